This is an optimization exercise on Yosys and OpenROAD, whose aim is small area, a short achievable clock period and few clock cycles per item, not a production implementation.
At most, simulation tests tie the RTL to the original design; equivalence was not proved.
The runs stand in the order in which they began. Some may have run side by side, so a run need not build on the results above it, and the first need not be the original design.
Some runs may be left out. An edit can pass the tests and still lose a function that they never use.
Function not checked in run 17: the RTL went through the layout flow alone.

[run.sh]
#!/bin/bash
# synth_recipe.tcl (not shown) runs the flow's synth.tcl, then flattens the netlist and writes it again
# the make line also repeats each setting of config.mk as NAME=value (left out here)
make -C /OpenROAD-flow-scripts/flow DESIGN_CONFIG=/design/flow/config.mk WORK_HOME=/design/flow/orfs CLKGATE_MAP_FILE= SYNTH_SCRIPT=/design/flow/synth_recipe.tcl finish
[config.mk]
export PLATFORM = sky130hd
export DESIGN_NAME = ifft8_stream
export DESIGN_NICKNAME = ifft8_stream
export VERILOG_FILES = /design/flow/design.v
export SDC_FILE = /design/flow/constraint.sdc
export NUM_CORES = 4
export LEC_CHECK = 0
export CAP_MARGIN = 20
export CORE_MARGIN = 2
export CORE_UTILIZATION = 40
export SLEW_MARGIN = 20
[constraint.sdc]
create_clock -name core_clock -period 14.0 [get_ports {clk}]
set_input_delay 2.8000 -clock core_clock [delete_from_list [all_inputs] [get_ports {clk}]]
set_output_delay 2.8000 -clock core_clock [all_outputs]
set_load 0.01 [all_outputs]
[design.v]
package fft_pkg;
    localparam int FFT_DW = 16;
    localparam int FFT_TW = 16;
    typedef enum logic [1:0] {LOAD, COMPUTE, UNLOAD} state_t;
    typedef struct packed {
        logic signed [15:0] re;
        logic signed [15:0] im;
    } tw_q14_t;
    function automatic tw_q14_t ifft_twiddle(input logic [1:0] t);
        tw_q14_t w;
        case (t)
            2'd0:    w = {16'sd16384, 16'sd0};
            2'd1:    w = {16'sd11585, 16'sd11585};
            2'd2:    w = {16'sd0, 16'sd16384};
            default: w = {-16'sd11585, 16'sd11585};
        endcase
        ifft_twiddle = w;
    endfunction
    function automatic logic [2:0] bitrev3(input logic [2:0] k);
        bitrev3 = {k[0], k[1], k[2]};
    endfunction
endpackage
module fft_bfly #(
    parameter int DW = 16,
    parameter int TW = 16
) (
    input  logic signed [DW-1:0] a_re,
    input  logic signed [DW-1:0] a_im,
    input  logic signed [DW-1:0] b_re,
    input  logic signed [DW-1:0] b_im,
    input  logic signed [TW-1:0] w_re,
    input  logic signed [TW-1:0] w_im,
    output logic signed [DW-1:0] x_re,
    output logic signed [DW-1:0] x_im,
    output logic signed [DW-1:0] y_re,
    output logic signed [DW-1:0] y_im
);
    localparam int PW = DW + TW + 1;
    localparam int SW = DW + 2;
    localparam logic signed [PW-1:0] RND  = PW'(1) <<< (TW - 3);
    localparam logic signed [SW-1:0] SMAX = SW'(2 ** (DW - 1) - 1);
    localparam logic signed [SW-1:0] SMIN = SW'(-(2 ** (DW - 1)));
    function automatic logic signed [DW-1:0] half_sat(input logic signed [SW-1:0] s);
        logic signed [SW-1:0] h;
        h = s >>> 1;
        if (h > SMAX)      half_sat = DW'(SMAX);
        else if (h < SMIN) half_sat = DW'(SMIN);
        else               half_sat = DW'(h);
    endfunction
    logic signed [PW-1:0] prod_re, prod_im, rnd_re, rnd_im;
    logic signed [SW-1:0] p_re, p_im;
    always_comb begin
        prod_re = PW'(b_re) * PW'(w_re) - PW'(b_im) * PW'(w_im);
        prod_im = PW'(b_re) * PW'(w_im) + PW'(b_im) * PW'(w_re);
        rnd_re  = (prod_re + RND) >>> (TW - 2);
        rnd_im  = (prod_im + RND) >>> (TW - 2);
        p_re    = SW'(rnd_re);
        p_im    = SW'(rnd_im);
        x_re    = half_sat(SW'(a_re) + p_re);
        x_im    = half_sat(SW'(a_im) + p_im);
        y_re    = half_sat(SW'(a_re) - p_re);
        y_im    = half_sat(SW'(a_im) - p_im);
    end
endmodule
module ifft8_stream #(
    parameter int DW = fft_pkg::FFT_DW,
    parameter int TW = fft_pkg::FFT_TW
) (
    input  logic                 clk,
    input  logic                 rst,
    input  logic                 in_valid,
    output logic                 in_ready,
    input  logic signed [DW-1:0] in_re,
    input  logic signed [DW-1:0] in_im,
    output logic                 out_valid,
    input  logic                 out_ready,
    output logic signed [DW-1:0] out_re,
    output logic signed [DW-1:0] out_im,
    output logic                 out_last,
    output logic                 busy
);
    fft_pkg::state_t               state;
    logic [2:0]           ld_cnt, out_cnt;
    logic [1:0]           stg, bfi;
    logic signed [DW-1:0] mem_re [8];
    logic signed [DW-1:0] mem_im [8];
    logic [2:0]           span, top_a, bot_a;
    logic [1:0]           tidx;
    fft_pkg::tw_q14_t              w14;
    logic signed [TW-1:0] w_re, w_im;
    logic signed [DW-1:0] x_re, x_im, y_re, y_im;
    always_comb begin
        span  = 3'd1 << stg;
        top_a = ((3'(bfi) >> stg) << (stg + 2'd1)) | (3'(bfi) & (span - 3'd1));
        bot_a = top_a + span;
        tidx  = 2'((3'(bfi) & (span - 3'd1)) << (2'd2 - stg));
        w14   = fft_pkg::ifft_twiddle(tidx);
    end
    if (TW >= 16) begin : g_tw_wide
        assign w_re = TW'(w14.re) <<< (TW - 16);
        assign w_im = TW'(w14.im) <<< (TW - 16);
    end else begin : g_tw_narrow
        assign w_re = TW'(w14.re >>> (16 - TW));
        assign w_im = TW'(w14.im >>> (16 - TW));
    end
    fft_bfly #(.DW(DW), .TW(TW)) u_bfly (
        .a_re (mem_re[top_a]),
        .a_im (mem_im[top_a]),
        .b_re (mem_re[bot_a]),
        .b_im (mem_im[bot_a]),
        .w_re (w_re),
        .w_im (w_im),
        .x_re (x_re),
        .x_im (x_im),
        .y_re (y_re),
        .y_im (y_im)
    );
    always_ff @(posedge clk or posedge rst) begin
        if (rst) begin
            state   <= fft_pkg::LOAD;
            ld_cnt  <= '0;
            out_cnt <= '0;
            stg     <= '0;
            bfi     <= '0;
        end else begin
            case (state)
                fft_pkg::LOAD: begin
                    if (in_valid) begin
                        ld_cnt <= ld_cnt + 3'd1;
                        if (ld_cnt == 3'd7) state <= fft_pkg::COMPUTE;
                    end
                end
                fft_pkg::COMPUTE: begin
                    bfi <= bfi + 2'd1;
                    if (bfi == 2'd3) begin
                        if (stg == 2'd2) begin
                            stg   <= '0;
                            state <= fft_pkg::UNLOAD;
                        end else begin
                            stg <= stg + 2'd1;
                        end
                    end
                end
                fft_pkg::UNLOAD: begin
                    if (out_ready) begin
                        out_cnt <= out_cnt + 3'd1;
                        if (out_cnt == 3'd7) state <= fft_pkg::LOAD;
                    end
                end
                default: state <= fft_pkg::LOAD;
            endcase
        end
    end
    always_ff @(posedge clk) begin
        if (state == fft_pkg::LOAD && in_valid) begin
            mem_re[fft_pkg::bitrev3(ld_cnt)] <= in_re;
            mem_im[fft_pkg::bitrev3(ld_cnt)] <= in_im;
        end else if (state == fft_pkg::COMPUTE) begin
            mem_re[top_a] <= x_re;
            mem_im[top_a] <= x_im;
            mem_re[bot_a] <= y_re;
            mem_im[bot_a] <= y_im;
        end
    end
    assign in_ready  = (state == fft_pkg::LOAD);
    assign busy      = (state != fft_pkg::LOAD);
    assign out_valid = (state == fft_pkg::UNLOAD);
    assign out_last  = out_valid && (out_cnt == 3'd7);
    assign out_re    = out_valid ? mem_re[out_cnt] : '0;
    assign out_im    = out_valid ? mem_im[out_cnt] : '0;
endmodule
==> summary.txt, run 1 <==
Clock network
  – TritonCTS clock tree: built
  – Clk pin slew, worst setup/hold paths: ~60 ps
  – Clk Latency, worst-skew pair: ~560 ps
  – Clk sinks: 268
  – H-Tree Depth: 1
  – Root buffer cell: clkbuf_16
  – TritonCTS Buffers: 25
  – Cts hold-fix bufs: 0
  – Clock Path Buffers: 3

Critical path
  – Max incr delay on CP: 550 ps
  – Reg2reg setup slack: 490 ps
  – Reg2reg start: stg[1]
  – CP endpoint kind: register
  – CP arrival: 13,760 ps
  – Slowest-stage cell, CP: fa_1
  – Setup Crit Path Kind: reg2reg
  – Reg-to-reg endpoint: mem_re[7][10]
  – Required time at the worst-slack endpoint: 14,250 ps
  – Worst Reg-to-Reg Cells: 55
  – Critical-path maximum fanout: 8
  – Kind of start point of the critical path: register
  – Crit. Startpoint: stg[1]

Place
  – Dpl hpwl: 125,000 um
  – Final Wtd Congestion: roughly 0.96
  – Placed cells: 6,688
  – PortBufs: 71
  – Placed cell areas: 52,800 um2

Global route
  – First-pass GRT wire length: 237,000 um
  – Largest net degree at the start of global routing: 77
  – Initial antenna violation count: 1
  – Total congestion overflow: 0
  – Gr usage total: 0.250
  – Vias in the first global route: 38,652

Finish
  – Commonest non-fill, non-tap cell in the layout: inv_1
  – Post-route cell area: 54,500 um2
  – Share of cells above drive strength 1: 0.128
  – Final #Nets: about 6,400
  – Layout Cells excl Fill: 6,772
  – Register Area: 8000 um2
  – Multi-input logic area: roughly 37,000 um2
  – Fill cells: 11,362
  – Area Growth Syn to Fin: 12.2%
  – Diodes inserted: 0
  – Commonest cells after routing, fill and taps aside: 1,025 x inv_1, 696 x fa_1, 490 x ha_1

Drt
  – Routed Antenna Nets: 0
  – Final Routed Wirelength: 157,000 um
  – Routed length per instance: about 23 um
  – Drc violations: 0
  – Drt pass-1 iters: 6
  – Vias: between 30,000 and 40,000
  – Routed vias/inst: ~5.6
  – DR iter-0 viols: 3,692

Timing
  – RSZ-0062 raised after global routing: true
  – Max Fclk: between 70 and 80 MHz
  – Slew headroom: 0.221
  – Hold Fails Final Rpt: 0
  – Final Setup Violations: 0
  – Period utilisation layout: 0.965
  – Pins Over Slew Limit: 0
  – Final min period: 13,510 ps
  – Tightest Pin Transition: 1170 ps
  – Min Hold Slack: 552 ps
  – Clock skew: between 20 and 25 ps

Synthesis
  – FF+latch count, synth: 268
  – Async set-or-reset flop fraction in the synthesized netlist: 0.0448
  – Cell taking the most area after synthesis: fa_1
  – Synth warnings: 2
  – Synth Area per Inst: roughly 9.8 um2
  – Predominant post-synthesis flop cell: edfxtp_1
  – Cell count after synthesis: between 4,000 and 5,000
  – Syn nets: between 6,000 and 7,000
  – Register area share after synthesis: 0.164
  – Area share of the largest cell type after synthesis: 0.287
  – Synth Cell Area: roughly 50,000 um2
  – Yosys cell types: 93
  – Synth area leaders: fa_1 29%, edfxtp_1 16%, ha_1 13%
  – Post-synth EDFFs: 256

Worst hold path
  – Class of the worst hold path: reg2reg
  – Hold Startpoint: ld_cnt[0]
  – Worst hold endpoint: ld_cnt[0]
  – Hold path cells: 1

Die
  – # rows: ~130
  – Core area: 120,000 um2
  – Starting Density: 0.404
  – Die H: between 300 and 400 um
  – I/O pin count: 72
  – Die W: 353 um
  – Die area: 124,000 um2

Run
  – Max_cap viols: 0

Status
  – Status: complete, no violations
-- repair_timing --
| item | in CTS | in global routing |
|---|---|---|
| resized for setup | 18 | 108 |
| setup endpoints to repair | 234 | 256 |
| cloned | 0 | 4 |
| pin swaps | 3 | 29 |
| setup buffers | 3 | 35 |
-- per-stage QoR --
stage	setup TNS, ps	utilization	setup WS, ps
CTS	0	0.446	7.99
detailed placement	-61410	0.439	-651
global route	-1290	0.453	-59.1
floorplan	0	-	6.17
finish	0	0.453	490
global placement	-26450	0.439	-387
-- state kept, by name, summed over array words and instances (netlist names) --
| name | count |
|---|---|
| mem_im | 128 |
| stg | 2 |
| mem_re | 128 |
| out_cnt | 3 |
| state | 2 |
| ld_cnt | 3 |
| bfi | 2 |
-- area by class of cell --
cell class              count  area share
clock buffers              31      0.0119
well taps                1612      0.0370
clock inverters            11     0.00278
multi-input cells        3447       0.673
repair buffers            367      0.0568
flip-flops and latches    268       0.147
inverters                1036      0.0715
-- worst max-delay path: cells and delay by family, from the launching register on --
family,cells,cell delay [ps]
AND/OR/NAND/NOR,8,1680
multiplexers,2,650
AO/OA/AOI/OAI,16,3260
buffers and inverters,13,1330
flip-flops,1,440
adder cells (fa/ha/maj),13,5230
XOR/XNOR,3,610
-- worst max-delay path by stage --
| stage | end | slack [ps] |
|---|---|---|
| floorplan | mem_re[1][9] | 6 |
| global placement | mem_im[1][9] | -390 |
| detailed placement | mem_im[4][8] | -650 |
| CTS | mem_im[6][12] | 8 |
| global route | mem_im[0][9] | -60 |
| finish | mem_re[7][10] | 490 |
-- Yosys cell counts, drive strengths merged (15+ instances only) --
| library cell | number |
|---|---|
| inv | 1035 |
| or2 | 20 |
| fa | 697 |
| nor3 | 29 |
| xor2 | 43 |
| nand3 | 163 |
| a32oi | 27 |
| mux2i | 125 |
| a31oi | 18 |
| nor2 | 234 |
| o21ai | 153 |
| nand2 | 426 |
| xnor2 | 154 |
| clkbuf | 164 |
| ha | 497 |
| nand2b | 105 |
| mux4 | 129 |
| a221oi | 37 |
| o31ai | 15 |
| a22oi | 19 |
| a21oi | 127 |
| o21bai | 27 |
| and2 | 28 |
| buf | 47 |
| nor2b | 66 |
| a21o | 37 |
| nor4 | 15 |
| o22ai | 90 |
| edfxtp | 256 |
-- logic make-up after synthesis --
| family | synth area share |
|---|---|
| flops | 0.164 |
| fa+ha+maj | 0.416 |
| xor+xnor | 0.0364 |
| simple gates | 0.109 |
| compound gates | 0.0888 |
| mux | 0.0887 |
| buf+inv | 0.0971 |
-- per-layer routing --
| metal | global-route usage | share of wire | up-vias |
|---|---|---|---|
| met3 | 0.0279 | 0.076 | 340 |
| met1 | 0.329 | 0.40 | 18848 |
| met2 | 0.424 | 0.49 | 1813 |
| li1 | - | - | 16661 |
| met4 | 0.0942 | 0.042 | 0 |
| met5 | 0 | 0 | - |
Testbench counts, summed over its fixed seeds: cycles 14,336, frames 512.
Power of run 1 is not shown: default switching activity piles up to over one toggle a cycle in this logic, so the estimate is an artifact.
==> run 2: changes to the inputs <==
==> design.v (replaced) <==
package fft_pkg;
    localparam int FFT_DW = 16;
    localparam int FFT_TW = 16;
    typedef enum logic [1:0] {LOAD, COMPUTE, UNLOAD} state_t;
    typedef struct packed {
        logic signed [15:0] re;
        logic signed [15:0] im;
    } tw_q14_t;
    function automatic tw_q14_t ifft_twiddle(input logic [1:0] t);
        tw_q14_t w;
        case (t)
            2'd0:    w = {16'sd16384, 16'sd0};
            2'd1:    w = {16'sd11585, 16'sd11585};
            2'd2:    w = {16'sd0, 16'sd16384};
            default: w = {-16'sd11585, 16'sd11585};
        endcase
        ifft_twiddle = w;
    endfunction
    function automatic logic [2:0] bitrev3(input logic [2:0] k);
        bitrev3 = {k[0], k[1], k[2]};
    endfunction
endpackage
module fft_bfly #(
    parameter int DW = 16,
    parameter int TW = 16
) (
    input  logic signed [DW-1:0] a_re,
    input  logic signed [DW-1:0] a_im,
    input  logic signed [DW-1:0] b_re,
    input  logic signed [DW-1:0] b_im,
    input  logic signed [TW-1:0] w_re,
    input  logic signed [TW-1:0] w_im,
    output logic signed [DW-1:0] x_re,
    output logic signed [DW-1:0] x_im,
    output logic signed [DW-1:0] y_re,
    output logic signed [DW-1:0] y_im
);
    localparam int PW = DW + TW + 1;
    localparam int SW = DW + 2;
    localparam logic signed [PW-1:0] RND  = PW'(1) <<< (TW - 3);
    localparam logic signed [SW-1:0] SMAX = SW'(2 ** (DW - 1) - 1);
    localparam logic signed [SW-1:0] SMIN = SW'(-(2 ** (DW - 1)));
    function automatic logic signed [DW-1:0] half_sat(input logic signed [SW-1:0] s);
        logic signed [SW-1:0] h;
        h = s >>> 1;
        if (h > SMAX)      half_sat = DW'(SMAX);
        else if (h < SMIN) half_sat = DW'(SMIN);
        else               half_sat = DW'(h);
    endfunction
    logic signed [PW-1:0] prod_re, prod_im, rnd_re, rnd_im;
    logic signed [SW-1:0] p_re, p_im;
    always_comb begin
        prod_re = PW'(b_re) * PW'(w_re) - PW'(b_im) * PW'(w_im);
        prod_im = PW'(b_re) * PW'(w_im) + PW'(b_im) * PW'(w_re);
        rnd_re  = (prod_re + RND) >>> (TW - 2);
        rnd_im  = (prod_im + RND) >>> (TW - 2);
        p_re    = SW'(rnd_re);
        p_im    = SW'(rnd_im);
        x_re    = half_sat(SW'(a_re) + p_re);
        x_im    = half_sat(SW'(a_im) + p_im);
        y_re    = half_sat(SW'(a_re) - p_re);
        y_im    = half_sat(SW'(a_im) - p_im);
    end
endmodule
module ifft8_stream #(
    parameter int DW = fft_pkg::FFT_DW,
    parameter int TW = fft_pkg::FFT_TW
) (
    input  logic                 clk,
    input  logic                 rst,
    input  logic                 in_valid,
    output logic                 in_ready,
    input  logic signed [DW-1:0] in_re,
    input  logic signed [DW-1:0] in_im,
    output logic                 out_valid,
    input  logic                 out_ready,
    output logic signed [DW-1:0] out_re,
    output logic signed [DW-1:0] out_im,
    output logic                 out_last,
    output logic                 busy
);
    localparam logic signed [15:0] KW = 16'sd11585;
    function automatic logic [15:0] hs(input logic signed [17:0] s);
        logic signed [16:0] h;
        h = s[17:1];
        if (h[16] != h[15]) hs = h[16] ? 16'h8000 : 16'h7fff;
        else                hs = h[15:0];
    endfunction
    logic [31:0] inq;
    logic        v_q, in_ready_q, busy_q;
    logic [31:0] d0, d1, d2, d3;       
    logic [2:0]  fp;                   
    logic [2:0]  r;                    
    logic [31:0] p0;
    logic        pv0;
    logic [31:0] e0, e1;
    logic        te0, te1;
    logic [2:0]  pos1;
    logic [31:0] p1;
    logic        pv1;
    logic [2:0]         posP;
    logic signed [16:0] pu, pv;
    logic               pmul, pt3, pP;
    logic signed [16:0] mu, mv;
    logic               pM;
    logic [31:0] g;
    logic        tg;
    logic [2:0]  pos2;
    logic [31:0] sr0, sr1, sr2;
    logic        sv0, sv1, sv2, sl0, sl1, sl2;
    logic [2:0]  pos3;
    logic [32:0] oreg, skid;
    logic        ovalid, skid_valid;
    logic fill, step, consume, drain;
    assign fill    = ~fp[2];
    assign step    = ~skid_valid & (fill | v_q);
    assign consume = step & v_q;
    assign drain   = step & ~v_q & fill & (r != 3'd0);
    logic signed [17:0] s0_ar, s0_ai, s0_br, s0_bi;
    logic [31:0] s0x, s0y;
    always_comb begin
        s0_ar = {{2{d3[31]}}, d3[31:16]};
        s0_ai = {{2{d3[15]}}, d3[15:0]};
        s0_br = {{2{inq[31]}}, inq[31:16]};
        s0_bi = {{2{inq[15]}}, inq[15:0]};
        s0x = {hs(s0_ar + s0_br), hs(s0_ai + s0_bi)};
        s0y = {hs(s0_ar - s0_br), hs(s0_ai - s0_bi)};
    end
    logic bf1, rot;
    logic signed [17:0] s1_ar, s1_ai, s1_br, s1_bi, s1_sr, s1_dr;
    logic [31:0] s1x, s1y;
    always_comb begin
        bf1   = pos1[1];
        rot   = pos1[2];
        s1_ar = {{2{e1[31]}}, e1[31:16]};
        s1_ai = {{2{e1[15]}}, e1[15:0]};
        s1_br = rot ? {{2{p0[15]}}, p0[15:0]} : {{2{p0[31]}}, p0[31:16]};
        s1_bi = rot ? {{2{p0[31]}}, p0[31:16]} : {{2{p0[15]}}, p0[15:0]};
        s1_sr = s1_ar + s1_br;
        s1_dr = s1_ar - s1_br;
        s1x = {hs(rot ? s1_dr : s1_sr), hs(s1_ai + s1_bi)};
        s1y = {hs(rot ? s1_sr : s1_dr), hs(s1_ai - s1_bi)};
    end
    logic signed [16:0] p_re, p_im, nu, nv;
    logic n_mul, n_t3;
    always_comb begin
        p_re = {p1[31], p1[31:16]};
        p_im = {p1[15], p1[15:0]};
        n_mul = posP[0] & posP[2];            
        n_t3  = posP[0] & posP[2] & posP[1];
        if (n_mul) begin
            nu = n_t3 ? p_re + p_im : p_re - p_im;
            nv = n_t3 ? p_re - p_im : p_re + p_im;
        end else if (posP[0] & posP[1]) begin  
            nu = p_im;
            nv = p_re;
        end else begin
            nu = p_re;
            nv = p_im;
        end
    end
    logic signed [31:0] mpu, mpv, xu, xv;
    logic signed [16:0] nmu, nmv;
    always_comb begin
        xu  = {{15{pu[16]}}, pu};
        xv  = {{15{pv[16]}}, pv};
        mpu = xu * 32'sd11585 + (pt3 ? 32'sd8191 : 32'sd8192);
        mpv = xv * 32'sd11585 + 32'sd8192;
        nmu = pmul ? 17'(mpu >>> 14) : pu;
        nmv = pmul ? 17'(mpv >>> 14) : pv;
    end
    logic swp;
    logic signed [17:0] s2_ar, s2_ai, s2_br, s2_bi, s2_sr, s2_dr;
    logic [31:0] s2x, s2y, w2;
    logic        wv2;
    always_comb begin
        swp   = pos2[1];
        s2_ar = {{2{g[31]}}, g[31:16]};
        s2_ai = {{2{g[15]}}, g[15:0]};
        s2_br = {mu[16], mu};
        s2_bi = {mv[16], mv};
        s2_sr = s2_ar + s2_br;
        s2_dr = s2_ar - s2_br;
        s2x = {hs(swp ? s2_dr : s2_sr), hs(s2_ai + s2_bi)};
        s2y = {hs(swp ? s2_sr : s2_dr), hs(s2_ai - s2_bi)};
        w2  = pos2[0] ? s2x : g;
        wv2 = pos2[0] ? pM : tg;
    end
    logic        direct;
    logic [31:0] ow, tw;
    logic        ov, ol, tv, tl, push;
    always_comb begin
        direct = wv2 & ((pos3 == 3'd4) | (pos3 == 3'd6));
        ow = direct ? w2 : sr2;
        ov = direct ? 1'b1 : sv2;
        ol = direct ? 1'b0 : sl2;
        tw = direct ? sr2 : w2;
        tv = direct ? sv2 : wv2;
        tl = direct ? sl2 : (wv2 & (pos3 == 3'd7));
        push = step & ov;
    end
    logic take_ok, accept, v_q_d, skid_valid_d, in_ready_d;
    always_comb begin
        take_ok      = ~ovalid | out_ready;
        accept       = in_valid & in_ready_q;
        v_q_d        = accept | (v_q & ~consume);
        skid_valid_d = take_ok ? 1'b0 : (skid_valid | push);
        in_ready_d   = ~(v_q_d & skid_valid_d);
    end
    always_ff @(posedge clk) begin
        if (accept) inq <= {in_re, in_im};
        if (consume) begin
            d3 <= d2; d2 <= d1; d1 <= d0;
            d0 <= fill ? inq : s0y;
        end else if (drain) begin
            if (r >= 3'd2) d3 <= d2;
            if (r >= 3'd3) d2 <= d1;
            if (r >= 3'd4) d1 <= d0;
        end
        if (step) begin
            p0  <= fill ? d3 : s0x;
            e1  <= e0;
            e0  <= bf1 ? s1y : p0;
            p1  <= bf1 ? s1x : e1;
            pu  <= nu;
            pv  <= nv;
            pmul <= n_mul;
            pt3 <= n_t3;
            mu  <= nmu;
            mv  <= nmv;
            g   <= pos2[0] ? s2y : {mu[15:0], mv[15:0]};
            sr2 <= sr1; sr1 <= sr0; sr0 <= tw;
        end
        if (take_ok) oreg <= skid_valid ? skid : {ol, ow};
        else if (push) skid <= {ol, ow};
    end
    always_ff @(posedge clk or posedge rst) begin
        if (rst) begin
            v_q <= 1'b0; in_ready_q <= 1'b1; busy_q <= 1'b0;
            fp <= '0; r <= '0; pv0 <= 1'b0;
            te0 <= 1'b0; te1 <= 1'b0; pos1 <= '0; pv1 <= 1'b0;
            posP <= '0; pP <= 1'b0; pM <= 1'b0;
            tg <= 1'b0; pos2 <= '0;
            sv0 <= 1'b0; sv1 <= 1'b0; sv2 <= 1'b0;
            sl0 <= 1'b0; sl1 <= 1'b0; sl2 <= 1'b0;
            pos3 <= '0;
            ovalid <= 1'b0; skid_valid <= 1'b0;
        end else begin
            v_q        <= v_q_d;
            in_ready_q <= in_ready_d;
            busy_q     <= ~in_ready_d;
            skid_valid <= skid_valid_d;
            if (take_ok) ovalid <= skid_valid | push;
            if (consume) begin
                fp <= fp + 3'd1;
                if (fp == 3'd7)          r <= 3'd4;
                else if (r != 3'd0)      r <= r - 3'd1;
            end else if (drain) begin
                r <= r - 3'd1;
            end
            if (step) begin
                pv0  <= fill ? (r != 3'd0) : 1'b1;
                te1  <= te0;
                te0  <= pv0;
                pv1  <= bf1 ? pv0 : te1;
                if (pv0) pos1 <= pos1 + 3'd1;
                pP   <= pv1;
                if (pv1) posP <= posP + 3'd1;
                pM   <= pP;
                tg   <= pM;
                if (pM) pos2 <= pos2 + 3'd1;
                sv2 <= sv1; sv1 <= sv0; sv0 <= tv;
                sl2 <= sl1; sl1 <= sl0; sl0 <= tl;
                if (wv2) pos3 <= pos3 + 3'd1;
            end
        end
    end
    assign in_ready  = in_ready_q;
    assign busy      = busy_q;
    assign out_valid = ovalid;
    assign out_last  = oreg[32];
    assign out_re    = oreg[31:16];
    assign out_im    = oreg[15:0];
endmodule
==> run 2 against run 1 <==
Net effect: maximum frequency increased by 110%; via count decreased by 24%; hold slack got worse by 140 ps; flip-flop and latch count increased by 319; largest cell class unchanged; final area fell by 15%; routed wire length fell by 40%; still clean; die area shrank 12%; critical path type unchanged; register-to-register slack improved by 7000 ps; synthesized area decreased by 12%; global-route usage down 7.7 points; non-clock buffer count shrank 268; synthesized cell count down 20%.
==> summary.txt, run 2 <==
Die
  – Core area: 106,000 um2 (-12%)
  – Die area: 109,000 um2 (-12%)
  – Starting Density: 0.404 (about the same)
  – I/O pin count: 72 (unchanged)
  – # rows: 119 (-6.3%)
  – Die W: 331 um (-6.3%)
  – Die H: 331 um (-6.3%)

Run
  – Max_cap viols: 0 (unchanged)

Drt
  – Final Routed Wirelength: 94,700 um (-40%)
  – Routed Antenna Nets: 0 (unchanged)
  – Routed length per instance: 17.5 um (-25%)
  – DR iter-0 viols: 1,858 (-50%)
  – Drt pass-1 iters: 6 (unchanged)
  – Drc violations: 0 (unchanged)
  – Vias: 28,556 (-24%)
  – Routed vias/inst: 5.27 (-5.2%)

Clock network
  – TritonCTS Buffers: 59 (+140%)
  – H-Tree Depth: 2 (+1)
  – TritonCTS clock tree: built
  – Post-CTS setup buffer count: 0 (-3)
  – Clk Latency, worst-skew pair: 640 ps (+80 ps)
  – Clk pin slew, worst setup/hold paths: 70 ps (about the same)
  – Clock Path Buffers: 3 (unchanged)
  – Root buffer cell: clkbuf_16
  – Clk sinks: 587 (+120%)
  – Cts repair resizes: 0 (-18)
  – Cts hold-fix bufs: 0 (unchanged)

Critical path
  – Critical-path maximum fanout: 6 (-2)
  – Reg2reg setup slack: 7470 ps (+6980 ps)
  – Reg2reg start: pv[4]
  – Kind of start point of the critical path: register
  – Worst Reg-to-Reg Cells: 21 (-62%)
  – Required time at the worst-slack endpoint: 14,350 ps (+100 ps)
  – Reg-to-reg endpoint: mv[15]
  – CP endpoint kind: register
  – Setup Crit Path Kind: reg2reg
  – CP arrival: 6880 ps (-6880 ps)

Global route
  – Vias in the first global route: 28,468 (-26%)
  – First-pass GRT wire length: 153,000 um (-36%)
  – Largest net degree at the start of global routing: 129 (+68%)
  – Gr usage total: 0.173 (-0.0772)
  – Initial antenna violation count: 0 (-1)
  – Total congestion overflow: 0 (unchanged)

Place
  – Final Wtd Congestion: 0.869 (-9.1%)
  – Dpl hpwl: 70,200 um (-44%)
  – PortBufs: 71 (unchanged)

Synthesis
  – FF+latch count, synth: 587 (+120%)
  – Predominant post-synthesis flop cell: edfxtp_1
  – Synth area leaders: edfxtp_1 39%, ha_1 15%, fa_1 6.9%
  – Synth Cell Area: 42,600 um2 (-12%)
  – Syn nets: 4,670 (-25%)
  – Synth warnings: 1 (-1)
  – Register area share after synthesis: 0.409 (+0.245)
  – Cell taking the most area after synthesis: edfxtp_1
  – Area share of the largest cell type after synthesis: 0.389 (+0.102)
  – Top-count cell post-synth: edfxtp_1
  – Synth top cells by count: 552 x edfxtp_1, 500 x ha_1, 445 x inv_1, 297 x nor2_1, 263 x a21oi_1
  – Synth Area per Inst: 10.7 um2 (+9.2%)
  – Async set-or-reset flop fraction in the synthesized netlist: 0.0596 (+0.0148)
  – Post-synth EDFFs: 552 (+120%)
  – Cell count after synthesis: 3,986 (-20%)
  – Yosys cell types: 95 (+2.2%)

Timing
  – Max Fclk: 153 MHz (+110%)
  – Final TNS setup: 0 ps (unchanged)
  – Tightest Pin Transition: 1090 ps (-78.0 ps)
  – RSZ-0062 raised after global routing: false
  – Period utilisation layout: 0.467 (-0.498)
  – Final min period: 6530 ps (-6980 ps)
  – Final Setup Violations: 0 (unchanged)
  – Pins Over Slew Limit: 0 (unchanged)
  – Clock skew: 20.6 ps (-0.981 ps)
  – Hold Fails Final Rpt: 0 (unchanged)
  – Slew headroom: 0.273 (+0.0520)

Finish
  – Fill cells: 9,867 (-13%)
  – Commonest non-fill, non-tap cell in the layout: edfxtp_1
  – Area Growth Syn to Fin: 9.35%
  – Diodes inserted: 0 (unchanged)
  – Share of cells above drive strength 1: 0.0681 (-0.0602)
  – Final #Nets: 4,659 (-27%)
  – Largest regs: oreg x33, skid x33
  – Commonest cells after routing, fill and taps aside: 552 x edfxtp_1, 499 x ha_1, 443 x inv_1

Worst hold path
  – Worst hold endpoint: d3[4]
  – Hold Startpoint: d2[4]
  – Hold path cells: 0 (-1)
  – Class of the worst hold path: reg2reg

Status
  – Status: complete, no violations
## run 2: changes by cell type after synthesis, sizes merged, moves of 128 or more
| cell | before | now |
|---|---|---|
| mux4 | 129 | 1 |
| fa | 697 | 148 |
| a21oi | 127 | 263 |
| nand2 | 426 | 225 |
| edfxtp | 256 | 552 |
| inv | 1035 | 447 |
## run 2: area by class of cell
| class | count | area [um2] | share of cell area |
|---|---|---|---|
| multi-input combinational | 2779 | 22900 | 0.491 |
| sequential | 587 | 17500 | 0.375 |
| tap | 1391 | 1740 | 0.0373 |
| inverter | 449 | 1690 | 0.0363 |
| clock buffer | 70 | 1540 | 0.0330 |
| timing repair buffer | 99 | 925 | 0.0198 |
| clock inverter | 39 | 379 | 0.00813 |
## run 2: through the flow
step	cells	worst slack (ps)	utilization	hold slack [ps]	instance area, um2
6_report	5414	7470	0.442	413	46600
5_1_grt	5414	7090	0.442	424	46600
2_1_floorplan	3986	2700	-	400	42600
3_3_place_gp	5305	7510	0.423	401	44700
4_1_cts	5414	7460	0.442	404	46600
3_5_place_dp	5305	7480	0.423	405	44700
## run 2: logic make-up (layout without fill, tap and decap cells)
logic type,count (synthesis),count (layout),share of synthesized area
and+or+nand+nor,815,815,0.0867
xor gates and xnor gates,219,219,0.0450
AOI/OAI and AO/OA,907,907,0.140
DFF,587,587,0.409
buffers and inverters,620,657,0.0555
adders and majority gates,648,648,0.216
muxes,190,190,0.0477
## run 2: routing by layer
| metal | routed length (um) | part of all wire | track usage | vias up |
|---|---|---|---|---|
| li1 | - | - | - | 14179 |
| met1 | 44000 | 0.46 | 0.235 | 13767 |
| met2 | 44800 | 0.47 | 0.292 | 486 |
| met3 | 3450 | 0.036 | 0.0214 | 124 |
| met4 | 2490 | 0.026 | 0.0464 | 0 |
| met5 | 0 | 0 | 0 | - |
## run 2: worst max path at each step
stage          cells past startpoint   from       to
6_report                          21  pv[4]   mv[15]
3_3_place_gp                      21  pv[3]   mv[15]
2_1_floorplan                      7  fp[2]  pos2[0]
4_1_cts                           21  pv[4]   mv[15]
3_5_place_dp                      21  pv[4]   mv[15]
5_1_grt                           21  pv[4]   mv[15]
## run 2: worst max-delay path, cell delays in order (launching register included)
cell and delay, ps:
edfxtp_1 500, ha_1 340, fa_1 480, inv_1 60
fa_1 520, inv_1 50, fa_1 530, inv_1 50
fa_1 520, inv_1 50, fa_1 470, ha_1 340
and3_1 190, a21oi_1 180, o211ai_2 150, o31a_1 310
a41o_1 310, a221o_1 350, a221o_1 380, a21oi_1 210
xor2_1 150, mux2i_1 90
Testbench counts for the RTL of run 2, summed over its fixed seeds: cycles 4,224, frames 512.
Power of run 2 is left out for the same reason.
==> run 3: changes to the inputs <==
--- a/config.mk
+++ b/config.mk
@@ -6,4 +6,5 @@
 export NUM_CORES = 4
 export LEC_CHECK = 0
+export ABC_CLOCK_PERIOD_IN_PS = 3500
 export CAP_MARGIN = 20
 export CORE_MARGIN = 2
==> run 3 against run 2 <==
Net effect: via count is the same; final area did not move; non-clock buffer count unchanged; utilization is the same.
==> summary.txt, run 3 <==
Status
  – Status: complete, no violations

Timing
  – Max Fclk: 153 MHz (unchanged)
  – RSZ-0062 raised after global routing: false
  – Pins Over Slew Limit: 0 (unchanged)
  – Final Setup Violations: 0 (unchanged)
  – Final TNS setup: 0 ps (unchanged)
  – Hold Fails Final Rpt: 0 (unchanged)
  – PnR worst setup slack: 7470 ps (unchanged)
  – Period utilisation layout: 0.467 (unchanged)
  – Clock skew: 20.6 ps (unchanged)
  – Tightest Pin Transition: 1090 ps (unchanged)
  – Final min period: 6530 ps (unchanged)
  – Slew headroom: 0.273 (unchanged)

Critical path
  – CP endpoint kind: register
  – Most frequent CP cell: fa_1
  – Setup Crit Path Kind: reg2reg
  – Critical Path, Cell by Cell: ha_1 -> fa_1 -> inv_1 -> fa_1 -> inv_1 -> fa_1 -> inv_1 -> fa_1 -> inv_1 -> fa_1 -> ha_1 -> and3_1 -> a21oi_1 -> o211ai_2 -> o31a_1 -> a41o_1 -> a221o_1 -> a221o_1 -> a21oi_1 -> xor2_1 -> mux2i_1
  – Critical-path maximum fanout: 6 (unchanged)
  – Reg2reg setup slack: 7470 ps (about the same)
  – CP arrival: 6880 ps (about the same)
  – Max incr delay on CP: 530 ps (about the same)
  – Slowest-stage cell, CP: fa_1
  – Kind of start point of the critical path: register
  – Required time at the worst-slack endpoint: 14,350 ps (about the same)

Drt
  – DR iter-0 viols: 1,858 (unchanged)
  – Final Routed Wirelength: 94,700 um (unchanged)
  – Routed length per instance: 17.5 um (unchanged)
  – Routed vias/inst: 5.27 (unchanged)
  – Drt pass-1 iters: 6 (unchanged)
  – Vias: 28,556 (unchanged)
  – Drc violations: 0 (unchanged)
  – Routed Antenna Nets: 0 (unchanged)

Die
  – Starting Density: 0.404 (unchanged)
  – Die area: 109,000 um2 (unchanged)
  – Die W: 331 um (unchanged)
  – # rows: 119 (unchanged)
  – I/O pin count: 72 (unchanged)
  – Core area: 106,000 um2 (unchanged)
  – Die H: 331 um (unchanged)

Clock network
  – Cts repair resizes: 0 (unchanged)
  – Clock Path Buffers: 3 (unchanged)
  – H-Tree Depth: 2 (unchanged)
  – TritonCTS clock tree: built
  – TritonCTS Buffers: 59 (unchanged)
  – Clk Latency, worst-skew pair: 640 ps (about the same)
  – Clk pin slew, worst setup/hold paths: 70 ps (about the same)
  – Clk sinks: 587 (unchanged)
  – Root buffer cell: clkbuf_16
  – Cts hold-fix bufs: 0 (unchanged)
  – Post-CTS setup buffer count: 0 (unchanged)

Synthesis
  – Post-synth EDFFs: 552 (unchanged)
  – Cell taking the most area after synthesis: edfxtp_1
  – Top-count cell post-synth: edfxtp_1
  – Synth Cell Area: 42,600 um2 (unchanged)
  – Synth area leaders: edfxtp_1 39%, ha_1 15%, fa_1 6.9%
  – FF+latch count, synth: 587 (unchanged)
  – Area share of the largest cell type after synthesis: 0.389 (unchanged)
  – Register area share after synthesis: 0.409 (unchanged)
  – Synth warnings: 1 (unchanged)
  – Yosys cell types: 95 (unchanged)
  – Synth top cells by count: 552 x edfxtp_1, 500 x ha_1, 445 x inv_1, 297 x nor2_1, 263 x a21oi_1
  – Syn nets: 4,670 (unchanged)
  – Synth Area per Inst: 10.7 um2 (unchanged)
  – Predominant post-synthesis flop cell: edfxtp_1
  – Cell count after synthesis: 3,986 (unchanged)
  – Async set-or-reset flop fraction in the synthesized netlist: 0.0596 (unchanged)

Finish
  – Diodes inserted: 0 (unchanged)
  – Commonest non-fill, non-tap cell in the layout: edfxtp_1
  – Share of cells above drive strength 1: 0.0681 (unchanged)
  – Largest regs: oreg x33, skid x33
  – Fill cells: 9,867 (unchanged)
  – Commonest cells after routing, fill and taps aside: 552 x edfxtp_1, 499 x ha_1, 443 x inv_1
  – Final #Nets: 4,659 (unchanged)
  – Area Growth Syn to Fin: 9.35% (unchanged)

Global route
  – Total congestion overflow: 0 (unchanged)
  – Initial antenna violation count: 0 (unchanged)
  – Largest net degree at the start of global routing: 129 (unchanged)
  – First-pass GRT wire length: 153,000 um (unchanged)
  – Vias in the first global route: 28,468 (unchanged)
  – Gr usage total: 0.173 (unchanged)

Run
  – Max_cap viols: 0 (unchanged)

Place
  – PortBufs: 71 (unchanged)
  – Placement Setup Slack: 7480 ps (unchanged)
  – Final Wtd Congestion: 0.869 (unchanged)
  – Dpl hpwl: 70,200 um (unchanged)

Worst hold path
  – Class of the worst hold path: reg2reg
[run 3: cell counts in the layout (fill, tap and decap cells not counted)]
Identical to the previous run, type by type.
[run 3: layout make-up]
class	instances	area, um2	area share
multi-input combinational	2779	22900	0.491
sequential	587	17500	0.375
tap	1391	1740	0.0373
inverter	449	1690	0.0363
clock buffer	70	1540	0.0330
timing repair buffer	99	925	0.0198
clock inverter	39	379	0.00813
[run 3: critical path, delay by kind of cell (launching register included)]
kind,cells,cell delay [ps]
adder cells (fa/ha/maj),7,3200
AO/OA/AOI/OAI,7,1890
flip-flops,1,500
buffers and inverters,4,210
AND/OR/NAND/NOR,1,190
XOR/XNOR,1,150
multiplexers,1,90
[run 3: worst paths after layout]
path,cells after the start,endpoint,from
max in group asynchronous,2,fp[2],rst
min reg2reg,0,d3[4],d2[4]
min,0,d3[4],d2[4]
max reg2reg,21,mv[15],pv[4]
min in group asynchronous,2,pos1[2],rst
max,21,mv[15],pv[4]
[run 3: through the flow]
stage,area (um2),util,std cells,hold WS (ps)
floorplan,42600,-,3986,400
global placement,44700,0.423,5305,401
detailed placement,44700,0.423,5305,405
CTS,46600,0.442,5414,404
global route,46600,0.442,5414,424
finish,46600,0.442,5414,413
[run 3: cells by family (layout without fill, tap and decap cells)]
logic type,after synthesis,in the layout,synth area share
xor gates and xnor gates,219,219,0.0450
AOI/OAI and AO/OA,907,907,0.140
DFF,587,587,0.409
adders and majority gates,648,648,0.216
muxes,190,190,0.0477
and+or+nand+nor,815,815,0.0867
buffers and inverters,620,657,0.0555
[run 3: layer usage]
metal	up-vias	part of all wire	global-route usage
li1	14179	-	-
met1	13767	0.46	0.235
met2	486	0.47	0.292
met3	124	0.036	0.0214
met4	0	0.026	0.0464
met5	-	0	0
Power of run 3 is left out for the same reason.
==> run 4: changes to the inputs <==
--- a/design.v
+++ b/design.v
@@ -80,10 +80,22 @@
     output logic                 busy
 );
-    localparam logic signed [15:0] KW = 16'sd11585;
-    function automatic logic [15:0] hs(input logic signed [17:0] s);
-        logic signed [16:0] h;
-        h = s[17:1];
-        if (h[16] != h[15]) hs = h[16] ? 16'h8000 : 16'h7fff;
-        else                hs = h[15:0];
+    function automatic logic [15:0] hs(input logic [17:0] s);
+        if (s[17] != s[16]) hs = s[17] ? 16'h8000 : 16'h7fff;
+        else                hs = s[16:1];
+    endfunction
+    function automatic logic [63:0] csa(input logic [31:0] a, input logic [31:0] b,
+                                        input logic [31:0] c);
+        csa = {a ^ b ^ c, ((a & b) | (a & c) | (b & c)) << 1};
+    endfunction
+    function automatic logic [16:0] kmul(input logic [17:0] v);
+        logic [31:0] x, s1, c1, s2, c2, s3, c3, s4, c4, s5, c5, t;
+        x = {{14{v[17]}}, v};
+        {s1, c1} = csa(x << 13, x << 11, x << 10);
+        {s2, c2} = csa(x << 8, x << 6, x);
+        {s3, c3} = csa(s1, c1, s2);
+        {s4, c4} = csa(s3, c3, c2);
+        {s5, c5} = csa(s4, c4, 32'd8192);
+        t = s5 + c5;
+        kmul = t[30:14];
     endfunction
     logic [31:0] inq;
@@ -92,16 +104,17 @@
     logic [2:0]  fp;                   
     logic [2:0]  r;                    
-    logic [31:0] p0;
+    logic [32:0] p0;                   
     logic        pv0;
     logic [31:0] e0, e1;
-    logic        te0, te1;
+    logic        te0, te1;             
     logic [2:0]  pos1;
     logic [31:0] p1;
     logic        pv1;
-    logic [2:0]         posP;
-    logic signed [16:0] pu, pv;
-    logic               pmul, pt3, pP;
-    logic signed [16:0] mu, mv;
-    logic               pM;
+    logic [2:0]  posP;
+    logic [17:0] pu;
+    logic [16:0] pv;
+    logic        pmul, pP;
+    logic [16:0] mu, mv;
+    logic        pM;
     logic [31:0] g;
     logic        tg;
@@ -112,76 +125,67 @@
     logic [32:0] oreg, skid;
     logic        ovalid, skid_valid;
-    logic fill, step, consume, drain;
+    logic fill, step, consume, drain, blk1, blk2, go1, go2;
     assign fill    = ~fp[2];
-    assign step    = ~skid_valid & (fill | v_q);
+    assign step    = ~skid_valid;
     assign consume = step & v_q;
     assign drain   = step & ~v_q & fill & (r != 3'd0);
-    logic signed [17:0] s0_ar, s0_ai, s0_br, s0_bi;
-    logic [31:0] s0x, s0y;
-    always_comb begin
-        s0_ar = {{2{d3[31]}}, d3[31:16]};
-        s0_ai = {{2{d3[15]}}, d3[15:0]};
-        s0_br = {{2{inq[31]}}, inq[31:16]};
-        s0_bi = {{2{inq[15]}}, inq[15:0]};
-        s0x = {hs(s0_ar + s0_br), hs(s0_ai + s0_bi)};
-        s0y = {hs(s0_ar - s0_br), hs(s0_ai - s0_bi)};
-    end
-    logic bf1, rot;
-    logic signed [17:0] s1_ar, s1_ai, s1_br, s1_bi, s1_sr, s1_dr;
+    assign blk1    = pos1[1] & ~pv0;
+    assign blk2    = pos2[0] & ~pM;
+    assign go1     = step & ~blk1;
+    assign go2     = step & ~blk2;
+    logic [16:0] s0_sr, s0_si, s0_dr, s0_di, nrot;
+    logic [32:0] s0_out;
+    logic        s0_rot;
+    always_comb begin
+        s0_sr = {d3[31], d3[31:16]} + {inq[31], inq[31:16]};
+        s0_si = {d3[15], d3[15:0]}  + {inq[15], inq[15:0]};
+        s0_dr = {d3[31], d3[31:16]} - {inq[31], inq[31:16]};
+        s0_di = {d3[15], d3[15:0]}  - {inq[15], inq[15:0]};
+        s0_rot = (r == 3'd1) | (r == 3'd2);
+        nrot   = 17'd0 - {d3[15], d3[15:0]};
+        if (!fill)       s0_out = {s0_sr[16], s0_sr[16:1], s0_si[16:1]};
+        else if (s0_rot) s0_out = {nrot, d3[31:16]};
+        else             s0_out = {d3[31], d3};
+    end
+    logic [17:0] s1_sr, s1_dr;
+    logic [16:0] s1_si, s1_di;
     logic [31:0] s1x, s1y;
     always_comb begin
-        bf1   = pos1[1];
-        rot   = pos1[2];
-        s1_ar = {{2{e1[31]}}, e1[31:16]};
-        s1_ai = {{2{e1[15]}}, e1[15:0]};
-        s1_br = rot ? {{2{p0[15]}}, p0[15:0]} : {{2{p0[31]}}, p0[31:16]};
-        s1_bi = rot ? {{2{p0[31]}}, p0[31:16]} : {{2{p0[15]}}, p0[15:0]};
-        s1_sr = s1_ar + s1_br;
-        s1_dr = s1_ar - s1_br;
-        s1x = {hs(rot ? s1_dr : s1_sr), hs(s1_ai + s1_bi)};
-        s1y = {hs(rot ? s1_sr : s1_dr), hs(s1_ai - s1_bi)};
-    end
-    logic signed [16:0] p_re, p_im, nu, nv;
-    logic n_mul, n_t3;
-    always_comb begin
-        p_re = {p1[31], p1[31:16]};
-        p_im = {p1[15], p1[15:0]};
-        n_mul = posP[0] & posP[2];            
-        n_t3  = posP[0] & posP[2] & posP[1];
-        if (n_mul) begin
-            nu = n_t3 ? p_re + p_im : p_re - p_im;
-            nv = n_t3 ? p_re - p_im : p_re + p_im;
-        end else if (posP[0] & posP[1]) begin  
-            nu = p_im;
-            nv = p_re;
-        end else begin
-            nu = p_re;
-            nv = p_im;
-        end
-    end
-    logic signed [31:0] mpu, mpv, xu, xv;
-    logic signed [16:0] nmu, nmv;
-    always_comb begin
-        xu  = {{15{pu[16]}}, pu};
-        xv  = {{15{pv[16]}}, pv};
-        mpu = xu * 32'sd11585 + (pt3 ? 32'sd8191 : 32'sd8192);
-        mpv = xv * 32'sd11585 + 32'sd8192;
-        nmu = pmul ? 17'(mpu >>> 14) : pu;
-        nmv = pmul ? 17'(mpv >>> 14) : pv;
-    end
-    logic swp;
-    logic signed [17:0] s2_ar, s2_ai, s2_br, s2_bi, s2_sr, s2_dr;
+        s1_sr = {{2{e1[31]}}, e1[31:16]} + {p0[32], p0[32:16]};
+        s1_dr = {{2{e1[31]}}, e1[31:16]} - {p0[32], p0[32:16]};
+        s1_si = {e1[15], e1[15:0]} + {p0[15], p0[15:0]};
+        s1_di = {e1[15], e1[15:0]} - {p0[15], p0[15:0]};
+        s1x = {s1_sr[16:1], s1_si[16:1]};
+        s1y = {s1_dr[16:1], s1_di[16:1]};
+    end
+    logic        b_w, t1, t2, t3;
+    logic [17:0] re18, im18, ua, ub;
+    logic [1:0]  uc;
+    logic [16:0] re17, im17, va, vb;
+    always_comb begin
+        b_w  = posP[0];
+        t2   = b_w & ~posP[2] & posP[1];
+        t1   = b_w & posP[2] & ~posP[1];
+        t3   = b_w & posP[2] & posP[1];
+        re18 = {{2{p1[31]}}, p1[31:16]};
+        im18 = {{2{p1[15]}}, p1[15:0]};
+        re17 = {p1[31], p1[31:16]};
+        im17 = {p1[15], p1[15:0]};
+        ua   = t3 ? ~re18 : (t2 ? 18'd0 : re18);
+        ub   = (t1 | t2 | t3) ? ~im18 : 18'd0;
+        uc   = t3 ? 2'd2 : ((t1 | t2) ? 2'd1 : 2'd0);
+        va   = t2 | t1 | t3 ? re17 : im17;
+        vb   = t1 ? im17 : (t3 ? ~im17 : 17'd0);
+    end
+    logic [17:0] s2_sr, s2_dr, s2_si, s2_di;
     logic [31:0] s2x, s2y, w2;
     logic        wv2;
     always_comb begin
-        swp   = pos2[1];
-        s2_ar = {{2{g[31]}}, g[31:16]};
-        s2_ai = {{2{g[15]}}, g[15:0]};
-        s2_br = {mu[16], mu};
-        s2_bi = {mv[16], mv};
-        s2_sr = s2_ar + s2_br;
-        s2_dr = s2_ar - s2_br;
-        s2x = {hs(swp ? s2_dr : s2_sr), hs(s2_ai + s2_bi)};
-        s2y = {hs(swp ? s2_sr : s2_dr), hs(s2_ai - s2_bi)};
+        s2_sr = {{2{g[31]}}, g[31:16]} + {mu[16], mu};
+        s2_dr = {{2{g[31]}}, g[31:16]} - {mu[16], mu};
+        s2_si = {{2{g[15]}}, g[15:0]}  + {mv[16], mv};
+        s2_di = {{2{g[15]}}, g[15:0]}  - {mv[16], mv};
+        s2x = {hs(s2_sr), hs(s2_si)};
+        s2y = {hs(s2_dr), hs(s2_di)};
         w2  = pos2[0] ? s2x : g;
         wv2 = pos2[0] ? pM : tg;
@@ -212,5 +216,5 @@
         if (consume) begin
             d3 <= d2; d2 <= d1; d1 <= d0;
-            d0 <= fill ? inq : s0y;
+            d0 <= fill ? inq : {s0_dr[16:1], s0_di[16:1]};
         end else if (drain) begin
             if (r >= 3'd2) d3 <= d2;
@@ -219,17 +223,16 @@
         end
         if (step) begin
-            p0  <= fill ? d3 : s0x;
-            e1  <= e0;
-            e0  <= bf1 ? s1y : p0;
-            p1  <= bf1 ? s1x : e1;
-            pu  <= nu;
-            pv  <= nv;
-            pmul <= n_mul;
-            pt3 <= n_t3;
-            mu  <= nmu;
-            mv  <= nmv;
-            g   <= pos2[0] ? s2y : {mu[15:0], mv[15:0]};
+            p0   <= s0_out;
+            p1   <= pos1[1] ? s1x : e1;
+            pu   <= ua + ub + {16'd0, uc};
+            pv   <= va + vb + {16'd0, t3};
+            pmul <= t1 | t3;
+            mu   <= pmul ? kmul(pu) : pu[16:0];
+            mv   <= pmul ? kmul({pv[16], pv}) : pv;
             sr2 <= sr1; sr1 <= sr0; sr0 <= tw;
         end
+        if (go1 & (pv0 | te0)) e1 <= e0;
+        if (go1 & pv0) e0 <= pos1[1] ? s1y : p0[31:0];
+        if (go2 & pM) g <= pos2[0] ? s2y : {mu[15:0], mv[15:0]};
         if (take_ok) oreg <= skid_valid ? skid : {ol, ow};
         else if (push) skid <= {ol, ow};
@@ -260,17 +263,21 @@
             end
             if (step) begin
-                pv0  <= fill ? (r != 3'd0) : 1'b1;
-                te1  <= te0;
-                te0  <= pv0;
-                pv1  <= bf1 ? pv0 : te1;
-                if (pv0) pos1 <= pos1 + 3'd1;
+                pv0  <= fill ? (r != 3'd0) : v_q;
+                pv1  <= pos1[1] ? pv0 : te1;
                 pP   <= pv1;
                 if (pv1) posP <= posP + 3'd1;
                 pM   <= pP;
-                tg   <= pM;
-                if (pM) pos2 <= pos2 + 3'd1;
                 sv2 <= sv1; sv1 <= sv0; sv0 <= tv;
                 sl2 <= sl1; sl1 <= sl0; sl0 <= tl;
                 if (wv2) pos3 <= pos3 + 3'd1;
+            end
+            if (go1) begin
+                te1 <= te0;
+                te0 <= pv0 & pos1[1];
+                if (pv0) pos1 <= pos1 + 3'd1;
+            end
+            if (go2) begin
+                tg <= pM & pos2[0];
+                if (pM) pos2 <= pos2 + 3'd1;
             end
         end
--- a/config.mk
+++ b/config.mk
@@ -6,5 +6,4 @@
 export NUM_CORES = 4
 export LEC_CHECK = 0
-export ABC_CLOCK_PERIOD_IN_PS = 3500
 export CAP_MARGIN = 20
 export CORE_MARGIN = 2
==> run 4 against run 3 <==
Net effect: still clean on timing, DRC and antenna; first-iteration DRC count shrank 10%; via count shrank 8.4%; utilization grew 0.66 points; critical path depth shrank 5; sequential share of layout area grew 2.8 points; critical endpoint is now mv[14]; largest cell class unchanged.
==> summary.txt, run 4 <==
Status
  – Status: complete, no violations

Clock network
  – H-Tree Depth: 3 (+1)
  – Root buffer cell: clkbuf_16
  – Clk pin slew, worst setup/hold paths: 70 ps (about the same)
  – Cts repair resizes: 0 (unchanged)
  – Cts hold-fix bufs: 0 (unchanged)
  – TritonCTS Buffers: 67 (+14%)
  – Clock Path Buffers: 3 (unchanged)
  – TritonCTS clock tree: built
  – Clk sinks: 586 (-0.17%)
  – Post-CTS setup buffer count: 0 (unchanged)
  – Clk Latency, worst-skew pair: 640 ps (about the same)

Critical path
  – Worst Reg-to-Reg Cells: 16 (-24%)
  – Required time at the worst-slack endpoint: 14,370 ps (+20 ps)
  – CP arrival: 5720 ps (-1160 ps)
  – Crit. Startpoint: pv[16]
  – CP endpoint kind: register
  – Worst setup path endpoint: mv[14]
  – Reg2reg start: pv[16]
  – Reg2reg setup slack: 8650 ps (+1180 ps)
  – Setup Crit Path Kind: reg2reg
  – Reg-to-reg endpoint: mv[14]
  – Critical-path maximum fanout: 21 (+15)
  – Kind of start point of the critical path: register

Synthesis
  – Synth Cell Area: 39,100 um2 (-8.3%)
  – Area share of the largest cell type after synthesis: 0.425 (+0.0361)
  – Async set-or-reset flop fraction in the synthesized netlist: 0.0563 (-0.00331)
  – FF+latch count, synth: 586 (-0.17%)
  – Syn nets: 4,161 (-11%)
  – Register area share after synthesis: 0.446 (+0.0367)
  – Synth warnings: 1 (unchanged)
  – Synth top cells by count: 553 x edfxtp_1, 352 x ha_1, 315 x nor2_1, 314 x inv_1, 272 x a21oi_1
  – Post-synth EDFFs: 553 (+0.18%)
  – Top-count cell post-synth: edfxtp_1
  – Synth area leaders: edfxtp_1 42%, ha_1 11%, fa_1 6.8%
  – Predominant post-synthesis flop cell: edfxtp_1
  – Synth Area per Inst: 10.7 um2 (+0.39%)
  – Yosys cell types: 89 (-6.3%)
  – Cell count after synthesis: 3,640 (-8.7%)
  – Cell taking the most area after synthesis: edfxtp_1

Drt
  – Routed length per instance: 17.4 um (-0.41%)
  – Routed Antenna Nets: 0 (unchanged)
  – Routed vias/inst: 5.25 (-0.46%)
  – Drc violations: 0 (unchanged)
  – Drt pass-1 iters: 6 (unchanged)
  – Vias: 26,166 (-8.4%)
  – DR iter-0 viols: 1,665 (-10%)
  – Final Routed Wirelength: 86,900 um (-8.3%)

Timing
  – Clock skew: 33.7 ps (+13.1 ps)
  – Slew headroom: 0.317 (+0.0439)
  – Period utilisation layout: 0.382 (-0.0844)
  – Pins Over Slew Limit: 0 (unchanged)
  – Final Setup Violations: 0 (unchanged)
  – Max Fclk: 187 MHz (+22%)
  – Tightest Pin Transition: 1010 ps (-79.1 ps)
  – Final TNS setup: 0 ps (unchanged)
  – Final min period: 5350 ps (-1180 ps)
  – RSZ-0062 raised after global routing: false
  – Hold Fails Final Rpt: 0 (unchanged)

Global route
  – First-pass GRT wire length: 140,000 um (-8.3%)
  – Vias in the first global route: 25,675 (-9.8%)
  – Initial antenna violation count: 0 (unchanged)
  – Total congestion overflow: 0 (unchanged)
  – Largest net degree at the start of global routing: 91 (-29%)
  – Gr usage total: 0.174 (+0.00128)

Die
  – Die W: 317 um (-4.2%)
  – I/O pin count: 72 (unchanged)
  – # rows: 114 (-4.2%)
  – Core area: 96,700 um2 (-8.4%)
  – Die area: 100,000 um2 (-8.2%)
  – Die H: 317 um (-4.2%)
  – Starting Density: 0.404 (about the same)

Finish
  – Area Growth Syn to Fin: 10.9%
  – Commonest non-fill, non-tap cell in the layout: edfxtp_1
  – Share of cells above drive strength 1: 0.0669 (-0.00123)
  – Commonest cells after routing, fill and taps aside: 553 x edfxtp_1, 352 x ha_1, 313 x nor2_1
  – Final core occ: 0.448 (+0.00665)
  – Largest regs: oreg x33, p0 x33, skid x33
  – Final #Nets: 4,178 (-10%)
  – Fill cells: 9,065 (-8.1%)
  – Diodes inserted: 0 (unchanged)

Worst hold path
  – Hold path cells: 0 (unchanged)
  – Class of the worst hold path: reg2reg

Place
  – Final Wtd Congestion: 0.854 (-1.8%)
  – Dpl hpwl: 63,400 um (-9.7%)
  – PortBufs: 71 (unchanged)

Run
  – Max_cap viols: 0 (unchanged)
run 4: cell types whose count changed in the layout (fill, tap and decap cells not counted), sizes merged, moves of 16 or more:
cell,delta
ha,-148
inv,-133
nor2,+18
mux2,-40
or3,+18
mux2i,-50
xor2,+31
nor3,+16
nand2,+26
run 4: routing by layer:
layer,GRT usage,vias to the layer above,share of wire
met4,0.0464,0,0.025
met1,0.236,12632,0.47
met2,0.293,398,0.47
li1,-,13013,-
met5,0,-,0
met3,0.0248,123,0.031
run 4: how the worst min path moves through the flow:
stage          startpoint  endpoint  slack (ps)
2_1_floorplan       d0[0]     d1[0]         400
5_1_grt             d2[3]     d3[3]         420
3_3_place_gp       e0[18]    e1[18]         400
6_report            d0[4]     d1[4]         400
3_5_place_dp       d0[13]    d1[13]         400
4_1_cts             d0[4]     d1[4]         410
run 4: cell families after synthesis:
group / Yosys count / synth area share
XOR/XNOR: 259 / 0.0580
adder cells (fa/ha/maj): 485 / 0.181
buffers and inverters: 465 / 0.0462
multiplexers: 99 / 0.0271
AND/OR/NAND/NOR: 902 / 0.106
flip-flops: 586 / 0.446
AO/OA/AOI/OAI: 844 / 0.136
run 4: cell type report:
cell class	count	area [um2]	area share
Tap cell	1276	1600	0.0368
Clock inverter	36	448	0.0103
Multi-Input combinational cell	2589	19900	0.460
Inverter	317	1200	0.0276
Sequential cell	586	17400	0.402
Clock buffer	84	1830	0.0423
Timing Repair Buffer	96	898	0.0207
run 4: critical path, stage by stage, from the launching register on:
cell and delay [ps]:
edfxtp_1 900, fa_1 580, fa_1 540, inv_1 50
fa_1 470, inv_1 40, ha_1 270, ha_1 320
o21ai_0 130, o31a_1 320, o21a_1 200, o22ai_1 280
o221a_2 290, a21oi_1 100, o21ba_2 210, xnor2_1 110
mux2_2 260
run 4: stage by stage:
stage | hold slack, ps | worst slack, ps | instances | cell area (um2)
4_1_cts | 409 | 8630 | 4984 | 43400
3_5_place_dp | 405 | 8660 | 4864 | 41100
5_1_grt | 418 | 8340 | 4984 | 43400
3_3_place_gp | 400 | 8700 | 4864 | 41100
2_1_floorplan | 400 | 5690 | 3640 | 39100
6_report | 404 | 8650 | 4984 | 43400
Testbench counts for the RTL of run 4, summed over its fixed seeds: cycles 4,224, frames 512.
Power of run 4 is left out for the same reason.
==> run 5: changes to the inputs <==
--- a/design.v
+++ b/design.v
@@ -88,5 +88,5 @@
         csa = {a ^ b ^ c, ((a & b) | (a & c) | (b & c)) << 1};
     endfunction
-    function automatic logic [16:0] kmul(input logic [17:0] v);
+    function automatic logic [16:0] kmul(input logic [17:0] v, input logic [31:0] k);
         logic [31:0] x, s1, c1, s2, c2, s3, c3, s4, c4, s5, c5, t;
         x = {{14{v[17]}}, v};
@@ -95,5 +95,5 @@
         {s3, c3} = csa(s1, c1, s2);
         {s4, c4} = csa(s3, c3, c2);
-        {s5, c5} = csa(s4, c4, 32'd8192);
+        {s5, c5} = csa(s4, c4, k);
         t = s5 + c5;
         kmul = t[30:14];
@@ -114,5 +114,5 @@
     logic [17:0] pu;
     logic [16:0] pv;
-    logic        pmul, pP;
+    logic        pmul, pt3, pP;
     logic [16:0] mu, mv;
     logic        pM;
@@ -128,4 +128,6 @@
     assign fill    = ~fp[2];
     assign step    = ~skid_valid;
+    assign inq     = {in_re, in_im};
+    assign v_q     = in_valid;
     assign consume = step & v_q;
     assign drain   = step & ~v_q & fill & (r != 3'd0);
@@ -161,6 +163,7 @@
     logic        b_w, t1, t2, t3;
     logic [17:0] re18, im18, ua, ub;
-    logic [1:0]  uc;
     logic [16:0] re17, im17, va, vb;
+    logic [18:0] usum;
+    logic [17:0] vsum;
     always_comb begin
         b_w  = posP[0];
@@ -174,7 +177,8 @@
         ua   = t3 ? ~re18 : (t2 ? 18'd0 : re18);
         ub   = (t1 | t2 | t3) ? ~im18 : 18'd0;
-        uc   = t3 ? 2'd2 : ((t1 | t2) ? 2'd1 : 2'd0);
         va   = t2 | t1 | t3 ? re17 : im17;
         vb   = t1 ? im17 : (t3 ? ~im17 : 17'd0);
+        usum = {ua, 1'b1} + {ub, t1 | t2 | t3};
+        vsum = {va, 1'b1} + {vb, t3};
     end
     logic [17:0] s2_sr, s2_dr, s2_si, s2_di;
@@ -204,14 +208,10 @@
         push = step & ov;
     end
-    logic take_ok, accept, v_q_d, skid_valid_d, in_ready_d;
+    logic take_ok, skid_valid_d;
     always_comb begin
         take_ok      = ~ovalid | out_ready;
-        accept       = in_valid & in_ready_q;
-        v_q_d        = accept | (v_q & ~consume);
         skid_valid_d = take_ok ? 1'b0 : (skid_valid | push);
-        in_ready_d   = ~(v_q_d & skid_valid_d);
     end
     always_ff @(posedge clk) begin
-        if (accept) inq <= {in_re, in_im};
         if (consume) begin
             d3 <= d2; d2 <= d1; d1 <= d0;
@@ -225,9 +225,10 @@
             p0   <= s0_out;
             p1   <= pos1[1] ? s1x : e1;
-            pu   <= ua + ub + {16'd0, uc};
-            pv   <= va + vb + {16'd0, t3};
+            pu   <= usum[18:1];
+            pv   <= vsum[17:1];
             pmul <= t1 | t3;
-            mu   <= pmul ? kmul(pu) : pu[16:0];
-            mv   <= pmul ? kmul({pv[16], pv}) : pv;
+            pt3  <= t3;
+            mu   <= pmul ? kmul(pu, pt3 ? 32'd19777 : 32'd8192) : pu[16:0];
+            mv   <= pmul ? kmul({pv[16], pv}, 32'd8192) : pv;
             sr2 <= sr1; sr1 <= sr0; sr0 <= tw;
         end
@@ -240,5 +241,5 @@
     always_ff @(posedge clk or posedge rst) begin
         if (rst) begin
-            v_q <= 1'b0; in_ready_q <= 1'b1; busy_q <= 1'b0;
+            in_ready_q <= 1'b1; busy_q <= 1'b0;
             fp <= '0; r <= '0; pv0 <= 1'b0;
             te0 <= 1'b0; te1 <= 1'b0; pos1 <= '0; pv1 <= 1'b0;
@@ -250,7 +251,6 @@
             ovalid <= 1'b0; skid_valid <= 1'b0;
         end else begin
-            v_q        <= v_q_d;
-            in_ready_q <= in_ready_d;
-            busy_q     <= ~in_ready_d;
+            in_ready_q <= ~skid_valid_d;
+            busy_q     <= skid_valid_d;
             skid_valid <= skid_valid_d;
             if (take_ok) ovalid <= skid_valid | push;
==> run 5 against run 4 <==
Net effect: maximum frequency shrank 4.4%; synthesized cell count decreased by 0.38%; still clean on timing, DRC and antenna; global-route usage is essentially flat.
==> summary.txt, run 5 <==
Status
  – Status: complete, no violations

Global route
  – First-pass GRT wire length: 139,000 um (-1.0%)
  – Total congestion overflow: 0 (unchanged)
  – Largest net degree at the start of global routing: 85 (-6.6%)
  – Initial antenna violation count: 0 (unchanged)
  – Gr usage total: 0.174 (about the same)
  – Vias in the first global route: 25,575 (-0.39%)

Drt
  – DR iter-0 viols: 1,665 (unchanged)
  – Final Routed Wirelength: 85,800 um (-1.2%)
  – Vias: 26,032 (-0.51%)
  – Drt pass-1 iters: 5 (-1)
  – Routed length per instance: 17.4 um (-0.39%)
  – Routed Antenna Nets: 0 (unchanged)
  – Drc violations: 0 (unchanged)
  – Routed vias/inst: 5.27 (+0.33%)

Synthesis
  – Synth warnings: 1 (unchanged)
  – Syn nets: 4,137 (-0.58%)
  – Yosys cell types: 98 (+10%)
  – Async set-or-reset flop fraction in the synthesized netlist: 0.0561 (-0.000256)
  – Synth top cells by count: 522 x edfxtp_1, 340 x ha_1, 331 x inv_1, 309 x nor2_1, 269 x a21oi_1
  – Cell taking the most area after synthesis: edfxtp_1
  – Register area share after synthesis: 0.430 (-0.0159)
  – Area share of the largest cell type after synthesis: 0.410 (-0.0151)
  – Cell count after synthesis: 3,626 (-0.38%)
  – Top-count cell post-synth: edfxtp_1
  – Predominant post-synthesis flop cell: edfxtp_1
  – Post-synth EDFFs: 522 (-5.6%)
  – Synth area leaders: edfxtp_1 41%, ha_1 11%, fa_1 7.1%
  – Synth Cell Area: 38,300 um2 (-2.1%)
  – FF+latch count, synth: 553 (-5.6%)
  – Synth Area per Inst: 10.6 um2 (-1.8%)

Place
  – PortBufs: 71 (unchanged)
  – Final Wtd Congestion: 0.869 (+1.8%)
  – Placed cell areas: 40,200 um2 (-2.1%)
  – Dpl hpwl: 62,500 um (-1.4%)

Critical path
  – Max incr delay on CP: 860 ps (-40 ps)
  – Kind of start point of the critical path: register
  – CP arrival: 5940 ps (+220 ps)
  – Most frequent CP cell: o21ba_2
  – Top delay family on crit path: compound AO/OA/AOI/OAI gates
  – Critical-path maximum fanout: 15 (-29%)
  – Slowest-stage cell, CP: a21boi_0
  – Required time at the worst-slack endpoint: 14,340 ps (-30 ps)
  – CP endpoint kind: register
  – Setup Crit Path Kind: reg2reg
  – Buf+Inv Stages, Crit Path: 1 (-1)
  – Critical Path, Cell by Cell: inv_1 -> fa_1 -> o21ba_2 -> nand3b_1 -> a31oi_1 -> o21ai_1 -> o21ba_2 -> o21bai_2 -> a21oi_1 -> o21bai_1 -> xnor2_1 -> ha_1 -> nand3_1 -> o211ai_1 -> a21boi_0 -> o21ai_0

Finish
  – Share of cells above drive strength 1: 0.0699 (+0.00301)
  – Fill cells: 8,909 (-1.7%)
  – Commonest cells after routing, fill and taps aside: 522 x edfxtp_1, 340 x ha_1, 329 x inv_1
  – Post-route cell area: 42,200 um2 (-2.7%)
  – Commonest non-fill, non-tap cell in the layout: edfxtp_1
  – Diodes inserted: 0 (unchanged)
  – Largest regs: oreg x33, p0 x33, skid x33
  – Area Growth Syn to Fin: 10.3%
  – Final #Nets: 4,140 (-0.91%)

Clock network
  – Clk pin slew, worst setup/hold paths: 70 ps (about the same)
  – Clock Path Buffers: 3 (unchanged)
  – H-Tree Depth: 2 (-1)
  – Cts repair resizes: 0 (unchanged)
  – Clk Latency, worst-skew pair: 650 ps (about the same)
  – Cts hold-fix bufs: 0 (unchanged)
  – TritonCTS Buffers: 58 (-13%)
  – TritonCTS clock tree: built
  – Root buffer cell: clkbuf_16
  – Post-CTS setup buffer count: 0 (unchanged)
  – Clk sinks: 553 (-5.6%)

Run
  – Max_cap viols: 0 (unchanged)

Worst hold path
  – Class of the worst hold path: reg2reg

Timing
  – Slew headroom: 0.259 (-0.0585)
  – Max Fclk: 179 MHz (-4.4%)
  – Clock skew: 22.4 ps (-11.3 ps)
  – Min Hold Slack: 408 ps (+3.70 ps)
  – Final Setup Violations: 0 (unchanged)
  – Period utilisation layout: 0.400 (+0.0175)
  – Tightest Pin Transition: 1110 ps (+97.2 ps)
  – Hold Fails Final Rpt: 0 (unchanged)
  – Final min period: 5590 ps (+244 ps)
  – RSZ-0062 raised after global routing: false
  – Final TNS setup: 0 ps (unchanged)
  – Pins Over Slew Limit: 0 (unchanged)

Die
  – Die H: 313 um (-1.1%)
  – # rows: 113 (-0.88%)
  – I/O pin count: 72 (unchanged)
  – Die area: 98,100 um2 (-2.1%)
  – Starting Density: 0.403 (-0.000966)
  – Core area: 94,900 um2 (-1.9%)
  – Die W: 313 um (-1.1%)
run 5: changes by cell type after synthesis, moves of 10 or more:
cell	change
clkbuf_1	+19
edfxtp_1	-31
ha_1	-12
inv_1	+17
mux2_2	+12
mux2i_1	-10
nand2_1	-29
nand2b_1	+15
o211a_1	+11
o21ai_0	+29
o21ai_1	-10
xnor2_1	-13
run 5: logic make-up (layout without fill, tap and decap cells):
logic type	Yosys count	after routing	synth area share
XOR/XNOR	245	245	0.0561
AO/OA/AOI/OAI	875	875	0.146
adder cells (fa/ha/maj)	475	475	0.182
AND/OR/NAND/NOR	891	891	0.109
buffers and inverters	486	537	0.0484
multiplexers	101	101	0.0286
flip-flops	553	553	0.430
run 5: cell type report:
type | count | area (um2) | share of cell area
multi-input cells | 2587 | 20000 | 0.475
well taps | 1265 | 1580 | 0.0375
flip-flops and latches | 553 | 16500 | 0.390
repair buffers | 96 | 898 | 0.0213
inverters | 333 | 1260 | 0.0298
clock inverters | 29 | 294 | 0.00697
clock buffers | 79 | 1670 | 0.0397
run 5: worst paths after layout:
path,end,slack [ps],from,cells past startpoint
setup / recovery,skid[17],8410,mu[1],16
hold / removal,e1[16],410,e0[16],0
setup reg to reg,skid[17],8410,mu[1],16
hold reg to reg,e1[16],410,e0[16],0
max in group asynchronous,pos1[1],11110,rst,3
min in group asynchronous,sl2,2550,rst,3
run 5: layer usage:
metal  global-route usage  up-vias  routed length (um)
met1                0.234    12570               39300
li1                     -    12911                   -
met5                    0        -                   0
met4               0.0476        0                2210
met2                0.298      423               41400
met3               0.0203      128                2850
run 5: per-stage QoR:
stage,setup slack (ps),utilization,instances
final,8410,0.445,4942
after global routing,7900,0.445,4942
after CTS,8420,0.445,4942
after detailed placement,7980,0.424,4834
after global placement,8000,0.424,4834
after floorplan,5290,-,3626
Testbench counts for the RTL of run 5, summed over its fixed seeds: cycles 4,216, frames 512.
Power of run 5 is left out for the same reason.
==> run 6: changes to the inputs <==
--- a/config.mk
+++ b/config.mk
@@ -8,4 +8,4 @@
 export CAP_MARGIN = 20
 export CORE_MARGIN = 2
-export CORE_UTILIZATION = 40
+export CORE_UTILIZATION = 60
 export SLEW_MARGIN = 20
==> run 6 against run 5 <==
Net effect: still clean on timing, DRC and antenna; critical path depth is 1 lower; synthesized cell count unchanged; via count is 3.3% higher; hold slack got worse by 12 ps; routed wire length rose by 4.0%; global-route usage rose by 9.8 points; non-clock buffer count unchanged; critical endpoint is now mu[16].
==> summary.txt, run 6 <==
Status
  – Status: complete, no violations

Clock network
  – Root buffer cell: clkbuf_16
  – Cts hold-fix bufs: 0 (unchanged)
  – H-Tree Depth: 2 (unchanged)
  – Post-CTS setup buffer count: 0 (unchanged)
  – Clk sinks: 553 (unchanged)
  – Clock Path Buffers: 3 (unchanged)
  – Cts repair resizes: 0 (unchanged)
  – TritonCTS Buffers: 59 (+1.7%)
  – Clk pin slew, worst setup/hold paths: 60 ps (about the same)
  – TritonCTS clock tree: built
  – Clk Latency, worst-skew pair: 650 ps (about the same)

Synthesis
  – Cell taking the most area after synthesis: edfxtp_1
  – Synth warnings: 1 (unchanged)
  – Async set-or-reset flop fraction in the synthesized netlist: 0.0561 (unchanged)
  – Synth Area per Inst: 10.6 um2 (unchanged)
  – Synth area leaders: edfxtp_1 41%, ha_1 11%, fa_1 7.1%
  – Post-synthesis compound-gate area fraction: 0.146 (unchanged)
  – Adder-cell share of the synthesized area: 0.182 (unchanged)
  – Synth top cells by count: 522 x edfxtp_1, 340 x ha_1, 331 x inv_1, 309 x nor2_1, 269 x a21oi_1
  – Post-synth EDFFs: 522 (unchanged)
  – XOR/XNOR share of the synthesized area: 0.0561 (unchanged)
  – FF+latch count, synth: 553 (unchanged)
  – Register area share after synthesis: 0.430 (unchanged)
  – Largest family of logic cells by synthesized area: adder cells
  – Predominant post-synthesis flop cell: edfxtp_1
  – Yosys cell types: 98 (unchanged)
  – Synth Cell Area: 38,300 um2 (unchanged)
  – Top-count cell post-synth: edfxtp_1
  – Cell count after synthesis: 3,626 (unchanged)
  – Syn nets: 4,137 (unchanged)
  – Area share of the largest cell type after synthesis: 0.410 (unchanged)
  – Post-synthesis simple-gate area fraction: 0.109 (unchanged)
  – Mux contribution to synthesized area: 0.0286 (unchanged)

Die
  – I/O pin count: 72 (unchanged)
  – Die H: 257 um (-18%)
  – Starting Density: 0.606 (+0.203)
  – Die W: 257 um (-18%)
  – # rows: 92 (-19%)
  – Die area: 65,800 um2 (-33%)
  – Core area: 63,100 um2 (-34%)

Global route
  – Total congestion overflow: 0 (unchanged)
  – Initial antenna violation count: 4 (+4)
  – Vias in the first global route: 27,186 (+6.3%)
  – First-pass GRT wire length: 144,000 um (+3.8%)
  – Largest net degree at the start of global routing: 119 (+40%)
  – Gr usage total: 0.272 (+0.0981)

Critical path
  – CP arrival: 5970 ps (+30 ps)
  – Critical-path maximum fanout: 20 (+5)
  – Reg2reg start: pu[17]
  – Reg-to-reg endpoint: mu[16]
  – Worst Reg-to-Reg Cells: 15 (-1)
  – Setup Crit Path Kind: reg2reg
  – Reg2reg setup slack: 8390 ps (about the same)
  – Kind of start point of the critical path: register
  – CP endpoint kind: register
  – Required time at the worst-slack endpoint: 14,360 ps (+20 ps)

Worst hold path
  – Hold path cells: 0 (unchanged)
  – Hold Startpoint: d2[25]
  – Worst hold endpoint: d3[25]
  – Class of the worst hold path: reg2reg

Timing
  – Final min period: 5610 ps (+11.9 ps)
  – Slew headroom: 0.296 (+0.0367)
  – RSZ-0062 raised after global routing: false
  – Final Setup Violations: 0 (unchanged)
  – Period utilisation layout: 0.400 (+0.000849)
  – Pins Over Slew Limit: 0 (unchanged)
  – Clock skew: 33.8 ps (+11.4 ps)
  – Tightest Pin Transition: 1060 ps (-51.2 ps)
  – Max Fclk: 178 MHz (-0.21%)
  – Hold Fails Final Rpt: 0 (unchanged)
  – Final TNS setup: 0 ps (unchanged)

Finish
  – Largest regs: oreg x33, p0 x33, skid x33
  – Area Growth Syn to Fin: 9.19%
  – Final #Nets: 4,141 (+0.024%)
  – Commonest cells after routing, fill and taps aside: 522 x edfxtp_1, 340 x ha_1, 330 x inv_1
  – Fill cells: 4,963 (-44%)
  – Share of cells above drive strength 1: 0.0687 (-0.00116)
  – Commonest non-fill, non-tap cell in the layout: edfxtp_1

Drt
  – Routed Antenna Nets: 0 (unchanged)
  – Routed vias/inst: 5.94 (+13%)
  – Drc violations: 0 (unchanged)
  – DR iter-0 viols: 2,043 (+23%)
  – Vias: 26,896 (+3.3%)
  – Routed length per instance: 19.7 um (+13%)
  – Drt pass-1 iters: 5 (unchanged)
  – Final Routed Wirelength: 89,200 um (+4.0%)

Place
  – Dpl hpwl: 64,500 um (+3.2%)
  – Final Wtd Congestion: 0.908 (+4.5%)
  – PortBufs: 71 (unchanged)

Run
  – Max_cap viols: 0 (unchanged)
## run 6: cell counts after synthesis
Identical to the previous run, type by type.
## run 6: cell type report
| type | count | area, um2 | area share |
|---|---|---|---|
| Tap cell | 846 | 1060 | 0.0253 |
| Timing Repair Buffer | 96 | 918 | 0.0220 |
| Clock inverter | 41 | 514 | 0.0123 |
| Multi-Input combinational cell | 2587 | 20000 | 0.479 |
| Sequential cell | 553 | 16500 | 0.394 |
| Clock buffer | 71 | 1540 | 0.0369 |
| Inverter | 333 | 1260 | 0.0301 |
| Antenna cell | 1 | 2.50 | 0.0000599 |
## run 6: metrics by stage
step                hold slack [ps]  utilization  setup WS [ps]  instances  cell area, um2
CTS                             394        0.662           8330       4526           41700
floorplan                       400            -           5290       3626           38300
global placement                400        0.629           8000       4414           39700
detailed placement              405        0.629           7900       4414           39700
global route                    396        0.662           8110       4527           41800
finish                          396        0.662           8390       4528           41800
## run 6: critical path: stages (launching register included)
cell      delay, ps
edfxtp_1        900
inv_1           350
fa_1            620
inv_1            70
fa_1            520
fa_1            500
ha_1            310
ha_1            330
a21oi_1         150
nor2b_1          50
o21ai_0         140
nand2b_1         90
a211o_2         390
a211o_4         350
and4_2          220
or3_1           350
## run 6: per-layer routing
metal	up-vias	wire, um	GRT usage
met5	-	41	0
met4	6	3340	0.0985
met1	13157	37100	0.343
met3	184	3550	0.0299
met2	636	45100	0.486
li1	12913	-	-
## run 6: worst max-delay path by stage
stage,to,from,slack (ps)
floorplan,oreg[30],busy_q,5290
global placement,p0[31],in_re[1],8000
detailed placement,p0[32],in_re[1],7900
CTS,oreg[14],mv[1],8330
global route,oreg[14],mv[1],8110
finish,mu[16],pu[17],8390
## run 6: cell families (layout without fill, tap and decap cells)
logic type               count (synthesis)  count (layout)
AND/OR/NAND/NOR                        891             891
multiplexers                           101             101
buffers and inverters                  486             541
AO/OA/AOI/OAI                          875             875
other                                    0               1
flip-flops                             553             553
adder cells (fa/ha/maj)                475             475
XOR/XNOR                               245             245
Power of run 6 is left out for the same reason.
==> run 7: changes to the inputs <==
--- a/design.v
+++ b/design.v
@@ -88,13 +88,14 @@
         csa = {a ^ b ^ c, ((a & b) | (a & c) | (b & c)) << 1};
     endfunction
-    function automatic logic [16:0] kmul(input logic [17:0] v, input logic [31:0] k);
-        logic [31:0] x, s1, c1, s2, c2, s3, c3, s4, c4, s5, c5, t;
-        x = {{14{v[17]}}, v};
-        {s1, c1} = csa(x << 13, x << 11, x << 10);
-        {s2, c2} = csa(x << 8, x << 6, x);
+    function automatic logic [16:0] kmul(input logic [17:0] v, input logic k8191);
+        logic [31:0] x, t13, t6, s1, c1, s2, c2, s3, c3, s4, c4, t;
+        x   = {{14{v[17]}}, v};
+        t13 = (x << 13) | 32'h1fff;
+        t6  = (x << 6) | {31'd0, ~k8191};
+        {s1, c1} = csa(t13, x << 11, x << 10);
+        {s2, c2} = csa(x << 8, t6, x);
         {s3, c3} = csa(s1, c1, s2);
         {s4, c4} = csa(s3, c3, c2);
-        {s5, c5} = csa(s4, c4, k);
-        t = s5 + c5;
+        t = s4 + c4;
         kmul = t[30:14];
     endfunction
@@ -112,12 +113,15 @@
     logic        pv1;
     logic [2:0]  posP;
-    logic [17:0] pu;
-    logic [16:0] pv;
-    logic        pmul, pt3, pP;
-    logic [16:0] mu, mv;
-    logic        pM;
+    logic [16:0] pu, pv;
+    logic        pmul, pP;
+    logic [17:0] xop;                  
+    logic        xk;                   
+    logic [16:0] qu, qv, mu, mv;
+    logic        qmul, pQ, pM;
     logic [31:0] g;
     logic        tg;
     logic [2:0]  pos2;
+    logic [31:0] wq;
+    logic        wvq;
     logic [31:0] sr0, sr1, sr2;
     logic        sv0, sv1, sv2, sl0, sl1, sl2;
@@ -128,6 +132,4 @@
     assign fill    = ~fp[2];
     assign step    = ~skid_valid;
-    assign inq     = {in_re, in_im};
-    assign v_q     = in_valid;
     assign consume = step & v_q;
     assign drain   = step & ~v_q & fill & (r != 3'd0);
@@ -161,35 +163,38 @@
         s1y = {s1_dr[16:1], s1_di[16:1]};
     end
-    logic        b_w, t1, t2, t3;
-    logic [17:0] re18, im18, ua, ub;
-    logic [16:0] re17, im17, va, vb;
-    logic [18:0] usum;
-    logic [17:0] vsum;
-    always_comb begin
-        b_w  = posP[0];
-        t2   = b_w & ~posP[2] & posP[1];
-        t1   = b_w & posP[2] & ~posP[1];
-        t3   = b_w & posP[2] & posP[1];
-        re18 = {{2{p1[31]}}, p1[31:16]};
-        im18 = {{2{p1[15]}}, p1[15:0]};
+    logic        t1, t2, t3, n_mul;
+    logic [16:0] re17, im17, ua, ub, va, vb;
+    logic [17:0] usum, vsum;
+    always_comb begin
+        t2   = posP[0] & ~posP[2] & posP[1];
+        t1   = posP[0] & posP[2] & ~posP[1];
+        t3   = posP[0] & posP[2] & posP[1];
+        n_mul = pv1 & (t1 | t3);
         re17 = {p1[31], p1[31:16]};
         im17 = {p1[15], p1[15:0]};
-        ua   = t3 ? ~re18 : (t2 ? 18'd0 : re18);
-        ub   = (t1 | t2 | t3) ? ~im18 : 18'd0;
-        va   = t2 | t1 | t3 ? re17 : im17;
+        ua   = t2 ? 17'd0 : re17;
+        ub   = t1 ? ~im17 : ((t2 | t3) ? im17 : 17'd0);
+        va   = (t1 | t2 | t3) ? re17 : im17;
         vb   = t1 ? im17 : (t3 ? ~im17 : 17'd0);
-        usum = {ua, 1'b1} + {ub, t1 | t2 | t3};
+        usum = {ua, 1'b1} + {ub, t1};
         vsum = {va, 1'b1} + {vb, t3};
     end
+    logic [16:0] kprod;
+    always_comb kprod = kmul(xop, xk);
+    logic        swp;
     logic [17:0] s2_sr, s2_dr, s2_si, s2_di;
+    logic [15:0] h_sr, h_dr;
     logic [31:0] s2x, s2y, w2;
     logic        wv2;
     always_comb begin
+        swp   = pos2[1];
         s2_sr = {{2{g[31]}}, g[31:16]} + {mu[16], mu};
         s2_dr = {{2{g[31]}}, g[31:16]} - {mu[16], mu};
         s2_si = {{2{g[15]}}, g[15:0]}  + {mv[16], mv};
         s2_di = {{2{g[15]}}, g[15:0]}  - {mv[16], mv};
-        s2x = {hs(s2_sr), hs(s2_si)};
-        s2y = {hs(s2_dr), hs(s2_di)};
+        h_sr  = hs(s2_sr);
+        h_dr  = hs(s2_dr);
+        s2x = {swp ? h_dr : h_sr, hs(s2_si)};
+        s2y = {swp ? h_sr : h_dr, hs(s2_di)};
         w2  = pos2[0] ? s2x : g;
         wv2 = pos2[0] ? pM : tg;
@@ -199,19 +204,22 @@
     logic        ov, ol, tv, tl, push;
     always_comb begin
-        direct = wv2 & ((pos3 == 3'd4) | (pos3 == 3'd6));
-        ow = direct ? w2 : sr2;
+        direct = wvq & ((pos3 == 3'd4) | (pos3 == 3'd6));
+        ow = direct ? wq : sr2;
         ov = direct ? 1'b1 : sv2;
         ol = direct ? 1'b0 : sl2;
-        tw = direct ? sr2 : w2;
-        tv = direct ? sv2 : wv2;
-        tl = direct ? sl2 : (wv2 & (pos3 == 3'd7));
+        tw = direct ? sr2 : wq;
+        tv = direct ? sv2 : wvq;
+        tl = direct ? sl2 : (wvq & (pos3 == 3'd7));
         push = step & ov;
     end
-    logic take_ok, skid_valid_d;
+    logic take_ok, accept, v_q_d, skid_valid_d;
     always_comb begin
         take_ok      = ~ovalid | out_ready;
+        accept       = in_valid & in_ready_q;
+        v_q_d        = accept | (v_q & ~consume);
         skid_valid_d = take_ok ? 1'b0 : (skid_valid | push);
     end
     always_ff @(posedge clk) begin
+        if (accept) inq <= {in_re, in_im};
         if (consume) begin
             d3 <= d2; d2 <= d1; d1 <= d0;
@@ -225,10 +233,15 @@
             p0   <= s0_out;
             p1   <= pos1[1] ? s1x : e1;
-            pu   <= usum[18:1];
+            pu   <= usum[17:1];
             pv   <= vsum[17:1];
-            pmul <= t1 | t3;
-            pt3  <= t3;
-            mu   <= pmul ? kmul(pu, pt3 ? 32'd19777 : 32'd8192) : pu[16:0];
-            mv   <= pmul ? kmul({pv[16], pv}, 32'd8192) : pv;
+            pmul <= n_mul;
+            xop  <= n_mul ? {usum[17], usum[17:1]} : {pv[16], pv};
+            xk   <= n_mul & t3;
+            qu   <= pmul ? kprod : pu;
+            qv   <= pv;
+            qmul <= pmul;
+            mu   <= qu;
+            mv   <= qmul ? kprod : qv;
+            wq   <= w2;
             sr2 <= sr1; sr1 <= sr0; sr0 <= tw;
         end
@@ -241,9 +254,9 @@
     always_ff @(posedge clk or posedge rst) begin
         if (rst) begin
-            in_ready_q <= 1'b1; busy_q <= 1'b0;
+            v_q <= 1'b0; in_ready_q <= 1'b1; busy_q <= 1'b0;
             fp <= '0; r <= '0; pv0 <= 1'b0;
             te0 <= 1'b0; te1 <= 1'b0; pos1 <= '0; pv1 <= 1'b0;
-            posP <= '0; pP <= 1'b0; pM <= 1'b0;
-            tg <= 1'b0; pos2 <= '0;
+            posP <= '0; pP <= 1'b0; pQ <= 1'b0; pM <= 1'b0;
+            tg <= 1'b0; pos2 <= '0; wvq <= 1'b0;
             sv0 <= 1'b0; sv1 <= 1'b0; sv2 <= 1'b0;
             sl0 <= 1'b0; sl1 <= 1'b0; sl2 <= 1'b0;
@@ -251,6 +264,7 @@
             ovalid <= 1'b0; skid_valid <= 1'b0;
         end else begin
-            in_ready_q <= ~skid_valid_d;
-            busy_q     <= skid_valid_d;
+            v_q        <= v_q_d;
+            in_ready_q <= ~(v_q_d & skid_valid_d);
+            busy_q     <= v_q_d & skid_valid_d;
             skid_valid <= skid_valid_d;
             if (take_ok) ovalid <= skid_valid | push;
@@ -267,8 +281,10 @@
                 pP   <= pv1;
                 if (pv1) posP <= posP + 3'd1;
-                pM   <= pP;
+                pQ   <= pP;
+                pM   <= pQ;
+                wvq  <= wv2;
                 sv2 <= sv1; sv1 <= sv0; sv0 <= tv;
                 sl2 <= sl1; sl1 <= sl0; sl0 <= tl;
-                if (wv2) pos3 <= pos3 + 3'd1;
+                if (wvq) pos3 <= pos3 + 3'd1;
             end
             if (go1) begin
--- a/config.mk
+++ b/config.mk
@@ -8,4 +8,4 @@
 export CAP_MARGIN = 20
 export CORE_MARGIN = 2
-export CORE_UTILIZATION = 60
+export CORE_UTILIZATION = 40
 export SLEW_MARGIN = 20
==> run 7 against run 6 <==
Net effect: hold slack better by 8.3 ps; final area is 4.4% higher; non-clock buffer count is 3 lower; synthesized cell count is 6.6% lower; die area is 53% higher; routed wire length is 3.4% lower; worst setup slack better by 500 ps; critical path depth is 1 lower; utilization is 21 points lower; first-iteration DRC count is 14% lower; register-to-register slack better by 500 ps; flip-flop and latch count is 120 higher; critical path type unchanged; largest cell class is now flip-flops and latches.
==> summary.txt, run 7 <==
Die
  – Die W: 317 um (+24%)
  – Die H: 317 um (+24%)
  – Core area: 96,900 um2 (+54%)
  – Die area: 100,000 um2 (+53%)
  – # rows: 114 (+24%)
  – I/O pin count: 72 (unchanged)
  – Starting Density: 0.404 (-0.202)

Timing
  – Hold Fails Final Rpt: 0 (unchanged)
  – RSZ-0062 raised after global routing: false
  – Final Setup Violations: 0 (unchanged)
  – Slew headroom: 0.301 (+0.00540)
  – Period utilisation layout: 0.365 (-0.0356)
  – Clock skew: 26.9 ps (-6.85 ps)
  – Final TNS setup: 0 ps (unchanged)
  – Max Fclk: 196 MHz (+9.8%)
  – Tightest Pin Transition: 1050 ps (-8.10 ps)
  – Pins Over Slew Limit: 0 (unchanged)
  – Final min period: 5110 ps (-498 ps)

Synthesis
  – Register area share after synthesis: 0.512 (+0.0817)
  – XOR/XNOR share of the synthesized area: 0.0510 (-0.00507)
  – Top-count cell post-synth: edfxtp_1
  – Post-synthesis compound-gate area fraction: 0.121 (-0.0251)
  – Synth top cells by count: 637 x edfxtp_1, 276 x ha_1, 273 x inv_1, 270 x nor2_1, 239 x a21oi_1
  – Synth Area per Inst: 11.6 um2 (+9.5%)
  – Syn nets: 3,772 (-8.8%)
  – Largest family of logic cells by synthesized area: adder cells
  – Mux contribution to synthesized area: 0.0589 (+0.0303)
  – Predominant post-synthesis flop cell: edfxtp_1
  – Cell taking the most area after synthesis: edfxtp_1
  – Yosys cell types: 94 (-4.1%)
  – Async set-or-reset flop fraction in the synthesized netlist: 0.0535 (-0.00257)
  – Area share of the largest cell type after synthesis: 0.489 (+0.0790)
  – FF+latch count, synth: 673 (+22%)
  – Adder-cell share of the synthesized area: 0.126 (-0.0563)
  – Synth Cell Area: 39,100 um2 (+2.3%)
  – Cell count after synthesis: 3,387 (-6.6%)
  – Synth area leaders: edfxtp_1 49%, ha_1 8.8%, mux2_2 4.9%
  – Post-synth EDFFs: 637 (+22%)
  – Synth warnings: 1 (unchanged)
  – Post-synthesis simple-gate area fraction: 0.0923 (-0.0165)

Clock network
  – TritonCTS Buffers: 71 (+20%)
  – TritonCTS clock tree: built
  – Clock Path Buffers: 3 (unchanged)
  – Cts hold-fix bufs: 0 (unchanged)
  – Clk sinks: 673 (+22%)
  – Cts repair resizes: 0 (unchanged)
  – Root buffer cell: clkbuf_16
  – H-Tree Depth: 3 (+1)
  – Clk pin slew, worst setup/hold paths: 60 ps (about the same)
  – Clk Latency, worst-skew pair: 640 ps (about the same)
  – Post-CTS setup buffer count: 0 (unchanged)

Drt
  – Drt pass-1 iters: 5 (unchanged)
  – Drc violations: 0 (unchanged)
  – Vias: 24,655 (-8.3%)
  – Routed vias/inst: 5.18 (-13%)
  – Final Routed Wirelength: 86,200 um (-3.4%)
  – Routed Antenna Nets: 0 (unchanged)
  – Routed length per instance: 18.1 um (-8.1%)
  – DR iter-0 viols: 1,747 (-14%)

Critical path
  – Required time at the worst-slack endpoint: 14,370 ps (about the same)
  – CP endpoint kind: register
  – Setup Crit Path Kind: reg2reg
  – CP arrival: 5480 ps (-490 ps)
  – Critical-path maximum fanout: 6 (-70%)
  – Kind of start point of the critical path: register
  – Crit. Startpoint: xop[12]
  – Reg2reg start: xop[12]

Worst hold path
  – Class of the worst hold path: reg2reg
  – Hold Startpoint: sr0[20]

Global route
  – M2 GR Usage: 0.294 (-0.192)
  – Initial antenna violation count: 2 (-2)
  – Vias in the first global route: 24,754 (-8.9%)
  – First-pass GRT wire length: 137,000 um (-5.2%)
  – Largest net degree at the start of global routing: 191 (+61%)
  – GRT busiest layer: met2
  – Total congestion overflow: 0 (unchanged)
  – M3 GR Usage: 0.0253 (-0.00455)
  – Gr usage total: 0.172 (-0.100)
  – Met1 Use GR: 0.226 (-0.117)

Finish
  – Largest regs: oreg x33, p0 x33, skid x33
  – Commonest non-fill, non-tap cell in the layout: edfxtp_1
  – Layout Cells excl Fill: 4,763 (+5.2%)
  – Diodes inserted: 0 (-1)
  – Final #Nets: 3,814 (-7.9%)
  – Commonest cells after routing, fill and taps aside: 637 x edfxtp_1, 276 x ha_1, 271 x inv_1
  – Area Growth Syn to Fin: 11.5%
  – Share of cells above drive strength 1: 0.101 (+0.0325)
  – Fill cells: 8,860 (+79%)

Place
  – Placed cells: 4,632 (+4.9%)
  – Dpl hpwl: 61,200 um (-5.0%)
  – PortBufs: 71 (unchanged)
  – Final Wtd Congestion: 0.880 (-3.1%)

Run
  – Max_cap viols: 0 (unchanged)

Status
  – Status: complete, no violations
run 7: changes by cell type after synthesis, moves of 27 or more:
cell	previous run	this run
a21oi_1	269	239
clkbuf_1	125	98
edfxtp_1	522	637
fa_1	135	73
ha_1	340	276
inv_1	331	273
mux2_2	66	169
nor2_1	309	270
o21ai_0	210	170
run 7: cell type report:
type	instances	area [um2]	share of cell area
Multi-Input combinational cell	2313	17700	0.405
Clock buffer	88	1880	0.0431
Timing Repair Buffer	93	888	0.0204
Inverter	277	1050	0.0240
Tap cell	1276	1600	0.0366
Clock inverter	43	518	0.0119
Sequential cell	673	20000	0.459
run 7: critical path: stages (launching register included):
cell      delay (ps)
edfxtp_1         570
fa_1             580
fa_1             440
fa_1             500
ha_1             320
a211oi_1         300
nand2_1          100
nor4_1           220
a21oi_1          210
a31oi_4          300
o21ai_2          120
a311oi_2         530
o21ai_0          210
xor2_1           180
mux2_2           270
run 7: routing by layer:
metal	vias to the layer above	share of wire
li1	12313	-
met1	11784	0.45
met2	428	0.49
met3	128	0.036
met4	2	0.026
met5	-	0.00015
run 7: worst paths after layout:
check                               end  slack, ps  depth (start not counted)
min in group asynchronous       pos2[1]       2680                          2
worst max-delay path             qu[14]       8890                         14
max in group asynchronous         fp[2]      10600                          2
worst max register to register   qu[14]       8890                         14
worst min register to register  sr1[20]        400                          0
worst min-delay path            sr1[20]        400                          0
run 7: kinds of logic after synthesis:
family	Yosys count
and+or+nand+nor	786
DFF	673
AOI/OAI and AO/OA	741
adders and majority gates	349
xor gates and xnor gates	228
buffers and inverters	401
muxes	209
run 7: metrics by stage:
stage                     utilization  instance area [um2]  setup WS (ps)  hold WS (ps)
after floorplan                     -                39100           3290           400
after global placement          0.426                41200           8920           400
after detailed placement        0.426                41200           8890           405
after CTS                       0.450                43600           8870           400
after global routing            0.450                43600           8500           414
final                           0.450                43600           8890           405
Testbench counts for the RTL of run 7, summed over its fixed seeds: cycles 4,240, frames 512.
Power of run 7 is left out for the same reason.
==> run 8: changes to the inputs <==
==> flow/run.sh (new file) <==
#!/bin/bash
# The standard layout, with timing repair aiming 9 ns beyond the required setup slack.
bash standard.sh SETUP_SLACK_MARGIN=9 finish > standard.log 2>&1
==> standard.sh (new file) <==
#!/bin/bash
# synth_recipe.tcl (not shown) runs the flow's synth.tcl, then flattens the netlist and writes it again
# the make line also repeats each setting of config.mk as NAME=value (left out here)
make -C /OpenROAD-flow-scripts/flow DESIGN_CONFIG=/design/flow/config.mk WORK_HOME=/design/flow/orfs CLKGATE_MAP_FILE= SYNTH_SCRIPT=/design/flow/synth_recipe.tcl "${@:-finish}"
removed: run.sh
==> run 8 against run 7 <==
Net effect: non-clock buffer count grew 25; hold slack lost 0.56 ps; routed wire length grew 0.58%; via count grew 1.4%; still clean on timing, DRC and antenna.
==> summary.txt, run 8 <==
Status
  – Status: complete, no violations

Synthesis
  – Cell count after synthesis: 3,387 (unchanged)
  – Async set-or-reset flop fraction in the synthesized netlist: 0.0535 (unchanged)
  – Predominant post-synthesis flop cell: edfxtp_1
  – Synth warnings: 1 (unchanged)
  – Syn nets: 3,772 (unchanged)
  – Synth top cells by count: 637 x edfxtp_1, 276 x ha_1, 273 x inv_1, 270 x nor2_1, 239 x a21oi_1
  – Cell taking the most area after synthesis: edfxtp_1
  – Yosys cell types: 94 (unchanged)
  – Register area share after synthesis: 0.512 (unchanged)
  – Synth Cell Area: 39,100 um2 (unchanged)
  – FF+latch count, synth: 673 (unchanged)
  – Post-synth EDFFs: 637 (unchanged)
  – Synth area leaders: edfxtp_1 49%, ha_1 8.8%, mux2_2 4.9%
  – Top-count cell post-synth: edfxtp_1
  – Synth Area per Inst: 11.6 um2 (unchanged)
  – Area share of the largest cell type after synthesis: 0.489 (unchanged)

Critical path
  – Buf+Inv Stages, Crit Path: 1 (+1)
  – Most frequent CP cell: fa_1
  – Slowest-stage cell, CP: edfxtp_1
  – Required time at the worst-slack endpoint: 14,360 ps (about the same)
  – Setup Crit Path Kind: reg2reg
  – Max incr delay on CP: 530 ps (-50 ps)
  – Worst Reg-to-Reg Cells: 14 (unchanged)
  – Critical Path, Cell by Cell: buf_4 -> fa_1 -> fa_1 -> fa_1 -> ha_1 -> a21o_1 -> nor4_2 -> a21oi_2 -> a31oi_4 -> o21ai_2 -> a311oi_4 -> o21ai_0 -> xor2_1 -> mux2_2
  – CP endpoint kind: register
  – Reg2reg setup slack: 9320 ps (+430 ps)
  – Kind of start point of the critical path: register
  – Top delay family on crit path: adder cells
  – Reg-to-reg endpoint: qu[14]
  – Critical-path maximum fanout: 7 (+1)
  – Reg2reg start: xop[0]
  – CP arrival: 5040 ps (-440 ps)

Place
  – Final Wtd Congestion: 0.860 (-2.3%)
  – Dpl hpwl: 61,200 um (about the same)
  – PortBufs: 71 (unchanged)

Global route
  – Vias in the first global route: 24,612 (-0.57%)
  – Gr usage total: 0.172 (-0.000181)
  – Total congestion overflow: 0 (unchanged)
  – Initial antenna violation count: 0 (-2)
  – Largest net degree at the start of global routing: 191 (unchanged)
  – First-pass GRT wire length: 137,000 um (+0.15%)

Clock network
  – Clk Latency, worst-skew pair: 630 ps (about the same)
  – Root buffer cell: clkbuf_16
  – Clk sinks: 673 (unchanged)
  – Clock Path Buffers: 3 (unchanged)
  – Clk pin slew, worst setup/hold paths: 70 ps (about the same)
  – TritonCTS clock tree: built
  – H-Tree Depth: 3 (unchanged)
  – TritonCTS Buffers: 74 (+4.2%)

Timing
  – Tightest Pin Transition: 1160 ps (+107 ps)
  – Period utilisation layout: 0.334 (-0.0306)
  – Max Fclk: 214 MHz (+9.2%)
  – Pins Over Slew Limit: 0 (unchanged)
  – Final Setup Violations: 0 (unchanged)
  – RSZ-0062 raised after global routing: false
  – Final min period: 4680 ps (-428 ps)
  – Slew headroom: 0.229 (-0.0716)
  – Hold Fails Final Rpt: 0 (unchanged)
  – Clock skew: 20.1 ps (-6.81 ps)
  – Final TNS setup: 0 ps (unchanged)

Drt
  – Routed length per instance: 18.1 um (about the same)
  – DR iter-0 viols: 1,851 (+6.0%)
  – Drt pass-1 iters: 5 (unchanged)
  – Final Routed Wirelength: 86,700 um (+0.58%)
  – Drc violations: 0 (unchanged)
  – Routed vias/inst: 5.22 (+0.75%)
  – Routed Antenna Nets: 0 (unchanged)
  – Vias: 24,997 (+1.4%)

Die
  – Starting Density: 0.404 (unchanged)
  – # rows: 114 (unchanged)
  – Die W: 317 um (unchanged)
  – Die H: 317 um (unchanged)
  – Core area: 96,900 um2 (unchanged)
  – Die area: 100,000 um2 (unchanged)
  – I/O pin count: 72 (unchanged)

Finish
  – Commonest cells after routing, fill and taps aside: 637 x edfxtp_1, 276 x ha_1, 270 x inv_1
  – Area Growth Syn to Fin: 12.4%
  – Final #Nets: 3,842 (+0.73%)
  – Largest regs: oreg x33, p0 x33, skid x33
  – Diodes inserted: 0 (unchanged)
  – Fill cells: 8,814 (-0.52%)
  – Commonest non-fill, non-tap cell in the layout: edfxtp_1
  – Share of cells above drive strength 1: 0.112 (+0.0111)
  – Multi-input logic area: 17,700 um2 (+0.30%)
  – Register Area: 20,000 um2 (about the same)

Run
  – Max_cap viols: 0 (unchanged)

Worst hold path
  – Hold Startpoint: d1[10]
  – Class of the worst hold path: reg2reg
  – Hold path cells: 0 (unchanged)
  – Worst hold endpoint: d2[10]
run 8: cell counts after synthesis:
Identical to the previous run, type by type.
run 8: area by class of cell:
cell class | instances | share of cell area
flip-flops and latches | 673 | 0.456
multi-input cells | 2313 | 0.403
clock buffers | 88 | 0.0442
well taps | 1276 | 0.0363
repair buffers | 118 | 0.0245
inverters | 277 | 0.0238
clock inverters | 48 | 0.0127
run 8: what timing repair did:
action / 4_1_cts / 5_1_grt
pin swaps: 0 / 1
endpoints found under the setup margin: 10 / 49
hold endpoints to repair: 0 / 0
hold buffers: 0 / 0
gates resized for setup: 1 / 10
setup buffers: 5 / 18
run 8: logic make-up (layout without fill, tap and decap cells):
kind of cell,count (synthesis),in the layout,share of synthesized area
xor gates and xnor gates,228,228,0.0510
muxes,209,209,0.0589
buffers and inverters,401,531,0.0393
DFF,673,673,0.512
AOI/OAI and AO/OA,741,741,0.121
adders and majority gates,349,349,0.126
and+or+nand+nor,786,786,0.0923
run 8: metal layers:
metal | wire (um) | share of wire | track usage | vias to the layer above
met4 | 1890 | 0.022 | 0.0443 | 0
met2 | 42200 | 0.49 | 0.293 | 426
met5 | 0 | 0 | 0 | -
met1 | 40000 | 0.46 | 0.231 | 12092
met3 | 2680 | 0.031 | 0.0222 | 108
li1 | - | - | - | 12371
run 8: how the worst max path moves through the flow:
stage,to,startpoint,depth (start not counted),slack [ps]
final,qu[14],xop[0],14,9320
after global routing,qu[14],xop[2],16,9030
after CTS,xop[15],posP[0],16,9020
after detailed placement,qu[14],xop[4],14,8880
after global placement,mv[14],xop[12],14,8840
after floorplan,skid[0],out_ready,2,9260
run 8: through the flow:
step                hold WS, ps  cell area (um2)   util  instances  setup slack [ps]
finish                      404            44000  0.454       4793              9320
detailed placement          405            41200  0.426       4634              8880
floorplan                   400            39200      -       3387              9260
global placement            401            41200  0.426       4634              8840
CTS                         405            43800  0.452       4775              9020
global route                409            44000  0.454       4793              9030
Power of run 8 is left out for the same reason.
==> run 9: changes to the inputs <==
==> flow/run.sh (replaced) <==
#!/bin/bash
# The standard layout, with timing repair aiming 7 ns beyond the required setup slack.
bash standard.sh SETUP_SLACK_MARGIN=7 finish > standard.log 2>&1
==> run 9 against run 8 <==
Net effect: still clean; worst setup slack lost 510 ps; final area shrank 0.61%; largest cell class unchanged; clock skew grew 7.9 ps; flip-flop and latch count is the same; count of clock-buffer cells in the layout grew 6.
==> summary.txt, run 9 <==
Global route
  – Largest net degree at the start of global routing: 191 (unchanged)
  – Initial antenna violation count: 1 (+1)
  – First-pass GRT wire length: 137,000 um (+0.34%)
  – Met1 Use GR: 0.228 (-0.00367)
  – M3 GR Usage: 0.0213 (-0.000978)
  – Gr usage total: 0.173 (+0.000872)
  – Total congestion overflow: 0 (unchanged)
  – M2 GR Usage: 0.298 (+0.00510)
  – GRT busiest layer: met2
  – Vias in the first global route: 24,943 (+1.3%)

Die
  – Die H: 317 um (unchanged)
  – Die area: 100,000 um2 (unchanged)
  – Die W: 317 um (unchanged)
  – Starting Density: 0.404 (unchanged)
  – # rows: 114 (unchanged)
  – I/O pin count: 72 (unchanged)
  – Core area: 96,900 um2 (unchanged)

Synthesis
  – Top-count cell post-synth: edfxtp_1
  – Synth Area per Inst: 11.6 um2 (unchanged)
  – Register area share after synthesis: 0.512 (unchanged)
  – Cell count after synthesis: 3,387 (unchanged)
  – Syn nets: 3,772 (unchanged)
  – Post-synth EDFFs: 637 (unchanged)
  – Async set-or-reset flop fraction in the synthesized netlist: 0.0535 (unchanged)
  – Mux contribution to synthesized area: 0.0589 (unchanged)
  – Synth warnings: 1 (unchanged)
  – Synth area leaders: edfxtp_1 49%, ha_1 8.8%, mux2_2 4.9%
  – Synth Cell Area: 39,100 um2 (unchanged)
  – FF+latch count, synth: 673 (unchanged)
  – Area share of the largest cell type after synthesis: 0.489 (unchanged)
  – Yosys cell types: 94 (unchanged)
  – Post-synthesis compound-gate area fraction: 0.121 (unchanged)
  – Synth top cells by count: 637 x edfxtp_1, 276 x ha_1, 273 x inv_1, 270 x nor2_1, 239 x a21oi_1
  – Predominant post-synthesis flop cell: edfxtp_1
  – Largest family of logic cells by synthesized area: adder cells
  – Cell taking the most area after synthesis: edfxtp_1
  – XOR/XNOR share of the synthesized area: 0.0510 (unchanged)
  – Adder-cell share of the synthesized area: 0.126 (unchanged)
  – Post-synthesis simple-gate area fraction: 0.0923 (unchanged)

Drt
  – Final Routed Wirelength: 86,300 um (-0.42%)
  – Drc violations: 0 (unchanged)
  – Drt pass-1 iters: 5 (unchanged)
  – Routed Antenna Nets: 0 (unchanged)
  – Routed length per instance: 18.1 um (+0.11%)
  – DR iter-0 viols: 1,703 (-8.0%)
  – Routed vias/inst: 5.20 (-0.32%)
  – Vias: 24,787 (-0.84%)

Finish
  – Largest regs: oreg x33, p0 x33, skid x33
  – Final core occ: 0.451 (-0.00276)
  – Post-route cell area: 43,700 um2 (-0.61%)
  – Area Growth Syn to Fin: 11.7%
  – Final #Nets: 3,819 (-0.60%)
  – Diodes inserted: 0 (unchanged)
  – Commonest cells after routing, fill and taps aside: 637 x edfxtp_1, 276 x ha_1, 271 x inv_1
  – Share of cells above drive strength 1: 0.103 (-0.00893)
  – Commonest non-fill, non-tap cell in the layout: edfxtp_1

Clock network
  – H-Tree Depth: 3 (unchanged)
  – TritonCTS Buffers: 73 (-1.4%)
  – Cts hold-fix bufs: 0 (unchanged)
  – Clock Path Buffers: 3 (unchanged)
  – TritonCTS clock tree: built
  – Clk pin slew, worst setup/hold paths: 60 ps (about the same)
  – Clk Latency, worst-skew pair: 640 ps (about the same)
  – Post-CTS setup buffer count: 0 (-5)
  – Root buffer cell: clkbuf_16
  – Cts repair resizes: 0 (-1)
  – Clk sinks: 673 (unchanged)

Critical path
  – Required time at the worst-slack endpoint: 14,360 ps (about the same)
  – CP endpoint kind: register
  – Critical-path maximum fanout: 6 (-1)
  – CP arrival: 5550 ps (+510 ps)
  – Kind of start point of the critical path: register
  – Setup Crit Path Kind: reg2reg

Timing
  – Slew headroom: 0.303 (+0.0741)
  – Tightest Pin Transition: 1040 ps (-111 ps)
  – Max Fclk: 193 MHz (-9.9%)
  – Pins Over Slew Limit: 0 (unchanged)
  – Final TNS setup: 0 ps (unchanged)
  – Clock skew: 28.0 ps (+7.91 ps)
  – Final min period: 5190 ps (+513 ps)
  – RSZ-0062 raised after global routing: false
  – Final Setup Violations: 0 (unchanged)
  – PnR worst setup slack: 8810 ps (-513 ps)
  – Period utilisation layout: 0.371 (+0.0366)
  – Hold Fails Final Rpt: 0 (unchanged)

Worst hold path
  – Class of the worst hold path: reg2reg

Place
  – Placement Setup Slack: 8850 ps (-34.6 ps)
  – Final Wtd Congestion: 0.849 (-1.2%)
  – PortBufs: 71 (unchanged)
  – Dpl hpwl: 61,300 um (+0.16%)
  – Placed cell areas: 41,200 um2 (about the same)

Status
  – Status: complete, no violations

Run
  – Max_cap viols: 0 (unchanged)
-- run 9: layout make-up --
| type | count | area [um2] |
|---|---|---|
| fill | 8829 | 53100 |
| clock inverter | 39 | 493 |
| clock buffer | 94 | 1970 |
| tap | 1276 | 1600 |
| multi-input combinational | 2313 | 17700 |
| sequential | 673 | 20000 |
| timing repair buffer | 96 | 911 |
| inverter | 277 | 1050 |
-- run 9: per-stage QoR --
step	std cells	hold slack, ps
2_1_floorplan	3387	400
3_3_place_gp	4635	400
3_5_place_dp	4635	405
4_1_cts	4768	397
5_1_grt	4768	406
6_report	4768	406
-- run 9: logic make-up after synthesis --
group / Yosys count
adder cells (fa/ha/maj): 349
XOR/XNOR: 228
AND/OR/NAND/NOR: 786
multiplexers: 209
AO/OA/AOI/OAI: 741
flip-flops: 673
buffers and inverters: 401
-- run 9: worst max-delay path, cell delays in order, from the launching register on --
cell	delay (ps)
edfxtp_1	570
fa_1	580
fa_1	440
fa_1	500
ha_1	320
a211oi_1	300
nand2_1	90
nor4_1	250
a21oi_1	220
a31oi_4	300
o21ai_2	120
a311oi_2	550
o21ai_0	210
xor2_1	190
mux2_2	280
-- run 9: per-layer routing --
| layer | vias to the layer above | part of all wire |
|---|---|---|
| met5 | - | 0 |
| met4 | 0 | 0.026 |
| met3 | 113 | 0.027 |
| met2 | 345 | 0.49 |
| met1 | 12011 | 0.46 |
| li1 | 12318 | - |
-- run 9: final timing paths --
path / startpoint / endpoint / slack [ps] / cells after the start
worst min register to register: sr0[9] / sr1[9] / 410 / 0
min in group asynchronous: rst / pos2[1] / 2680 / 2
worst max-delay path: xop[12] / qu[14] / 8810 / 14
worst min-delay path: sr0[9] / sr1[9] / 410 / 0
worst max register to register: xop[12] / qu[14] / 8810 / 14
max in group asynchronous: rst / fp[2] / 10610 / 2
Power of run 9 is left out for the same reason.
==> run 10: changes to the inputs <==
==> flow/run.sh (replaced) <==
#!/bin/bash
# The standard layout, with timing repair aiming 12 ns beyond the required setup slack.
bash standard.sh SETUP_SLACK_MARGIN=12 finish > standard.log 2>&1
==> run 10 against run 9 <==
Net effect: via count up 11%; utilization up 8.8 points; global-route usage up 2.9 points; clock skew up 11 ps; count of clock-buffer cells in the layout up 9; maximum frequency up 17%; register-to-register slack better by 740 ps; routed wire length up 20%; highest routed layer unchanged.
==> summary.txt, run 10 <==
Clock network
  – TritonCTS clock tree: built
  – Root buffer cell: clkbuf_16
  – Clk pin slew, worst setup/hold paths: 70 ps (about the same)
  – TritonCTS Buffers: 75 (+2.7%)
  – Cts hold-fix bufs: 0 (unchanged)
  – H-Tree Depth: 3 (unchanged)
  – Clk sinks: 673 (unchanged)
  – Clk Latency, worst-skew pair: 650 ps (about the same)
  – Clock Path Buffers: 3 (unchanged)

Timing
  – RSZ-0062 raised after global routing: true
  – PnR worst setup slack: 9550 ps (+743 ps)
  – Max Fclk: 225 MHz (+17%)
  – Final min period: 4450 ps (-743 ps)
  – Final Setup Violations: 0 (unchanged)
  – Slew headroom: 0.289 (-0.0143)
  – Clock skew: 38.9 ps (+10.9 ps)
  – Hold Fails Final Rpt: 0 (unchanged)
  – Tightest Pin Transition: 1070 ps (+21.4 ps)
  – Final TNS setup: 0 ps (unchanged)
  – Pins Over Slew Limit: 0 (unchanged)
  – Period utilisation layout: 0.318 (-0.0531)

Drt
  – Routed Antenna Nets: 0 (unchanged)
  – Routed vias/inst: 5.32 (+2.3%)
  – DR iter-0 viols: 1,983 (+16%)
  – Routed length per instance: 20.0 um (+10%)
  – Drc violations: 0 (unchanged)
  – Drt pass-1 iters: 5 (unchanged)
  – Vias: 27,637 (+11%)
  – Final Routed Wirelength: 104,000 um (+20%)

Critical path
  – Required time at the worst-slack endpoint: 14,380 ps (+20 ps)
  – Reg2reg start: xop[4]
  – Max incr delay on CP: 560 ps (-20 ps)
  – Kind of start point of the critical path: register
  – Slowest-stage cell, CP: fa_1
  – CP arrival: 4830 ps (-720 ps)
  – Worst setup path endpoint: qu[12]
  – Crit. Startpoint: xop[4]
  – Reg2reg setup slack: 9550 ps (+740 ps)
  – Critical Path, Cell by Cell: fa_1 -> fa_1 -> fa_1 -> ha_4 -> a211oi_2 -> nand2_1 -> nor4_4 -> a21oi_4 -> a31oi_4 -> o21ai_4 -> a311oi_4 -> o21bai_1 -> xor2_1 -> mux2_4
  – CP endpoint kind: register
  – Setup Crit Path Kind: reg2reg
  – Most frequent CP cell: fa_1
  – Reg-to-reg endpoint: qu[12]
  – Worst Reg-to-Reg Cells: 14 (unchanged)
  – Critical-path maximum fanout: 5 (-1)

Synthesis
  – Cell count after synthesis: 3,387 (unchanged)
  – Synth Cell Area: 39,100 um2 (unchanged)
  – Async set-or-reset flop fraction in the synthesized netlist: 0.0535 (unchanged)
  – Cell taking the most area after synthesis: edfxtp_1
  – Synth warnings: 1 (unchanged)
  – Synth top cells by count: 637 x edfxtp_1, 276 x ha_1, 273 x inv_1, 270 x nor2_1, 239 x a21oi_1
  – FF+latch count, synth: 673 (unchanged)
  – Post-synth EDFFs: 637 (unchanged)
  – Synth area leaders: edfxtp_1 49%, ha_1 8.8%, mux2_2 4.9%
  – Predominant post-synthesis flop cell: edfxtp_1
  – Area share of the largest cell type after synthesis: 0.489 (unchanged)
  – Top-count cell post-synth: edfxtp_1
  – Syn nets: 3,772 (unchanged)
  – Yosys cell types: 94 (unchanged)
  – Register area share after synthesis: 0.512 (unchanged)
  – Synth Area per Inst: 11.6 um2 (unchanged)

Global route
  – Vias in the first global route: 27,366 (+9.7%)
  – Initial antenna violation count: 0 (-1)
  – Total congestion overflow: 0 (unchanged)
  – First-pass GRT wire length: 158,000 um (+15%)
  – Gr usage total: 0.202 (+0.0289)
  – Largest net degree at the start of global routing: 98 (-49%)

Finish
  – Layout Cells excl Fill: 5,199 (+9.0%)
  – Fill cells: 7,946 (-10%)
  – Commonest non-fill, non-tap cell in the layout: edfxtp_1
  – Final #Nets: 4,250 (+11%)
  – Area Growth Syn to Fin: 33.4%
  – Commonest cells after routing, fill and taps aside: 637 x edfxtp_1, 259 x buf_4, 238 x inv_1
  – Register Area: 20,000 um2 (about the same)
  – Multi-input logic area: 21,500 um2 (+22%)
  – Largest regs: oreg x33, p0 x33, skid x33
  – Share of cells above drive strength 1: 0.354 (+0.250)
  – Diodes inserted: 0 (unchanged)

Place
  – PortBufs: 71 (unchanged)
  – Dpl hpwl: 62,200 um (+1.4%)
  – Placed cells: 4,629 (-0.13%)
  – Final Wtd Congestion: 0.848 (-0.11%)
  – Placement Setup Slack: 9000 ps (+153 ps)

Run
  – Max_cap viols: 0 (unchanged)

Die
  – Core area: 96,900 um2 (unchanged)
  – Die W: 317 um (unchanged)
  – # rows: 114 (unchanged)
  – Die area: 100,000 um2 (unchanged)
  – Die H: 317 um (unchanged)
  – Starting Density: 0.404 (unchanged)
  – I/O pin count: 72 (unchanged)

Worst hold path
  – Class of the worst hold path: reg2reg
  – Hold Startpoint: e0[5]

Status
  – Status: complete, no violations
## run 10: final cells by class
cell class	instances	share of cell area
Timing Repair inverter	2	0.000312
Inverter	277	0.0208
Clock buffer	103	0.0399
Tap cell	1276	0.0306
Sequential cell	673	0.384
Multi-Input combinational cell	2322	0.412
Timing Repair Buffer	514	0.104
Clock inverter	32	0.00836
## run 10: cells by family after synthesis
| group | count (synthesis) | synth area share |
|---|---|---|
| flip-flops | 673 | 0.512 |
| AO/OA/AOI/OAI | 741 | 0.121 |
| XOR/XNOR | 228 | 0.0510 |
| AND/OR/NAND/NOR | 786 | 0.0923 |
| adder cells (fa/ha/maj) | 349 | 0.126 |
| buffers and inverters | 401 | 0.0393 |
| multiplexers | 209 | 0.0589 |
## run 10: layer usage
metal / vias to the layer above / GRT usage / share of wire
met5: - / 0 / 0
met4: 0 / 0.0643 / 0.031
met1: 13654 / 0.265 / 0.43
met3: 161 / 0.0232 / 0.036
met2: 602 / 0.347 / 0.50
li1: 13220 / - / -
## run 10: worst min path at each step
stage          endpoint  slack [ps]  cells past startpoint
6_report          e1[5]         400                      0
5_1_grt          e1[26]         410                      0
3_3_place_gp     sr1[2]         400                      0
3_5_place_dp     d1[19]         400                      0
2_1_floorplan     d1[0]         400                      0
4_1_cts           e1[5]         400                      0
## run 10: critical path, delay by kind of cell (launching register included)
family,cells,cell delay [ps]
AND/OR/NAND/NOR,2,400
AO/OA/AOI/OAI,6,1110
XOR/XNOR,1,170
flip-flops,1,500
multiplexers,1,270
adder cells (fa/ha/maj),4,1720
## run 10: timing repair
item / CTS / global route
cloned: 35 / 5
setup buffers: 269 / 126
pin swaps: 228 / 190
gates resized for setup: 828 / 265
endpoints found under the hold margin: 0 / 0
endpoints found under the setup margin: 944 / 570
## run 10: metrics by stage
step           cell area, um2  hold WS, ps  utilization
6_report                52200          398        0.539
5_1_grt                 52200          410        0.539
4_1_cts                 50000          398        0.516
3_5_place_dp            42200          405        0.435
3_3_place_gp            42200          401        0.435
2_1_floorplan           40300          400            -
Power of run 10 is left out for the same reason.
==> run 11: changes to the inputs <==
==> flow/run.sh (replaced) <==
#!/bin/bash
# The standard layout, with timing repair aiming 10 ns beyond the required setup slack.
bash standard.sh SETUP_SLACK_MARGIN=10 finish > standard.log 2>&1
==> run 11 against run 10 <==
Net effect: synthesized cell count stayed put; clock skew is 5.1 ps lower; flip-flop and latch count unchanged; non-clock buffer count decreased by 345; still clean on timing, DRC and antenna; sequential share of layout area is 6.3 points higher.
==> summary.txt, run 11 <==
Status
  – Status: complete, no violations

Timing
  – Period utilisation layout: 0.314 (-0.00412)
  – Clock skew: 33.9 ps (-5.07 ps)
  – RSZ-0062 raised after global routing: true
  – Final TNS setup: 0 ps (unchanged)
  – Final min period: 4390 ps (-57.7 ps)
  – Pins Over Slew Limit: 0 (unchanged)
  – Hold Fails Final Rpt: 0 (unchanged)
  – Final Setup Violations: 0 (unchanged)
  – Max Fclk: 228 MHz (+1.3%)
  – Slew headroom: 0.288 (-0.00112)
  – Tightest Pin Transition: 1070 ps (+1.68 ps)

Drt
  – DR iter-0 viols: 1,875 (-5.4%)
  – DRT met1 WL: 40,300 um (-11%)
  – Final Routed Wirelength: 88,100 um (-15%)
  – Drt pass-1 iters: 7 (+2)
  – Routed length per instance: 18.2 um (-9.2%)
  – Vias: 25,210 (-8.8%)
  – Routed vias/inst: 5.20 (-2.1%)
  – WL met3: 2720 um (-28%)
  – Top routing layer used: met4
  – Routed Antenna Nets: 0 (unchanged)
  – WL met2: 42,700 um (-18%)
  – Drc violations: 0 (unchanged)

Global route
  – Initial antenna violation count: 0 (unchanged)
  – Gr usage total: 0.174 (-0.0275)
  – First-pass GRT wire length: 138,000 um (-12%)
  – Vias in the first global route: 24,825 (-9.3%)
  – Largest net degree at the start of global routing: 188 (+92%)
  – Total congestion overflow: 0 (unchanged)

Clock network
  – Clock Path Buffers: 3 (unchanged)
  – Clk sinks: 673 (unchanged)
  – TritonCTS clock tree: built
  – Clk Latency, worst-skew pair: 650 ps (about the same)
  – Clk pin slew, worst setup/hold paths: 60 ps (about the same)
  – H-Tree Depth: 3 (unchanged)
  – TritonCTS Buffers: 74 (-1.3%)
  – Root buffer cell: clkbuf_16

Finish
  – Share of cells above drive strength 1: 0.159 (-0.194)
  – Largest regs: oreg x33, p0 x33, skid x33
  – Commonest cells after routing, fill and taps aside: 637 x edfxtp_1, 268 x ha_1, 266 x nor2_1
  – Commonest non-fill, non-tap cell in the layout: edfxtp_1
  – Fill cells: 8,763 (+10%)
  – Final core occ: 0.464 (-0.0756)
  – Final #Nets: 3,894 (-8.4%)
  – Area Growth Syn to Fin: 14.7%
  – Layout Cells excl Fill: 4,846 (-6.8%)
  – Diodes inserted: 0 (unchanged)

Synthesis
  – Synth top cells by count: 637 x edfxtp_1, 276 x ha_1, 273 x inv_1, 270 x nor2_1, 239 x a21oi_1
  – Synth Area per Inst: 11.6 um2 (unchanged)
  – Register area share after synthesis: 0.512 (unchanged)
  – Synth area leaders: edfxtp_1 49%, ha_1 8.8%, mux2_2 4.9%
  – Synth warnings: 1 (unchanged)
  – Synth Cell Area: 39,100 um2 (unchanged)
  – Area share of the largest cell type after synthesis: 0.489 (unchanged)
  – Yosys cell types: 94 (unchanged)
  – Syn nets: 3,772 (unchanged)
  – Predominant post-synthesis flop cell: edfxtp_1
  – Top-count cell post-synth: edfxtp_1
  – Cell count after synthesis: 3,387 (unchanged)
  – FF+latch count, synth: 673 (unchanged)
  – Cell taking the most area after synthesis: edfxtp_1
  – Async set-or-reset flop fraction in the synthesized netlist: 0.0535 (unchanged)
  – Post-synth EDFFs: 637 (unchanged)

Place
  – Placed cells: 4,630 (+0.022%)
  – PortBufs: 71 (unchanged)
  – Dpl hpwl: 61,100 um (-1.8%)
  – Final Wtd Congestion: 0.885 (+4.4%)

Critical path
  – CP arrival: 4760 ps (-70 ps)
  – CP endpoint kind: register
  – Required time at the worst-slack endpoint: 14,370 ps (about the same)
  – Setup Crit Path Kind: reg2reg
  – Kind of start point of the critical path: register
  – Critical-path maximum fanout: 5 (unchanged)

Die
  – Core area: 96,900 um2 (unchanged)
  – Die H: 317 um (unchanged)
  – # rows: 114 (unchanged)
  – Starting Density: 0.404 (unchanged)
  – Die area: 100,000 um2 (unchanged)
  – I/O pin count: 72 (unchanged)
  – Die W: 317 um (unchanged)

Run
  – Max_cap viols: 0 (unchanged)

Worst hold path
  – Class of the worst hold path: reg2reg
run 11: cell counts after synthesis:
Identical to the previous run, type by type.
run 11: critical path, cell delays in order (launching register included):
cell and delay, ps:
edfxtp_1 480, buf_6 170, fa_1 450, fa_1 550
fa_2 430, ha_1 230, a21o_1 220, nor4_2 250
a21oi_2 130, a31oi_4 220, o21ai_4 90, a311oi_4 220
buf_6 170, o21bai_1 80, xor2_1 160, mux2_2 270
run 11: routing by layer:
metal / global-route usage / vias to the layer above
met5: 0 / -
met4: 0.0496 / 0
met3: 0.0243 / 126
met2: 0.297 / 384
met1: 0.232 / 12240
li1: - / 12460
run 11: worst paths after layout:
| kind | startpoint | endpoint | slack [ps] | depth (start not counted) |
|---|---|---|---|---|
| worst max-delay path | xop[13] | mv[12] | 9610 | 15 |
| worst min-delay path | sr1[11] | sr2[11] | 400 | 0 |
| worst max register to register | xop[13] | mv[12] | 9610 | 15 |
| worst min register to register | sr1[11] | sr2[11] | 400 | 0 |
| max in group asynchronous | rst | fp[2] | 10640 | 2 |
| min in group asynchronous | rst | pos1[0] | 2650 | 2 |
run 11: kinds of logic after synthesis:
kind of cell             count (synthesis)  share of synthesized area
adder cells (fa/ha/maj)                349                      0.126
AO/OA/AOI/OAI                          741                      0.121
buffers and inverters                  401                     0.0393
flip-flops                             673                      0.512
AND/OR/NAND/NOR                        786                     0.0923
multiplexers                           209                     0.0589
XOR/XNOR                               228                     0.0510
run 11: layout make-up:
cell class / count / area, um2 / share of cell area
clock buffers: 81 / 1890 / 0.0421
clock inverters: 56 / 636 / 0.0142
inverters: 277 / 1050 / 0.0234
multi-input cells: 2314 / 18300 / 0.408
flip-flops and latches: 673 / 20000 / 0.447
well taps: 1276 / 1600 / 0.0356
repair buffers: 169 / 1360 / 0.0304
run 11: timing repair:
| action | CTS | global route |
|---|---|---|
| resized for setup | 245 | 49 |
| setup endpoints to repair | 161 | 114 |
| cloned | 1 | 0 |
| endpoints found under the hold margin | 0 | 0 |
| pin swaps | 26 | 24 |
| hold buffers | 0 | 0 |
| setup buffers | 57 | 20 |
run 11: stage by stage:
stage               hold slack [ps]  setup slack, ps  instance area, um2
floorplan                       400             9520               39200
global route                    407             9440               44900
finish                          400             9610               44900
detailed placement              405             8970               41300
global placement                400             9120               41300
CTS                             400             9630               44500
Power of run 11 is left out for the same reason.
==> run 12: changes to the inputs <==
--- a/design.v
+++ b/design.v
@@ -221,4 +221,6 @@
     end
     always_ff @(posedge clk) begin
+        in_ready_q <= ~(v_q_d & skid_valid_d);
+        busy_q     <= v_q_d & skid_valid_d;
         if (accept) inq <= {in_re, in_im};
         if (consume) begin
@@ -254,5 +256,5 @@
     always_ff @(posedge clk or posedge rst) begin
         if (rst) begin
-            v_q <= 1'b0; in_ready_q <= 1'b1; busy_q <= 1'b0;
+            v_q <= 1'b0;
             fp <= '0; r <= '0; pv0 <= 1'b0;
             te0 <= 1'b0; te1 <= 1'b0; pos1 <= '0; pv1 <= 1'b0;
@@ -265,6 +267,4 @@
         end else begin
             v_q        <= v_q_d;
-            in_ready_q <= ~(v_q_d & skid_valid_d);
-            busy_q     <= v_q_d & skid_valid_d;
             skid_valid <= skid_valid_d;
             if (take_ok) ovalid <= skid_valid | push;
==> run 12 against run 11 <==
Net effect: utilization grew 0.16 points; global-route usage grew 0.24 points; clock skew shrank 13 ps; register-to-register slack gained 99 ps; maximum frequency grew 2.3%; still clean on timing, DRC and antenna; final area grew 1.7%; sequential share of layout area shrank 0.75 points; count of clock-buffer cells in the layout grew 7; hold slack gained 2.5 ps; synthesized area grew 1.1%; first-iteration DRC count shrank 0.43%.
==> summary.txt, run 12 <==
Status
  – Status: complete, no violations

Drt
  – Routed vias/inst: 5.30 (+1.9%)
  – Vias: 26,066 (+3.4%)
  – DR iter-0 viols: 1,867 (-0.43%)
  – Drc violations: 0 (unchanged)
  – Drt pass-1 iters: 6 (-1)
  – Routed Antenna Nets: 0 (unchanged)
  – Final Routed Wirelength: 91,500 um (+4.0%)
  – Routed length per instance: 18.6 um (+2.4%)

Clock network
  – Clk pin slew, worst setup/hold paths: 60 ps (about the same)
  – Clk Latency, worst-skew pair: 620 ps (-30 ps)
  – TritonCTS Buffers: 72 (-2.7%)
  – Cts hold-fix bufs: 0 (unchanged)
  – Clk sinks: 673 (unchanged)
  – Clock Path Buffers: 3 (unchanged)
  – Root buffer cell: clkbuf_16
  – TritonCTS clock tree: built
  – H-Tree Depth: 3 (unchanged)

Synthesis
  – Post-synth EDFFs: 637 (unchanged)
  – Synth area leaders: edfxtp_1 48%, ha_1 8.7%, mux2_2 4.9%
  – Adder-cell share of the synthesized area: 0.125 (-0.000310)
  – Cell taking the most area after synthesis: edfxtp_1
  – Yosys cell types: 80 (-15%)
  – Post-synthesis simple-gate area fraction: 0.0935 (+0.00127)
  – Cell count after synthesis: 3,461 (+2.2%)
  – XOR/XNOR share of the synthesized area: 0.0536 (+0.00256)
  – Area share of the largest cell type after synthesis: 0.484 (-0.00515)
  – Synth top cells by count: 637 x edfxtp_1, 276 x ha_1, 272 x a21oi_1, 271 x nor2_1, 249 x inv_1
  – Synth Area per Inst: 11.4 um2 (-1.1%)
  – Post-synthesis compound-gate area fraction: 0.126 (+0.00458)
  – Mux contribution to synthesized area: 0.0576 (-0.00128)
  – Synth Cell Area: 39,600 um2 (+1.1%)
  – Syn nets: 3,846 (+2.0%)
  – FF+latch count, synth: 673 (unchanged)
  – Register area share after synthesis: 0.506 (-0.00568)
  – Async set-or-reset flop fraction in the synthesized netlist: 0.0505 (-0.00297)
  – Predominant post-synthesis flop cell: edfxtp_1
  – Top-count cell post-synth: edfxtp_1
  – Synth warnings: 1 (unchanged)
  – Largest family of logic cells by synthesized area: compound AO/OA/AOI/OAI gates

Finish
  – Share of cells above drive strength 1: 0.167 (+0.00807)
  – Commonest cells after routing, fill and taps aside: 637 x edfxtp_1, 264 x nor2_1, 257 x ha_1
  – Area Growth Syn to Fin: 15.4%
  – Commonest non-fill, non-tap cell in the layout: edfxtp_1
  – Largest regs: oreg x33, p0 x33, skid x33
  – Fill cells: 8,910 (+1.7%)
  – Final #Nets: 3,956 (+1.6%)

Timing
  – Clock skew: 20.7 ps (-13.1 ps)
  – Max Fclk: 233 MHz (+2.3%)
  – Tightest Pin Transition: 1160 ps (+88.9 ps)
  – Pins Over Slew Limit: 0 (unchanged)
  – Slew headroom: 0.229 (-0.0592)
  – Final TNS setup: 0 ps (unchanged)
  – Final min period: 4290 ps (-99.4 ps)
  – RSZ-0062 raised after global routing: true
  – Hold Fails Final Rpt: 0 (unchanged)
  – Final Setup Violations: 0 (unchanged)
  – Period utilisation layout: 0.307 (-0.00710)

Critical path
  – Kind of start point of the critical path: register
  – Worst Reg-to-Reg Cells: 16 (+1)
  – Setup Crit Path Kind: reg2reg
  – Reg2reg start: xop[16]
  – CP arrival: 4650 ps (-110 ps)
  – Max incr delay on CP: 540 ps (about the same)
  – Critical Path, Cell by Cell: buf_12 -> fa_1 -> inv_1 -> fa_1 -> inv_1 -> fa_1 -> ha_4 -> inv_2 -> nor2_1 -> nor2_2 -> o21ai_2 -> o21ai_4 -> o21a_2 -> o31ai_4 -> xor2_2 -> mux2_4
  – Slowest-stage cell, CP: fa_1
  – Critical-path maximum fanout: 5 (unchanged)
  – Reg2reg setup slack: 9710 ps (+100 ps)
  – CP endpoint kind: register
  – Most frequent CP cell: fa_1
  – Reg-to-reg endpoint: mv[11]
  – Required time at the worst-slack endpoint: 14,350 ps (-20 ps)

Global route
  – Vias in the first global route: 25,725 (+3.6%)
  – Largest net degree at the start of global routing: 165 (-12%)
  – Total congestion overflow: 0 (unchanged)
  – Initial antenna violation count: 0 (unchanged)
  – First-pass GRT wire length: 143,000 um (+3.7%)
  – Gr usage total: 0.177 (+0.00235)

Die
  – Die area: 101,000 um2 (+1.1%)
  – Die H: 318 um (+0.52%)
  – Die W: 318 um (+0.52%)
  – I/O pin count: 72 (unchanged)
  – # rows: 115 (+0.88%)
  – Core area: 98,100 um2 (+1.3%)
  – Starting Density: 0.403 (-0.00103)

Place
  – Dpl hpwl: 63,100 um (+3.4%)
  – Final Wtd Congestion: 0.888 (+0.35%)
  – PortBufs: 71 (unchanged)

Worst hold path
  – Class of the worst hold path: reg2reg
  – Hold path cells: 0 (unchanged)
  – Hold Startpoint: sr1[13]
  – Worst hold endpoint: sr2[13]

Run
  – Max_cap viols: 0 (unchanged)
==> run 12: logic make-up (layout without fill, tap and decap cells) <==
logic type,count (synthesis),count (layout)
XOR/XNOR,242,242
AND/OR/NAND/NOR,785,786
adder cells (fa/ha/maj),353,353
multiplexers,206,206
flip-flops,673,673
other,0,1
AO/OA/AOI/OAI,803,804
buffers and inverters,399,567
==> run 12: what timing repair did <==
action | in CTS | in global routing
setup buffers | 58 | 27
gates resized for setup | 261 | 80
pin swaps | 41 | 60
gates cloned | 2 | 1
endpoints found under the setup margin | 162 | 142
==> run 12: layout make-up <==
| cell class | instances | area [um2] | share of cell area |
|---|---|---|---|
| clock inverters | 46 | 541 | 0.0118 |
| multi-input cells | 2391 | 19000 | 0.416 |
| well taps | 1287 | 1610 | 0.0353 |
| inverters | 253 | 963 | 0.0211 |
| flip-flops and latches | 673 | 20000 | 0.439 |
| clock buffers | 88 | 1960 | 0.0428 |
| diodes | 1 | 2.50 | 0.0000548 |
| repair buffers | 180 | 1520 | 0.0333 |
==> run 12: stage by stage <==
| stage | worst slack (ps) | instances | utilization | hold slack [ps] | instance area, um2 |
|---|---|---|---|---|---|
| final | 9710 | 4919 | 0.465 | 403 | 45600 |
| after CTS | 9790 | 4889 | 0.459 | 398 | 45000 |
| after global routing | 9590 | 4918 | 0.465 | 411 | 45600 |
| after global placement | 9250 | 4695 | 0.425 | 400 | 41700 |
| after detailed placement | 9220 | 4695 | 0.425 | 405 | 41700 |
| after floorplan | 9520 | 3461 | - | 400 | 39700 |
==> run 12: layer usage <==
metal  vias up  track usage  routed length (um)
li1      12753            -                   -
met1     12672        0.231               40800
met2       503        0.307               45500
met3       138       0.0236                3060
met4         0       0.0474                2160
met5         -            0                   0
==> run 12: worst max-delay path by stage <==
stage	from	endpoint	slack [ps]	cells after the start
4_1_cts	xop[16]	mv[16]	9790	18
6_report	xop[16]	mv[11]	9710	16
5_1_grt	xop[16]	mv[15]	9590	17
3_3_place_gp	xop[16]	qu[16]	9250	15
3_5_place_dp	xop[16]	qu[16]	9220	15
2_1_floorplan	out_ready	skid[0]	9520	2
==> run 12: worst max-delay path, delay by kind of cell (launching register included) <==
kind	cells	cell delay, ps
muxes	1	270
buffers and inverters	4	350
adders and majority gates	4	1840
DFF	1	450
xor gates and xnor gates	1	130
AOI/OAI and AO/OA	4	770
and+or+nand+nor	2	210
Testbench counts for the RTL of run 12, summed over its fixed seeds: cycles 4,240, frames 512.
Power of run 12 is left out for the same reason.
==> run 13: changes to the inputs <==
==> flow/run.sh (replaced) <==
#!/bin/bash
# The standard layout; timing repair aims 11 ns beyond the required setup
# slack and works on the worst 5% of endpoints.
bash standard.sh SETUP_SLACK_MARGIN=11 TNS_END_PERCENT=5 finish > standard.log 2>&1
==> run 13 against run 12 <==
Net effect: utilization fell by 0.22 points; sequential share of layout area up 0.20 points; routed wire length shrank 0.70%; count of clock-buffer cells in the layout grew 6; synthesized area stayed put; register-to-register slack got worse by 20 ps; non-clock buffer count up 5; maximum frequency down 0.38%; synthesized cell count unchanged; worst setup slack worse by 17 ps; still clean; hold slack improved by 2.9 ps; critical path depth is the same.
==> summary.txt, run 13 <==
Clock network
  – Clk sinks: 673 (unchanged)
  – Clk Latency, worst-skew pair: 640 ps (+20 ps)
  – Root buffer cell: clkbuf_16
  – Clk pin slew, worst setup/hold paths: 60 ps (about the same)
  – TritonCTS clock tree: built
  – H-Tree Depth: 3 (unchanged)
  – Clock Path Buffers: 3 (unchanged)
  – Cts hold-fix bufs: 0 (unchanged)
  – TritonCTS Buffers: 73 (+1.4%)

Synthesis
  – Synth area leaders: edfxtp_1 48%, ha_1 8.7%, mux2_2 4.9%
  – Top-count cell post-synth: edfxtp_1
  – Predominant post-synthesis flop cell: edfxtp_1
  – Cell count after synthesis: 3,461 (unchanged)
  – Synth Area per Inst: 11.4 um2 (unchanged)
  – Synth top cells by count: 637 x edfxtp_1, 276 x ha_1, 272 x a21oi_1, 271 x nor2_1, 249 x inv_1
  – Area share of the largest cell type after synthesis: 0.484 (unchanged)
  – Yosys cell types: 80 (unchanged)
  – Cell taking the most area after synthesis: edfxtp_1
  – Register area share after synthesis: 0.506 (unchanged)
  – Syn nets: 3,846 (unchanged)
  – FF+latch count, synth: 673 (unchanged)
  – Synth warnings: 1 (unchanged)
  – Async set-or-reset flop fraction in the synthesized netlist: 0.0505 (unchanged)
  – Synth Cell Area: 39,600 um2 (unchanged)
  – Post-synth EDFFs: 637 (unchanged)

Critical path
  – Max incr delay on CP: 540 ps (about the same)
  – Required time at the worst-slack endpoint: 14,360 ps (about the same)
  – Reg2reg start: xop[11]
  – CP arrival: 4670 ps (+20 ps)
  – Slowest-stage cell, CP: fa_1
  – Critical-path maximum fanout: 5 (unchanged)
  – Kind of start point of the critical path: register
  – Reg-to-reg endpoint: mv[16]
  – Setup Crit Path Kind: reg2reg
  – Critical Path, Cell by Cell: buf_6 -> fa_1 -> inv_1 -> fa_1 -> inv_2 -> fa_1 -> ha_4 -> a21oi_4 -> nor2b_1 -> o21ai_1 -> o211ai_1 -> a21oi_2 -> o21ai_4 -> a31o_4 -> xnor2_2 -> mux2_4
  – Most frequent CP cell: fa_1
  – Worst Reg-to-Reg Cells: 16 (unchanged)
  – Reg2reg setup slack: 9690 ps (-20 ps)
  – CP endpoint kind: register

Drt
  – Final Routed Wirelength: 90,900 um (-0.70%)
  – Routed vias/inst: 5.28 (-0.30%)
  – DR iter-0 viols: 1,908 (+2.2%)
  – Vias: 25,993 (-0.28%)
  – Drt pass-1 iters: 5 (-1)
  – Routed length per instance: 18.5 um (-0.72%)
  – Drc violations: 0 (unchanged)
  – Routed Antenna Nets: 0 (unchanged)

Place
  – Placed cell areas: 41,600 um2 (-0.22%)
  – Dpl hpwl: 63,100 um (-0.11%)
  – Final Wtd Congestion: 0.879 (-1.0%)
  – PortBufs: 71 (unchanged)

Run
  – Max_cap viols: 0 (unchanged)

Global route
  – Total congestion overflow: 0 (unchanged)
  – Gr usage total: 0.177 (+0.000338)
  – Vias in the first global route: 25,644 (-0.31%)
  – Initial antenna violation count: 0 (unchanged)
  – Largest net degree at the start of global routing: 165 (unchanged)
  – First-pass GRT wire length: 144,000 um (+0.22%)

Timing
  – Final Setup Violations: 0 (unchanged)
  – Max Fclk: 232 MHz (-0.38%)
  – Pins Over Slew Limit: 0 (unchanged)
  – Hold Fails Final Rpt: 0 (unchanged)
  – Period utilisation layout: 0.308 (+0.00118)
  – Min Hold Slack: 406 ps (+2.90 ps)
  – Tightest Pin Transition: 1080 ps (-81.5 ps)
  – RSZ-0062 raised after global routing: true
  – Slew headroom: 0.283 (+0.0543)
  – Final min period: 4310 ps (+16.6 ps)
  – Clock skew: 36.6 ps (+15.9 ps)
  – Final TNS setup: 0 ps (unchanged)

Finish
  – Area Growth Syn to Fin: 14.8%
  – Largest regs: oreg x33, p0 x33, skid x33
  – Commonest cells after routing, fill and taps aside: 637 x edfxtp_1, 265 x nor2_1, 260 x ha_1
  – Final core occ: 0.463 (-0.00224)
  – Final #Nets: 3,961 (+0.13%)
  – Commonest non-fill, non-tap cell in the layout: edfxtp_1
  – Share of cells above drive strength 1: 0.148 (-0.0188)
  – Post-route cell area: 45,400 um2 (-0.48%)

Die
  – Core area: 98,100 um2 (unchanged)
  – # rows: 115 (unchanged)
  – Die H: 318 um (unchanged)
  – Starting Density: 0.403 (unchanged)
  – Die area: 101,000 um2 (unchanged)
  – Die W: 318 um (unchanged)
  – I/O pin count: 72 (unchanged)

Worst hold path
  – Hold Startpoint: d1[28]
  – Worst hold endpoint: d2[28]
  – Class of the worst hold path: reg2reg
  – Hold path cells: 0 (unchanged)

Status
  – Status: complete, no violations
[run 13: metrics by stage]
stage,worst slack [ps],std cells
CTS,9690,4894
global placement,9020,4696
detailed placement,8990,4696
floorplan,9520,3461
finish,9690,4920
global route,9580,4919
[run 13: repair_timing]
item	in CTS	in global routing
pin swaps	42	30
setup buffers	66	24
endpoints found under the setup margin	367	419
gates resized for setup	143	64
cloned	1	0
[run 13: kinds of logic (layout without fill, tap and decap cells)]
| logic type | after synthesis | in the layout | synth area share |
|---|---|---|---|
| compound gates | 803 | 804 | 0.126 |
| xor+xnor | 242 | 242 | 0.0536 |
| fa+ha+maj | 353 | 353 | 0.125 |
| buf+inv | 399 | 569 | 0.0382 |
| flops | 673 | 673 | 0.506 |
| mux | 206 | 206 | 0.0576 |
| other cells | 0 | 1 | 0 |
| simple gates | 785 | 785 | 0.0935 |
[run 13: how the worst max path moves through the flow]
stage          startpoint   endpoint  cells after the start
2_1_floorplan   out_ready    skid[0]                      2
3_3_place_gp      xop[16]     mv[16]                     15
3_5_place_dp      xop[16]     qu[16]                     15
4_1_cts           oreg[7]  out_im[7]                      1
5_1_grt           xop[15]     qu[10]                     14
6_report          xop[11]     mv[16]                     16
[run 13: cell type report]
type                       instances  area [um2]
antenna                            1        2.50
clock buffer                      94        1920
clock inverter                    37         467
fill                            9005       52700
inverter                         253         961
multi-input combinational       2390       18800
sequential                       673       20000
tap                             1287        1610
timing repair buffer             185        1630
[run 13: routing by layer]
metal	part of all wire	up-vias	GRT usage
met5	0	-	0
met4	0.023	0	0.0467
met3	0.032	116	0.0213
met2	0.49	471	0.306
met1	0.45	12664	0.235
li1	-	12742	-
[run 13: critical path, delay by kind of cell, from the launching register on]
family          cells  cell delay [ps]
compound gates      6              990
flops               1              530
xor+xnor            1              140
simple gates        1               70
buf+inv             3              270
mux                 1              270
fa+ha+maj           4             1760
Power of run 13 is left out for the same reason.
==> run 14: changes to the inputs <==
==> flow/run.sh (replaced) <==
#!/bin/bash
# The standard layout; timing repair aims 10 ns beyond the required setup
# slack and works on the worst 10% of endpoints.
bash standard.sh SETUP_SLACK_MARGIN=10 TNS_END_PERCENT=10 finish > standard.log 2>&1
==> run 14 against run 13 <==
Net effect: still clean; hold slack worse by 2.9 ps; critical path depth down 1; synthesized area unchanged; routed wire length fell by 1.3%; maximum frequency is 2.5% higher; critical path type unchanged; highest routed layer unchanged.
==> summary.txt, run 14 <==
Timing
  – Clock skew: 20.6 ps (-16.1 ps)
  – Final Setup Violations: 0 (unchanged)
  – Max Fclk: 238 MHz (+2.5%)
  – Tightest Pin Transition: 1040 ps (-30.3 ps)
  – Slew headroom: 0.303 (+0.0202)
  – Hold Fails Final Rpt: 0 (unchanged)
  – Period utilisation layout: 0.300 (-0.00756)
  – Final TNS setup: 0 ps (unchanged)
  – RSZ-0062 raised after global routing: true
  – Pins Over Slew Limit: 0 (unchanged)
  – Final min period: 4200 ps (-106 ps)

Place
  – Final Wtd Congestion: 0.880 (+0.10%)
  – Dpl hpwl: 63,100 um (about the same)
  – PortBufs: 71 (unchanged)

Clock network
  – Clk Latency, worst-skew pair: 630 ps (about the same)
  – Clock Path Buffers: 3 (unchanged)
  – Root buffer cell: clkbuf_16
  – Clk sinks: 673 (unchanged)
  – Cts hold-fix bufs: 0 (unchanged)
  – Clk pin slew, worst setup/hold paths: 60 ps (about the same)
  – TritonCTS clock tree: built
  – TritonCTS Buffers: 74 (+1.4%)
  – H-Tree Depth: 3 (unchanged)

Finish
  – Area Growth Syn to Fin: 14.0%
  – Fill cells: 8,937 (-0.76%)
  – Share of cells above drive strength 1: 0.139 (-0.00925)
  – Diodes inserted: 0 (-1)
  – Largest regs: oreg x33, p0 x33, skid x33
  – Commonest cells after routing, fill and taps aside: 637 x edfxtp_1, 267 x nor2_1, 260 x a21oi_1, 260 x ha_1, 238 x inv_1
  – Final #Nets: 3,949 (-0.30%)
  – Commonest non-fill, non-tap cell in the layout: edfxtp_1

Synthesis
  – Top-count cell post-synth: edfxtp_1
  – Yosys cell types: 80 (unchanged)
  – Synth Area per Inst: 11.4 um2 (unchanged)
  – Synth top cells by count: 637 x edfxtp_1, 276 x ha_1, 272 x a21oi_1, 271 x nor2_1, 249 x inv_1
  – Register area share after synthesis: 0.506 (unchanged)
  – FF+latch count, synth: 673 (unchanged)
  – Area share of the largest cell type after synthesis: 0.484 (unchanged)
  – Synth area leaders: edfxtp_1 48%, ha_1 8.7%, mux2_2 4.9%
  – Post-synth EDFFs: 637 (unchanged)
  – Cell count after synthesis: 3,461 (unchanged)
  – Synth warnings: 1 (unchanged)
  – Predominant post-synthesis flop cell: edfxtp_1
  – Synth Cell Area: 39,600 um2 (unchanged)
  – Async set-or-reset flop fraction in the synthesized netlist: 0.0505 (unchanged)
  – Syn nets: 3,846 (unchanged)
  – Cell taking the most area after synthesis: edfxtp_1

Status
  – Status: complete, no violations

Drt
  – Vias: 25,906 (-0.33%)
  – Routed Antenna Nets: 0 (unchanged)
  – Routed vias/inst: 5.28 (-0.11%)
  – Drc violations: 0 (unchanged)
  – DR iter-0 viols: 1,784 (-6.5%)
  – Final Routed Wirelength: 89,700 um (-1.3%)
  – Routed length per instance: 18.3 um (-1.1%)
  – Drt pass-1 iters: 5 (unchanged)

Critical path
  – Required time at the worst-slack endpoint: 14,370 ps (about the same)
  – Setup Crit Path Kind: reg2reg
  – Reg2reg setup slack: 9800 ps (+110 ps)
  – Kind of start point of the critical path: register
  – Worst Reg-to-Reg Cells: 15 (-1)
  – CP arrival: 4570 ps (-100 ps)
  – Critical-path maximum fanout: 5 (unchanged)
  – CP endpoint kind: register

Global route
  – Initial antenna violation count: 0 (unchanged)
  – Total congestion overflow: 0 (unchanged)
  – Gr usage total: 0.174 (-0.00250)
  – First-pass GRT wire length: 142,000 um (-1.2%)
  – Vias in the first global route: 25,496 (-0.58%)
  – Largest net degree at the start of global routing: 165 (unchanged)

Die
  – # rows: 115 (unchanged)
  – Core area: 98,100 um2 (unchanged)
  – Starting Density: 0.403 (unchanged)
  – I/O pin count: 72 (unchanged)
  – Die W: 318 um (unchanged)
  – Die area: 101,000 um2 (unchanged)
  – Die H: 318 um (unchanged)

Worst hold path
  – Hold path cells: 0 (unchanged)
  – Class of the worst hold path: reg2reg

Run
  – Max_cap viols: 0 (unchanged)
run 14: what timing repair did:
action                                  in CTS  in global routing
setup buffers                               57                 19
cloned                                       1                  0
pin swaps                                   44                 14
resized for setup                          156                 28
endpoints found under the setup margin     155                181
run 14: worst paths after layout:
path	end	startpoint
worst max-delay path	qu[11]	xop[16]
worst min register to register	sr2[11]	sr1[11]
max in group asynchronous	fp[2]	rst
worst min-delay path	sr2[11]	sr1[11]
worst max register to register	qu[11]	xop[16]
min in group asynchronous	posP[2]	rst
run 14: critical path, stage by stage, from the launching register on:
cell      delay [ps]
edfxtp_1         450
buf_4            190
inv_4             80
fa_2             470
fa_2             560
inv_2             40
fa_2             550
ha_4             230
a21oi_1          240
nor2b_1           80
o21ai_0          180
nand2b_1         140
a21oi_2          200
o31ai_4          100
xor2_1           160
mux2_2           270
run 14: final cells by class:
cell class | count | area (um2) | area share
clock buffers | 101 | 2000 | 0.0444
clock inverters | 33 | 300 | 0.00666
inverters | 253 | 963 | 0.0214
multi-input cells | 2390 | 18700 | 0.414
flip-flops and latches | 673 | 20000 | 0.444
well taps | 1287 | 1610 | 0.0357
repair buffers | 172 | 1520 | 0.0336
run 14: cells by family after synthesis:
group                    synth area share
buffers and inverters              0.0382
AO/OA/AOI/OAI                       0.126
multiplexers                       0.0576
XOR/XNOR                           0.0536
flip-flops                          0.506
adder cells (fa/ha/maj)             0.125
AND/OR/NAND/NOR                    0.0935
run 14: per-layer routing:
layer / vias up / wire [um] / GRT usage
li1: 12749 / - / -
met1: 12534 / 40800 / 0.233
met2: 493 / 43500 / 0.297
met3: 130 / 2830 / 0.0184
met4: 0 / 2550 / 0.0565
met5: - / 0 / 0
run 14: stage by stage:
| stage | hold WS [ps] | worst slack [ps] | cells | area, um2 | utilization |
|---|---|---|---|---|---|
| after floorplan | 400 | 8850 | 3461 | 39600 | - |
| after global placement | 400 | 9030 | 4696 | 41600 | 0.424 |
| after detailed placement | 405 | 8970 | 4697 | 41600 | 0.424 |
| after CTS | 397 | 9840 | 4889 | 44800 | 0.457 |
| after global routing | 399 | 9660 | 4909 | 45100 | 0.460 |
| final | 403 | 9800 | 4909 | 45100 | 0.460 |
Power of run 14 is left out for the same reason.
==> run 15: changes to the inputs <==
==> flow/run.sh (replaced) <==
#!/bin/bash
# The standard layout; timing repair aims 10.5 ns beyond the required setup
# slack and works on the worst 10% of endpoints.
bash standard.sh SETUP_SLACK_MARGIN=10.5 TNS_END_PERCENT=10 finish > standard.log 2>&1
==> run 15 against run 14 <==
Net effect: still clean; non-clock buffer count increased by 10; maximum frequency decreased by 2.7%; routed wire length increased by 1.2%; final area increased by 0.57%; clock skew increased by 16 ps; sequential share of layout area decreased by 0.26 points; first-iteration DRC count increased by 10%; via count increased by 0.37%; synthesized area unchanged; count of clock-buffer cells in the layout decreased by 7; register-to-register slack got worse by 110 ps; synthesized cell count unchanged; critical path type unchanged; critical endpoint is now mv[16].
==> summary.txt, run 15 <==
Status
  – Status: complete, no violations

Die
  – Starting Density: 0.403 (unchanged)
  – I/O pin count: 72 (unchanged)
  – Die W: 318 um (unchanged)
  – Die area: 101,000 um2 (unchanged)
  – Core area: 98,100 um2 (unchanged)
  – Die H: 318 um (unchanged)
  – # rows: 115 (unchanged)

Drt
  – Routed Antenna Nets: 0 (unchanged)
  – Routed vias/inst: 5.29 (+0.22%)
  – Final Routed Wirelength: 90,800 um (+1.2%)
  – Drt pass-1 iters: 6 (+1)
  – DR iter-0 viols: 1,967 (+10%)
  – Routed length per instance: 18.5 um (+1.1%)
  – Drc violations: 0 (unchanged)
  – Vias: 26,001 (+0.37%)

Synthesis
  – Top-count cell post-synth: edfxtp_1
  – Adder-cell share of the synthesized area: 0.125 (unchanged)
  – Predominant post-synthesis flop cell: edfxtp_1
  – FF+latch count, synth: 673 (unchanged)
  – Post-synth EDFFs: 637 (unchanged)
  – Cell taking the most area after synthesis: edfxtp_1
  – Synth Area per Inst: 11.4 um2 (unchanged)
  – Post-synthesis simple-gate area fraction: 0.0935 (unchanged)
  – Post-synthesis compound-gate area fraction: 0.126 (unchanged)
  – Synth area leaders: edfxtp_1 48%, ha_1 8.7%, mux2_2 4.9%
  – Register area share after synthesis: 0.506 (unchanged)
  – Largest family of logic cells by synthesized area: compound AO/OA/AOI/OAI gates
  – Mux contribution to synthesized area: 0.0576 (unchanged)
  – Syn nets: 3,846 (unchanged)
  – Synth warnings: 1 (unchanged)
  – Yosys cell types: 80 (unchanged)
  – Synth top cells by count: 637 x edfxtp_1, 276 x ha_1, 272 x a21oi_1, 271 x nor2_1, 249 x inv_1
  – XOR/XNOR share of the synthesized area: 0.0536 (unchanged)
  – Synth Cell Area: 39,600 um2 (unchanged)
  – Async set-or-reset flop fraction in the synthesized netlist: 0.0505 (unchanged)
  – Cell count after synthesis: 3,461 (unchanged)
  – Area share of the largest cell type after synthesis: 0.484 (unchanged)

Timing
  – RSZ-0062 raised after global routing: true
  – Pins Over Slew Limit: 0 (unchanged)
  – Final Setup Violations: 0 (unchanged)
  – Slew headroom: 0.289 (-0.0139)
  – Tightest Pin Transition: 1070 ps (+20.9 ps)
  – Period utilisation layout: 0.308 (+0.00819)
  – Max Fclk: 232 MHz (-2.7%)
  – Clock skew: 36.3 ps (+15.7 ps)
  – Min Hold Slack: 407 ps (+4.20 ps)
  – Final min period: 4320 ps (+115 ps)
  – Final TNS setup: 0 ps (unchanged)
  – PnR worst setup slack: 9680 ps (-115 ps)
  – Hold Fails Final Rpt: 0 (unchanged)

Clock network
  – Root buffer cell: clkbuf_16
  – TritonCTS Buffers: 73 (-1.4%)
  – Clk sinks: 673 (unchanged)
  – Clk pin slew, worst setup/hold paths: 60 ps (about the same)
  – TritonCTS clock tree: built
  – Clock Path Buffers: 3 (unchanged)
  – H-Tree Depth: 3 (unchanged)
  – Clk Latency, worst-skew pair: 640 ps (about the same)

Worst hold path
  – Class of the worst hold path: reg2reg

Critical path
  – CP arrival: 4670 ps (+100 ps)
  – Kind of start point of the critical path: register
  – Setup Crit Path Kind: reg2reg
  – CP endpoint kind: register
  – Critical-path maximum fanout: 5 (unchanged)
  – Required time at the worst-slack endpoint: 14,360 ps (about the same)

Place
  – Placement Setup Slack: 8990 ps (+16.1 ps)
  – PortBufs: 71 (unchanged)
  – Dpl hpwl: 63,100 um (about the same)
  – Final Wtd Congestion: 0.879 (-0.10%)

Finish
  – Final #Nets: 3,958 (+0.23%)
  – Commonest cells after routing, fill and taps aside: 637 x edfxtp_1, 265 x nor2_1, 261 x ha_1
  – Final core occ: 0.462 (+0.00264)
  – Area Growth Syn to Fin: 14.7%
  – Share of cells above drive strength 1: 0.147 (+0.00827)
  – Diodes inserted: 0 (unchanged)
  – Commonest non-fill, non-tap cell in the layout: edfxtp_1
  – Largest regs: oreg x33, p0 x33, skid x33

Global route
  – First-pass GRT wire length: 144,000 um (+1.1%)
  – Initial antenna violation count: 0 (unchanged)
  – Gr usage total: 0.177 (+0.00227)
  – Total congestion overflow: 0 (unchanged)
  – Vias in the first global route: 25,603 (+0.42%)
  – Largest net degree at the start of global routing: 165 (unchanged)

Run
  – Max_cap viols: 0 (unchanged)
[run 15: changes by cell type in the layout (fill, tap and decap cells not counted), moves of 5 or more]
| cell | change |
|---|---|
| a21oi_2 | +8 |
| clkinv_1 | -9 |
| clkinv_2 | +6 |
| fa_2 | -5 |
| buf_4 | +10 |
| o21ai_0 | -10 |
| o21ai_1 | +7 |
| a21oi_1 | -7 |
| fa_1 | +5 |
[run 15: path summary, 6_finish.rpt]
path	to	slack [ps]	depth (start not counted)	from
worst max-delay path	mv[16]	9680	16	xop[11]
worst min register to register	d2[28]	410	0	d1[28]
max in group asynchronous	fp[2]	10470	2	rst
min in group asynchronous	te1	2870	2	rst
worst max register to register	mv[16]	9680	16	xop[11]
worst min-delay path	d2[28]	410	0	d1[28]
[run 15: final cells by class]
type	instances	area (um2)
clock buffer	94	1920
clock inverter	37	467
fill	9007	52800
inverter	253	961
multi-input combinational	2390	18800
sequential	673	20000
tap	1287	1610
timing repair buffer	182	1610
[run 15: timing repair]
item / CTS / global route
gates cloned: 1 / 0
resized for setup: 136 / 68
setup buffers: 62 / 25
pin swaps: 39 / 32
endpoints found under the setup margin: 239 / 273
hold buffers: 0 / 0
[run 15: layer usage]
metal  up-vias  GRT usage  wire (um)
met5         -          0          0
met4         0     0.0467       2100
met3       108     0.0213       2870
met2       487      0.306      45000
met1     12684      0.234      40900
li1      12722          -          -
[run 15: critical path, cell delays in order, from the launching register on]
cell      delay, ps
edfxtp_1        540
buf_6           180
fa_1            490
inv_1            50
fa_1            500
inv_2            40
fa_1            540
ha_4            230
a21oi_4         170
nor2b_1          70
o21ai_1         130
o211ai_1        140
a21oi_2         210
o21ai_4         100
a31o_4          240
xnor2_2         140
mux2_4          270
[run 15: through the flow]
step	instances	area, um2
6_report	4916	45400
5_1_grt	4916	45400
4_1_cts	4890	44900
3_5_place_dp	4696	41600
3_3_place_gp	4696	41600
2_1_floorplan	3461	39600
[run 15: cells by family after synthesis]
| kind of cell | after synthesis |
|---|---|
| AO/OA/AOI/OAI | 803 |
| AND/OR/NAND/NOR | 785 |
| flip-flops | 673 |
| buffers and inverters | 399 |
| adder cells (fa/ha/maj) | 353 |
| XOR/XNOR | 242 |
| multiplexers | 206 |
Power of run 15 is left out for the same reason.
==> run 16: changes to the inputs <==
==> flow/run.sh (replaced) <==
#!/bin/bash
# The standard layout at higher utilisation and with smaller clock buffers;
# timing repair aims 10 ns beyond the required setup slack and works on the
# worst 10% of endpoints.
bash standard.sh SETUP_SLACK_MARGIN=10 TNS_END_PERCENT=10 CORE_UTILIZATION=55 \
  "CTS_BUF_LIST=sky130_fd_sc_hd__clkbuf_4 sky130_fd_sc_hd__clkbuf_8" finish > standard.log 2>&1
==> run 16 against run 15 <==
Net effect: global-route usage grew 7.8 points; hold slack lost 0.70 ps; synthesized area is the same; register-to-register slack gained 20 ps; sequential share of layout area grew 0.70 points; critical path depth is the same; routed wire length grew 4.4%; non-clock buffer count shrank 13; clock skew grew 22 ps; critical path type unchanged.
==> summary.txt, run 16 <==
Timing
  – Period utilisation layout: 0.307 (-0.00176)
  – Final min period: 4290 ps (-24.7 ps)
  – RSZ-0062 raised after global routing: true
  – Final Setup Violations: 0 (unchanged)
  – Pins Over Slew Limit: 0 (unchanged)
  – Hold Fails Final Rpt: 0 (unchanged)
  – Max Fclk: 233 MHz (+0.57%)
  – Tightest Pin Transition: 1030 ps (-34.8 ps)
  – Final TNS setup: 0 ps (unchanged)
  – Slew headroom: 0.313 (+0.0232)
  – Clock skew: 58.6 ps (+22.3 ps)

Critical path
  – Worst Reg-to-Reg Cells: 16 (unchanged)
  – Reg2reg start: xop[12]
  – Required time at the worst-slack endpoint: 14,470 ps (+110 ps)
  – Reg-to-reg endpoint: mv[16]
  – Kind of start point of the critical path: register
  – CP arrival: 4770 ps (+100 ps)
  – Setup Crit Path Kind: reg2reg
  – Reg2reg setup slack: 9710 ps (+20 ps)
  – Critical-path maximum fanout: 5 (unchanged)
  – CP endpoint kind: register

Synthesis
  – Yosys cell types: 80 (unchanged)
  – Synth top cells by count: 637 x edfxtp_1, 276 x ha_1, 272 x a21oi_1, 271 x nor2_1, 249 x inv_1
  – FF+latch count, synth: 673 (unchanged)
  – Area share of the largest cell type after synthesis: 0.484 (unchanged)
  – Async set-or-reset flop fraction in the synthesized netlist: 0.0505 (unchanged)
  – Top-count cell post-synth: edfxtp_1
  – Register area share after synthesis: 0.506 (unchanged)
  – Synth Cell Area: 39,600 um2 (unchanged)
  – Cell count after synthesis: 3,461 (unchanged)
  – Synth Area per Inst: 11.4 um2 (unchanged)
  – Cell taking the most area after synthesis: edfxtp_1
  – Post-synth EDFFs: 637 (unchanged)
  – Syn nets: 3,846 (unchanged)
  – Synth warnings: 1 (unchanged)
  – Synth area leaders: edfxtp_1 48%, ha_1 8.7%, mux2_2 4.9%
  – Predominant post-synthesis flop cell: edfxtp_1

Die
  – Starting Density: 0.554 (+0.151)
  – I/O pin count: 72 (unchanged)
  – # rows: 98 (-15%)
  – Die H: 272 um (-15%)
  – Die area: 74,100 um2 (-27%)
  – Die W: 272 um (-15%)
  – Core area: 71,400 um2 (-27%)

Place
  – PortBufs: 71 (unchanged)
  – Placed cell areas: 41,200 um2 (-1.0%)
  – Dpl hpwl: 65,300 um (+3.5%)
  – Final Wtd Congestion: 0.915 (+4.1%)

Finish
  – Final #Nets: 3,985 (+0.68%)
  – Register Area: 20,000 um2 (about the same)
  – Commonest non-fill, non-tap cell in the layout: edfxtp_1
  – Post-route cell area: 44,700 um2 (-1.6%)
  – Multi-input logic area: 18,700 um2 (-0.36%)
  – Largest regs: oreg x33, p0 x33, skid x33
  – Area Growth Syn to Fin: 12.9%
  – Commonest cells after routing, fill and taps aside: 637 x edfxtp_1, 265 x nor2_1, 260 x ha_1
  – Share of cells above drive strength 1: 0.168 (+0.0205)
  – Fill cells: 5,788 (-36%)

Clock network
  – Clock Path Buffers: 3 (unchanged)
  – TritonCTS clock tree: built
  – Root buffer cell: clkbuf_8
  – Clk sinks: 673 (unchanged)
  – H-Tree Depth: 3 (unchanged)
  – Clk Latency, worst-skew pair: 750 ps (+110 ps)
  – Clk pin slew, worst setup/hold paths: 60 ps (about the same)
  – TritonCTS Buffers: 113 (+55%)

Worst hold path
  – Hold Startpoint: sr1[17]
  – Worst hold endpoint: sr2[17]
  – Class of the worst hold path: reg2reg
  – Hold path cells: 0 (unchanged)

Drt
  – Routed vias/inst: 5.72 (+8.2%)
  – Routed Antenna Nets: 0 (unchanged)
  – Routed length per instance: 20.4 um (+10%)
  – DR iter-0 viols: 1,992 (+1.3%)
  – Final Routed Wirelength: 94,800 um (+4.4%)
  – Vias: 26,617 (+2.4%)
  – Drt pass-1 iters: 6 (unchanged)
  – Drc violations: 0 (unchanged)

Global route
  – First-pass GRT wire length: 148,000 um (+3.1%)
  – Vias in the first global route: 26,750 (+4.5%)
  – Gr usage total: 0.254 (+0.0777)
  – Total congestion overflow: 0 (unchanged)
  – Largest net degree at the start of global routing: 191 (+16%)
  – Initial antenna violation count: 1 (+1)

Run
  – Max_cap viols: 0 (unchanged)

Status
  – Status: complete, no violations
==> run 16: how the worst max path moves through the flow <==
stage	from	endpoint	slack, ps	cells after the start
after global placement	xop[16]	qu[16]	8990	15
after floorplan	out_ready	skid[0]	8850	2
final	xop[12]	mv[16]	9710	16
after CTS	oreg[24]	out_re[8]	9790	1
after detailed placement	xop[16]	qu[16]	8920	15
after global routing	xop[10]	mv[16]	9580	16
==> run 16: kinds of logic (layout without fill, tap and decap cells) <==
kind of cell | count (synthesis) | after routing | synth area share
other cells | 0 | 1 | 0
buf+inv | 399 | 636 | 0.0382
simple gates | 785 | 785 | 0.0935
mux | 206 | 206 | 0.0576
flops | 673 | 673 | 0.506
xor+xnor | 242 | 242 | 0.0536
compound gates | 803 | 804 | 0.126
fa+ha+maj | 353 | 353 | 0.125
==> run 16: routing by layer <==
layer | part of all wire | GRT usage | wire, um | vias to the layer above
li1 | - | - | - | 12806
met2 | 0.50 | 0.444 | 47700 | 664
met5 | 0 | 0 | 0 | -
met4 | 0.029 | 0.0886 | 2780 | 0
met1 | 0.43 | 0.328 | 40800 | 12998
met3 | 0.038 | 0.0310 | 3560 | 149
==> run 16: final cells by class <==
| type | count | share of cell area |
|---|---|---|
| clock buffers | 151 | 0.0419 |
| flip-flops and latches | 673 | 0.449 |
| clock inverters | 63 | 0.0113 |
| multi-input cells | 2390 | 0.419 |
| diodes | 1 | 0.0000560 |
| inverters | 253 | 0.0216 |
| repair buffers | 169 | 0.0310 |
| well taps | 950 | 0.0266 |
==> run 16: per-stage QoR <==
step | instances | hold slack [ps] | util | worst slack (ps)
after floorplan | 3461 | 400 | - | 8850
after global placement | 4359 | 401 | 0.577 | 8990
after detailed placement | 4359 | 405 | 0.577 | 8920
after CTS | 4636 | 392 | 0.623 | 9790
after global routing | 4650 | 400 | 0.626 | 9580
final | 4650 | 406 | 0.626 | 9710
==> run 16: repair_timing <==
action,in CTS,in global routing
cloned,1,0
setup buffers,62,13
hold endpoints to repair,0,0
gates resized for setup,253,28
pin swaps,45,11
hold buffers,0,0
setup endpoints to repair,177,144
==> run 16: worst max-delay path, cell delays in order, from the launching register on <==
cell and delay (ps):
edfxtp_1 510, buf_4 190, fa_1 460, fa_1 530, inv_2 40, fa_1 520, inv_2 50, ha_4 210
a21o_1 170, a21o_1 190, a21oi_2 120, o211ai_1 140, a21oi_2 180, o21ai_2 110, a31o_4 240, xnor2_2 140
mux2_2 270
Power of run 16 is left out for the same reason.
==> run 17: changes to the inputs <==
--- a/design.v
+++ b/design.v
@@ -100,6 +100,6 @@
         kmul = t[30:14];
     endfunction
-    logic [31:0] inq;
-    logic        v_q, in_ready_q, busy_q;
+    logic [31:0] xin;
+    logic        xin_v, in_ready_q, busy_q;
     logic [31:0] d0, d1, d2, d3;       
     logic [2:0]  fp;                   
@@ -132,6 +132,8 @@
     assign fill    = ~fp[2];
     assign step    = ~skid_valid;
-    assign consume = step & v_q;
-    assign drain   = step & ~v_q & fill & (r != 3'd0);
+    assign xin     = {in_re, in_im};
+    assign xin_v     = in_valid;
+    assign consume = step & xin_v;
+    assign drain   = step & ~xin_v & fill & (r != 3'd0);
     assign blk1    = pos1[1] & ~pv0;
     assign blk2    = pos2[0] & ~pM;
@@ -142,8 +144,8 @@
     logic        s0_rot;
     always_comb begin
-        s0_sr = {d3[31], d3[31:16]} + {inq[31], inq[31:16]};
-        s0_si = {d3[15], d3[15:0]}  + {inq[15], inq[15:0]};
-        s0_dr = {d3[31], d3[31:16]} - {inq[31], inq[31:16]};
-        s0_di = {d3[15], d3[15:0]}  - {inq[15], inq[15:0]};
+        s0_sr = {d3[31], d3[31:16]} + {xin[31], xin[31:16]};
+        s0_si = {d3[15], d3[15:0]}  + {xin[15], xin[15:0]};
+        s0_dr = {d3[31], d3[31:16]} - {xin[31], xin[31:16]};
+        s0_di = {d3[15], d3[15:0]}  - {xin[15], xin[15:0]};
         s0_rot = (r == 3'd1) | (r == 3'd2);
         nrot   = 17'd0 - {d3[15], d3[15:0]};
@@ -213,18 +215,15 @@
         push = step & ov;
     end
-    logic take_ok, accept, v_q_d, skid_valid_d;
+    logic take_ok, skid_valid_d;
     always_comb begin
         take_ok      = ~ovalid | out_ready;
-        accept       = in_valid & in_ready_q;
-        v_q_d        = accept | (v_q & ~consume);
         skid_valid_d = take_ok ? 1'b0 : (skid_valid | push);
     end
     always_ff @(posedge clk) begin
-        in_ready_q <= ~(v_q_d & skid_valid_d);
-        busy_q     <= v_q_d & skid_valid_d;
-        if (accept) inq <= {in_re, in_im};
+        in_ready_q <= ~skid_valid_d;
+        busy_q     <= skid_valid_d;
         if (consume) begin
             d3 <= d2; d2 <= d1; d1 <= d0;
-            d0 <= fill ? inq : {s0_dr[16:1], s0_di[16:1]};
+            d0 <= fill ? xin : {s0_dr[16:1], s0_di[16:1]};
         end else if (drain) begin
             if (r >= 3'd2) d3 <= d2;
@@ -256,5 +255,4 @@
     always_ff @(posedge clk or posedge rst) begin
         if (rst) begin
-            v_q <= 1'b0;
             fp <= '0; r <= '0; pv0 <= 1'b0;
             te0 <= 1'b0; te1 <= 1'b0; pos1 <= '0; pv1 <= 1'b0;
@@ -266,5 +264,4 @@
             ovalid <= 1'b0; skid_valid <= 1'b0;
         end else begin
-            v_q        <= v_q_d;
             skid_valid <= skid_valid_d;
             if (take_ok) ovalid <= skid_valid | push;
@@ -277,5 +274,5 @@
             end
             if (step) begin
-                pv0  <= fill ? (r != 3'd0) : v_q;
+                pv0  <= fill ? (r != 3'd0) : xin_v;
                 pv1  <= pos1[1] ? pv0 : te1;
                 pP   <= pv1;
==> flow/run.sh (replaced) <==
#!/bin/bash
# The standard layout; timing repair aims 10 ns beyond the required setup
# slack and works on the worst 10% of endpoints.
bash standard.sh SETUP_SLACK_MARGIN=10 TNS_END_PERCENT=10 finish > standard.log 2>&1
==> run 17 against run 16 <==
Net effect: non-clock buffer count is 52 higher; clock skew down 41 ps; synthesized area down 2.7%; critical path depth decreased by 2; die area increased by 33%; worst setup slack got worse by 190 ps; flip-flop and latch count down 33; hold slack improved by 3.0 ps; first-iteration DRC count decreased by 17%.
==> summary.txt, run 17 <==
Finish
  – Multi-input logic area: 19,100 um2 (+2.3%)
  – Fill cells: 8,518 (+47%)
  – Register Area: 19,000 um2 (-4.9%)
  – Share of cells above drive strength 1: 0.182 (+0.0138)
  – Area Growth Syn to Fin: 16.8%
  – Commonest cells after routing, fill and taps aside: 605 x edfxtp_1, 240 x nand2_1, 240 x ha_1
  – Commonest non-fill, non-tap cell in the layout: edfxtp_1
  – Largest regs: oreg x33, p0 x33, skid x33
  – Final #Nets: 3,935 (-1.3%)

Synthesis
  – Cell taking the most area after synthesis: edfxtp_1
  – Synth warnings: 1 (unchanged)
  – FF+latch count, synth: 640 (-4.9%)
  – Yosys cell types: 93 (+16%)
  – Predominant post-synthesis flop cell: edfxtp_1
  – Cell count after synthesis: 3,394 (-1.9%)
  – Syn nets: 3,779 (-1.7%)
  – Post-synth EDFFs: 605 (-5.0%)
  – Register area share after synthesis: 0.495 (-0.0115)
  – Synth area leaders: edfxtp_1 47%, ha_1 9.0%, mux2_2 4.7%
  – Top-count cell post-synth: edfxtp_1
  – Synth top cells by count: 605 x edfxtp_1, 276 x ha_1, 264 x inv_1, 246 x nand2_1, 236 x a21oi_1
  – Synth Area per Inst: 11.3 um2 (-0.79%)
  – Synth Cell Area: 38,500 um2 (-2.7%)
  – Async set-or-reset flop fraction in the synthesized netlist: 0.0516 (+0.00104)
  – Area share of the largest cell type after synthesis: 0.472 (-0.0115)

Die
  – Core area: 95,200 um2 (+33%)
  – I/O pin count: 72 (unchanged)
  – Die H: 314 um (+15%)
  – # rows: 113 (+15%)
  – Starting Density: 0.404 (-0.150)
  – Die area: 98,700 um2 (+33%)
  – Die W: 314 um (+15%)

Timing
  – Max Fclk: 223 MHz (-4.2%)
  – RSZ-0062 raised after global routing: true
  – Period utilisation layout: 0.320 (+0.0135)
  – Slew headroom: 0.324 (+0.0117)
  – Hold Fails Final Rpt: 0 (unchanged)
  – Tightest Pin Transition: 1010 ps (-17.6 ps)
  – Final TNS setup: 0 ps (unchanged)
  – Pins Over Slew Limit: 0 (unchanged)
  – Clock skew: 17.5 ps (-41.1 ps)
  – Final Setup Violations: 0 (unchanged)
  – Final min period: 4480 ps (+189 ps)

Global route
  – Vias in the first global route: 25,434 (-4.9%)
  – Largest net degree at the start of global routing: 173 (-9.4%)
  – First-pass GRT wire length: 140,000 um (-5.6%)
  – Total congestion overflow: 0 (unchanged)
  – Initial antenna violation count: 2 (+1)
  – Gr usage total: 0.178 (-0.0766)

Critical path
  – Kind of start point of the critical path: register
  – Critical-path maximum fanout: 4 (-1)
  – CP arrival: 4840 ps (+70 ps)
  – Max incr delay on CP: 570 ps (+40 ps)
  – Slowest-stage cell, CP: fa_1
  – Most frequent CP cell: fa_1
  – Setup Crit Path Kind: reg2reg
  – Top delay family on crit path: adder cells
  – Buf+Inv Stages, Crit Path: 2 (-1)
  – Critical Path, Cell by Cell: buf_6 -> fa_1 -> fa_1 -> fa_1 -> ha_4 -> a21o_1 -> nor4_4 -> a211oi_4 -> o21ai_2 -> nand2_2 -> a311oi_2 -> buf_4 -> xnor2_4 -> mux2_4
  – CP endpoint kind: register
  – Required time at the worst-slack endpoint: 14,360 ps (-110 ps)

Status
  – Status: complete, no violations

Clock network
  – Clock Path Buffers: 3 (unchanged)
  – TritonCTS Buffers: 69 (-39%)
  – Clk pin slew, worst setup/hold paths: 60 ps (about the same)
  – Cts hold-fix bufs: 0 (unchanged)
  – TritonCTS clock tree: built
  – Clk sinks: 640 (-4.9%)
  – H-Tree Depth: 3 (unchanged)
  – Root buffer cell: clkbuf_16
  – Clk Latency, worst-skew pair: 620 ps (-130 ps)

Drt
  – DR iter-0 viols: 1,663 (-17%)
  – Routed length per instance: 18.3 um (-10%)
  – Drc violations: 0 (unchanged)
  – Routed Antenna Nets: 0 (unchanged)
  – Routed vias/inst: 5.25 (-8.2%)
  – Drt pass-1 iters: 5 (-1)
  – Vias: 25,595 (-3.8%)
  – Final Routed Wirelength: 89,000 um (-6.1%)

Place
  – Dpl hpwl: 61,400 um (-5.9%)
  – Final Wtd Congestion: 0.889 (-2.8%)
  – PortBufs: 71 (unchanged)

Worst hold path
  – Class of the worst hold path: reg2reg

Run
  – Max_cap viols: 0 (unchanged)
run 17: changes by cell type after synthesis, moves of 12 or more:
| cell | change |
|---|---|
| nand2_1 | +41 |
| clkbuf_1 | -14 |
| inv_1 | +15 |
| edfxtp_1 | -32 |
| a221o_1 | +12 |
| a21oi_1 | -36 |
| nor2_1 | -39 |
run 17: path summary, 6_finish.rpt:
path                       startpoint          to  slack [ps]  cells after the start
max                            xop[6]      mv[15]        9520                     14
min                           sr0[11]     sr1[11]         410                      0
max reg2reg                    xop[6]      mv[15]        9520                     14
min reg2reg                   sr0[11]     sr1[11]         410                      0
max in group asynchronous         rst     posP[2]       11010                      3
min in group asynchronous         rst  skid_valid        2590                      3
run 17: area by class of cell:
| cell class | instances | share of cell area |
|---|---|---|
| Multi-Input combinational cell | 2353 | 0.426 |
| Clock inverter | 32 | 0.00791 |
| Timing Repair Buffer | 221 | 0.0437 |
| Sequential cell | 640 | 0.424 |
| Tap cell | 1265 | 0.0352 |
| Inverter | 265 | 0.0229 |
| Antenna cell | 1 | 0.0000557 |
| Clock buffer | 94 | 0.0405 |
run 17: per-stage QoR:
stage / setup WS (ps) / cell area [um2] / instances / hold WS, ps / utilization
after floorplan: 8320 / 38500 / 3394 / 400 / -
after global placement: 8040 / 40500 / 4615 / 401 / 0.426
after detailed placement: 8010 / 40500 / 4615 / 405 / 0.426
after CTS: 9480 / 44300 / 4845 / 410 / 0.466
after global routing: 9390 / 44900 / 4870 / 412 / 0.472
final: 9520 / 44900 / 4871 / 409 / 0.472
run 17: cells by family after synthesis:
logic type | after synthesis | share of synthesized area
AO/OA/AOI/OAI | 788 | 0.133
AND/OR/NAND/NOR | 774 | 0.0933
flip-flops | 640 | 0.495
buffers and inverters | 404 | 0.0401
adder cells (fa/ha/maj) | 352 | 0.129
XOR/XNOR | 239 | 0.0544
multiplexers | 197 | 0.0565
run 17: per-layer routing:
metal / up-vias / routed length (um) / global-route usage
met5: - / 23 / 0
met4: 4 / 3090 / 0.0609
met3: 179 / 3030 / 0.0262
met2: 469 / 43900 / 0.307
met1: 12353 / 39000 / 0.228
li1: 12590 / - / -
run 17: timing repair:
action / in CTS / in global routing
resized for setup: 279 / 90
cloned: 3 / 0
pin swaps: 98 / 43
setup buffers: 101 / 25
setup endpoints to repair: 270 / 248
Power of run 17 is left out for the same reason.
==> run 18: changes to the inputs <==
==> design.v: back to that of run 12 <==
==> flow/run.sh (replaced) <==
#!/bin/bash
# The standard layout with larger clock-sink clusters (fewer clock buffers);
# timing repair aims 10 ns beyond the required setup slack and works on the
# worst 10% of endpoints.
bash standard.sh SETUP_SLACK_MARGIN=10 TNS_END_PERCENT=10 CTS_CLUSTER_SIZE=25 CTS_CLUSTER_DIAMETER=150 finish > standard.log 2>&1
==> run 18 against run 17 <==
Net effect: global-route usage down 0.78 points; hold slack improved by 0.68 ps; cell count decreased by 0.82%; die area is 2.7% higher; via count shrank 0.25%; final area down 3.0%; critical path type unchanged; clock skew is essentially flat; still clean on timing, DRC and antenna; utilization fell by 2.8 points; routed wire length fell by 0.68%.
==> summary.txt, run 18 <==
Status
  – Status: complete, no violations

Die
  – Die W: 318 um (+1.4%)
  – Core area: 98,100 um2 (+3.1%)
  – I/O pin count: 72 (unchanged)
  – # rows: 115 (+1.8%)
  – Die H: 318 um (+1.4%)
  – Die area: 101,000 um2 (+2.7%)
  – Starting Density: 0.403 (-0.00136)

Critical path
  – Top delay family on crit path: adder cells
  – Kind of start point of the critical path: register
  – Max incr delay on CP: 570 ps (about the same)
  – Required time at the worst-slack endpoint: 14,390 ps (+30 ps)
  – Reg2reg setup slack: 9760 ps (+240 ps)
  – Worst Reg-to-Reg Cells: 15 (+1)
  – Critical-path maximum fanout: 6 (+2)
  – Critical Path, Cell by Cell: fa_1 -> inv_1 -> fa_1 -> inv_1 -> fa_1 -> ha_4 -> a21oi_4 -> nor2b_1 -> o21ai_1 -> o211ai_1 -> a21oi_1 -> o21ai_2 -> a31o_2 -> xnor2_2 -> mux2_4
  – CP arrival: 4640 ps (-200 ps)
  – Buf+Inv Stages, Crit Path: 2 (unchanged)
  – Setup Crit Path Kind: reg2reg
  – Reg-to-reg endpoint: mv[16]
  – Most frequent CP cell: fa_1
  – Crit. Startpoint: xop[13]
  – CP endpoint kind: register
  – Slowest-stage cell, CP: edfxtp_1
  – Crit. path cell count: 15 (+1)
  – Reg2reg start: xop[13]

Synthesis
  – Area share of the largest cell type after synthesis: 0.484 (+0.0115)
  – Register area share after synthesis: 0.506 (+0.0115)
  – Cell taking the most area after synthesis: edfxtp_1
  – Cell count after synthesis: 3,461 (+2.0%)
  – Predominant post-synthesis flop cell: edfxtp_1
  – Synth Cell Area: 39,600 um2 (+2.8%)
  – Yosys cell types: 80 (-14%)
  – Synth Area per Inst: 11.4 um2 (+0.79%)
  – Syn nets: 3,846 (+1.8%)
  – Post-synth EDFFs: 637 (+5.3%)
  – Synth top cells by count: 637 x edfxtp_1, 276 x ha_1, 272 x a21oi_1, 271 x nor2_1, 249 x inv_1
  – FF+latch count, synth: 673 (+5.2%)
  – Synth warnings: 1 (unchanged)
  – Async set-or-reset flop fraction in the synthesized netlist: 0.0505 (-0.00104)
  – Top-count cell post-synth: edfxtp_1
  – Synth area leaders: edfxtp_1 48%, ha_1 8.7%, mux2_2 4.9%

Clock network
  – H-Tree Depth: 1 (-2)
  – TritonCTS Buffers: 30 (-57%)
  – Clk Latency, worst-skew pair: 640 ps (+20 ps)
  – Clock Path Buffers: 3 (unchanged)
  – Clk sinks: 673 (+5.2%)
  – Clk pin slew, worst setup/hold paths: 100 ps (+40 ps)
  – TritonCTS clock tree: built
  – Root buffer cell: clkbuf_16

Global route
  – Largest net degree at the start of global routing: 165 (-4.6%)
  – Total congestion overflow: 0 (unchanged)
  – First-pass GRT wire length: 139,000 um (-0.32%)
  – Vias in the first global route: 25,040 (-1.5%)
  – Gr usage total: 0.170 (-0.00783)
  – Initial antenna violation count: 0 (-2)

Finish
  – Share of cells above drive strength 1: 0.121 (-0.0609)
  – Commonest cells after routing, fill and taps aside: 637 x edfxtp_1, 268 x nor2_1, 263 x ha_1
  – Final core occ: 0.444 (-0.0279)
  – Final #Nets: 3,905 (-0.76%)
  – Largest regs: oreg x33, p0 x33, skid x33
  – Diodes inserted: 0 (-1)
  – Fill cells: 9,067 (+6.4%)
  – Area Growth Syn to Fin: 10.2%
  – Layout Cells excl Fill: 4,831 (-0.82%)
  – Post-route cell area: 43,600 um2 (-3.0%)
  – Commonest non-fill, non-tap cell in the layout: edfxtp_1

Timing
  – Max Fclk: 236 MHz (+5.6%)
  – Tightest Pin Transition: 1090 ps (+78.0 ps)
  – Slew headroom: 0.272 (-0.0520)
  – Final Setup Violations: 0 (unchanged)
  – Pins Over Slew Limit: 0 (unchanged)
  – Clock skew: 17.5 ps (+0.0358 ps)
  – Final TNS setup: 0 ps (unchanged)
  – RSZ-0062 raised after global routing: true
  – Final min period: 4240 ps (-237 ps)
  – Period utilisation layout: 0.303 (-0.0169)
  – Hold Fails Final Rpt: 0 (unchanged)

Drt
  – Routed Antenna Nets: 0 (unchanged)
  – Final Routed Wirelength: 88,400 um (-0.68%)
  – Routed length per instance: 18.3 um (+0.15%)
  – Routed vias/inst: 5.28 (+0.57%)
  – Drc violations: 0 (unchanged)
  – Vias: 25,530 (-0.25%)
  – Drt pass-1 iters: 5 (unchanged)
  – DR iter-0 viols: 1,874 (+13%)

Worst hold path
  – Hold path cells: 0 (unchanged)
  – Worst hold endpoint: d3[4]
  – Hold Startpoint: d2[4]
  – Class of the worst hold path: reg2reg

Place
  – Final Wtd Congestion: 0.880 (-1.0%)
  – PortBufs: 71 (unchanged)
  – Placed cell areas: 41,600 um2 (+2.7%)
  – Placed cells: 4,697 (+1.8%)
  – Dpl hpwl: 63,100 um (+2.7%)

Run
  – Max_cap viols: 0 (unchanged)
-- run 18: cell types whose count changed in the layout (fill, tap and decap cells not counted), sizes merged, moves of 12 or more --
cell           delta
buf              -62
nand2            -41
clkbuf           -38
nor2             +38
a21oi            +34
edfxtp           +32
dlygate4sd2      +22
clkinv           -20
inv              -19
a221o            -12
clkdlybuf4s50    -12
nor2b            +12
-- run 18: logic make-up after synthesis --
group	after synthesis	share of synthesized area
AOI/OAI and AO/OA	803	0.126
xor gates and xnor gates	242	0.0536
adders and majority gates	353	0.125
buffers and inverters	399	0.0382
DFF	673	0.506
muxes	206	0.0576
and+or+nand+nor	785	0.0935
-- run 18: area by class of cell --
type | count | area, um2 | area share
clock buffer | 56 | 880 | 0.0202
tap | 1287 | 1610 | 0.0369
sequential | 673 | 20000 | 0.460
timing repair buffer | 172 | 1510 | 0.0346
multi-input combinational | 2390 | 18600 | 0.427
inverter | 253 | 963 | 0.0221
-- run 18: metrics by stage --
step	hold slack (ps)	worst slack, ps
6_report	410	9760
5_1_grt	421	9630
4_1_cts	417	9840
3_5_place_dp	405	8970
3_3_place_gp	400	9030
2_1_floorplan	400	8850
-- run 18: per-layer routing --
metal / vias up / GRT usage / share of wire
li1: 12597 / - / -
met1: 12356 / 0.230 / 0.46
met2: 456 / 0.290 / 0.48
met3: 121 / 0.0144 / 0.029
met4: 0 / 0.0522 / 0.033
met5: - / 0 / 0
-- run 18: how the worst max path moves through the flow --
stage	end	slack (ps)
after global routing	qu[11]	9630
after floorplan	skid[0]	8850
after global placement	qu[16]	9030
after detailed placement	mv[16]	8970
after CTS	mv[16]	9840
final	mv[16]	9760
-- run 18: timing repair --
item / in CTS / in global routing
pin swaps: 29 / 16
setup buffers: 59 / 18
hold buffers: 0 / 0
endpoints found under the setup margin: 157 / 183
resized for setup: 140 / 33
cloned: 1 / 0
-- run 18: worst reg2reg max path, cell delays in order (launching register included) --
cell,delay [ps]
edfxtp_1,570
fa_1,570
inv_1,60
fa_1,560
inv_1,60
fa_1,480
ha_4,290
a21oi_4,150
nor2b_1,70
o21ai_1,150
o211ai_1,130
a21oi_1,190
o21ai_2,110
a31o_2,230
xnor2_2,140
mux2_4,260
Testbench counts for the RTL of run 18, summed over its fixed seeds: cycles 4,240, frames 512.
Power of run 18 is left out for the same reason.
==> run 19: changes to the inputs <==
==> flow/run.sh (replaced) <==
#!/bin/bash
# The standard layout at 55% utilisation with larger clock-sink clusters
# (fewer clock buffers); timing repair aims 10 ns beyond the required setup
# slack and works on the worst 10% of endpoints.
bash standard.sh SETUP_SLACK_MARGIN=10 TNS_END_PERCENT=10 CORE_UTILIZATION=55 CTS_CLUSTER_SIZE=25 CTS_CLUSTER_DIAMETER=150 finish > standard.log 2>&1
==> run 19 against run 18 <==
Net effect: die area shrank 27%; count of clock-buffer cells in the layout is the same; synthesized area is the same; worst setup slack lost 36 ps; largest cell class unchanged.
==> summary.txt, run 19 <==
Status
  – Status: complete, no violations

Timing
  – Final TNS setup: 0 ps (unchanged)
  – Slew headroom: 0.308 (+0.0362)
  – Hold Fails Final Rpt: 0 (unchanged)
  – Pins Over Slew Limit: 0 (unchanged)
  – Max Fclk: 234 MHz (-0.85%)
  – RSZ-0062 raised after global routing: true
  – Final min period: 4280 ps (+36.2 ps)
  – Final Setup Violations: 0 (unchanged)
  – Tightest Pin Transition: 1040 ps (-54.3 ps)
  – Clock skew: 31.2 ps (+13.6 ps)
  – Period utilisation layout: 0.306 (+0.00259)

Place
  – Dpl hpwl: 65,300 um (+3.5%)
  – Final Wtd Congestion: 0.915 (+4.0%)
  – Placed cell areas: 41,200 um2 (-1.1%)
  – PortBufs: 71 (unchanged)

Synthesis
  – Register area share after synthesis: 0.506 (unchanged)
  – Syn nets: 3,846 (unchanged)
  – Predominant post-synthesis flop cell: edfxtp_1
  – Synth top cells by count: 637 x edfxtp_1, 276 x ha_1, 272 x a21oi_1, 271 x nor2_1, 249 x inv_1
  – Synth warnings: 1 (unchanged)
  – Cell taking the most area after synthesis: edfxtp_1
  – FF+latch count, synth: 673 (unchanged)
  – Synth area leaders: edfxtp_1 48%, ha_1 8.7%, mux2_2 4.9%
  – Top-count cell post-synth: edfxtp_1
  – Area share of the largest cell type after synthesis: 0.484 (unchanged)
  – Synth Area per Inst: 11.4 um2 (unchanged)
  – Post-synth EDFFs: 637 (unchanged)
  – Synth Cell Area: 39,600 um2 (unchanged)
  – Yosys cell types: 80 (unchanged)
  – Cell count after synthesis: 3,461 (unchanged)
  – Async set-or-reset flop fraction in the synthesized netlist: 0.0505 (unchanged)

Critical path
  – Kind of start point of the critical path: register
  – CP endpoint kind: register
  – Required time at the worst-slack endpoint: 14,390 ps (about the same)
  – Worst Reg-to-Reg Cells: 17 (+2)
  – Critical-path maximum fanout: 5 (-1)
  – Setup Crit Path Kind: reg2reg
  – CP arrival: 4670 ps (+30 ps)

Global route
  – GRT busiest layer: met2
  – Gr usage total: 0.246 (+0.0765)
  – First-pass GRT wire length: 145,000 um (+3.9%)
  – Largest net degree at the start of global routing: 191 (+16%)
  – M2 GR Usage: 0.444 (+0.154)
  – Vias in the first global route: 25,837 (+3.2%)
  – Total congestion overflow: 0 (unchanged)
  – M3 GR Usage: 0.0180 (+0.00361)
  – Initial antenna violation count: 0 (unchanged)
  – Met1 Use GR: 0.325 (+0.0945)

Clock network
  – Clk sinks: 673 (unchanged)
  – Root buffer cell: clkbuf_16
  – Clock Path Buffers: 3 (unchanged)
  – TritonCTS Buffers: 30 (unchanged)
  – Clk pin slew, worst setup/hold paths: 110 ps (about the same)
  – H-Tree Depth: 1 (unchanged)
  – Clk Latency, worst-skew pair: 630 ps (about the same)
  – TritonCTS clock tree: built
  – Cts hold-fix bufs: 0 (unchanged)

Die
  – Die area: 74,100 um2 (-27%)
  – Die W: 272 um (-15%)
  – Core area: 71,400 um2 (-27%)
  – I/O pin count: 72 (unchanged)
  – Starting Density: 0.554 (+0.151)
  – Die H: 272 um (-15%)
  – # rows: 98 (-15%)

Worst hold path
  – Hold path cells: 0 (unchanged)
  – Class of the worst hold path: reg2reg

Drt
  – Drt pass-1 iters: 5 (unchanged)
  – DR iter-0 viols: 1,986 (+6.0%)
  – Vias: 26,061 (+2.1%)
  – Routed Antenna Nets: 0 (unchanged)
  – Routed length per instance: 20.6 um (+13%)
  – Final Routed Wirelength: 92,700 um (+4.8%)
  – Routed vias/inst: 5.81 (+9.9%)
  – Drc violations: 0 (unchanged)

Finish
  – Post-route cell area: 43,200 um2 (-0.95%)
  – Commonest cells after routing, fill and taps aside: 637 x edfxtp_1, 266 x nor2_1, 258 x a21oi_1, 258 x ha_1, 240 x inv_1
  – Commonest non-fill, non-tap cell in the layout: edfxtp_1
  – Largest regs: oreg x33, p0 x33, skid x33
  – Final #Nets: 3,900 (-0.13%)
  – Diodes inserted: 0 (unchanged)
  – Final core occ: 0.605 (+0.161)
  – Area Growth Syn to Fin: 9.18%
  – Fill cells: 5,873 (-35%)
  – Share of cells above drive strength 1: 0.120 (-0.000395)

Run
  – Max_cap viols: 0 (unchanged)
==> run 19: repair_timing <==
action	in CTS	in global routing
setup buffers	62	10
gates cloned	1	1
hold endpoints to repair	0	0
pin swaps	38	26
endpoints found under the setup margin	179	176
resized for setup	128	38
==> run 19: routing by layer <==
| layer | wire length [um] | up-vias | part of all wire |
|---|---|---|---|
| li1 | - | 12572 | - |
| met1 | 40300 | 12849 | 0.43 |
| met2 | 47200 | 520 | 0.51 |
| met3 | 2670 | 120 | 0.029 |
| met4 | 2490 | 0 | 0.027 |
| met5 | 0 | - | 0 |
==> run 19: final timing paths <==
path | startpoint | endpoint | slack (ps)
min | qu[13] | mu[13] | 420
max reg2reg | xop[14] | qu[16] | 9720
min in group asynchronous | rst | pos1[1] | 2680
max | xop[14] | qu[16] | 9720
min reg2reg | qu[13] | mu[13] | 420
max in group asynchronous | rst | fp[2] | 10620
==> run 19: cells by family (layout without fill, tap and decap cells) <==
kind of cell,after synthesis,count (layout),synth area share
simple gates,785,786,0.0935
compound gates,803,804,0.126
fa+ha+maj,353,353,0.125
xor+xnor,242,242,0.0536
flops,673,673,0.506
mux,206,206,0.0576
buf+inv,399,475,0.0382
==> run 19: final cells by class <==
cell class                 instances  area [um2]  area share
multi-input combinational       2391       18700       0.433
clock buffer                      56         880      0.0204
inverter                         253         961      0.0223
tap                              950        1190      0.0275
timing repair buffer             166        1440      0.0334
sequential                       673       20000       0.464
==> run 19: critical path: stages (launching register included) <==
cell      delay [ps]
edfxtp_1         400
buf_4            160
buf_4            150
fa_1             460
fa_1             500
inv_1             50
fa_1             480
inv_1             60
ha_4             250
and3_1           180
and4_1           200
o21ai_0           70
o211ai_1         160
a21oi_2          190
o21ai_2           90
a31o_2           220
xnor2_2          150
mux2_4           260
==> run 19: metrics by stage <==
step / std cells / hold slack, ps / setup WS (ps)
after floorplan: 3461 / 400 / 8850
after global placement: 4359 / 401 / 8990
after detailed placement: 4359 / 405 / 8920
after CTS: 4478 / 418 / 9760
after global routing: 4489 / 419 / 9600
final: 4489 / 416 / 9720
Power of run 19 is left out for the same reason.
==> run 20: changes to the inputs <==
==> flow/run.sh (replaced) <==
#!/bin/bash
# The standard layout with larger clock-sink clusters (fewer clock buffers);
# timing repair aims 10 ns beyond the required setup slack and works on the
# worst 5% of endpoints.
bash standard.sh SETUP_SLACK_MARGIN=10 TNS_END_PERCENT=5 CTS_CLUSTER_SIZE=25 CTS_CLUSTER_DIAMETER=150 finish > standard.log 2>&1
==> run 20 against run 19 <==
Net effect: still clean; count of clock-buffer cells in the layout did not move; worst setup slack got worse by 11 ps; non-clock buffer count rose by 9; utilization fell by 16 points; critical path depth fell by 3; critical path type unchanged; critical endpoint is now mv[6].
==> summary.txt, run 20 <==
Synthesis
  – Synth top cells by count: 637 x edfxtp_1, 276 x ha_1, 272 x a21oi_1, 271 x nor2_1, 249 x inv_1
  – Post-synth EDFFs: 637 (unchanged)
  – Cell taking the most area after synthesis: edfxtp_1
  – Yosys cell types: 80 (unchanged)
  – Predominant post-synthesis flop cell: edfxtp_1
  – Async set-or-reset flop fraction in the synthesized netlist: 0.0505 (unchanged)
  – Area share of the largest cell type after synthesis: 0.484 (unchanged)
  – FF+latch count, synth: 673 (unchanged)
  – Cell count after synthesis: 3,461 (unchanged)
  – Synth warnings: 1 (unchanged)
  – Register area share after synthesis: 0.506 (unchanged)
  – Synth area leaders: edfxtp_1 48%, ha_1 8.7%, mux2_2 4.9%
  – Top-count cell post-synth: edfxtp_1
  – Synth Cell Area: 39,600 um2 (unchanged)
  – Synth Area per Inst: 11.4 um2 (unchanged)
  – Syn nets: 3,846 (unchanged)

Critical path
  – Worst setup path endpoint: mv[6]
  – Kind of start point of the critical path: register
  – Reg2reg setup slack: 9710 ps (about the same)
  – Setup Crit Path Kind: reg2reg
  – Max incr delay on CP: 520 ps (+20 ps)
  – Reg2reg start: xop[2]
  – CP arrival: 4690 ps (+20 ps)
  – Crit. path cell count: 14 (-3)
  – Top delay family on crit path: adder cells
  – Reg-to-reg endpoint: mv[6]
  – Critical-path maximum fanout: 4 (-1)
  – Slowest-stage cell, CP: fa_1
  – Worst Reg-to-Reg Cells: 14 (-3)
  – Required time at the worst-slack endpoint: 14,400 ps (about the same)
  – Crit. Startpoint: xop[2]
  – Critical Path, Cell by Cell: buf_4 -> buf_4 -> fa_1 -> fa_1 -> fa_1 -> ha_1 -> or2_2 -> a21oi_2 -> o21ai_4 -> o21ai_4 -> o21a_1 -> buf_4 -> xnor2_1 -> mux2_2
  – CP endpoint kind: register
  – Buf+Inv Stages, Crit Path: 3 (-1)

Timing
  – Final TNS setup: 0 ps (unchanged)
  – Pins Over Slew Limit: 0 (unchanged)
  – Clock skew: 17.2 ps (-14.0 ps)
  – Min Hold Slack: 409 ps (-6.79 ps)
  – Max Fclk: 233 MHz (-0.25%)
  – RSZ-0062 raised after global routing: true
  – Final Setup Violations: 0 (unchanged)
  – Tightest Pin Transition: 1110 ps (+73.6 ps)
  – Final min period: 4290 ps (+10.7 ps)
  – Hold Fails Final Rpt: 0 (unchanged)
  – Slew headroom: 0.259 (-0.0491)
  – Period utilisation layout: 0.307 (+0.000764)

Clock network
  – Clk pin slew, worst setup/hold paths: 110 ps (about the same)
  – Root buffer cell: clkbuf_16
  – Clk Latency, worst-skew pair: 640 ps (about the same)
  – Clock Path Buffers: 3 (unchanged)
  – TritonCTS clock tree: built
  – Clk sinks: 673 (unchanged)
  – H-Tree Depth: 1 (unchanged)
  – Cts hold-fix bufs: 0 (unchanged)
  – TritonCTS Buffers: 30 (unchanged)

Global route
  – Largest net degree at the start of global routing: 165 (-14%)
  – First-pass GRT wire length: 139,000 um (-3.7%)
  – Gr usage total: 0.170 (-0.0765)
  – Initial antenna violation count: 0 (unchanged)
  – Total congestion overflow: 0 (unchanged)
  – Vias in the first global route: 25,031 (-3.1%)

Drt
  – Final Routed Wirelength: 88,600 um (-4.4%)
  – Routed Antenna Nets: 0 (unchanged)
  – Drc violations: 0 (unchanged)
  – Vias: 25,621 (-1.7%)
  – DR iter-0 viols: 1,817 (-8.5%)
  – Routed length per instance: 18.3 um (-11%)
  – Drt pass-1 iters: 5 (unchanged)
  – Routed vias/inst: 5.30 (-8.7%)

Die
  – Die W: 318 um (+17%)
  – Starting Density: 0.403 (-0.151)
  – Core area: 98,100 um2 (+38%)
  – Die H: 318 um (+17%)
  – # rows: 115 (+17%)
  – I/O pin count: 72 (unchanged)
  – Die area: 101,000 um2 (+37%)

Finish
  – Layout Cells excl Fill: 4,834 (+7.7%)
  – Fill cells: 9,058 (+54%)
  – Share of cells above drive strength 1: 0.121 (+0.000856)
  – Final #Nets: 3,908 (+0.21%)
  – Diodes inserted: 0 (unchanged)
  – Post-route cell area: 43,600 um2 (+1.0%)
  – Largest regs: oreg x33, p0 x33, skid x33
  – Commonest cells after routing, fill and taps aside: 637 x edfxtp_1, 268 x nor2_1, 263 x ha_1
  – Commonest non-fill, non-tap cell in the layout: edfxtp_1
  – Area Growth Syn to Fin: 10.3%

Worst hold path
  – Class of the worst hold path: reg2reg
  – Hold Startpoint: d2[5]

Place
  – Dpl hpwl: 63,100 um (-3.3%)
  – Final Wtd Congestion: 0.880 (-3.8%)
  – Placed cell areas: 41,600 um2 (+1.1%)
  – PortBufs: 71 (unchanged)
  – Placed cells: 4,697 (+7.8%)

Run
  – Max_cap viols: 0 (unchanged)

Status
  – Status: complete, no violations
[run 20: cell counts after synthesis]
No cell type changed its count.
[run 20: timing repair]
action | CTS | global route
cloned | 1 | 0
pin swaps | 29 | 24
endpoints found under the setup margin | 157 | 183
setup buffers | 59 | 21
gates resized for setup | 138 | 35
[run 20: worst min-delay path by stage]
stage / endpoint / slack, ps / cells past startpoint
global placement: d2[12] / 400 / 0
detailed placement: d1[27] / 400 / 0
floorplan: d1[0] / 400 / 0
global route: d3[6] / 420 / 0
finish: d3[5] / 410 / 0
CTS: d3[6] / 420 / 0
[run 20: layout make-up]
type                    count  area (um2)  area share
flip-flops and latches    673       20000       0.459
inverters                 253         963      0.0221
multi-input cells        2390       18600       0.427
clock buffers              56         880      0.0202
well taps                1287        1610      0.0369
repair buffers            175        1530      0.0351
[run 20: cell families (layout without fill, tap and decap cells)]
kind of cell	count (synthesis)	in the layout	synth area share
buffers and inverters	399	484	0.0382
AO/OA/AOI/OAI	803	804	0.126
AND/OR/NAND/NOR	785	785	0.0935
flip-flops	673	673	0.506
adder cells (fa/ha/maj)	353	353	0.125
XOR/XNOR	242	242	0.0536
multiplexers	206	206	0.0576
[run 20: through the flow]
stage | util | worst slack, ps
after global placement | 0.424 | 9030
after CTS | 0.441 | 9840
after global routing | 0.445 | 9580
after floorplan | - | 8850
after detailed placement | 0.424 | 8970
final | 0.445 | 9710
[run 20: worst reg2reg max path, delay by kind of cell (launching register included)]
family	cells	cell delay [ps]
XOR/XNOR	1	80
multiplexers	1	310
AND/OR/NAND/NOR	1	350
adder cells (fa/ha/maj)	4	1750
buffers and inverters	3	430
AO/OA/AOI/OAI	4	720
flip-flops	1	420
[run 20: metal layers]
layer / track usage / vias to the layer above / part of all wire
met3: 0.0146 / 129 / 0.028
met1: 0.230 / 12413 / 0.46
met5: 0 / - / 0
met4: 0.0524 / 0 / 0.034
met2: 0.290 / 463 / 0.48
li1: - / 12616 / -
Power of run 20 is left out for the same reason.
==> run 21: changes to the inputs <==
==> run.sh (new file) <==
#!/bin/bash
# synth_recipe.tcl (not shown) runs the flow's synth.tcl, then flattens the netlist and writes it again
# the make line also repeats each setting of config.mk as NAME=value (left out here)
make -C /OpenROAD-flow-scripts/flow DESIGN_CONFIG=/design/flow/config.mk WORK_HOME=/design/flow/orfs CLKGATE_MAP_FILE= SYNTH_SCRIPT=/design/flow/synth_recipe.tcl finish
--- a/config.mk
+++ b/config.mk
@@ -9,3 +9,5 @@
 export CORE_MARGIN = 2
 export CORE_UTILIZATION = 40
+export CTS_CLUSTER_DIAMETER = 150
+export CTS_CLUSTER_SIZE = 25
 export SLEW_MARGIN = 20
removed: flow/run.sh
removed: standard.sh
==> run 21 against run 20 <==
Net effect: non-clock buffer count is 79 lower; maximum frequency shrank 15%; first-iteration DRC count grew 14%; final area shrank 2.6%; hold slack better by 6.2 ps; cell count shrank 1.7%; routed wire length decreased by 1.4%; critical path depth grew 1.
==> summary.txt, run 21 <==
Synthesis
  – Post-synthesis compound-gate area fraction: 0.126 (unchanged)
  – Synth area leaders: edfxtp_1 48%, ha_1 8.7%, mux2_2 4.9%
  – Synth Area per Inst: 11.4 um2 (unchanged)
  – Post-synthesis simple-gate area fraction: 0.0935 (unchanged)
  – Post-synth EDFFs: 637 (unchanged)
  – XOR/XNOR share of the synthesized area: 0.0536 (unchanged)
  – Area share of the largest cell type after synthesis: 0.484 (unchanged)
  – Top-count cell post-synth: edfxtp_1
  – Mux contribution to synthesized area: 0.0576 (unchanged)
  – Synth top cells by count: 637 x edfxtp_1, 276 x ha_1, 272 x a21oi_1, 271 x nor2_1, 249 x inv_1
  – Cell taking the most area after synthesis: edfxtp_1
  – Largest family of logic cells by synthesized area: compound AO/OA/AOI/OAI gates
  – Synth Cell Area: 39,600 um2 (unchanged)
  – Register area share after synthesis: 0.506 (unchanged)
  – Syn nets: 3,846 (unchanged)
  – Async set-or-reset flop fraction in the synthesized netlist: 0.0505 (unchanged)
  – Cell count after synthesis: 3,461 (unchanged)
  – Predominant post-synthesis flop cell: edfxtp_1
  – Yosys cell types: 80 (unchanged)
  – FF+latch count, synth: 673 (unchanged)
  – Synth warnings: 1 (unchanged)
  – Adder-cell share of the synthesized area: 0.125 (unchanged)

Drt
  – Drt pass-1 iters: 5 (unchanged)
  – Routed length per instance: 18.4 um (+0.23%)
  – Routed vias/inst: 5.29 (-0.19%)
  – Vias: 25,149 (-1.8%)
  – Drc violations: 0 (unchanged)
  – Final Routed Wirelength: 87,400 um (-1.4%)
  – Routed Antenna Nets: 0 (unchanged)
  – DR iter-0 viols: 2,077 (+14%)

Die
  – Starting Density: 0.403 (unchanged)
  – # rows: 115 (unchanged)
  – Die W: 318 um (unchanged)
  – Die H: 318 um (unchanged)
  – Die area: 101,000 um2 (unchanged)
  – I/O pin count: 72 (unchanged)
  – Core area: 98,100 um2 (unchanged)

Clock network
  – TritonCTS Buffers: 30 (unchanged)
  – Clock Path Buffers: 3 (unchanged)
  – TritonCTS clock tree: built
  – Clk pin slew, worst setup/hold paths: 110 ps (about the same)
  – Root buffer cell: clkbuf_16
  – Clk Latency, worst-skew pair: 640 ps (about the same)
  – Clk sinks: 673 (unchanged)
  – Cts repair resizes: 0 (-100%)
  – Post-CTS setup buffer count: 0 (-100%)
  – H-Tree Depth: 1 (unchanged)
  – Cts hold-fix bufs: 0 (unchanged)

Critical path
  – CP arrival: 5420 ps (+730 ps)
  – CP endpoint kind: register
  – Top delay family on crit path: adder cells
  – Buf+Inv Stages, Crit Path: 2 (-1)
  – Slowest-stage cell, CP: edfxtp_1
  – Setup Crit Path Kind: reg2reg
  – Worst Reg-to-Reg Cells: 15 (+1)
  – Critical-path maximum fanout: 20 (+16)
  – Kind of start point of the critical path: register
  – Reg2reg setup slack: 8970 ps (-740 ps)
  – Critical Path, Cell by Cell: inv_1 -> fa_1 -> fa_1 -> fa_1 -> inv_1 -> ha_1 -> a21o_1 -> a21o_1 -> a21oi_1 -> o211ai_1 -> a21oi_1 -> o21ai_0 -> a31o_2 -> xnor2_1 -> mux2_2
  – Max incr delay on CP: 940 ps (+420 ps)
  – Crit. path cell count: 15 (+1)
  – Required time at the worst-slack endpoint: 14,390 ps (about the same)
  – Most frequent CP cell: fa_1

Global route
  – Initial antenna violation count: 1 (+1)
  – Largest net degree at the start of global routing: 123 (-25%)
  – Total congestion overflow: 0 (unchanged)
  – First-pass GRT wire length: 139,000 um (about the same)
  – Vias in the first global route: 24,970 (-0.24%)
  – Gr usage total: 0.170 (about the same)

Timing
  – Hold Fails Final Rpt: 0 (unchanged)
  – Final TNS setup: 0 ps (unchanged)
  – Final min period: 5030 ps (+737 ps)
  – Max Fclk: 199 MHz (-15%)
  – Tightest Pin Transition: 1120 ps (+7.86 ps)
  – Final Setup Violations: 0 (unchanged)
  – Pins Over Slew Limit: 0 (unchanged)
  – Slew headroom: 0.235 (-0.0245)
  – Clock skew: 19.0 ps (+1.81 ps)
  – RSZ-0062 raised after global routing: false
  – PnR worst setup slack: 8970 ps (-737 ps)
  – Period utilisation layout: 0.359 (+0.0527)
  – Min Hold Slack: 415 ps (+6.24 ps)

Place
  – Dpl hpwl: 63,400 um (+0.44%)
  – Placement Setup Slack: 8990 ps (+13.4 ps)
  – PortBufs: 71 (unchanged)
  – Final Wtd Congestion: 0.884 (+0.47%)

Worst hold path
  – Hold path cells: 0 (unchanged)
  – Class of the worst hold path: reg2reg

Finish
  – Largest regs: oreg x33, p0 x33, skid x33
  – Diodes inserted: 0 (unchanged)
  – Final #Nets: 3,828 (-2.0%)
  – Share of cells above drive strength 1: 0.0776 (-0.0436)
  – Commonest non-fill, non-tap cell in the layout: edfxtp_1
  – Commonest cells after routing, fill and taps aside: 637 x edfxtp_1, 276 x ha_1, 270 x a21oi_1
  – Area Growth Syn to Fin: 7.42%

Run
  – Max_cap viols: 0 (unchanged)

Status
  – Status: complete, no violations
run 21: metal layers:
metal,track usage,vias up,part of all wire
met1,0.228,12172,0.45
met4,0.0561,2,0.037
li1,-,12420,-
met2,0.289,431,0.48
met5,0,-,0.00015
met3,0.0181,124,0.032
run 21: layout make-up:
class	count	area [um2]
tap	1287	1610
multi-input combinational	2389	18100
clock buffer	56	870
sequential	673	20000
timing repair buffer	96	910
fill	9199	55600
inverter	253	957
run 21: cells by family after synthesis:
group	count (synthesis)
AOI/OAI and AO/OA	803
and+or+nand+nor	785
DFF	673
buffers and inverters	399
adders and majority gates	353
xor gates and xnor gates	242
muxes	206
run 21: metrics by stage:
step	instance area [um2]	cells	utilization
2_1_floorplan	39600	3461	-
3_3_place_gp	41600	4697	0.424
3_5_place_dp	41600	4697	0.424
4_1_cts	42500	4753	0.433
5_1_grt	42500	4754	0.433
6_report	42500	4754	0.433
run 21: final timing paths:
kind,start,end
worst max-delay path,xop[16],mv[16]
worst min-delay path,sr0[28],sr1[28]
worst max register to register,xop[16],mv[16]
worst min register to register,sr0[28],sr1[28]
max in group asynchronous,rst,fp[2]
min in group asynchronous,rst,pos2[1]
Power of run 21 is left out for the same reason.
==> run 22: changes to the inputs <==
==> flow/run.sh (new file) <==
#!/bin/bash
# The standard layout with larger clock-sink clusters (fewer clock buffers);
# timing repair aims 10 ns beyond the required setup slack and works on the
# worst 10% of endpoints.
bash standard.sh SETUP_SLACK_MARGIN=10 TNS_END_PERCENT=10 CTS_CLUSTER_SIZE=25 CTS_CLUSTER_DIAMETER=150 finish > standard.log 2>&1
==> standard.sh (new file) <==
#!/bin/bash
# synth_recipe.tcl (not shown) runs the flow's synth.tcl, then flattens the netlist and writes it again
# the make line also repeats each setting of config.mk as NAME=value (left out here)
make -C /OpenROAD-flow-scripts/flow DESIGN_CONFIG=/design/flow/config.mk WORK_HOME=/design/flow/orfs CLKGATE_MAP_FILE= SYNTH_SCRIPT=/design/flow/synth_recipe.tcl "${@:-finish}"
--- a/config.mk
+++ b/config.mk
@@ -6,8 +6,7 @@
 export NUM_CORES = 4
 export LEC_CHECK = 0
+export ABC_AREA = 1
 export CAP_MARGIN = 20
 export CORE_MARGIN = 2
 export CORE_UTILIZATION = 40
-export CTS_CLUSTER_DIAMETER = 150
-export CTS_CLUSTER_SIZE = 25
 export SLEW_MARGIN = 20
removed: run.sh
==> run 22 against run 21 <==
Net effect: flip-flop and latch count is the same; utilization grew 0.30 points; hold slack got worse by 9.5 ps; clock skew is 1.9 ps higher; worst setup slack better by 960 ps; routed wire length grew 23%; synthesized cell count up 34%; global-route usage rose by 2.8 points; register-to-register slack better by 1100 ps; synthesized area grew 4.7%; die area grew 4.6%; highest routed layer is now met4.
==> summary.txt, run 22 <==
Critical path
  – Reg2reg setup slack: 10,070 ps (+1100 ps)
  – Kind of start point of the critical path: register
  – Critical Path, Cell by Cell: clkdlybuf4s15_2
  – Top delay family on crit path: flip-flops
  – Buf+Inv Stages, Crit Path: 1 (-1)
  – Max incr delay on CP: 380 ps (-560 ps)
  – Critical-path maximum fanout: 1 (-95%)
  – CP endpoint kind: output port
  – Required time at the worst-slack endpoint: 11,200 ps (-3190 ps)
  – Setup Crit Path Kind: reg2out
  – CP arrival: 1270 ps (-4150 ps)
  – Slowest-stage cell, CP: edfxtp_1

Synthesis
  – Synth warnings: 1 (unchanged)
  – Area share of the largest cell type after synthesis: 0.462 (-0.0215)
  – Yosys cell types: 58 (-28%)
  – Cell count after synthesis: 4,624 (+34%)
  – Synth Cell Area: 41,400 um2 (+4.7%)
  – Register area share after synthesis: 0.484 (-0.0225)
  – Synth top cells by count: 1,145 x nand2_1, 637 x edfxtp_1, 553 x inv_1, 367 x o21ai_0, 308 x a21oi_1
  – Predominant post-synthesis flop cell: edfxtp_1
  – Syn nets: 5,009 (+30%)
  – Synth area leaders: edfxtp_1 46%, nand2_1 10%, ha_1 8.3%
  – FF+latch count, synth: 673 (unchanged)
  – Async set-or-reset flop fraction in the synthesized netlist: 0.0505 (unchanged)
  – Top-count cell post-synth: nand2_1
  – Synth Area per Inst: 8.95 um2 (-22%)
  – Post-synth EDFFs: 637 (unchanged)
  – Cell taking the most area after synthesis: edfxtp_1

Drt
  – Routed vias/inst: 5.11 (-3.3%)
  – Final Routed Wirelength: 107,000 um (+23%)
  – Drc violations: 0 (unchanged)
  – DR iter-0 viols: 2,589 (+25%)
  – Routed Antenna Nets: 0 (unchanged)
  – Routed length per instance: 17.7 um (-3.8%)
  – Drt pass-1 iters: 5 (unchanged)
  – Vias: 31,015 (+23%)

Die
  – Die W: 326 um (+2.3%)
  – # rows: 118 (+2.6%)
  – Core area: 103,000 um2 (+5.0%)
  – Die H: 326 um (+2.3%)
  – I/O pin count: 72 (unchanged)
  – Die area: 106,000 um2 (+4.6%)
  – Starting Density: 0.402 (-0.00137)

Place
  – Dpl hpwl: 80,300 um (+27%)
  – Placement Setup Slack: 9310 ps (+328 ps)
  – PortBufs: 71 (unchanged)
  – Final Wtd Congestion: 0.931 (+5.3%)
  – Placed cell areas: 43,400 um2 (+4.4%)

Timing
  – Hold Fails Final Rpt: 0 (unchanged)
  – RSZ-0062 raised after global routing: true
  – Period utilisation layout: 0.290 (-0.0687)
  – Final Setup Violations: 0 (unchanged)
  – Slew headroom: 0.327 (+0.0925)
  – PnR worst setup slack: 9930 ps (+962 ps)
  – Max Fclk: 246 MHz (+24%)
  – Final min period: 4070 ps (-962 ps)
  – Final TNS setup: 0 ps (unchanged)
  – Tightest Pin Transition: 1010 ps (-113 ps)
  – Clock skew: 20.8 ps (+1.85 ps)
  – Pins Over Slew Limit: 0 (unchanged)

Finish
  – Commonest cells after routing, fill and taps aside: 1,137 x nand2_1, 637 x edfxtp_1, 548 x inv_1
  – Share of cells above drive strength 1: 0.0672 (-0.0104)
  – Post-route cell area: 44,900 um2 (+5.8%)
  – Area Growth Syn to Fin: 8.54%
  – Final #Nets: 5,045 (+32%)
  – Fill cells: 10,157 (+10%)
  – Largest regs: oreg x33, p0 x33, skid x33
  – Register Area: 20,000 um2 (about the same)
  – Multi-input logic area: 18,900 um2 (+4.3%)
  – Diodes inserted: 0 (unchanged)
  – Commonest non-fill, non-tap cell in the layout: nand2_1

Clock network
  – Clk sinks: 673 (unchanged)
  – H-Tree Depth: 1 (unchanged)
  – Clk pin slew, worst setup/hold paths: 110 ps (about the same)
  – Root buffer cell: clkbuf_16
  – TritonCTS Buffers: 31 (+3.3%)
  – TritonCTS clock tree: built
  – Clk Latency, worst-skew pair: 660 ps (+20 ps)
  – Clock Path Buffers: 3 (unchanged)

Global route
  – Initial antenna violation count: 0 (-1)
  – First-pass GRT wire length: 168,000 um (+21%)
  – Total congestion overflow: 0 (unchanged)
  – Gr usage total: 0.198 (+0.0278)
  – Largest net degree at the start of global routing: 97 (-21%)
  – Vias in the first global route: 29,849 (+20%)

Run
  – Max_cap viols: 0 (unchanged)

Worst hold path
  – Class of the worst hold path: reg2reg

Status
  – Status: complete, no violations
## run 22: cell count changes after synthesis, sizes merged, moves of 36 or more
cell	delta
o21ai	+176
inv	+321
nand3	+265
mux2	-171
xnor2	-166
a21oi	+44
nor2	+36
nand2	+977
a211oi	-39
nor2b	-51
## run 22: what timing repair did
action | 4_1_cts | 5_1_grt
setup buffers | 26 | 23
hold buffers | 0 | 0
gates cloned | 0 | 1
resized for setup | 133 | 77
pin swaps | 0 | 25
setup endpoints to repair | 64 | 133
## run 22: cell type report
cell class,instances,share of cell area
flip-flops and latches,673,0.446
well taps,1380,0.0384
inverters,575,0.0484
repair inverters,1,0.000111
clock inverters,4,0.000919
repair buffers,147,0.0266
clock buffers,54,0.0194
multi-input cells,3231,0.421
## run 22: layer usage
| layer | vias to the layer above | wire, um | global-route usage |
|---|---|---|---|
| met3 | 121 | 3380 | 0.0149 |
| li1 | 15604 | - | - |
| met2 | 619 | 53700 | 0.356 |
| met1 | 14671 | 47300 | 0.258 |
| met4 | 0 | 2860 | 0.0483 |
| met5 | - | 0 | 0 |
## run 22: final timing paths
kind                               start         to  cells after the start
worst max-delay path            oreg[20]  out_re[4]                      1
worst min-delay path              d2[20]     d3[20]                      0
worst max register to register   xop[16]      mv[9]                     14
worst min register to register    d2[20]     d3[20]                      0
max in group asynchronous            rst    pos2[0]                      3
min in group asynchronous            rst     ovalid                      3
## run 22: cell families (layout without fill, tap and decap cells)
family / Yosys count / count (layout) / synth area share
compound gates: 865 / 865 / 0.114
xor+xnor: 100 / 100 / 0.0212
fa+ha+maj: 349 / 349 / 0.119
buf+inv: 720 / 781 / 0.0687
flops: 673 / 673 / 0.484
mux: 1 / 1 / 0.000272
simple gates: 1916 / 1916 / 0.194
## run 22: stage by stage
| step | hold slack, ps | utilization | instances |
|---|---|---|---|
| after global routing | 427 | 0.436 | 6065 |
| after CTS | 417 | 0.431 | 6040 |
| after floorplan | 400 | - | 4624 |
| final | 406 | 0.436 | 6065 |
| after detailed placement | 405 | 0.421 | 5956 |
| after global placement | 400 | 0.421 | 5956 |
Power of run 22 is left out for the same reason.
==> run 23: changes to the inputs <==
==> flow/run.sh (replaced) <==
#!/bin/bash
# The standard layout with larger clock-sink clusters (fewer clock buffers);
# timing repair aims 9.7 ns beyond the required setup slack and works on the
# worst 10% of endpoints.
bash standard.sh SETUP_SLACK_MARGIN=9.7 TNS_END_PERCENT=10 CTS_CLUSTER_SIZE=25 CTS_CLUSTER_DIAMETER=150 finish > standard.log 2>&1
==> run 23 against run 22 <==
Net effect: maximum frequency decreased by 6.7%; clock skew about the same; global-route usage decreased by 0.071 points; synthesized cell count unchanged; first-iteration DRC count increased by 5.7%; utilization decreased by 0.34 points; critical path type unchanged.
==> summary.txt, run 23 <==
Die
  – Starting Density: 0.402 (unchanged)
  – I/O pin count: 72 (unchanged)
  – Core area: 103,000 um2 (unchanged)
  – Die W: 326 um (unchanged)
  – Die H: 326 um (unchanged)
  – Die area: 106,000 um2 (unchanged)
  – # rows: 118 (unchanged)

Timing
  – Max Fclk: 229 MHz (-6.7%)
  – Tightest Pin Transition: 1050 ps (+48.2 ps)
  – Final Setup Violations: 0 (unchanged)
  – Pins Over Slew Limit: 0 (unchanged)
  – Clock skew: 20.9 ps (+0.0316 ps)
  – Hold Fails Final Rpt: 0 (unchanged)
  – Slew headroom: 0.291 (-0.0361)
  – PnR worst setup slack: 9640 ps (-291 ps)
  – Final min period: 4360 ps (+291 ps)
  – Final TNS setup: 0 ps (unchanged)
  – Period utilisation layout: 0.311 (+0.0208)
  – RSZ-0062 raised after global routing: true

Synthesis
  – Top-count cell post-synth: nand2_1
  – Predominant post-synthesis flop cell: edfxtp_1
  – Post-synth EDFFs: 637 (unchanged)
  – Syn nets: 5,009 (unchanged)
  – Cell taking the most area after synthesis: edfxtp_1
  – Yosys cell types: 58 (unchanged)
  – Post-synthesis simple-gate area fraction: 0.194 (unchanged)
  – XOR/XNOR share of the synthesized area: 0.0212 (unchanged)
  – Synth area leaders: edfxtp_1 46%, nand2_1 10%, ha_1 8.3%
  – Register area share after synthesis: 0.484 (unchanged)
  – Synth warnings: 1 (unchanged)
  – Area share of the largest cell type after synthesis: 0.462 (unchanged)
  – Adder-cell share of the synthesized area: 0.119 (unchanged)
  – Async set-or-reset flop fraction in the synthesized netlist: 0.0505 (unchanged)
  – Synth Area per Inst: 8.95 um2 (unchanged)
  – Post-synthesis compound-gate area fraction: 0.114 (unchanged)
  – Largest family of logic cells by synthesized area: simple AND/OR/NAND/NOR gates
  – Synth Cell Area: 41,400 um2 (unchanged)
  – Cell count after synthesis: 4,624 (unchanged)
  – FF+latch count, synth: 673 (unchanged)
  – Synth top cells by count: 1,145 x nand2_1, 637 x edfxtp_1, 553 x inv_1, 367 x o21ai_0, 308 x a21oi_1
  – Mux contribution to synthesized area: 0.000272 (unchanged)

Drt
  – Drt pass-1 iters: 6 (+1)
  – Routed length per instance: 17.6 um (-0.25%)
  – Routed vias/inst: 5.11 (about the same)
  – Routed Antenna Nets: 0 (unchanged)
  – DR iter-0 viols: 2,736 (+5.7%)
  – Vias: 30,900 (-0.37%)
  – Final Routed Wirelength: 107,000 um (-0.62%)
  – Drc violations: 0 (unchanged)

Critical path
  – Top delay family on crit path: buffers and inverters
  – Reg-to-reg endpoint: qu[10]
  – Setup Crit Path Kind: reg2out
  – Worst Reg-to-Reg Cells: 16 (+2)
  – CP arrival: 1560 ps (+290 ps)
  – Slowest-stage cell, CP: clkdlybuf4s50_1
  – Critical Path, Cell by Cell: clkdlybuf4s50_1
  – CP endpoint kind: output port
  – Max incr delay on CP: 540 ps (+160 ps)
  – Reg2reg start: xop[12]
  – Crit. Startpoint: oreg[26]
  – Critical-path maximum fanout: 1 (unchanged)
  – Reg2reg setup slack: 9860 ps (-210 ps)
  – Buf+Inv Stages, Crit Path: 1 (unchanged)
  – Kind of start point of the critical path: register
  – Worst setup path endpoint: out_re[10]
  – Required time at the worst-slack endpoint: 11,200 ps (about the same)
  – Crit. path cell count: 1 (unchanged)

Clock network
  – TritonCTS clock tree: built
  – Clk Latency, worst-skew pair: 660 ps (about the same)
  – Clk sinks: 673 (unchanged)
  – H-Tree Depth: 1 (unchanged)
  – Clk pin slew, worst setup/hold paths: 110 ps (about the same)
  – Clock Path Buffers: 3 (unchanged)
  – Cts hold-fix bufs: 0 (unchanged)
  – Root buffer cell: clkbuf_16
  – TritonCTS Buffers: 31 (unchanged)

Run
  – Max_cap viols: 0 (unchanged)

Finish
  – Final #Nets: 5,023 (-0.44%)
  – Share of cells above drive strength 1: 0.0440 (-0.0233)
  – Final core occ: 0.433 (-0.00337)
  – Diodes inserted: 0 (unchanged)
  – Commonest non-fill, non-tap cell in the layout: nand2_1
  – Commonest cells after routing, fill and taps aside: 1,145 x nand2_1, 637 x edfxtp_1, 550 x inv_1
  – Area Growth Syn to Fin: 7.70%
  – Largest regs: oreg x33, p0 x33, skid x33
  – Fill cells: 10,190 (+0.32%)

Status
  – Status: complete, no violations

Place
  – Final Wtd Congestion: 0.931 (unchanged)
  – Dpl hpwl: 80,300 um (unchanged)
  – Placement Setup Slack: 9310 ps (unchanged)
  – PortBufs: 71 (unchanged)

Global route
  – Largest net degree at the start of global routing: 97 (unchanged)
  – Initial antenna violation count: 0 (unchanged)
  – Total congestion overflow: 0 (unchanged)
  – Gr usage total: 0.197 (-0.000707)
  – First-pass GRT wire length: 168,000 um (-0.38%)
  – Vias in the first global route: 29,709 (-0.47%)

Worst hold path
  – Class of the worst hold path: reg2reg
## run 23: cell counts after synthesis
No cell type changed its count.
## run 23: worst min-delay path by stage
stage | from | endpoint | slack, ps | depth (start not counted)
global route | d1[7] | d2[7] | 430 | 0
finish | d2[20] | d3[20] | 410 | 0
floorplan | d0[0] | d1[0] | 400 | 0
global placement | d1[7] | d2[7] | 400 | 0
CTS | d2[20] | d3[20] | 420 | 0
detailed placement | d0[14] | d1[14] | 400 | 0
## run 23: per-stage QoR
| step | cells | area (um2) | hold WS (ps) |
|---|---|---|---|
| 2_1_floorplan | 4624 | 41400 | 400 |
| 3_3_place_gp | 5956 | 43400 | 400 |
| 3_5_place_dp | 5956 | 43400 | 405 |
| 4_1_cts | 6016 | 44400 | 417 |
| 5_1_grt | 6043 | 44600 | 427 |
| 6_report | 6043 | 44600 | 406 |
## run 23: kinds of logic (layout without fill, tap and decap cells)
family / count (synthesis) / count (layout)
mux: 1 / 1
buf+inv: 720 / 759
flops: 673 / 673
xor+xnor: 100 / 100
simple gates: 1916 / 1916
fa+ha+maj: 349 / 349
compound gates: 865 / 865
## run 23: routing by layer
layer	GRT usage	vias up	wire, um
met3	0.0150	119	3540
met2	0.356	622	53400
met1	0.257	14588	46900
met5	0	-	0
met4	0.0464	0	2720
li1	-	15571	-
## run 23: layout make-up
type / instances / area [um2] / area share
well taps: 1380 / 1730 / 0.0387
clock inverters: 4 / 41.3 / 0.000926
inverters: 575 / 2170 / 0.0486
clock buffers: 54 / 872 / 0.0196
multi-input cells: 3231 / 18600 / 0.417
repair buffers: 126 / 1160 / 0.0260
flip-flops and latches: 673 / 20000 / 0.449
## run 23: timing repair
| item | in CTS | in global routing |
|---|---|---|
| resized for setup | 1 | 3 |
| setup endpoints to repair | 52 | 60 |
| setup buffers | 2 | 26 |
| pin swaps | 0 | 0 |
Power of run 23 is left out for the same reason.
==> run 24: changes to the inputs <==
==> flow/run.sh (replaced) <==
#!/bin/bash
# The standard layout with larger clock-sink clusters (fewer clock buffers);
# timing repair aims 10.3 ns beyond the required setup slack and works on the
# worst 10% of endpoints.
bash standard.sh SETUP_SLACK_MARGIN=10.3 TNS_END_PERCENT=10 CTS_CLUSTER_SIZE=25 CTS_CLUSTER_DIAMETER=150 finish > standard.log 2>&1
==> run 24 against run 23 <==
Net effect: global-route usage down 0.13 points; die area unchanged; sequential share of layout area fell by 1.0 points; clock skew grew 7.7 ps; utilization rose by 1.0 points; flip-flop and latch count is the same; hold slack improved by 10 ps; final area up 2.4%; critical path type unchanged.
==> summary.txt, run 24 <==
Status
  – Status: complete, no violations

Synthesis
  – Adder-cell share of the synthesized area: 0.119 (unchanged)
  – Synth warnings: 1 (unchanged)
  – Post-synth EDFFs: 637 (unchanged)
  – Yosys cell types: 58 (unchanged)
  – XOR/XNOR share of the synthesized area: 0.0212 (unchanged)
  – Synth Cell Area: 41,400 um2 (unchanged)
  – Predominant post-synthesis flop cell: edfxtp_1
  – Syn nets: 5,009 (unchanged)
  – Mux contribution to synthesized area: 0.000272 (unchanged)
  – Async set-or-reset flop fraction in the synthesized netlist: 0.0505 (unchanged)
  – Area share of the largest cell type after synthesis: 0.462 (unchanged)
  – Cell count after synthesis: 4,624 (unchanged)
  – Synth area leaders: edfxtp_1 46%, nand2_1 10%, ha_1 8.3%
  – Synth top cells by count: 1,145 x nand2_1, 637 x edfxtp_1, 553 x inv_1, 367 x o21ai_0, 308 x a21oi_1
  – Post-synthesis compound-gate area fraction: 0.114 (unchanged)
  – Post-synthesis simple-gate area fraction: 0.194 (unchanged)
  – Cell taking the most area after synthesis: edfxtp_1
  – Synth Area per Inst: 8.95 um2 (unchanged)
  – FF+latch count, synth: 673 (unchanged)
  – Top-count cell post-synth: nand2_1
  – Register area share after synthesis: 0.484 (unchanged)
  – Largest family of logic cells by synthesized area: simple AND/OR/NAND/NOR gates

Drt
  – DR iter-0 viols: 2,323 (-15%)
  – Routed vias/inst: 5.12 (about the same)
  – Routed Antenna Nets: 0 (unchanged)
  – Routed length per instance: 17.6 um (-0.32%)
  – Drc violations: 0 (unchanged)
  – Final Routed Wirelength: 107,000 um (+0.54%)
  – Vias: 31,181 (+0.91%)
  – Drt pass-1 iters: 6 (unchanged)

Global route
  – Gr usage total: 0.196 (-0.00133)
  – Largest net degree at the start of global routing: 87 (-10%)
  – Initial antenna violation count: 0 (unchanged)
  – Total congestion overflow: 0 (unchanged)
  – First-pass GRT wire length: 166,000 um (-0.87%)
  – Vias in the first global route: 30,118 (+1.4%)

Die
  – # rows: 118 (unchanged)
  – Die H: 326 um (unchanged)
  – Starting Density: 0.402 (unchanged)
  – Die area: 106,000 um2 (unchanged)
  – Die W: 326 um (unchanged)
  – Core area: 103,000 um2 (unchanged)
  – I/O pin count: 72 (unchanged)

Critical path
  – Required time at the worst-slack endpoint: 11,200 ps (about the same)
  – Buf+Inv Stages, Crit Path: 1 (unchanged)
  – CP arrival: 1270 ps (-290 ps)
  – Critical-path maximum fanout: 1 (unchanged)
  – Slowest-stage cell, CP: edfxtp_1
  – CP endpoint kind: output port
  – Kind of start point of the critical path: register
  – Critical Path, Cell by Cell: clkdlybuf4s15_2
  – Setup Crit Path Kind: reg2out
  – Crit. path cell count: 1 (unchanged)
  – Max incr delay on CP: 360 ps (-180 ps)
  – Top delay family on crit path: flip-flops
  – Worst Reg-to-Reg Cells: 17 (+1)

Timing
  – Pins Over Slew Limit: 0 (unchanged)
  – Tightest Pin Transition: 982 ps (-71.5 ps)
  – Max Fclk: 246 MHz (+7.1%)
  – Clock skew: 28.6 ps (+7.74 ps)
  – Hold Fails Final Rpt: 0 (unchanged)
  – Slew headroom: 0.345 (+0.0541)
  – Min Hold Slack: 416 ps (+9.99 ps)
  – Final min period: 4070 ps (-290 ps)
  – RSZ-0062 raised after global routing: true
  – Period utilisation layout: 0.291 (-0.0207)
  – Final Setup Violations: 0 (unchanged)
  – Final TNS setup: 0 ps (unchanged)

Clock network
  – Clk Latency, worst-skew pair: 690 ps (+30 ps)
  – Clk sinks: 673 (unchanged)
  – TritonCTS Buffers: 31 (unchanged)
  – TritonCTS clock tree: built
  – Clock Path Buffers: 3 (unchanged)
  – Clk pin slew, worst setup/hold paths: 110 ps (about the same)
  – Root buffer cell: clkbuf_16
  – H-Tree Depth: 1 (unchanged)
  – Cts hold-fix bufs: 0 (unchanged)

Finish
  – Diodes inserted: 0 (unchanged)
  – Commonest cells after routing, fill and taps aside: 1,116 x nand2_1, 637 x edfxtp_1, 529 x inv_1
  – Largest regs: oreg x33, p0 x33, skid x33
  – Final #Nets: 5,075 (+1.0%)
  – Commonest non-fill, non-tap cell in the layout: nand2_1
  – Area Growth Syn to Fin: 10.2%
  – Share of cells above drive strength 1: 0.0914 (+0.0474)
  – Fill cells: 10,095 (-0.93%)
  – Final core occ: 0.443 (+0.0102)

Place
  – Final Wtd Congestion: 0.937 (+0.58%)
  – PortBufs: 71 (unchanged)
  – Dpl hpwl: 79,500 um (-0.97%)

Worst hold path
  – Hold path cells: 0 (unchanged)
  – Class of the worst hold path: reg2reg

Run
  – Max_cap viols: 0 (unchanged)
-- run 24: cell counts after synthesis --
Identical to the previous run, type by type.
-- run 24: logic make-up (layout without fill, tap and decap cells) --
logic type | count (synthesis) | after routing
flops | 673 | 673
buf+inv | 720 | 811
simple gates | 1916 | 1916
xor+xnor | 100 | 100
mux | 1 | 1
compound gates | 865 | 865
fa+ha+maj | 349 | 349
-- run 24: final timing paths --
path / from / to / slack [ps]
worst max-delay path: oreg[22] / out_re[6] / 9930
worst min-delay path: e0[27] / e1[27] / 420
worst max register to register: xop[14] / mv[15] / 10030
worst min register to register: e0[27] / e1[27] / 420
max in group asynchronous: rst / fp[2] / 11010
min in group asynchronous: rst / v_q / 2540
-- run 24: routing by layer --
layer / share of wire / vias to the layer above / track usage
met3: 0.033 / 146 / 0.0167
met4: 0.034 / 0 / 0.0603
li1: - / 15673 / -
met5: 0 / - / 0
met1: 0.44 / 14721 / 0.251
met2: 0.50 / 641 / 0.350
-- run 24: metrics by stage --
step	instances	setup WS [ps]	instance area, um2
floorplan	4624	9260	41400
global placement	5955	9320	43400
detailed placement	5955	9310	43400
CTS	6016	9870	44200
global route	6095	9880	45600
finish	6095	9930	45600
-- run 24: cell type report --
cell class,instances,area [um2],area share
Clock buffer,54,872,0.0191
Clock inverter,4,53.8,0.00118
Inverter,575,2180,0.0478
Multi-Input combinational cell,3231,19400,0.425
Sequential cell,673,20000,0.439
Tap cell,1380,1730,0.0378
Timing Repair Buffer,177,1390,0.0304
Timing Repair inverter,1,5.00,0.000110
-- run 24: what timing repair did --
item,in CTS,in global routing
cloned,0,1
resized for setup,142,223
endpoints found under the setup margin,207,227
pin swaps,0,95
setup buffers,3,78
-- run 24: worst reg2reg max path: stages, from the launching register on --
cell	delay [ps]
edfxtp_1	470
buf_4	190
buf_4	140
fa_1	480
fa_1	520
inv_1	60
fa_1	470
inv_1	60
ha_4	240
buf_4	140
a21oi_4	130
o21ai_2	100
a21oi_1	150
o21ai_1	120
a31oi_4	190
nand3_2	120
nand3_2	100
nand2_1	70
Power of run 24 is left out for the same reason.
==> run 25: changes to the inputs <==
==> flow/run.sh (replaced) <==
#!/bin/bash
# The standard layout with larger clock-sink clusters (fewer clock buffers);
# timing repair aims 10 ns beyond the required setup slack and works on the
# worst 5% of endpoints.
bash standard.sh SETUP_SLACK_MARGIN=10 TNS_END_PERCENT=5 CTS_CLUSTER_SIZE=25 CTS_CLUSTER_DIAMETER=150 finish > standard.log 2>&1
==> run 25 against run 24 <==
Net effect: hold slack lost 6.4 ps; die area is the same; register-to-register slack is essentially flat.
==> summary.txt, run 25 <==
Critical path
  – Kind of start point of the critical path: register
  – Critical-path maximum fanout: 1 (unchanged)
  – Buf+Inv Stages, Crit Path: 1 (unchanged)
  – Top delay family on crit path: flip-flops
  – CP endpoint kind: output port
  – CP arrival: 1270 ps (about the same)
  – Critical Path, Cell by Cell: clkdlybuf4s15_2
  – Max incr delay on CP: 380 ps (+20 ps)
  – Required time at the worst-slack endpoint: 11,200 ps (about the same)
  – Slowest-stage cell, CP: edfxtp_1
  – Setup Crit Path Kind: reg2out

Synthesis
  – Top-count cell post-synth: nand2_1
  – XOR/XNOR share of the synthesized area: 0.0212 (unchanged)
  – Largest family of logic cells by synthesized area: simple AND/OR/NAND/NOR gates
  – Predominant post-synthesis flop cell: edfxtp_1
  – Cell count after synthesis: 4,624 (unchanged)
  – Post-synthesis compound-gate area fraction: 0.114 (unchanged)
  – Synth warnings: 1 (unchanged)
  – Post-synth EDFFs: 637 (unchanged)
  – FF+latch count, synth: 673 (unchanged)
  – Synth Cell Area: 41,400 um2 (unchanged)
  – Syn nets: 5,009 (unchanged)
  – Synth area leaders: edfxtp_1 46%, nand2_1 10%, ha_1 8.3%
  – Synth Area per Inst: 8.95 um2 (unchanged)
  – Async set-or-reset flop fraction in the synthesized netlist: 0.0505 (unchanged)
  – Register area share after synthesis: 0.484 (unchanged)
  – Mux contribution to synthesized area: 0.000272 (unchanged)
  – Adder-cell share of the synthesized area: 0.119 (unchanged)
  – Area share of the largest cell type after synthesis: 0.462 (unchanged)
  – Post-synthesis simple-gate area fraction: 0.194 (unchanged)
  – Synth top cells by count: 1,145 x nand2_1, 637 x edfxtp_1, 553 x inv_1, 367 x o21ai_0, 308 x a21oi_1
  – Cell taking the most area after synthesis: edfxtp_1
  – Yosys cell types: 58 (unchanged)

Die
  – Die W: 326 um (unchanged)
  – I/O pin count: 72 (unchanged)
  – Starting Density: 0.402 (unchanged)
  – Core area: 103,000 um2 (unchanged)
  – Die H: 326 um (unchanged)
  – # rows: 118 (unchanged)
  – Die area: 106,000 um2 (unchanged)

Global route
  – Largest net degree at the start of global routing: 97 (+11%)
  – Initial antenna violation count: 0 (unchanged)
  – Gr usage total: 0.198 (+0.00204)
  – Total congestion overflow: 0 (unchanged)
  – First-pass GRT wire length: 168,000 um (+1.3%)
  – Vias in the first global route: 29,849 (-0.89%)

Clock network
  – Clk Latency, worst-skew pair: 660 ps (-30 ps)
  – Cts hold-fix bufs: 0 (unchanged)
  – Root buffer cell: clkbuf_16
  – H-Tree Depth: 1 (unchanged)
  – TritonCTS Buffers: 31 (unchanged)
  – Clk pin slew, worst setup/hold paths: 110 ps (about the same)
  – Clk sinks: 673 (unchanged)
  – Clock Path Buffers: 3 (unchanged)
  – TritonCTS clock tree: built

Finish
  – Area Growth Syn to Fin: 8.21%
  – Diodes inserted: 0 (unchanged)
  – Final #Nets: 5,037 (-0.75%)
  – Share of cells above drive strength 1: 0.0624 (-0.0290)
  – Commonest non-fill, non-tap cell in the layout: nand2_1
  – Commonest cells after routing, fill and taps aside: 1,140 x nand2_1, 637 x edfxtp_1, 549 x inv_1
  – Largest regs: oreg x33, p0 x33, skid x33

Drt
  – Final Routed Wirelength: 107,000 um (-0.27%)
  – DR iter-0 viols: 2,682 (+15%)
  – Routed vias/inst: 5.11 (about the same)
  – Drc violations: 0 (unchanged)
  – Vias: 30,971 (-0.67%)
  – Routed length per instance: 17.6 um (+0.36%)
  – Drt pass-1 iters: 5 (-1)
  – Routed Antenna Nets: 0 (unchanged)

Timing
  – Pins Over Slew Limit: 0 (unchanged)
  – Slew headroom: 0.324 (-0.0211)
  – RSZ-0062 raised after global routing: true
  – Clock skew: 19.1 ps (-9.54 ps)
  – Final min period: 4070 ps (-1.02 ps)
  – Period utilisation layout: 0.290 (about the same)
  – Max Fclk: 246 MHz (about the same)
  – Tightest Pin Transition: 1000 ps (+22.3 ps)
  – Final TNS setup: 0 ps (unchanged)
  – Final Setup Violations: 0 (unchanged)
  – Hold Fails Final Rpt: 0 (unchanged)

Place
  – PortBufs: 71 (unchanged)
  – Dpl hpwl: 80,300 um (+0.98%)
  – Final Wtd Congestion: 0.931 (-0.58%)

Worst hold path
  – Class of the worst hold path: reg2reg

Run
  – Max_cap viols: 0 (unchanged)

Status
  – Status: complete, no violations
-- run 25: stage by stage --
stage	cells	area, um2	utilization	hold WS, ps	worst slack [ps]
detailed placement	5956	43400	0.421	405	9310
global placement	5956	43400	0.421	400	9280
finish	6057	44800	0.435	409	9930
floorplan	4624	41400	-	400	8740
CTS	6040	44400	0.431	417	9910
global route	6057	44800	0.435	427	9850
-- run 25: worst register-to-register path, stage by stage (launching register included) --
cell and delay, ps:
edfxtp_1 510, buf_4 180, buf_4 130, fa_1 450
ha_1 320, fa_1 490, ha_1 350, nand2_1 80
nand2_1 80, a31oi_1 290, nand2_1 180, nand3_1 100
nand2_1 60, or2_2 310, nand3_1 100, nand2_1 80
-- run 25: metal layers --
layer	wire length (um)	global-route usage	up-vias
li1	-	-	15602
met1	47100	0.258	14594
met2	53400	0.356	647
met3	3390	0.0149	128
met4	2940	0.0483	0
met5	0	0	-
-- run 25: timing repair --
| action | in CTS | in global routing |
|---|---|---|
| pin swaps | 0 | 8 |
| setup endpoints to repair | 64 | 133 |
| setup buffers | 26 | 15 |
| gates cloned | 0 | 1 |
| gates resized for setup | 133 | 57 |
-- run 25: kinds of logic after synthesis --
logic type / after synthesis
simple gates: 1916
xor+xnor: 100
buf+inv: 720
fa+ha+maj: 349
mux: 1
compound gates: 865
flops: 673
-- run 25: final cells by class --
type,instances,area [um2]
clock buffers,54,872
clock inverters,4,41.3
fillers,10180,58300
inverters,575,2170
multi-input cells,3231,18800
flip-flops and latches,673,20000
well taps,1380,1730
repair buffers,139,1130
repair inverters,1,5.00
-- run 25: path summary, 6_finish.rpt --
| path | slack, ps | endpoint | start | depth (start not counted) |
|---|---|---|---|---|
| min reg2reg | 410 | d3[20] | d2[20] | 0 |
| min | 410 | d3[20] | d2[20] | 0 |
| min in group asynchronous | 2580 | ovalid | rst | 3 |
| max | 9930 | out_re[4] | oreg[20] | 1 |
| max in group asynchronous | 10990 | pos2[0] | rst | 3 |
| max reg2reg | 10030 | qu[1] | xop[4] | 15 |
Power of run 25 is left out for the same reason.
==> run 26: changes to the inputs <==
==> flow/run.sh (replaced) <==
#!/bin/bash
# The standard layout with larger clock-sink clusters (fewer clock buffers);
# timing repair aims 10 ns beyond the required setup slack and works on the
# worst 20% of endpoints.
bash standard.sh SETUP_SLACK_MARGIN=10 TNS_END_PERCENT=20 CTS_CLUSTER_SIZE=25 CTS_CLUSTER_DIAMETER=150 finish > standard.log 2>&1
==> run 26 against run 25 <==
Net effect: via count grew 0.16%; utilization grew 0.23 points; critical endpoint unchanged; flip-flop and latch count is the same; largest cell class unchanged.
==> summary.txt, run 26 <==
Timing
  – RSZ-0062 raised after global routing: true
  – Pins Over Slew Limit: 0 (unchanged)
  – Final Setup Violations: 0 (unchanged)
  – Clock skew: 19.3 ps (+0.217 ps)
  – Final min period: 4070 ps (-1.11 ps)
  – Max Fclk: 246 MHz (about the same)
  – Slew headroom: 0.337 (+0.0131)
  – Final TNS setup: 0 ps (unchanged)
  – Min Hold Slack: 407 ps (-2.13 ps)
  – Tightest Pin Transition: 985 ps (-19.5 ps)
  – Period utilisation layout: 0.290 (about the same)
  – Hold Fails Final Rpt: 0 (unchanged)

Clock network
  – H-Tree Depth: 1 (unchanged)
  – Clk pin slew, worst setup/hold paths: 110 ps (about the same)
  – TritonCTS clock tree: built
  – TritonCTS Buffers: 31 (unchanged)
  – Cts hold-fix bufs: 0 (unchanged)
  – Clk Latency, worst-skew pair: 660 ps (about the same)
  – Root buffer cell: clkbuf_16
  – Clk sinks: 673 (unchanged)
  – Clock Path Buffers: 3 (unchanged)

Global route
  – Total congestion overflow: 0 (unchanged)
  – Vias in the first global route: 29,869 (+0.067%)
  – Gr usage total: 0.198 (about the same)
  – Initial antenna violation count: 0 (unchanged)
  – Largest net degree at the start of global routing: 97 (unchanged)
  – First-pass GRT wire length: 168,000 um (about the same)

Drt
  – Routed length per instance: 17.7 um (+0.25%)
  – Vias: 31,021 (+0.16%)
  – Drc violations: 0 (unchanged)
  – Routed Antenna Nets: 0 (unchanged)
  – DR iter-0 viols: 2,595 (-3.2%)
  – Routed vias/inst: 5.11 (about the same)
  – Drt pass-1 iters: 5 (unchanged)
  – Final Routed Wirelength: 107,000 um (+0.45%)

Critical path
  – Slowest-stage cell, CP: edfxtp_1
  – CP arrival: 1270 ps (about the same)
  – Top delay family on crit path: flip-flops
  – Max incr delay on CP: 380 ps (about the same)
  – Worst Reg-to-Reg Cells: 16 (+1)
  – Crit. path cell count: 1 (unchanged)
  – Critical-path maximum fanout: 1 (unchanged)
  – Critical Path, Cell by Cell: clkdlybuf4s15_2
  – Setup Crit Path Kind: reg2out
  – Buf+Inv Stages, Crit Path: 1 (unchanged)
  – CP endpoint kind: output port
  – Required time at the worst-slack endpoint: 11,200 ps (about the same)
  – Kind of start point of the critical path: register

Synthesis
  – Syn nets: 5,009 (unchanged)
  – Area share of the largest cell type after synthesis: 0.462 (unchanged)
  – Register area share after synthesis: 0.484 (unchanged)
  – FF+latch count, synth: 673 (unchanged)
  – Predominant post-synthesis flop cell: edfxtp_1
  – Synth Area per Inst: 8.95 um2 (unchanged)
  – Synth top cells by count: 1,145 x nand2_1, 637 x edfxtp_1, 553 x inv_1, 367 x o21ai_0, 308 x a21oi_1
  – Synth Cell Area: 41,400 um2 (unchanged)
  – Synth warnings: 1 (unchanged)
  – Cell count after synthesis: 4,624 (unchanged)
  – Yosys cell types: 58 (unchanged)
  – Synth area leaders: edfxtp_1 46%, nand2_1 10%, ha_1 8.3%
  – Async set-or-reset flop fraction in the synthesized netlist: 0.0505 (unchanged)
  – Post-synth EDFFs: 637 (unchanged)
  – Cell taking the most area after synthesis: edfxtp_1
  – Top-count cell post-synth: nand2_1

Place
  – PortBufs: 71 (unchanged)
  – Dpl hpwl: 80,300 um (unchanged)
  – Final Wtd Congestion: 0.931 (unchanged)

Worst hold path
  – Hold path cells: 0 (unchanged)
  – Class of the worst hold path: reg2reg

Finish
  – Final #Nets: 5,049 (+0.24%)
  – Area Growth Syn to Fin: 8.77%
  – Diodes inserted: 0 (unchanged)
  – Fill cells: 10,150 (-0.29%)
  – Multi-input logic area: 19,000 um2 (+0.68%)
  – Register Area: 20,000 um2 (unchanged)
  – Largest regs: oreg x33, p0 x33, skid x33
  – Share of cells above drive strength 1: 0.0693 (+0.00688)
  – Commonest non-fill, non-tap cell in the layout: nand2_1
  – Commonest cells after routing, fill and taps aside: 1,138 x nand2_1, 637 x edfxtp_1, 545 x inv_1
  – Final core occ: 0.437 (+0.00226)

Run
  – Max_cap viols: 0 (unchanged)

Status
  – Status: complete, no violations

Die
  – Die W: 326 um (unchanged)
  – Die H: 326 um (unchanged)
  – Die area: 106,000 um2 (unchanged)
  – Core area: 103,000 um2 (unchanged)
  – I/O pin count: 72 (unchanged)
  – Starting Density: 0.402 (unchanged)
  – # rows: 118 (unchanged)
run 26: routing by layer:
metal  global-route usage  share of wire  up-vias
li1                     -              -    15623
met4               0.0464          0.025        0
met5                    0              0        -
met1                0.258           0.44    14696
met3               0.0151          0.031      113
met2                0.358           0.50      589
run 26: per-stage QoR:
stage	worst slack, ps	std cells	area (um2)
2_1_floorplan	8740	4624	41400
4_1_cts	9910	6045	44500
3_3_place_gp	9280	5956	43400
5_1_grt	9860	6069	45000
3_5_place_dp	9310	5956	43400
6_report	9930	6069	45000
run 26: path summary, 6_finish.rpt:
check                              start         to  slack, ps
worst min-delay path              d2[20]     d3[20]        410
max in group asynchronous            rst    pos2[0]      11000
worst max-delay path            oreg[20]  out_re[4]       9930
min in group asynchronous            rst     ovalid       2580
worst max register to register    xop[8]      qu[5]      10030
worst min register to register    d2[20]     d3[20]        410
run 26: cells by family (layout without fill, tap and decap cells):
kind of cell / after synthesis / after routing / synth area share
AOI/OAI and AO/OA: 865 / 865 / 0.114
xor gates and xnor gates: 100 / 100 / 0.0212
adders and majority gates: 349 / 349 / 0.119
buffers and inverters: 720 / 785 / 0.0687
DFF: 673 / 673 / 0.484
muxes: 1 / 1 / 0.000272
and+or+nand+nor: 1916 / 1916 / 0.194
run 26: final cells by class:
cell class / count / area share
multi-input cells: 3231 / 0.421
flip-flops and latches: 673 / 0.445
inverters: 575 / 0.0483
clock buffers: 54 / 0.0194
repair buffers: 151 / 0.0273
repair inverters: 1 / 0.000111
well taps: 1380 / 0.0383
clock inverters: 4 / 0.000917
run 26: what timing repair did:
item                       in CTS  in global routing
cloned                          0                  1
pin swaps                       1                 25
setup buffers                  31                 22
setup endpoints to repair      64                134
gates resized for setup       136                 93
Power of run 26 is left out for the same reason.

## static timing again, ports no longer ideal
In the flow no input, the clock included, has a driving cell. The finished layouts below were timed again as built, in two steps.
Step 1 assumes that a clkbuf_16 drives the clock port and a buf_2 every other input.
Step 2 also shifts input and output timing later by t, the mid clock arrival at the registers, as if the neighbouring blocks saw the same clock.
Slacks: ideal / step 1 / step 2; pairs: ideal / step 1.
run | shift t [ns] | setup slack, ns | worst setup path at the end | clock arrival spread, ns | slew at the worst register clock pin (ns)
run 1 | 0.607 | 0.490 / 0.490 / 0.490 | register to register | 0.022 / 0.022 | 0.08 / 0.08
run 2 | 0.692 | 7.469 / 7.469 / 7.469 | register to register | 0.024 / 0.025 | 0.07 / 0.07
run 3 | 0.692 | 7.469 / 7.469 / 7.469 | register to register | 0.024 / 0.025 | 0.07 / 0.07
run 4 | 0.689 | 8.650 / 8.650 / 8.650 | register to register | 0.035 / 0.035 | 0.07 / 0.07
run 5 | 0.702 | 8.406 / 8.406 / 7.928 | input to register | 0.023 / 0.023 | 0.07 / 0.07
run 6 | 0.692 | 8.394 / 8.394 / 7.871 | input to register | 0.034 / 0.034 | 0.07 / 0.07
run 7 | 0.694 | 8.892 / 8.892 / 8.892 | register to register | 0.031 / 0.030 | 0.07 / 0.07
run 8 | 0.684 | 9.320 / 9.320 / 9.320 | input to register | 0.026 / 0.026 | 0.07 / 0.07
run 9 | 0.693 | 8.807 / 8.807 / 8.807 | register to register | 0.028 / 0.028 | 0.07 / 0.07
run 10 | 0.700 | 9.551 / 9.551 / 9.551 | register to register | 0.040 / 0.040 | 0.07 / 0.07
run 11 | 0.699 | 9.609 / 9.609 / 9.421 | input to register | 0.034 / 0.034 | 0.07 / 0.07
run 12 | 0.675 | 9.708 / 9.708 / 9.445 | input to register | 0.024 / 0.025 | 0.07 / 0.07
run 13 | 0.690 | 9.691 / 9.660 / 9.210 | input to register | 0.045 / 0.045 | 0.07 / 0.07
run 14 | 0.685 | 9.797 / 9.797 / 9.284 | input to register | 0.024 / 0.024 | 0.06 / 0.06
run 15 | 0.689 | 9.683 / 9.660 / 9.213 | input to register | 0.046 / 0.045 | 0.07 / 0.07
run 16 | 0.785 | 9.707 / 9.707 / 9.328 | input to register | 0.068 / 0.068 | 0.07 / 0.07
run 17 | 0.678 | 9.518 / 9.518 / 8.860 | input to register | 0.018 / 0.018 | 0.06 / 0.06
run 18 | 0.699 | 9.755 / 9.755 / 9.272 | input to register | 0.022 / 0.022 | 0.11 / 0.11
run 19 | 0.687 | 9.719 / 9.719 / 9.301 | input to register | 0.038 / 0.038 | 0.11 / 0.11
run 20 | 0.697 | 9.709 / 9.709 / 9.284 | input to register | 0.022 / 0.022 | 0.11 / 0.11
run 21 | 0.695 | 8.971 / 8.971 / 8.971 | register to register | 0.021 / 0.021 | 0.11 / 0.11
run 22 | 0.712 | 9.933 / 9.868 / 9.346 | input to register | 0.024 / 0.024 | 0.11 / 0.11
run 23 | 0.714 | 9.643 / 9.577 / 9.336 | input to register | 0.025 / 0.025 | 0.11 / 0.11
run 24 | 0.742 | 9.933 / 9.865 / 9.373 | input to register | 0.033 / 0.033 | 0.11 / 0.11
run 25 | 0.712 | 9.934 / 9.869 / 9.345 | input to register | 0.024 / 0.024 | 0.11 / 0.11
run 26 | 0.715 | 9.935 / 9.870 / 9.344 | input to register | 0.027 / 0.026 | 0.11 / 0.11
After both steps setup and hold are still met in every run listed. For run 17, which loses most, drivers alone change the setup slack by 0.000 ns; drivers and shift together by -0.658 ns.
